This design comes from an exercise in tuning for small area, a short achievable clock period and few clock cycles per item on the open sky130 flow, not from production work.
At most, simulation tests tie the RTL to the original design; equivalence was not proved.
Runs are listed by start time; runs that overlapped did not see each other's results, and the first one shown may already differ from the original design.
Not every run is shown, and edits may drop behaviour that the tests do not exercise.
Only the layout flow was run in runs 13 and 18; the RTL was not checked for function there.
Power and IR drop assume default switching activity.

--- design/flow/config.mk ---
export PLATFORM = sky130hd
export DESIGN_NAME = image_moments_by_projections
export DESIGN_NICKNAME = image_moments_by_projections
export VERILOG_FILES = /design/flow/design.v
export SDC_FILE = /design/flow/constraint.sdc
export NUM_CORES = 4
export LEC_CHECK = 0
export CAP_MARGIN = 20
export CORE_MARGIN = 2
export CORE_UTILIZATION = 40
export PLACE_DENSITY = 0.6
export SLEW_MARGIN = 20
--- design/flow/constraint.sdc ---
create_clock -name core_clock -period 10.0 [get_ports {clk_i}]
set_input_delay 2.0000 -clock core_clock [delete_from_list [all_inputs] [get_ports {clk_i}]]
set_output_delay 2.0000 -clock core_clock [all_outputs]
set_load 0.01 [all_outputs]
--- design/flow/design.v ---
`default_nettype none
package imbp_pkg;
  localparam int unsigned CFG_BITS     = 11;
  localparam int unsigned CFG_IDX_BITS = 2;
  localparam logic [CFG_IDX_BITS-1:0] REG_IMAGE_WIDTH  = 2'd0;
  localparam logic [CFG_IDX_BITS-1:0] REG_IMAGE_HEIGHT = 2'd1;
  localparam logic [CFG_BITS-1:0]     CFG_DIM_RESET    = 11'd1024;
  localparam int unsigned DEF_MAX_WIDTH  = 1024;
  localparam int unsigned DEF_MAX_HEIGHT = 1024;
  localparam int unsigned DEF_PIXEL_BITS = 8;
  localparam int unsigned PIX_PORT_BITS  = 8;
  localparam int unsigned ACC_BITS = 56;
  localparam int unsigned NUM_MOM  = 10;
  localparam int unsigned NUM_TERM = 5;
  localparam int unsigned W_M00 = 28;
  localparam int unsigned W_M1  = 37;
  localparam int unsigned W_M2  = 47;
  localparam int unsigned W_M11 = 46;
  localparam int unsigned W_M3  = 56;
  localparam int unsigned STEP_BITS = 4;
  localparam logic [STEP_BITS-1:0] STEP_PX   = 4'd0;
  localparam logic [STEP_BITS-1:0] STEP_PY   = 4'd1;
  localparam logic [STEP_BITS-1:0] STEP_PX2  = 4'd2;
  localparam logic [STEP_BITS-1:0] STEP_PXY  = 4'd3;
  localparam logic [STEP_BITS-1:0] STEP_PY2  = 4'd4;
  localparam logic [STEP_BITS-1:0] STEP_PX3  = 4'd5;
  localparam logic [STEP_BITS-1:0] STEP_PX2Y = 4'd6;
  localparam logic [STEP_BITS-1:0] STEP_PXY2 = 4'd7;
  localparam logic [STEP_BITS-1:0] STEP_PY3  = 4'd8;
  typedef logic [NUM_MOM-1:0][ACC_BITS-1:0] acc_arr_t;
  typedef struct packed {
    logic                 load;
    logic                 mul_en;
    logic [STEP_BITS-1:0] mul_sel;
    logic                 clear;
  } cmd_t;
  typedef struct packed {
    logic frame_end;
  } status_t;
endpackage
`default_nettype wire
`default_nettype none
import imbp_pkg::*;
module imbp_ctrl (
  input  logic    clk_i,
  input  logic    rst_ni,
  input  logic    start,
  input  imbp_pkg::status_t status_i,
  output imbp_pkg::cmd_t    cmd_o,
  output logic    busy,
  output logic    valid_o
);
  typedef enum logic [3:0] {
    ST_IDLE  = 4'b0001,
    ST_MUL   = 4'b0010,
    ST_DRAIN = 4'b0100,
    ST_DONE  = 4'b1000
  } state_e;
  state_e               state_q, state_d;
  logic [STEP_BITS-1:0] cnt_q, cnt_d;
  always_comb begin
    state_d       = state_q;
    cnt_d         = cnt_q;
    cmd_o         = '0;
    case (state_q)
      ST_IDLE: begin
        if (start) begin
          cmd_o.load = 1'b1;
          cnt_d      = STEP_PX;
          state_d    = ST_MUL;
        end
      end
      ST_MUL: begin
        cmd_o.mul_en  = 1'b1;
        cmd_o.mul_sel = cnt_q;
        if (cnt_q == STEP_PY3) begin
          state_d = ST_DRAIN;
        end else begin
          cnt_d = cnt_q + 4'd1;
        end
      end
      ST_DRAIN: begin
        state_d = status_i.frame_end ? ST_DONE : ST_IDLE;
      end
      ST_DONE: begin
        cmd_o.clear = 1'b1;
        state_d     = ST_IDLE;
      end
      default: state_d = ST_IDLE;
    endcase
  end
  always_ff @(posedge clk_i or negedge rst_ni) begin
    if (!rst_ni) begin
      state_q <= ST_IDLE;
      cnt_q   <= '0;
    end else begin
      state_q <= state_d;
      cnt_q   <= cnt_d;
    end
  end
  assign busy    = (state_q != ST_IDLE);
  assign valid_o = (state_q == ST_DONE);
endmodule
`default_nettype wire
`default_nettype none
import imbp_pkg::*;
module imbp_datapath #(
  parameter int unsigned MAX_WIDTH  = DEF_MAX_WIDTH,
  parameter int unsigned MAX_HEIGHT = DEF_MAX_HEIGHT,
  parameter int unsigned PIXEL_BITS = DEF_PIXEL_BITS
) (
  input  logic                    clk_i,
  input  logic                    rst_ni,
  input  imbp_pkg::cmd_t                    cmd_i,
  output imbp_pkg::status_t                 status_o,
  input  logic [PIX_PORT_BITS-1:0] pixel_i,
  input  logic                    cfg_we_i,
  input  logic [CFG_IDX_BITS-1:0] cfg_idx_i,
  input  logic [CFG_BITS-1:0]     cfg_wdata_i,
  output logic [NUM_MOM*ACC_BITS-1:0]    acc_o
);
  localparam int unsigned XW = (MAX_WIDTH  > 1) ? $clog2(MAX_WIDTH)  : 1;
  localparam int unsigned YW = (MAX_HEIGHT > 1) ? $clog2(MAX_HEIGHT) : 1;
  localparam int unsigned DW = (XW > YW) ? XW : YW;
  localparam int unsigned AW = PIXEL_BITS + 2 * DW;
  localparam int unsigned PW = AW + DW;
  localparam int unsigned DMW = (($clog2(MAX_WIDTH + 1) > $clog2(MAX_HEIGHT + 1)) ?
                                 $clog2(MAX_WIDTH + 1) : $clog2(MAX_HEIGHT + 1));
  localparam int unsigned DB  = (DMW > CFG_BITS) ? DMW : CFG_BITS;
  logic [CFG_BITS-1:0]   width_q, height_q;
  logic [DB-1:0]         eff_w, eff_h;
  logic [XW-1:0]         col_q;
  logic [YW-1:0]         row_q;
  logic                  last_col, last_row, frame_end_q;
  logic [PIXEL_BITS-1:0] p_q, p_in;
  logic [15:0]           pix_ext;
  logic [DW-1:0]         x_q, y_q, b_mux;
  logic [AW-1:0]         a_mux;
  logic [AW-1:0]         term_q [NUM_TERM];
  logic [PW-1:0]         prod_q;
  logic                  acc_en_q;
  logic [STEP_BITS-1:0]  sel_q, acc_idx;
  logic [ACC_BITS-1:0]   acc_q [NUM_MOM];
  logic                  cfg_hit, wipe;
  assign pix_ext = 16'(pixel_i);
  assign p_in    = pix_ext[PIXEL_BITS-1:0];
  always_comb begin
    if (width_q == '0)                          eff_w = DB'(1);
    else if (DB'(width_q) > DB'(MAX_WIDTH))     eff_w = DB'(MAX_WIDTH);
    else                                        eff_w = DB'(width_q);
    if (height_q == '0)                         eff_h = DB'(1);
    else if (DB'(height_q) > DB'(MAX_HEIGHT))   eff_h = DB'(MAX_HEIGHT);
    else                                        eff_h = DB'(height_q);
  end
  assign last_col = (DB'(col_q) + DB'(1)) >= eff_w;
  assign last_row = (DB'(row_q) + DB'(1)) >= eff_h;
  assign cfg_hit = cfg_we_i &&
                   ((cfg_idx_i == REG_IMAGE_WIDTH) || (cfg_idx_i == REG_IMAGE_HEIGHT));
  assign wipe    = cfg_hit || cmd_i.clear;
  always_ff @(posedge clk_i or negedge rst_ni) begin
    if (!rst_ni) begin
      width_q  <= CFG_DIM_RESET;
      height_q <= CFG_DIM_RESET;
    end else if (cfg_we_i) begin
      if (cfg_idx_i == REG_IMAGE_WIDTH)  width_q  <= cfg_wdata_i;
      if (cfg_idx_i == REG_IMAGE_HEIGHT) height_q <= cfg_wdata_i;
    end
  end
  always_ff @(posedge clk_i or negedge rst_ni) begin
    if (!rst_ni) begin
      col_q       <= '0;
      row_q       <= '0;
      frame_end_q <= 1'b0;
    end else if (cfg_hit) begin
      col_q <= '0;
      row_q <= '0;
    end else if (cmd_i.load) begin
      frame_end_q <= last_col & last_row;
      if (last_col) begin
        col_q <= '0;
        row_q <= last_row ? '0 : row_q + YW'(1);
      end else begin
        col_q <= col_q + XW'(1);
      end
    end
  end
  always_ff @(posedge clk_i) begin
    if (cmd_i.load) begin
      p_q <= p_in;
      x_q <= DW'(col_q);
      y_q <= DW'(row_q);
    end
  end
  always_comb begin
    a_mux = '0;
    b_mux = y_q;
    case (cmd_i.mul_sel)
      STEP_PX:   begin a_mux = AW'(p_q);   b_mux = x_q; end
      STEP_PY:   a_mux = AW'(p_q);
      STEP_PX2:  begin a_mux = term_q[0];  b_mux = x_q; end
      STEP_PXY:  a_mux = term_q[0];
      STEP_PY2:  a_mux = term_q[1];
      STEP_PX3:  begin a_mux = term_q[2];  b_mux = x_q; end
      STEP_PX2Y: a_mux = term_q[2];
      STEP_PXY2: a_mux = term_q[3];
      STEP_PY3:  a_mux = term_q[4];
      default:   a_mux = '0;
    endcase
  end
  always_ff @(posedge clk_i) begin
    if (cmd_i.mul_en) prod_q <= PW'(a_mux) * PW'(b_mux);
    sel_q <= cmd_i.mul_sel;
    if (acc_en_q && (sel_q < STEP_BITS'(NUM_TERM))) begin
      term_q[sel_q[2:0]] <= AW'(prod_q);
    end
  end
  always_ff @(posedge clk_i or negedge rst_ni) begin
    if (!rst_ni) acc_en_q <= 1'b0;
    else         acc_en_q <= cmd_i.mul_en;
  end
  assign acc_idx = sel_q + STEP_BITS'(1);
  for (genvar g = 0; g < NUM_MOM; g++) begin : g_acc
    always_ff @(posedge clk_i or negedge rst_ni) begin
      if (!rst_ni) begin
        acc_q[g] <= '0;
      end else if (wipe) begin
        acc_q[g] <= '0;
      end else begin
        if (g == 0 && cmd_i.load)              acc_q[g] <= acc_q[g] + ACC_BITS'(p_in);
        if (acc_en_q && acc_idx == STEP_BITS'(g)) acc_q[g] <= acc_q[g] + ACC_BITS'(prod_q);
      end
    end
  end
  assign status_o.frame_end = frame_end_q;
  for (genvar g = 0; g < NUM_MOM; g++) begin : g_acc_o
    assign acc_o[g*ACC_BITS +: ACC_BITS] = acc_q[g];
  end
endmodule
`default_nettype wire
`default_nettype none
import imbp_pkg::*;
module image_moments_by_projections #(
  parameter int unsigned MAX_WIDTH  = DEF_MAX_WIDTH,
  parameter int unsigned MAX_HEIGHT = DEF_MAX_HEIGHT,
  parameter int unsigned PIXEL_BITS = DEF_PIXEL_BITS
) (
  input  logic                     clk_i,
  input  logic                     rst_ni,
  input  logic                     start,
  output logic                     busy,
  input  logic [PIX_PORT_BITS-1:0] pixel_i,
  input  logic                     cfg_we_i,
  input  logic [CFG_IDX_BITS-1:0]  cfg_idx_i,
  input  logic [CFG_BITS-1:0]      cfg_wdata_i,
  output logic                     valid_o,
  output logic [W_M00-1:0]         m00_o,
  output logic [W_M1-1:0]          m10_o,
  output logic [W_M1-1:0]          m01_o,
  output logic [W_M2-1:0]          m20_o,
  output logic [W_M11-1:0]         m11_o,
  output logic [W_M2-1:0]          m02_o,
  output logic [W_M3-1:0]          m30_o,
  output logic [W_M3-1:0]          m21_o,
  output logic [W_M3-1:0]          m12_o,
  output logic [W_M3-1:0]          m03_o
);
  imbp_pkg::cmd_t     cmd;
  imbp_pkg::status_t  status;
  logic [NUM_MOM*ACC_BITS-1:0] acc;
  imbp_ctrl u_ctrl (
    .clk_i    (clk_i),
    .rst_ni   (rst_ni),
    .start    (start),
    .status_i (status),
    .cmd_o    (cmd),
    .busy     (busy),
    .valid_o  (valid_o)
  );
  imbp_datapath #(
    .MAX_WIDTH  (MAX_WIDTH),
    .MAX_HEIGHT (MAX_HEIGHT),
    .PIXEL_BITS (PIXEL_BITS)
  ) u_datapath (
    .clk_i       (clk_i),
    .rst_ni      (rst_ni),
    .cmd_i       (cmd),
    .status_o    (status),
    .pixel_i     (pixel_i),
    .cfg_we_i    (cfg_we_i),
    .cfg_idx_i   (cfg_idx_i),
    .cfg_wdata_i (cfg_wdata_i),
    .acc_o       (acc)
  );
  assign m00_o = acc[0*ACC_BITS +: W_M00];
  assign m10_o = acc[1*ACC_BITS +: W_M1];
  assign m01_o = acc[2*ACC_BITS +: W_M1];
  assign m20_o = acc[3*ACC_BITS +: W_M2];
  assign m11_o = acc[4*ACC_BITS +: W_M11];
  assign m02_o = acc[5*ACC_BITS +: W_M2];
  assign m30_o = acc[6*ACC_BITS +: W_M3];
  assign m21_o = acc[7*ACC_BITS +: W_M3];
  assign m12_o = acc[8*ACC_BITS +: W_M3];
  assign m03_o = acc[9*ACC_BITS +: W_M3];
endmodule
`default_nettype wire
--- design/flow/run.sh ---
#!/bin/bash
# synth_recipe.tcl (not shown) runs the flow's synth.tcl, then flattens the netlist and writes it again
# the make line also repeats each setting of config.mk as NAME=value (left out here)
make -C /OpenROAD-flow-scripts/flow DESIGN_CONFIG=/design/flow/config.mk WORK_HOME=/design/flow/orfs CLKGATE_MAP_FILE= SYNTH_SCRIPT=/design/flow/synth_recipe.tcl finish
==> results of run 1 <==
## metrics by stage
stage | area, µm² | util, % | worst slack [ns] | hold WS [ns]
3_3_place_gp | 64500 | 45.5 | 1.58 | 0.495
4_1_cts | 67800 | 47.8 | 1.37 | 0.521
3_5_place_dp | 64500 | 45.5 | 1.40 | 0.505
6_report | 67800 | 47.8 | 1.21 | 0.521
5_1_grt | 67800 | 47.8 | 0.555 | 0.543
2_1_floorplan | 57300 | - | 2.06 | 0.450
## Yosys cell counts, types with 44 or more instances
| library cell | n |
|---|---|
| clkbuf_1 | 201 |
| mux2i_1 | 45 |
| nor2b_1 | 44 |
| edfxtp_1 | 206 |
| dfrtp_1 | 515 |
| nand3_1 | 148 |
| a31oi_1 | 51 |
| nor2_1 | 496 |
| and2_1 | 65 |
| nor3_1 | 87 |
| or3_1 | 52 |
| o21ai_0 | 269 |
| xnor2_1 | 237 |
| and3_1 | 77 |
| o21bai_1 | 69 |
| ha_1 | 464 |
| nand4_1 | 87 |
| inv_1 | 337 |
| o21a_1 | 47 |
| a211oi_1 | 72 |
| nand2_1 | 996 |
| a21o_1 | 235 |
| fa_1 | 216 |
| xor2_1 | 137 |
| a21oi_1 | 645 |
## layout make-up
cell class	instances	share of cell area, %
Clock buffer	117	3.74
Antenna cell	1	0.00369
Inverter	340	1.88
Sequential cell	728	28.4
Timing Repair Buffer	589	8.38
Clock inverter	52	1.13
Multi-Input combinational cell	5137	53.0
Tap cell	1890	3.49
## worst paths after layout
check	from	to	slack [ns]	cells past startpoint
worst max-delay path	u_ctrl.state_q[3]	u_datapath.prod_q[37]	1.21	28
worst min-delay path	u_datapath.acc_q[0][19]	u_datapath.acc_q[0][19]	0.52	2
worst max register to register	u_ctrl.state_q[3]	u_datapath.prod_q[37]	1.21	28
worst min register to register	u_datapath.acc_q[0][19]	u_datapath.acc_q[0][19]	0.52	2
max in group asynchronous	rst_ni	u_datapath.acc_q[4][40]	6.56	3
min in group asynchronous	rst_ni	u_datapath.acc_q[8][19]	1.32	1
## power by group
group / leakage (nW) / switching (mW) / internal (mW)
Combinational: 20.3 / 3.42 / 1.96
Clock: 1.61 / 1.43 / 2.28
Sequential: 9.08 / 0.211 / 3.43
## routing by layer
| layer | up-vias | share of wire [%] | GRT usage [%] |
|---|---|---|---|
| met3 | 351 | 9.1 | 5.82 |
| li1 | 23900 | - | - |
| met5 | - | 0.0062 | 0 |
| met1 | 25600 | 43 | 39.2 |
| met2 | 2015 | 43 | 42.5 |
| met4 | 2 | 4.7 | 11.7 |
## flip-flops by register name, summed over array words and instances, names as in the netlist
register / count
u_ctrl.state_q: 4
u_datapath.term_q: 140
u_datapath.height_q: 11
u_datapath.p_q: 8
u_datapath.row_q: 10
u_datapath.acc_en_q: 1
u_datapath.col_q: 10
u_datapath.acc_q: 466
u_datapath.prod_q: 38
u_datapath.sel_q: 4
u_datapath.y_q: 10
u_datapath.x_q: 10
u_datapath.frame_end_q: 1
u_ctrl.cnt_q: 4
u_datapath.width_q: 11
## logic make-up after synthesis
logic type | Yosys count | synth area share [%]
AO/OA/AOI/OAI | 1777 | 20.1
adder cells (fa/ha/maj) | 680 | 17.7
AND/OR/NAND/NOR | 2221 | 17.5
XOR/XNOR | 374 | 5.72
multiplexers | 85 | 1.57
buffers and inverters | 582 | 3.85
flip-flops | 728 | 33.6
## worst max-delay path: cells and delay by family (launching register included)
| family | cells | cell delay [ns] |
|---|---|---|
| DFF | 1 | 0.42 |
| AOI/OAI and AO/OA | 7 | 2.09 |
| adders and majority gates | 6 | 2.72 |
| muxes | 1 | 0.17 |
| and+or+nand+nor | 9 | 2.26 |
| buffers and inverters | 5 | 0.84 |
==> out/metrics.csv, run 1 <==
stage;metric;value;unit
synth;synth.avg_cell_area;8.88;µm²
synth;seq_area_frac_synth;33.6;%
clocking;cts_num_sinks;728;
outcome;status;finished clean;
global_routing;track_usage;28.2;%
critical_path;crit_required;10.43;ns
min_path;hp-class;register to register;
job;maxCapViolCount;0;
global_routing;grt_pass1_wl;315000;µm
final_layout;fin_cells;8854;
clocking;clock_latency;0.72;ns
sta;finalSetupTns;0;ns
placement;dp_cells;8684;
synth;synth_warnings;3;
critical_path;slowest_stage;a211oi_1;
final_layout;multi_input_area;0.0359;mm²
sta;tightest_slew;1.09;ns
drt;wl_per_cell;23.8;µm
drt;drt-total-wl;211000;µm
drt;routed_via_density;5.86;
clocking;path_clk_slew;0.06;ns
critical_path;worstPathArrival;9.22;ns
clocking;clockBufferDepth;3;
synth;yosysUniqueCellTypes;99;
sta;max_freq;114;MHz
drt;drt_pre_antenna_iters;8;
floorplanning;core-area;0.142;mm²
synth;syn_inst;6447;
power_and_ir_drop;leakagePower;31.0;nW
placement;gp_congestion;0.929;
final_layout;final_cell_mix;nand2_1 (996), a21oi_1 (645), dfrtp_1 (515);
power_and_ir_drop;cellPowerDensity;188;mW/mm²
final_layout;layout-area-overhead-vs-synth;18.4;%
synth;synth-seq-cells;728;
final_layout;final_common_cell;nand2_1;
sta;grt_setup_unrepaired;no;
placement;port-buffer-count;492;
sta;fin_crit;8.79;ns
clocking;cts_resized;0;
sta;skew;0.0302;ns
drt;first_iter_violations;4947;
synth;synth.net_count;7152;
global_routing;gr-total-overflow;0;
clocking;postCtsSetupBuffers;0;
floorplanning;ios;493;
synth;postSynth.asyncResetShare;71.2;%
drt;vias;51900;
critical_path;critical_path.max_stage_delay;0.78;ns
synth;yosys-top-cells-area;dfrtp_1 (23%), edfxtp_1 (11%), ha_1 (10%);
synth;synth_edf_count;206;
sta;hold_viol_final;0;
synth;synth_area_leader_cell;dfrtp_1;
clocking;cts_max_level;3;
drt;drt.antenna.violating_nets;0;
global_routing;grt_max_degree;146;
clocking;ctsRootBufferMaster;clkbuf_16;
placement;dp_hpwl;151000;µm
final_layout;drive_above_1_share;5.34;%
synth;synth_area;0.0573;mm²
critical_path;cp_common_cell;fa_1;
synth;synth.top_cell.area_share;22.5;%
global_routing;antenna_found_initial;17;
synth;synthFlopType;dfrtp_1;
sta;finalCritPeriodShare;87.9;%
clocking;numCtsBuffers;91;
global_routing;grt_pass1_vias;49400;
critical_path;endpoint_kind;register;
final_layout;nets;7592;
power_and_ir_drop;power.total;12.7;mW
floorplanning;dieHeight;382;µm
floorplanning;rows;138;
drt;drc_errors;0;
floorplanning;die_w;382;µm
sta;setup_violations;0;
clocking;cts_hold_buf;0;
critical_path;crit_path_start_kind;register;
sta;relSlewSlack;27.3;%
floorplanning;die_area;0.146;mm²
power_and_ir_drop;peakVddDrop;0.325;mV
final_layout;fillerInstances;13500;
clocking;cts_tree;done;
final_layout;seqCellArea;0.0192;mm²
sta;finalMaxSlewViolations;0;
floorplanning;initial_core_util;40.4;%
critical_path;worstPathMaxFanout;21;
critical_path;critical_path_class;register to register;
Testbench counts, summed over its fixed seeds: cycles 434,139, pixels 39,465.
==> inputs of run 2 (changes only) <==
==> design/flow/design.v (replaced) <==
`default_nettype none
package imbp_pkg;
  localparam int unsigned CFG_BITS     = 11;
  localparam int unsigned CFG_IDX_BITS = 2;
  localparam logic [CFG_IDX_BITS-1:0] REG_IMAGE_WIDTH  = 2'd0;
  localparam logic [CFG_IDX_BITS-1:0] REG_IMAGE_HEIGHT = 2'd1;
  localparam logic [CFG_BITS-1:0]     CFG_DIM_RESET    = 11'd1024;
  localparam int unsigned DEF_MAX_WIDTH  = 1024;
  localparam int unsigned DEF_MAX_HEIGHT = 1024;
  localparam int unsigned DEF_PIXEL_BITS = 8;
  localparam int unsigned PIX_PORT_BITS  = 8;
  localparam int unsigned ACC_BITS = 56;
  localparam int unsigned NUM_MOM  = 10;
  localparam int unsigned NUM_TERM = 5;
  localparam int unsigned W_M00 = 28;
  localparam int unsigned W_M1  = 37;
  localparam int unsigned W_M2  = 47;
  localparam int unsigned W_M11 = 46;
  localparam int unsigned W_M3  = 56;
  localparam int unsigned STEP_BITS = 4;
  localparam logic [STEP_BITS-1:0] STEP_PX   = 4'd0;
  localparam logic [STEP_BITS-1:0] STEP_PY   = 4'd1;
  localparam logic [STEP_BITS-1:0] STEP_PX2  = 4'd2;
  localparam logic [STEP_BITS-1:0] STEP_PXY  = 4'd3;
  localparam logic [STEP_BITS-1:0] STEP_PY2  = 4'd4;
  localparam logic [STEP_BITS-1:0] STEP_PX3  = 4'd5;
  localparam logic [STEP_BITS-1:0] STEP_PX2Y = 4'd6;
  localparam logic [STEP_BITS-1:0] STEP_PXY2 = 4'd7;
  localparam logic [STEP_BITS-1:0] STEP_PY3  = 4'd8;
  typedef logic [NUM_MOM-1:0][ACC_BITS-1:0] acc_arr_t;
  typedef struct packed {
    logic                 load;
    logic                 mul_en;
    logic [STEP_BITS-1:0] mul_sel;
    logic                 clear;
  } cmd_t;
  typedef struct packed {
    logic frame_end;
  } status_t;
endpackage
`default_nettype wire
`default_nettype none
import imbp_pkg::*;
module image_moments_by_projections #(
  parameter int unsigned MAX_WIDTH  = DEF_MAX_WIDTH,
  parameter int unsigned MAX_HEIGHT = DEF_MAX_HEIGHT,
  parameter int unsigned PIXEL_BITS = DEF_PIXEL_BITS
) (
  input  logic                     clk_i,
  input  logic                     rst_ni,
  input  logic                     start,
  output logic                     busy,
  input  logic [PIX_PORT_BITS-1:0] pixel_i,
  input  logic                     cfg_we_i,
  input  logic [CFG_IDX_BITS-1:0]  cfg_idx_i,
  input  logic [CFG_BITS-1:0]      cfg_wdata_i,
  output logic                     valid_o,
  output logic [W_M00-1:0]         m00_o,
  output logic [W_M1-1:0]          m10_o,
  output logic [W_M1-1:0]          m01_o,
  output logic [W_M2-1:0]          m20_o,
  output logic [W_M11-1:0]         m11_o,
  output logic [W_M2-1:0]          m02_o,
  output logic [W_M3-1:0]          m30_o,
  output logic [W_M3-1:0]          m21_o,
  output logic [W_M3-1:0]          m12_o,
  output logic [W_M3-1:0]          m03_o
);
  function automatic logic [9:0] eff_m1(input logic [10:0] v);
    if (v == 11'd0)            eff_m1 = 10'd0;
    else if (v >= 11'd1024)    eff_m1 = 10'd1023;
    else                       eff_m1 = 10'(v - 11'd1);
  endfunction
  logic [9:0] wm1_q, hm1_q;
  logic       cfg_hit;
  assign cfg_hit = cfg_we_i && (cfg_idx_i == REG_IMAGE_WIDTH || cfg_idx_i == REG_IMAGE_HEIGHT);
  always_ff @(posedge clk_i or negedge rst_ni) begin
    if (!rst_ni) begin
      wm1_q <= 10'd1023;
      hm1_q <= 10'd1023;
    end else if (cfg_we_i) begin
      if (cfg_idx_i == REG_IMAGE_WIDTH)  wm1_q <= eff_m1(cfg_wdata_i);
      if (cfg_idx_i == REG_IMAGE_HEIGHT) hm1_q <= eff_m1(cfg_wdata_i);
    end
  end
  logic [9:0] nx_q, ny_q;
  logic       accept;
  logic       rl_now, rf_now, fl_now, y0_now, ff_now;
  logic       rl_after, ff_after;
  assign accept = start && !busy;
  assign rl_now = (nx_q == wm1_q);
  assign rf_now = (nx_q == 10'd0);
  assign y0_now = (ny_q == 10'd0);
  assign ff_now = rf_now && y0_now;
  assign fl_now = rl_now && (ny_q == hm1_q);
  assign rl_after = rl_now ? (wm1_q == 10'd0) : ((nx_q + 10'd1) == wm1_q);
  assign ff_after = fl_now;
  always_ff @(posedge clk_i or negedge rst_ni) begin
    if (!rst_ni) begin
      nx_q <= '0;
      ny_q <= '0;
    end else if (cfg_hit) begin
      nx_q <= '0;
      ny_q <= '0;
    end else if (accept) begin
      if (rl_now) begin
        nx_q <= '0;
        ny_q <= (ny_q == hm1_q) ? 10'd0 : ny_q + 10'd1;
      end else begin
        nx_q <= nx_q + 10'd1;
      end
    end
  end
  logic       s0_v, s1_v, s2_v, s3_v;
  logic [7:0] s0_p, s1_p;
  logic       s0_rf, s0_rl, s0_fl, s0_y0;
  logic       s1_rf, s1_rl, s1_fl, s1_y0;
  logic       s2_rf, s2_rl, s2_fl, s2_y0;
  logic             s3_rl, s3_fl, s3_y0;
  always_ff @(posedge clk_i or negedge rst_ni) begin
    if (!rst_ni) begin
      s0_v <= 1'b0;
      s1_v <= 1'b0;
      s2_v <= 1'b0;
      s3_v <= 1'b0;
    end else begin
      s0_v <= accept;
      s1_v <= s0_v;
      s2_v <= s1_v;
      s3_v <= s2_v;
    end
  end
  always_ff @(posedge clk_i) begin
    s0_p  <= pixel_i;
    s0_rf <= rf_now;
    s0_rl <= rl_now;
    s0_fl <= fl_now;
    s0_y0 <= y0_now;
    s1_p  <= s0_p;
    s1_rf <= s0_rf;
    s1_rl <= s0_rl;
    s1_fl <= s0_fl;
    s1_y0 <= s0_y0;
    s2_rf <= s1_rf;
    s2_rl <= s1_rl;
    s2_fl <= s1_fl;
    s2_y0 <= s1_y0;
    s3_rl <= s2_rl;
    s3_fl <= s2_fl;
    s3_y0 <= s2_y0;
  end
  logic [9:0]  x1_q;
  logic [19:0] x2_q;
  logic [29:0] x3_q;
  logic [21:0] xd_q;
  always_ff @(posedge clk_i) begin
    if (s0_v) begin
      if (s0_rf) begin
        x1_q <= '0;
        x2_q <= '0;
        x3_q <= '0;
        xd_q <= 22'd1;
      end else begin
        x1_q <= x1_q + 10'd1;
        x2_q <= x2_q + {9'd0, x1_q, 1'b1};
        x3_q <= x3_q + 30'(xd_q);
        xd_q <= xd_q + 22'({x1_q, 2'b00}) + 22'({x1_q, 1'b0}) + 22'd6;
      end
    end
  end
  logic [7:0]  p0_q;
  logic [17:0] p1_q;
  logic [27:0] p2_q;
  logic [37:0] p3_q;
  always_ff @(posedge clk_i) begin
    p0_q <= s1_p;
    p1_q <= 18'(s1_p) * 18'(x1_q);
    p2_q <= 28'(s1_p) * 28'(x2_q);
    p3_q <= 38'(s1_p) * 38'(x3_q);
  end
  logic [17:0] r0_q;
  logic [27:0] r1_q;
  logic [36:0] r2_q;
  logic [W_M00-1:0] b00_q;
  logic [W_M1-1:0]  b10_q;
  logic [W_M2-1:0]  b20_q;
  logic [W_M3-1:0]  b30_q;
  logic s2_ff;
  assign s2_ff = s2_rf && s2_y0;
  always_ff @(posedge clk_i) begin
    r0_q  <= ((s2_v && s2_rf) ? 18'd0 : r0_q) + (s2_v ? 18'(p0_q) : 18'd0);
    r1_q  <= ((s2_v && s2_rf) ? 28'd0 : r1_q) + (s2_v ? 28'(p1_q) : 28'd0);
    r2_q  <= ((s2_v && s2_rf) ? 37'd0 : r2_q) + (s2_v ? 37'(p2_q) : 37'd0);
    b00_q <= ((s2_v && s2_ff) ? '0 : b00_q) + (s2_v ? W_M00'(p0_q) : '0);
    b10_q <= ((s2_v && s2_ff) ? '0 : b10_q) + (s2_v ? W_M1'(p1_q)  : '0);
    b20_q <= ((s2_v && s2_ff) ? '0 : b20_q) + (s2_v ? W_M2'(p2_q)  : '0);
    b30_q <= ((s2_v && s2_ff) ? '0 : b30_q) + (s2_v ? W_M3'(p3_q)  : '0);
  end
  logic        load;
  logic [4:0]  rem_q, rem_d;      
  logic [4:0]  c_q;               
  logic        b1_q, b2_q, b3_q;  
  logic        clr_q, qfl_q;
  logic [46:0] q0_q;
  logic [46:0] q1_q;
  logic [45:0] q2_q;
  logic [9:0]  y1_q, y1_n;
  logic [19:0] y2_q, y2_n;
  logic [29:0] y3_q, y3_n;
  logic [21:0] yd_q, yd_n;
  logic [4:0]  steps_n;
  logic        act, last_step;
  assign load      = s3_v && s3_rl;
  assign act       = (rem_q != 5'd0);
  assign last_step = (rem_q == 5'd1);
  always_comb begin
    if (s3_y0) begin
      y1_n = '0;
      y2_n = '0;
      y3_n = '0;
      yd_n = 22'd1;
    end else begin
      y1_n = y1_q + 10'd1;
      y2_n = y2_q + {9'd0, y1_q, 1'b1};
      y3_n = y3_q + 30'(yd_q);
      yd_n = yd_q + 22'({y1_q, 2'b00}) + 22'({y1_q, 1'b0}) + 22'd6;
    end
  end
  function automatic logic [4:0] nsteps(input logic [9:0] y);
    nsteps = 5'd1;
    for (int i = 0; i < 10; i++) if (y[i]) nsteps = 5'(3 * (i + 1));
  endfunction
  assign steps_n = nsteps(y1_n);
  always_comb begin
    if (load)     rem_d = steps_n;
    else if (act) rem_d = rem_q - 5'd1;
    else          rem_d = rem_q;
  end
  always_ff @(posedge clk_i or negedge rst_ni) begin
    if (!rst_ni) begin
      rem_q   <= '0;
      valid_o <= 1'b0;
    end else begin
      rem_q   <= rem_d;
      valid_o <= last_step && qfl_q;
    end
  end
  always_ff @(posedge clk_i) begin
    if (load) begin
      y1_q  <= y1_n;
      y2_q  <= y2_n;
      y3_q  <= y3_n;
      yd_q  <= yd_n;
      q0_q  <= 47'(r0_q);
      q1_q  <= 47'(r1_q);
      q2_q  <= 46'(r2_q);
      c_q   <= 5'd0;
      b1_q  <= y1_n[0];
      b2_q  <= y2_n[0];
      b3_q  <= y3_n[0];
      clr_q <= s3_y0;
      qfl_q <= s3_fl;
    end else begin
      q0_q  <= {q0_q[45:0], 1'b0};
      q1_q  <= {q1_q[45:0], 1'b0};
      q2_q  <= {q2_q[44:0], 1'b0};
      c_q   <= c_q + 5'd1;
      b1_q  <= (c_q < 5'd9)  ? y1_q[c_q + 5'd1] : 1'b0;
      b2_q  <= (c_q < 5'd19) ? y2_q[c_q + 5'd1] : 1'b0;
      b3_q  <= (c_q < 5'd29) ? y3_q[c_q + 5'd1] : 1'b0;
      if (act) clr_q <= 1'b0;
    end
  end
  logic [W_M1-1:0]  b01_q;
  logic [W_M2-1:0]  b02_q;
  logic [W_M3-1:0]  b03_q;
  logic [W_M11-1:0] b11_q;
  logic [W_M3-1:0]  b12_q;
  logic [W_M3-1:0]  b21_q;
  logic e1, e2, e3, clr;
  assign e1  = act && b1_q;
  assign e2  = act && b2_q;
  assign e3  = act && b3_q;
  assign clr = act && clr_q;
  always_ff @(posedge clk_i) begin
    b01_q <= (clr ? '0 : b01_q) + (e1 ? W_M1'(q0_q)  : '0);
    b02_q <= (clr ? '0 : b02_q) + (e2 ? W_M2'(q0_q)  : '0);
    b03_q <= (clr ? '0 : b03_q) + (e3 ? W_M3'(q0_q)  : '0);
    b11_q <= (clr ? '0 : b11_q) + (e1 ? W_M11'(q1_q) : '0);
    b12_q <= (clr ? '0 : b12_q) + (e2 ? W_M3'(q1_q)  : '0);
    b21_q <= (clr ? '0 : b21_q) + (e1 ? W_M3'(q2_q)  : '0);
  end
  logic inflight_d, rl_d, ff_d, busy_d;
  assign inflight_d = (accept && rl_now) || (s0_v && s0_rl) || (s1_v && s1_rl) || (s2_v && s2_rl);
  assign rl_d = accept ? rl_after : rl_now;
  assign ff_d = accept ? ff_after : ff_now;
  assign busy_d = cfg_hit ||
                  (rl_d && (inflight_d || rem_d > 5'd5)) ||
                  (ff_d && (inflight_d || rem_d > 5'd3));
  always_ff @(posedge clk_i or negedge rst_ni) begin
    if (!rst_ni) busy <= 1'b1;
    else         busy <= busy_d;
  end
  assign m00_o = b00_q;
  assign m10_o = b10_q;
  assign m01_o = b01_q;
  assign m20_o = b20_q;
  assign m11_o = b11_q;
  assign m02_o = b02_q;
  assign m30_o = b30_q;
  assign m21_o = b21_q;
  assign m12_o = b12_q;
  assign m03_o = b03_q;
endmodule
`default_nettype wire
==> out/metrics.csv, run 2 <==
stage;metric;value;unit;change
sta;max_freq;159;MHz;+40%
global_routing;antenna_found_initial;0;;-17
sta;finalMaxSlewViolations;0;;unchanged
sta;hold_viol_final;0;;unchanged
final_layout;layout-area-overhead-vs-synth;15.1;%;
drt;drt_pre_antenna_iters;8;;unchanged
clocking;cts_num_sinks;1035;;+42%
power_and_ir_drop;cell_internal_pwr;17.7;mW;+130%
job;maxCapViolCount;0;;unchanged
global_routing;grt_pass1_wl;339000;µm;+7.9%
power_and_ir_drop;p_clk_share;14.9;%;-14 points
synth;seq_area_frac_synth;29.4;%;-4.2 points
global_routing;grt_max_degree;114;;-22%
critical_path;r2r_slack;3.72;ns;+2.51 ns
drt;drc_errors;0;;unchanged
critical_path;r2r_start;rem_q[2];;
clocking;path_clk_slew;0.06;ns;about the same
sta;fin_crit;6.28;ns;-2.51 ns
final_layout;antenna_cells;0;;-1
power_and_ir_drop;cellPowerDensity;364;mW/mm²;+94%
critical_path;worstPathMaxFanout;93;;+340%
drt;vias;62400;;+20%
drt;routed_via_density;5.30;;-9.5%
global_routing;gr-total-overflow;0;;unchanged
sta;setup_violations;0;;unchanged
synth;synth.top_cell.area_share;21.3;%;-1.2 points
clocking;cts_hold_buf;0;;unchanged
final_layout;final_common_cell;and2_1;;
clocking;cts_max_level;4;;+1
final_layout;final_cell_mix;and2_1 (1076), nand2_1 (822), dfxtp_1 (809);;
sta;grt_setup_unrepaired;no;;
sta;hold_slack;0.326;ns;-0.195 ns
clocking;clockBufferDepth;3;;unchanged
synth;synth.avg_cell_area;8.76;µm²;-1.3%
power_and_ir_drop;power.total;32.3;mW;+150%
clocking;cts_tree;done;;
synth;synth_warnings;1;;-2
clocking;clock_latency;0.78;ns;+0.06 ns
critical_path;critical_path_class;register to register;;
sta;tightest_slew;1.25;ns;+0.164 ns
critical_path;crit_required;10.66;ns;+0.23 ns
power_and_ir_drop;pwr-share-comb;64.2;%;+22 points
drt;drt-total-wl;215000;µm;+2.0%
synth;yosysUniqueCellTypes;99;;unchanged
floorplanning;core-area;0.192;mm²;+35%
critical_path;cp-startpoint;rem_q[2];;
synth;yosys-top-cells-area;dfxtp_1 (21%), ha_1 (11%), fa_1 (9.4%);;
sta;finalCritPeriodShare;62.8;%;-25 points
drt;wl_per_cell;18.3;µm;-23%
global_routing;grt_pass1_vias;61400;;+24%
global_routing;track_usage;21.5;%;-6.7 points
sta;layout_setup_ws;3.72;ns;+2.51 ns
floorplanning;die_area;0.196;mm²;+34%
floorplanning;die_w;443;µm;+16%
sta;skew;0.0225;ns;-0.00770 ns
synth;synth.net_count;9866;;+38%
synth;syn_inst;8789;;+36%
clocking;ctsRootBufferMaster;clkbuf_16;;
critical_path;crit_path_start_kind;register;;
critical_path;worstPathArrival;6.94;ns;-2.28 ns
floorplanning;initial_core_util;40.1;%;-0.28 points
critical_path;reg2regPathDepth;17;;-39%
clocking;cts_resized;0;;unchanged
sta;finalSetupTns;0;ns;unchanged
drt;first_iter_violations;3472;;-30%
power_and_ir_drop;p_sw_share;45.3;%;+5.6 points
clocking;numCtsBuffers;131;;+44%
synth;synthFlopType;dfxtp_1;;
clocking;postCtsSetupBuffers;0;;unchanged
placement;dp_hpwl;165000;µm;+9.2%
synth;synth_area_leader_cell;dfxtp_1;;
synth;synth-seq-cells;1035;;+42%
outcome;status;finished clean;;
sta;relSlewSlack;16.3;%;-11 points
critical_path;rr_endpoint;b03_q[44];;
final_layout;nets;10200;;+35%
placement;preCtsSetupSlack;3.57;ns;+2.17 ns
synth;postSynth.asyncResetShare;4.93;%;-66 points
critical_path;endpoint_kind;register;;
synth;synth_edf_count;164;;-20%
drt;drt.antenna.violating_nets;0;;unchanged
synth;synth_most_common_cell;and2_1;;
synth;synth_area;0.0770;mm²;+35%
final_layout;drive_above_1_share;4.33;%;-1.0 points
power_and_ir_drop;power_frac_seq;20.8;%;-7.8 points
final_layout;fillerInstances;18600;;+38%
floorplanning;ios;493;;unchanged
placement;port-buffer-count;492;;unchanged
power_and_ir_drop;peakVddDrop;1.22;mV;+270%
power_and_ir_drop;leakagePower;40.5;nW;+31%
floorplanning;rows;161;;+17%
power_and_ir_drop;power_switching;14.6;mW;+190%
placement;gp_congestion;0.915;;-1.5%
min_path;hp-class;register to register;;
synth;synth_commonest_cells;and2_1 (1076), nand2_1 (825), dfxtp_1 (820);;
floorplanning;dieHeight;443;µm;+16%
critical_path;endpoint;b03_q[44];;
==> run 2: cell types whose count changed in the layout (fill, tap and decap cells not counted), moves of 56 or more <==
| cell | delta |
|---|---|
| and2_1 | +1012 |
| dfxtp_1 | +805 |
| dfrtp_1 | -487 |
| inv_1 | +242 |
| ha_1 | +227 |
| nand2_1 | -174 |
| nor2b_1 | +153 |
| xnor2_1 | +149 |
| fa_1 | +145 |
| a21oi_1 | -130 |
| xor2_1 | +85 |
| o21ai_0 | +73 |
| buf_4 | -60 |
| nor3_1 | +56 |
==> run 2: logic make-up after synthesis <==
group | Yosys count | share of synthesized area, %
DFF | 1035 | 29.4
and+or+nand+nor | 3404 | 23.1
AOI/OAI and AO/OA | 1751 | 14.7
buffers and inverters | 885 | 4.35
adders and majority gates | 1052 | 20.6
muxes | 54 | 0.944
xor gates and xnor gates | 608 | 6.91
==> run 2: final cells by class <==
class	instances	area (µm²)	area share [%]
clock buffer	177	3810	4.30
clock inverter	54	553	0.624
inverter	579	2180	2.46
multi-input combinational	6869	51100	57.6
sequential	1035	22700	25.6
tap	2526	3160	3.56
timing repair buffer	528	5200	5.87
==> run 2: power groups by stage <==
stage	registers (mW)	clock network, mW	logic, mW
after floorplan	6.45	0	15.3
after global placement	6.81	0	20.5
after detailed placement	6.82	0	20.8
after CTS	6.75	4.97	21.0
after global routing	6.85	5.12	23.4
final	6.73	4.82	20.7
==> run 2: stage by stage <==
stage	utilization (%)	std cells	instance area [µm²]
floorplan	-	8789	77000
global placement	43.9	11500	84300
detailed placement	43.9	11500	84300
CTS	46.2	11800	88700
global route	46.2	11800	88700
finish	46.2	11800	88700
==> run 2: worst min path at each step <==
stage / endpoint / slack [ns] / start / cells after the start
global route: s1_p[1] / 0.33 / s0_p[1] / 0
CTS: s1_p[6] / 0.33 / s0_p[6] / 0
detailed placement: s1_p[6] / 0.31 / s0_p[6] / 0
finish: s1_p[6] / 0.33 / s0_p[6] / 0
floorplan: s1_fl / 0.31 / s0_fl / 0
global placement: s2_fl / 0.31 / s1_fl / 0
==> run 2: per-layer routing <==
metal	routed length, µm	GRT usage (%)
met3	8260	2.69
met5	0	0
met2	105000	37.4
met4	7590	7.70
met1	94000	27.1
==> run 2: worst max-delay path, cell delays in order (launching register included) <==
cell	delay [ns]
dfrtp_1	0.42
nor3_1	0.28
and2_1	0.60
nand2b_4	0.58
buf_4	0.57
buf_4	0.76
and2_1	0.23
ha_1	0.27
nor2b_1	0.17
o31a_1	0.29
o21bai_1	0.26
and4_1	0.28
nor4_1	0.08
o2111ai_1	0.30
nand2_1	0.16
a2111oi_0	0.58
o31ai_1	0.14
xor2_1	0.16
Testbench counts for the RTL of run 2, summed over its fixed seeds: cycles 39,926, pixels 39,465.
==> inputs of run 3 (changes only) <==
--- a/design/flow/design.v
+++ b/design/flow/design.v
@@ -41,4 +41,37 @@
 `default_nettype wire
 `default_nettype none
+module imbp_dca #(
+  parameter int unsigned W = 56,
+  parameter int unsigned K = 8
+) (
+  input  logic         clk_i,
+  input  logic         clr,
+  input  logic [W-1:0] op,
+  output logic [W-1:0] s_q
+);
+  localparam int unsigned N = (W + K - 1) / K;
+  logic [W-1:0] x, sum;
+  logic [W:0]   c;
+  logic [N-1:0] cq;
+  assign x = clr ? '0 : s_q;
+  for (genvar i = 0; i < W; i++) begin : g_bit
+    if (i % K == 0) begin : g_cin
+      if (i == 0) begin : g_lsb
+        assign c[i] = 1'b0;
+      end else begin : g_chunk
+        assign c[i] = cq[i/K - 1] & ~clr;
+      end
+    end
+    assign sum[i] = x[i] ^ op[i] ^ c[i];
+    if ((i + 1) % K != 0 && i != W - 1) begin : g_ripple
+      assign c[i+1] = (x[i] & op[i]) | (c[i] & (x[i] ^ op[i]));
+    end else if (i != W - 1) begin : g_cout
+      always_ff @(posedge clk_i) cq[i/K] <= (x[i] & op[i]) | (c[i] & (x[i] ^ op[i]));
+    end
+  end
+  always_ff @(posedge clk_i) s_q <= sum;
+endmodule
+`default_nettype wire
+`default_nettype none
 import imbp_pkg::*;
 module image_moments_by_projections #(
@@ -67,4 +100,6 @@
   output logic [W_M3-1:0]          m03_o
 );
+  localparam int unsigned CK    = 8;                         
+  localparam int unsigned FLUSH = (W_M3 + CK - 1) / CK - 1;  
   function automatic logic [9:0] eff_m1(input logic [10:0] v);
     if (v == 11'd0)            eff_m1 = 10'd0;
@@ -112,40 +147,45 @@
     end
   end
-  logic       s0_v, s1_v, s2_v, s3_v;
+  logic       s0_v;
   logic [7:0] s0_p, s1_p;
   logic       s0_rf, s0_rl, s0_fl, s0_y0;
   logic       s1_rf, s1_rl, s1_fl, s1_y0;
   logic       s2_rf, s2_rl, s2_fl, s2_y0;
-  logic             s3_rl, s3_fl, s3_y0;
+  logic              s3_rl, s3_fl, s3_y0;
   always_ff @(posedge clk_i or negedge rst_ni) begin
     if (!rst_ni) begin
-      s0_v <= 1'b0;
-      s1_v <= 1'b0;
-      s2_v <= 1'b0;
-      s3_v <= 1'b0;
+      s0_v  <= 1'b0;
+      s0_rf <= 1'b0;
+      s0_rl <= 1'b0;
+      s0_fl <= 1'b0;
+      s1_rf <= 1'b0;
+      s1_rl <= 1'b0;
+      s1_fl <= 1'b0;
+      s2_rf <= 1'b0;
+      s2_rl <= 1'b0;
+      s2_fl <= 1'b0;
+      s3_rl <= 1'b0;
+      s3_fl <= 1'b0;
     end else begin
-      s0_v <= accept;
-      s1_v <= s0_v;
-      s2_v <= s1_v;
-      s3_v <= s2_v;
+      s0_v  <= accept;
+      s0_rf <= accept && rf_now;
+      s0_rl <= accept && rl_now;
+      s0_fl <= accept && fl_now;
+      s1_rf <= s0_rf;
+      s1_rl <= s0_rl;
+      s1_fl <= s0_fl;
+      s2_rf <= s1_rf;
+      s2_rl <= s1_rl;
+      s2_fl <= s1_fl;
+      s3_rl <= s2_rl;
+      s3_fl <= s2_fl;
     end
   end
   always_ff @(posedge clk_i) begin
-    s0_p  <= pixel_i;
-    s0_rf <= rf_now;
-    s0_rl <= rl_now;
-    s0_fl <= fl_now;
+    s0_p  <= accept ? pixel_i : 8'd0;
     s0_y0 <= y0_now;
     s1_p  <= s0_p;
-    s1_rf <= s0_rf;
-    s1_rl <= s0_rl;
-    s1_fl <= s0_fl;
     s1_y0 <= s0_y0;
-    s2_rf <= s1_rf;
-    s2_rl <= s1_rl;
-    s2_fl <= s1_fl;
     s2_y0 <= s1_y0;
-    s3_rl <= s2_rl;
-    s3_fl <= s2_fl;
     s3_y0 <= s2_y0;
   end
@@ -189,17 +229,18 @@
   assign s2_ff = s2_rf && s2_y0;
   always_ff @(posedge clk_i) begin
-    r0_q  <= ((s2_v && s2_rf) ? 18'd0 : r0_q) + (s2_v ? 18'(p0_q) : 18'd0);
-    r1_q  <= ((s2_v && s2_rf) ? 28'd0 : r1_q) + (s2_v ? 28'(p1_q) : 28'd0);
-    r2_q  <= ((s2_v && s2_rf) ? 37'd0 : r2_q) + (s2_v ? 37'(p2_q) : 37'd0);
-    b00_q <= ((s2_v && s2_ff) ? '0 : b00_q) + (s2_v ? W_M00'(p0_q) : '0);
-    b10_q <= ((s2_v && s2_ff) ? '0 : b10_q) + (s2_v ? W_M1'(p1_q)  : '0);
-    b20_q <= ((s2_v && s2_ff) ? '0 : b20_q) + (s2_v ? W_M2'(p2_q)  : '0);
-    b30_q <= ((s2_v && s2_ff) ? '0 : b30_q) + (s2_v ? W_M3'(p3_q)  : '0);
-  end
+    r0_q <= (s2_rf ? 18'd0 : r0_q) + 18'(p0_q);
+    r1_q <= (s2_rf ? 28'd0 : r1_q) + 28'(p1_q);
+    r2_q <= (s2_rf ? 37'd0 : r2_q) + 37'(p2_q);
+  end
+  imbp_dca #(.W(W_M00), .K(CK)) u_b00 (.clk_i, .clr(s2_ff), .op(W_M00'(p0_q)), .s_q(b00_q));
+  imbp_dca #(.W(W_M1),  .K(CK)) u_b10 (.clk_i, .clr(s2_ff), .op(W_M1'(p1_q)),  .s_q(b10_q));
+  imbp_dca #(.W(W_M2),  .K(CK)) u_b20 (.clk_i, .clr(s2_ff), .op(W_M2'(p2_q)),  .s_q(b20_q));
+  imbp_dca #(.W(W_M3),  .K(CK)) u_b30 (.clk_i, .clr(s2_ff), .op(W_M3'(p3_q)),  .s_q(b30_q));
   logic        load;
-  logic [4:0]  rem_q, rem_d;      
-  logic [4:0]  c_q;               
-  logic        b1_q, b2_q, b3_q;  
+  logic [5:0]  rem_q, rem_d;        
+  logic [5:0]  c_q;                 
+  logic        e1_q, e2_q, e3_q;    
   logic        clr_q, qfl_q;
+  logic        b1_n, b2_n, b3_n;
   logic [46:0] q0_q;
   logic [46:0] q1_q;
@@ -209,9 +250,9 @@
   logic [29:0] y3_q, y3_n;
   logic [21:0] yd_q, yd_n;
-  logic [4:0]  steps_n;
+  logic [5:0]  steps_n;
   logic        act, last_step;
-  assign load      = s3_v && s3_rl;
-  assign act       = (rem_q != 5'd0);
-  assign last_step = (rem_q == 5'd1);
+  assign load      = s3_rl;
+  assign act       = (rem_q != 6'd0);
+  assign last_step = (rem_q == 6'd1);
   always_comb begin
     if (s3_y0) begin
@@ -227,21 +268,40 @@
     end
   end
-  function automatic logic [4:0] nsteps(input logic [9:0] y);
-    nsteps = 5'd1;
-    for (int i = 0; i < 10; i++) if (y[i]) nsteps = 5'(3 * (i + 1));
+  function automatic logic [5:0] nsteps(input logic [9:0] y);
+    nsteps = 6'd1;
+    for (int i = 0; i < 10; i++) if (y[i]) nsteps = 6'(3 * (i + 1));
   endfunction
-  assign steps_n = nsteps(y1_n);
+  assign steps_n = nsteps(y1_n) + (s3_fl ? 6'(FLUSH) : 6'd0);
   always_comb begin
     if (load)     rem_d = steps_n;
-    else if (act) rem_d = rem_q - 5'd1;
+    else if (act) rem_d = rem_q - 6'd1;
     else          rem_d = rem_q;
   end
+  always_comb begin
+    if (load) begin
+      b1_n = y1_n[0];
+      b2_n = y2_n[0];
+      b3_n = y3_n[0];
+    end else begin
+      b1_n = (c_q < 6'd9)  ? y1_q[4'(c_q + 6'd1)] : 1'b0;
+      b2_n = (c_q < 6'd19) ? y2_q[5'(c_q + 6'd1)] : 1'b0;
+      b3_n = (c_q < 6'd29) ? y3_q[5'(c_q + 6'd1)] : 1'b0;
+    end
+  end
   always_ff @(posedge clk_i or negedge rst_ni) begin
     if (!rst_ni) begin
       rem_q   <= '0;
       valid_o <= 1'b0;
+      e1_q    <= 1'b0;
+      e2_q    <= 1'b0;
+      e3_q    <= 1'b0;
+      clr_q   <= 1'b0;
     end else begin
       rem_q   <= rem_d;
       valid_o <= last_step && qfl_q;
+      e1_q    <= (rem_d != 6'd0) && b1_n;
+      e2_q    <= (rem_d != 6'd0) && b2_n;
+      e3_q    <= (rem_d != 6'd0) && b3_n;
+      clr_q   <= load && s3_y0;
     end
   end
@@ -255,9 +315,5 @@
       q1_q  <= 47'(r1_q);
       q2_q  <= 46'(r2_q);
-      c_q   <= 5'd0;
-      b1_q  <= y1_n[0];
-      b2_q  <= y2_n[0];
-      b3_q  <= y3_n[0];
-      clr_q <= s3_y0;
+      c_q   <= 6'd0;
       qfl_q <= s3_fl;
     end else begin
@@ -265,9 +321,5 @@
       q1_q  <= {q1_q[45:0], 1'b0};
       q2_q  <= {q2_q[44:0], 1'b0};
-      c_q   <= c_q + 5'd1;
-      b1_q  <= (c_q < 5'd9)  ? y1_q[c_q + 5'd1] : 1'b0;
-      b2_q  <= (c_q < 5'd19) ? y2_q[c_q + 5'd1] : 1'b0;
-      b3_q  <= (c_q < 5'd29) ? y3_q[c_q + 5'd1] : 1'b0;
-      if (act) clr_q <= 1'b0;
+      c_q   <= c_q + 6'd1;
     end
   end
@@ -278,24 +330,17 @@
   logic [W_M3-1:0]  b12_q;
   logic [W_M3-1:0]  b21_q;
-  logic e1, e2, e3, clr;
-  assign e1  = act && b1_q;
-  assign e2  = act && b2_q;
-  assign e3  = act && b3_q;
-  assign clr = act && clr_q;
-  always_ff @(posedge clk_i) begin
-    b01_q <= (clr ? '0 : b01_q) + (e1 ? W_M1'(q0_q)  : '0);
-    b02_q <= (clr ? '0 : b02_q) + (e2 ? W_M2'(q0_q)  : '0);
-    b03_q <= (clr ? '0 : b03_q) + (e3 ? W_M3'(q0_q)  : '0);
-    b11_q <= (clr ? '0 : b11_q) + (e1 ? W_M11'(q1_q) : '0);
-    b12_q <= (clr ? '0 : b12_q) + (e2 ? W_M3'(q1_q)  : '0);
-    b21_q <= (clr ? '0 : b21_q) + (e1 ? W_M3'(q2_q)  : '0);
-  end
+  imbp_dca #(.W(W_M1),  .K(CK)) u_b01 (.clk_i, .clr(clr_q), .op(e1_q ? W_M1'(q0_q)  : '0), .s_q(b01_q));
+  imbp_dca #(.W(W_M2),  .K(CK)) u_b02 (.clk_i, .clr(clr_q), .op(e2_q ? W_M2'(q0_q)  : '0), .s_q(b02_q));
+  imbp_dca #(.W(W_M3),  .K(CK)) u_b03 (.clk_i, .clr(clr_q), .op(e3_q ? W_M3'(q0_q)  : '0), .s_q(b03_q));
+  imbp_dca #(.W(W_M11), .K(CK)) u_b11 (.clk_i, .clr(clr_q), .op(e1_q ? W_M11'(q1_q) : '0), .s_q(b11_q));
+  imbp_dca #(.W(W_M3),  .K(CK)) u_b12 (.clk_i, .clr(clr_q), .op(e2_q ? W_M3'(q1_q)  : '0), .s_q(b12_q));
+  imbp_dca #(.W(W_M3),  .K(CK)) u_b21 (.clk_i, .clr(clr_q), .op(e1_q ? W_M3'(q2_q)  : '0), .s_q(b21_q));
   logic inflight_d, rl_d, ff_d, busy_d;
-  assign inflight_d = (accept && rl_now) || (s0_v && s0_rl) || (s1_v && s1_rl) || (s2_v && s2_rl);
+  assign inflight_d = (accept && rl_now) || s0_rl || s1_rl || s2_rl;
   assign rl_d = accept ? rl_after : rl_now;
   assign ff_d = accept ? ff_after : ff_now;
   assign busy_d = cfg_hit ||
-                  (rl_d && (inflight_d || rem_d > 5'd5)) ||
-                  (ff_d && (inflight_d || rem_d > 5'd3));
+                  (rl_d && (inflight_d || rem_d > 6'd5)) ||
+                  (ff_d && (inflight_d || rem_d > 6'd3));
   always_ff @(posedge clk_i or negedge rst_ni) begin
     if (!rst_ni) busy <= 1'b1;
==> out/metrics.csv, run 3 <==
stage;metric;value;unit;change
outcome;status;finished clean;;
min_path;min_path_cells;0;;unchanged
global_routing;grt_max_degree;134;;+18%
sta;tightest_slew;1.07;ns;-0.181 ns
clocking;numCtsBuffers;132;;+0.76%
critical_path;cp_top_family;adder cells;;
critical_path;critical_path.max_stage_delay;0.73;ns;-0.03 ns
synth;synth-seq-cells;1084;;+4.7%
power_and_ir_drop;power.total;22.4;mW;-31%
synth;synth_commonest_cells;dfxtp_1 (857), fa_1 (701), inv_1 (690);;
power_and_ir_drop;cellPowerDensity;286;mW/mm²;-21%
critical_path;crit_path_start_kind;register;;
final_layout;nets;7994;;-22%
power_and_ir_drop;power_frac_seq;32.2;%;+11 points
critical_path;reg2regPathDepth;15;;-2
critical_path;cp_common_cell;fa_1;;
power_and_ir_drop;cell_internal_pwr;13.6;mW;-23%
final_layout;multi_input_area;0.0396;mm²;-22%
final_layout;fin_cells;9139;;-22%
synth;postSynth.asyncResetShare;5.90;%;+0.98 points
synth;synth_area;0.0668;mm²;-13%
drt;vias;44500;;-29%
clocking;cts_num_sinks;1084;;+4.7%
power_and_ir_drop;leakagePower;35.4;nW;-13%
power_and_ir_drop;power_switching;8.77;mW;-40%
sta;max_freq;168;MHz;+5.4%
placement;dp_hpwl;117000;µm;-29%
floorplanning;core-area;0.166;mm²;-13%
min_path;min_to;s1_p[0];;
floorplanning;dieHeight;413;µm;-6.8%
power_and_ir_drop;p_clk_share;21.3;%;+6.4 points
global_routing;track_usage;18.9;%;-2.6 points
sta;fin_crit;5.96;ns;-0.320 ns
clocking;cts_resized;0;;unchanged
power_and_ir_drop;pwr-share-comb;46.5;%;-18 points
drt;wl_per_cell;17.2;µm;-6.1%
critical_path;r2r_start;s1_p[4];;
synth;seq_area_frac_synth;35.4;%;+6.0 points
sta;finalMaxSlewViolations;0;;unchanged
synth;synthFlopType;dfxtp_1;;
placement;dp_cells;8895;;-23%
final_layout;final_common_cell;dfxtp_1;;
critical_path;rr_endpoint;p3_q[34];;
final_layout;final_cell_mix;dfxtp_1 (848), fa_1 (701), inv_1 (690);;
job;maxCapViolCount;0;;unchanged
final_layout;layout-area-overhead-vs-synth;17.0;%;
drt;first_iter_violations;2027;;-42%
synth;synth_warnings;6;;+5
critical_path;critical_path_class;register to register;;
drt;drt_pre_antenna_iters;6;;-2
synth;synth.net_count;7584;;-23%
floorplanning;ios;493;;unchanged
sta;setup_violations;0;;unchanged
clocking;path_clk_slew;0.06;ns;about the same
floorplanning;die_area;0.170;mm²;-13%
clocking;clock_latency;0.78;ns;about the same
global_routing;gr-total-overflow;0;;unchanged
placement;gp_congestion;0.812;;-11%
critical_path;path_buf_inv;1;;-1
min_path;hold_path.startpoint;s0_p[0];;
critical_path;worstPathArrival;6.60;ns;-0.34 ns
synth;synth.avg_cell_area;10.4;µm²;+19%
placement;placedInstanceArea;0.0738;mm²;-12%
critical_path;worstPathMaxFanout;34;;-63%
clocking;postCtsSetupBuffers;0;;unchanged
drt;routed_via_density;4.87;;-8.2%
synth;synth_most_common_cell;dfxtp_1;;
power_and_ir_drop;peakVddDrop;0.199;mV;-84%
clocking;ctsRootBufferMaster;clkbuf_16;;
critical_path;r2r_slack;4.04;ns;+0.32 ns
drt;drc_errors;0;;unchanged
sta;finalCritPeriodShare;59.6;%;-3.2 points
global_routing;grt_pass1_wl;257000;µm;-24%
power_and_ir_drop;p_sw_share;39.2;%;-6.1 points
clocking;cts_tree;done;;
synth;yosys-top-cells-area;dfxtp_1 (26%), fa_1 (21%), ha_1 (8.3%);;
global_routing;antenna_found_initial;6;;+6
critical_path;crit_required;10.65;ns;about the same
floorplanning;rows;150;;-6.8%
drt;drt-total-wl;157000;µm;-27%
synth;synth_edf_count;163;;-0.61%
synth;yosysUniqueCellTypes;88;;-11%
drt;drt.antenna.violating_nets;0;;unchanged
critical_path;endpoint_kind;register;;
synth;synth.top_cell.area_share;25.7;%;+4.4 points
global_routing;grt_pass1_vias;46400;;-24%
clocking;cts_hold_buf;0;;unchanged
clocking;cts_max_level;4;;unchanged
sta;hold_viol_final;0;;unchanged
placement;port-buffer-count;492;;unchanged
critical_path;worstPathCellList;buf_4 > and2_1 > fa_1 > fa_1 > fa_1 > fa_1 > ha_1 > a21o_1 > a211o_1 > nand4b_1 > a221oi_2 > o21ai_1 > a311o_1 > nand4_1 > o211ai_1;;
sta;relSlewSlack;28.5;%;+12 points
sta;finalSetupTns;0;ns;unchanged
final_layout;drive_above_1_share;6.12;%;+1.8 points
clocking;clockBufferDepth;3;;unchanged
final_layout;seqCellArea;0.0237;mm²;+4.6%
min_path;hp-class;register to register;;
final_layout;finalInstanceArea;0.0782;mm²;-12%
synth;syn_inst;6415;;-27%
final_layout;fillerInstances;15300;;-17%
floorplanning;initial_core_util;40.1;%;about the same
sta;skew;0.0332;ns;+0.0107 ns
floorplanning;die_w;413;µm;-6.8%
synth;synth_area_leader_cell;dfxtp_1;;
sta;grt_setup_unrepaired;no;;
critical_path;slowest_stage;dfxtp_2;;
run 3: cell count changes after synthesis, sizes merged, moves of 116 or more:
cell / delta
nor2b: +196
inv: +116
a21oi: -322
o21ai: -194
and2: -392
fa: +340
xnor2: -203
a21o: -206
nand2: -402
ha: -248
xor2: -132
nor2: -212
run 3: area by class of cell:
| type | count | area share [%] |
|---|---|---|
| sequential | 1084 | 30.3 |
| antenna | 2 | 0.00640 |
| clock inverter | 58 | 0.766 |
| inverter | 692 | 3.32 |
| multi-input combinational | 4397 | 50.7 |
| timing repair buffer | 518 | 6.56 |
| tap | 2204 | 3.53 |
| clock buffer | 184 | 4.81 |
run 3: metal layers:
metal / share of wire [%] / wire [µm] / track usage [%] / vias up
li1: - / - / - / 21400
met1: 46 / 71500 / 25.6 / 22100
met2: 47 / 73000 / 30.4 / 816
met3: 6.0 / 9370 / 4.38 / 201
met4: 1.9 / 2900 / 4.75 / 2
met5: 0.0070 / 11 / 0 / -
run 3: power groups by stage:
stage | clock [mW] | sequential [mW] | combinational, mW
3_5_place_dp | 0 | 7.29 | 10.5
3_3_place_gp | 0 | 7.28 | 10.3
2_1_floorplan | 0 | 7.06 | 6.81
5_1_grt | 5.12 | 7.39 | 11.9
6_report | 4.77 | 7.20 | 10.4
4_1_cts | 4.95 | 7.23 | 10.6
run 3: kinds of logic (layout without fill, tap and decap cells):
| logic type | Yosys count | in the layout | synth area share [%] |
|---|---|---|---|
| simple gates | 2224 | 2224 | 18.0 |
| compound gates | 638 | 638 | 6.16 |
| xor+xnor | 273 | 273 | 3.58 |
| other cells | 0 | 2 | 0 |
| buf+inv | 934 | 1452 | 5.26 |
| flops | 1084 | 1084 | 35.4 |
| mux | 118 | 118 | 2.27 |
| fa+ha+maj | 1144 | 1144 | 29.3 |
run 3: per-stage QoR:
| step | setup slack [ns] | util [%] | hold slack [ns] |
|---|---|---|---|
| 2_1_floorplan | 5.10 | - | 0.310 |
| 3_3_place_gp | 3.98 | 44.4 | 0.316 |
| 3_5_place_dp | 3.90 | 44.4 | 0.312 |
| 4_1_cts | 3.91 | 47.0 | 0.328 |
| 5_1_grt | 3.73 | 47.0 | 0.334 |
| 6_report | 4.04 | 47.0 | 0.325 |
run 3: worst register-to-register path, stage by stage (launching register included):
cell	delay (ns)
dfxtp_2	0.73
buf_4	0.46
and2_1	0.23
fa_1	0.44
fa_1	0.59
fa_1	0.44
fa_1	0.45
ha_1	0.35
a21o_1	0.18
a211o_1	0.34
nand4b_1	0.32
a221oi_2	0.47
o21ai_1	0.20
a311o_1	0.44
nand4_1	0.11
o211ai_1	0.08
run 3: how the worst max path moves through the flow:
stage | start | to | slack, ns | cells past startpoint
after global routing | s1_p[2] | p3_q[29] | 3.73 | 16
after global placement | s1_p[7] | p3_q[34] | 3.98 | 15
final | s1_p[4] | p3_q[34] | 4.04 | 15
after CTS | s1_p[7] | p3_q[34] | 3.91 | 15
after detailed placement | s1_p[7] | p3_q[34] | 3.90 | 15
after floorplan | s1_p[2] | p3_q[37] | 5.10 | 18
Testbench counts for the RTL of run 3, summed over its fixed seeds: cycles 40,070, pixels 39,465.
==> inputs of run 4 (changes only) <==
--- a/design/flow/design.v
+++ b/design/flow/design.v
@@ -74,4 +74,75 @@
 `default_nettype wire
 `default_nettype none
+module imbp_dca3 #(
+  parameter int unsigned W = 56,
+  parameter int unsigned K = 8
+) (
+  input  logic         clk_i,
+  input  logic         clr,
+  input  logic [W-1:0] a,
+  input  logic [W-1:0] b,
+  output logic [W-1:0] s_q
+);
+  localparam int unsigned N = (W + K - 1) / K;
+  logic [W-1:0] x, ss, cc, sum;
+  logic [W:0]   c;
+  logic [N-1:0] cq;
+  assign x  = clr ? '0 : s_q;
+  assign ss = x ^ a ^ b;
+  assign cc = {(x[W-2:0] & a[W-2:0]) | (x[W-2:0] & b[W-2:0]) | (a[W-2:0] & b[W-2:0]), 1'b0};
+  for (genvar i = 0; i < W; i++) begin : g_bit
+    if (i % K == 0) begin : g_cin
+      if (i == 0) begin : g_lsb
+        assign c[i] = 1'b0;
+      end else begin : g_chunk
+        assign c[i] = cq[i/K - 1] & ~clr;
+      end
+    end
+    assign sum[i] = ss[i] ^ cc[i] ^ c[i];
+    if ((i + 1) % K != 0 && i != W - 1) begin : g_ripple
+      assign c[i+1] = (ss[i] & cc[i]) | (c[i] & (ss[i] ^ cc[i]));
+    end else if (i != W - 1) begin : g_cout
+      always_ff @(posedge clk_i) cq[i/K] <= (ss[i] & cc[i]) | (c[i] & (ss[i] ^ cc[i]));
+    end
+  end
+  always_ff @(posedge clk_i) s_q <= sum;
+endmodule
+`default_nettype wire
+`default_nettype none
+module imbp_ppcsa #(
+  parameter int unsigned XW = 30
+) (
+  input  logic [7:0]      p,
+  input  logic [XW-1:0]   x,
+  output logic [XW+7:0]   s,
+  output logic [XW+7:0]   c
+);
+  localparam int unsigned PW = XW + 8;
+  logic [PW-1:0] r [8];
+  function automatic logic [PW-1:0] csa_s(input logic [PW-1:0] a, input logic [PW-1:0] b, input logic [PW-1:0] d);
+    csa_s = a ^ b ^ d;
+  endfunction
+  function automatic logic [PW-1:0] csa_c(input logic [PW-1:0] a, input logic [PW-1:0] b, input logic [PW-1:0] d);
+    csa_c = ((a & b) | (a & d) | (b & d)) << 1;
+  endfunction
+  for (genvar i = 0; i < 8; i++) begin : g_row
+    assign r[i] = p[i] ? (PW'(x) << i) : '0;
+  end
+  logic [PW-1:0] a1, b1, a2, b2, a3, b3, a4, b4, a5, b5;
+  assign a1 = csa_s(r[0], r[1], r[2]);
+  assign b1 = csa_c(r[0], r[1], r[2]);
+  assign a2 = csa_s(r[3], r[4], r[5]);
+  assign b2 = csa_c(r[3], r[4], r[5]);
+  assign a3 = csa_s(a1, b1, a2);
+  assign b3 = csa_c(a1, b1, a2);
+  assign a4 = csa_s(b2, r[6], r[7]);
+  assign b4 = csa_c(b2, r[6], r[7]);
+  assign a5 = csa_s(a3, b3, a4);
+  assign b5 = csa_c(a3, b3, a4);
+  assign s  = csa_s(a5, b5, b4);
+  assign c  = csa_c(a5, b5, b4);
+endmodule
+`default_nettype wire
+`default_nettype none
 import imbp_pkg::*;
 module image_moments_by_projections #(
@@ -100,5 +171,5 @@
   output logic [W_M3-1:0]          m03_o
 );
-  localparam int unsigned CK    = 8;                         
+  localparam int unsigned CK    = 6;                         
   localparam int unsigned FLUSH = (W_M3 + CK - 1) / CK - 1;  
   function automatic logic [9:0] eff_m1(input logic [10:0] v);
@@ -194,4 +265,5 @@
   logic [29:0] x3_q;
   logic [21:0] xd_q;
+  logic [12:0] xe_q;
   always_ff @(posedge clk_i) begin
     if (s0_v) begin
@@ -201,21 +273,29 @@
         x3_q <= '0;
         xd_q <= 22'd1;
+        xe_q <= 13'd6;
       end else begin
         x1_q <= x1_q + 10'd1;
         x2_q <= x2_q + {9'd0, x1_q, 1'b1};
         x3_q <= x3_q + 30'(xd_q);
-        xd_q <= xd_q + 22'({x1_q, 2'b00}) + 22'({x1_q, 1'b0}) + 22'd6;
+        xd_q <= xd_q + 22'(xe_q);
+        xe_q <= xe_q + 13'd6;
       end
     end
   end
   logic [7:0]  p0_q;
-  logic [17:0] p1_q;
-  logic [27:0] p2_q;
-  logic [37:0] p3_q;
+  logic [17:0] p1s, p1c, p1s_q, p1c_q;
+  logic [27:0] p2s, p2c, p2s_q, p2c_q;
+  logic [37:0] p3s, p3c, p3s_q, p3c_q;
+  imbp_ppcsa #(.XW(10)) u_m1 (.p(s1_p), .x(x1_q), .s(p1s), .c(p1c));
+  imbp_ppcsa #(.XW(20)) u_m2 (.p(s1_p), .x(x2_q), .s(p2s), .c(p2c));
+  imbp_ppcsa #(.XW(30)) u_m3 (.p(s1_p), .x(x3_q), .s(p3s), .c(p3c));
   always_ff @(posedge clk_i) begin
-    p0_q <= s1_p;
-    p1_q <= 18'(s1_p) * 18'(x1_q);
-    p2_q <= 28'(s1_p) * 28'(x2_q);
-    p3_q <= 38'(s1_p) * 38'(x3_q);
+    p0_q  <= s1_p;
+    p1s_q <= p1s;
+    p1c_q <= p1c;
+    p2s_q <= p2s;
+    p2c_q <= p2c;
+    p3s_q <= p3s;
+    p3c_q <= p3c;
   end
   logic [17:0] r0_q;
@@ -230,11 +310,11 @@
   always_ff @(posedge clk_i) begin
     r0_q <= (s2_rf ? 18'd0 : r0_q) + 18'(p0_q);
-    r1_q <= (s2_rf ? 28'd0 : r1_q) + 28'(p1_q);
-    r2_q <= (s2_rf ? 37'd0 : r2_q) + 37'(p2_q);
+    r1_q <= (s2_rf ? 28'd0 : r1_q) + 28'(p1s_q) + 28'(p1c_q);
+    r2_q <= (s2_rf ? 37'd0 : r2_q) + 37'(p2s_q) + 37'(p2c_q);
   end
-  imbp_dca #(.W(W_M00), .K(CK)) u_b00 (.clk_i, .clr(s2_ff), .op(W_M00'(p0_q)), .s_q(b00_q));
-  imbp_dca #(.W(W_M1),  .K(CK)) u_b10 (.clk_i, .clr(s2_ff), .op(W_M1'(p1_q)),  .s_q(b10_q));
-  imbp_dca #(.W(W_M2),  .K(CK)) u_b20 (.clk_i, .clr(s2_ff), .op(W_M2'(p2_q)),  .s_q(b20_q));
-  imbp_dca #(.W(W_M3),  .K(CK)) u_b30 (.clk_i, .clr(s2_ff), .op(W_M3'(p3_q)),  .s_q(b30_q));
+  imbp_dca  #(.W(W_M00), .K(CK)) u_b00 (.clk_i, .clr(s2_ff), .op(W_M00'(p0_q)), .s_q(b00_q));
+  imbp_dca3 #(.W(W_M1),  .K(CK)) u_b10 (.clk_i, .clr(s2_ff), .a(W_M1'(p1s_q)), .b(W_M1'(p1c_q)), .s_q(b10_q));
+  imbp_dca3 #(.W(W_M2),  .K(CK)) u_b20 (.clk_i, .clr(s2_ff), .a(W_M2'(p2s_q)), .b(W_M2'(p2c_q)), .s_q(b20_q));
+  imbp_dca3 #(.W(W_M3),  .K(CK)) u_b30 (.clk_i, .clr(s2_ff), .a(W_M3'(p3s_q)), .b(W_M3'(p3c_q)), .s_q(b30_q));
   logic        load;
   logic [5:0]  rem_q, rem_d;        
@@ -250,4 +330,5 @@
   logic [29:0] y3_q, y3_n;
   logic [21:0] yd_q, yd_n;
+  logic [12:0] ye_q, ye_n;
   logic [5:0]  steps_n;
   logic        act, last_step;
@@ -261,9 +342,11 @@
       y3_n = '0;
       yd_n = 22'd1;
+      ye_n = 13'd6;
     end else begin
       y1_n = y1_q + 10'd1;
       y2_n = y2_q + {9'd0, y1_q, 1'b1};
       y3_n = y3_q + 30'(yd_q);
-      yd_n = yd_q + 22'({y1_q, 2'b00}) + 22'({y1_q, 1'b0}) + 22'd6;
+      yd_n = yd_q + 22'(ye_q);
+      ye_n = ye_q + 13'd6;
     end
   end
@@ -312,4 +395,5 @@
       y3_q  <= y3_n;
       yd_q  <= yd_n;
+      ye_q  <= ye_n;
       q0_q  <= 47'(r0_q);
       q1_q  <= 47'(r1_q);
--- a/design/flow/config.mk
+++ b/design/flow/config.mk
@@ -10,3 +10,4 @@
 export CORE_UTILIZATION = 40
 export PLACE_DENSITY = 0.6
+export SETUP_SLACK_MARGIN = 5
 export SLEW_MARGIN = 20
==> out/metrics.csv, run 4 <==
stage;metric;value;unit;change
outcome;status;finished clean;;
synth;synth_compound_area_share;4.49;%;-1.7 points
job;maxCapViolCount;0;;unchanged
synth;postSynth.asyncResetShare;5.35;%;-0.56 points
placement;dp_hpwl;117000;µm;+0.71%
floorplanning;ios;493;;unchanged
drt;vias;43800;;-1.7%
synth;yosys-top-cells-area;dfxtp_1 (28%), fa_1 (23%), edfxtp_1 (8.2%);;
sta;finalSetupTns;0;ns;unchanged
final_layout;drive_above_1_share;6.33;%;+0.22 points
power_and_ir_drop;cellPowerDensity;292;mW/mm²;+2.1%
critical_path;worstPathMaxFanout;56;;+65%
final_layout;final_common_cell;dfxtp_1;;
sta;finalCritPeriodShare;47.4;%;-12 points
sta;finalMaxSlewViolations;0;;unchanged
critical_path;rr_endpoint;u_b10.s_q[17];;
synth;synth-simple-area-share;17.6;%;-0.41 points
critical_path;endpoint_kind;register;;
sta;skew;0.0205;ns;-0.0127 ns
sta;max_freq;211;MHz;+26%
placement;gp_congestion;0.810;;-0.17%
clocking;clockBufferDepth;3;;unchanged
critical_path;r2r_start;s2_rf;;
floorplanning;initial_core_util;40.1;%;about the same
sta;grt_setup_unrepaired;no;;
global_routing;grt_pass1_wl;258000;µm;+0.63%
synth;synthFlopType;dfxtp_1;;
floorplanning;die_w;418;µm;+1.4%
final_layout;antenna_cells;0;;-2
min_path;hp-class;register to register;;
floorplanning;die_area;0.175;mm²;+2.8%
synth;seq_area_frac_synth;38.1;%;+2.7 points
sta;tightest_slew;1.06;ns;-0.0129 ns
drt;routed_via_density;4.78;;-1.8%
sta;hold_slack;0.325;ns;-0.000398 ns
placement;port-buffer-count;492;;unchanged
min_path;min_to;s1_p[0];;
critical_path;reg2regPathDepth;12;;-3
drt;drc_errors;0;;unchanged
synth;synth.avg_cell_area;10.8;µm²;+3.4%
global_routing;gr-total-overflow;0;;unchanged
final_layout;layout-area-overhead-vs-synth;17.4;%;
synth;synth.net_count;7527;;-0.75%
final_layout;nets;7951;;-0.54%
floorplanning;dieHeight;418;µm;+1.4%
global_routing;grt_pass1_vias;47000;;+1.2%
synth;synth_commonest_cells;dfxtp_1 (946), fa_1 (788), inv_1 (770);;
critical_path;worstPathArrival;5.38;ns;-1.22 ns
sta;fin_crit;4.74;ns;-1.22 ns
clocking;numCtsBuffers;143;;+8.3%
sta;relSlewSlack;28.9;%;+0.35 points
synth;yosys.area_share.xor_xnor;2.96;%;-0.62 points
floorplanning;core-area;0.171;mm²;+2.8%
global_routing;antenna_found_initial;1;;-5
clocking;ctsRootBufferMaster;clkbuf_16;;
sta;setup_violations;0;;unchanged
floorplanning;rows;152;;+1.3%
min_path;hold_path.startpoint;s0_p[0];;
drt;drt_pre_antenna_iters;5;;-1
drt;wl_per_cell;17.4;µm;+1.3%
min_path;min_path_cells;0;;unchanged
synth;synth_area;0.0687;mm²;+2.8%
clocking;cts_num_sinks;1197;;+10%
synth;synth.top_cell.area_share;27.6;%;+1.9 points
synth;synth_most_common_cell;dfxtp_1;;
synth;syn_inst;6378;;-0.58%
critical_path;crit_path_start_kind;register;;
clocking;path_clk_slew;0.06;ns;about the same
drt;drt-total-wl;159000;µm;+1.5%
power_and_ir_drop;leakagePower;36.1;nW;+1.9%
power_and_ir_drop;peakVddDrop;0.204;mV;+2.6%
critical_path;crit_required;10.64;ns;about the same
synth;synth_comb_area_leader;adder cells;;
synth;synth_edf_count;187;;+15%
clocking;cts_max_level;4;;unchanged
synth;synth_area_leader_cell;dfxtp_1;;
drt;first_iter_violations;1908;;-5.9%
drt;drt.antenna.violating_nets;0;;unchanged
clocking;clock_latency;0.79;ns;about the same
synth;synth-seq-cells;1197;;+10%
final_layout;final_cell_mix;dfxtp_1 (937), fa_1 (788), inv_1 (770);;
synth;synthAdderAreaFrac;29.1;%;-0.22 points
global_routing;grt_max_degree;168;;+25%
synth;yosysUniqueCellTypes;89;;+1.1%
clocking;cts_tree;done;;
synth;synth_warnings;15;;+9
clocking;cts_hold_buf;0;;unchanged
global_routing;track_usage;18.6;%;-0.27 points
sta;hold_viol_final;0;;unchanged
critical_path;r2r_slack;5.26;ns;+1.22 ns
critical_path;cp-startpoint;s2_rf;;
synth;muxShareOfSynthArea;2.17;%;-0.091 points
critical_path;critical_path_class;register to register;;
run 4: changes by cell type after synthesis, moves of 54 or more:
cell	previous run	this run
dfxtp_1	857	946
fa_1	701	788
a21oi_1	191	137
inv_1	690	770
ha_1	443	336
and2_1	684	741
run 4: layout make-up:
type	count	area, µm²
Clock buffer	201	4130
Clock inverter	60	743
Fill cell	15800	90500
Inverter	773	2900
Multi-Input combinational cell	4166	38700
Sequential cell	1197	26200
Tap cell	2233	2790
Timing Repair Buffer	521	5190
run 4: per-layer routing:
| metal | part of all wire, % | global-route usage, % |
|---|---|---|
| met1 | 43 | 23.2 |
| met2 | 51 | 33.2 |
| met3 | 3.5 | 3.03 |
| met4 | 2.3 | 5.07 |
| met5 | 0 | 0 |
run 4: worst max-delay path by stage:
stage                          to  cells after the start
floorplan           u_b10.s_q[11]                     13
global placement    u_b10.s_q[11]                     12
detailed placement  u_b10.s_q[17]                     12
CTS                 u_b10.s_q[17]                     12
global route        u_b10.s_q[17]                     12
finish              u_b10.s_q[17]                     12
run 4: critical path, stage by stage (launching register included):
cell	delay, ns
dfrtp_4	0.64
nand2_8	0.29
buf_12	0.30
and2_1	0.22
fa_1	0.43
inv_1	0.08
fa_1	0.16
inv_1	0.05
fa_1	0.45
fa_1	0.46
fa_1	0.46
fa_1	0.47
fa_1	0.50
run 4: cell families (layout without fill, tap and decap cells):
logic type	count (synthesis)	after routing
compound gates	493	493
xor+xnor	232	232
fa+ha+maj	1124	1124
buf+inv	1015	1555
flops	1197	1197
mux	117	117
simple gates	2200	2200
run 4: stage by stage:
stage               instances  total power, mW  util [%]  area [µm²]  setup slack, ns
floorplan                6378             14.3         -       68700             5.85
finish                   9151             23.6      47.1       80700             5.26
detailed placement       8888             18.4      44.3       75700             4.49
CTS                      9150             24.0      47.1       80700             5.02
global placement         8888             18.1      44.3       75700             4.58
global route             9151             25.6      47.1       80700             5.06
run 4: power by group:
group	internal, mW	switching [mW]	total (mW)
combinational	4.77	5.39	10.2
clock	3.21	2.16	5.37
sequential	6.63	1.41	8.04
total	14.6	8.96	23.6
run 4: what timing repair did:
item                       CTS  global route
setup endpoints to repair   13             4
gates resized for setup      3             1
setup buffers                1             1
Testbench counts for the RTL of run 4, summed over its fixed seeds: cycles 40,142, pixels 39,465.
==> inputs of run 5 (changes only) <==
--- a/design/flow/config.mk
+++ b/design/flow/config.mk
@@ -10,4 +10,3 @@
 export CORE_UTILIZATION = 40
 export PLACE_DENSITY = 0.6
-export SETUP_SLACK_MARGIN = 5
 export SLEW_MARGIN = 20
==> out/metrics.csv, run 5 <==
stage;metric;value;unit;change
synth;synth.net_count;7527;;unchanged
clocking;cts_hold_buf;0;;unchanged
floorplanning;core-area;0.171;mm²;unchanged
sta;grt_setup_unrepaired;no;;
floorplanning;initial_core_util;40.1;%;unchanged
placement;dp_cells;8888;;unchanged
global_routing;grt_pass1_wl;258000;µm;-0.17%
sta;skew;0.0212;ns;+0.000764 ns
drt;drt_pre_antenna_iters;5;;unchanged
global_routing;grt_pass1_vias;47000;;-0.081%
clocking;postCtsSetupBuffers;0;;-1
min_path;hp-class;register to register;;
sta;finalCritPeriodShare;54.3;%;+6.9 points
critical_path;crit_required;10.64;ns;about the same
min_path;min_to;s2_y0;;
global_routing;antenna_found_initial;1;;unchanged
critical_path;rr_endpoint;u_b10.s_q[17];;
clocking;clock_latency;0.78;ns;about the same
min_path;min_path_cells;0;;unchanged
critical_path;critical_path.max_stage_delay;0.86;ns;+0.22 ns
drt;wl_per_cell;17.3;µm;-0.44%
clocking;ctsRootBufferMaster;clkbuf_16;;
synth;synth_edf_count;187;;unchanged
drt;drt-total-wl;158000;µm;-0.46%
global_routing;gr-total-overflow;0;;unchanged
final_layout;layout-area-overhead-vs-synth;17.3;%;about the same
placement;port-buffer-count;492;;unchanged
synth;seq_area_frac_synth;38.1;%;unchanged
floorplanning;die_area;0.175;mm²;unchanged
clocking;path_clk_slew;0.05;ns;about the same
synth;synth.top_cell.area_share;27.6;%;unchanged
synth;synth_area;0.0687;mm²;unchanged
drt;vias;43700;;-0.17%
floorplanning;die_w;418;µm;unchanged
synth;synth_area_leader_cell;dfxtp_1;;
critical_path;critical_path_class;register to register;;
floorplanning;rows;152;;unchanged
sta;setup_violations;0;;unchanged
final_layout;antenna_cells;0;;unchanged
final_layout;fillerInstances;15800;;+0.044%
sta;max_freq;184;MHz;-13%
min_path;hold_path.startpoint;s1_y0;;
final_layout;drive_above_1_share;6.30;%;-0.027 points
clocking;cts_tree;done;;
synth;yosys-top-cells-area;dfxtp_1 (28%), fa_1 (23%), edfxtp_1 (8.2%);;
global_routing;track_usage;18.6;%;-0.043 points
placement;gp_congestion;0.810;;unchanged
clocking;cts_max_level;4;;unchanged
critical_path;worstPathArrival;6.07;ns;+0.69 ns
global_routing;grt_max_degree;168;;unchanged
critical_path;worstPathCellList;nand2_4 > buf_4 > and2_1 > fa_1 > inv_1 > fa_1 > inv_1 > fa_1 > fa_1 > fa_1 > fa_1 > fa_1;;
critical_path;r2r_start;s2_rf;;
sta;finalMaxSlewViolations;0;;unchanged
clocking;clockBufferDepth;3;;unchanged
synth;synth_warnings;15;;unchanged
power_and_ir_drop;peakVddDrop;0.204;mV;-0.19%
outcome;status;finished clean;;
sta;tightest_slew;1.06;ns;-0.00283 ns
synth;syn_inst;6378;;unchanged
synth;synth.avg_cell_area;10.8;µm²;unchanged
final_layout;nets;7949;;-0.025%
drt;first_iter_violations;1909;;+0.052%
critical_path;r2r_slack;4.57;ns;-0.69 ns
critical_path;cp_top_family;adder cells;;
final_layout;final_cell_mix;dfxtp_1 (937), fa_1 (788), inv_1 (770);;
final_layout;fin_cells;9149;;-0.022%
drt;drc_errors;0;;unchanged
final_layout;final_common_cell;dfxtp_1;;
sta;relSlewSlack;29.0;%;+0.19 points
job;maxCapViolCount;0;;unchanged
critical_path;slowest_stage;dfrtp_4;;
drt;routed_via_density;4.78;;-0.14%
floorplanning;ios;493;;unchanged
drt;drt.antenna.violating_nets;0;;unchanged
synth;postSynth.asyncResetShare;5.35;%;unchanged
critical_path;cp_common_cell;fa_1;;
sta;hold_viol_final;0;;unchanged
clocking;numCtsBuffers;143;;unchanged
power_and_ir_drop;leakagePower;36.1;nW;about the same
synth;synth_commonest_cells;dfxtp_1 (946), fa_1 (788), inv_1 (770);;
power_and_ir_drop;cellPowerDensity;292;mW/mm²;-0.11%
synth;synthFlopType;dfxtp_1;;
critical_path;crit_path_start_kind;register;;
sta;finalSetupTns;0;ns;unchanged
clocking;cts_num_sinks;1197;;unchanged
critical_path;reg2regPathDepth;12;;unchanged
floorplanning;dieHeight;418;µm;unchanged
critical_path;endpoint_kind;register;;
sta;fin_crit;5.43;ns;+0.692 ns
clocking;cts_resized;0;;-3
critical_path;worstPathMaxFanout;57;;+1.8%
synth;synth-seq-cells;1197;;unchanged
synth;yosysUniqueCellTypes;89;;unchanged
placement;dp_hpwl;117000;µm;unchanged
synth;synth_most_common_cell;dfxtp_1;;
critical_path;path_buf_inv;3;;unchanged
run 5: cell counts after synthesis:
No cell type changed its count.
run 5: routing by layer:
| metal | vias to the layer above | track usage (%) | routed length [µm] |
|---|---|---|---|
| met3 | 200 | 3.03 | 5630 |
| met5 | - | 0 | 0 |
| met1 | 22000 | 23.1 | 68100 |
| li1 | 20900 | - | - |
| met2 | 605 | 33.1 | 81200 |
| met4 | 0 | 5.07 | 3610 |
run 5: final cells by class:
class	instances	area, µm²	area share [%]
inverters	773	2900	3.60
multi-input cells	4166	38700	48.0
clock buffers	201	4130	5.12
repair buffers	519	5130	6.37
clock inverters	60	743	0.922
well taps	2233	2790	3.47
flip-flops and latches	1197	26200	32.5
run 5: cell families after synthesis:
kind of cell    Yosys count  synth area share, %
xor+xnor                232                 2.96
flops                  1197                 38.1
fa+ha+maj              1124                 29.1
compound gates          493                 4.49
buf+inv                1015                 5.60
mux                     117                 2.17
simple gates           2200                 17.6
run 5: metrics by stage:
stage / area, µm² / utilization (%) / power (mW) / setup slack, ns / hold slack (ns)
floorplan: 68700 / - / 14.3 / 5.85 / 0.310
global placement: 75700 / 44.3 / 18.1 / 4.58 / 0.310
finish: 80600 / 47.1 / 23.5 / 4.57 / 0.325
CTS: 80600 / 47.1 / 24.0 / 4.45 / 0.324
detailed placement: 75700 / 44.3 / 18.4 / 4.49 / 0.312
global route: 80600 / 47.1 / 25.6 / 4.23 / 0.326
run 5: worst max-delay path by stage:
stage                     startpoint            end  depth (start not counted)
after floorplan                s2_rf  u_b10.s_q[11]                         13
after global placement         s2_rf  u_b10.s_q[11]                         12
after detailed placement       s2_rf  u_b10.s_q[17]                         12
after CTS                      s2_rf  u_b10.s_q[17]                         12
after global routing           s2_rf  u_b10.s_q[17]                         12
final                          s2_rf  u_b10.s_q[17]                         12
run 5: power by group:
part,internal [mW],switching (mW),leakage (nW),total (mW)
logic,4.75,5.35,23.4,10.1
clock network,3.21,2.16,2.39,5.37
registers,6.63,1.43,10.3,8.06
==> inputs of run 6 (changes only) <==
--- a/design/flow/design.v
+++ b/design/flow/design.v
@@ -54,5 +54,5 @@
   logic [W:0]   c;
   logic [N-1:0] cq;
-  assign x = clr ? '0 : s_q;
+  assign x = s_q;
   for (genvar i = 0; i < W; i++) begin : g_bit
     if (i % K == 0) begin : g_cin
@@ -60,5 +60,5 @@
         assign c[i] = 1'b0;
       end else begin : g_chunk
-        assign c[i] = cq[i/K - 1] & ~clr;
+        assign c[i] = cq[i/K - 1];
       end
     end
@@ -67,8 +67,8 @@
       assign c[i+1] = (x[i] & op[i]) | (c[i] & (x[i] ^ op[i]));
     end else if (i != W - 1) begin : g_cout
-      always_ff @(posedge clk_i) cq[i/K] <= (x[i] & op[i]) | (c[i] & (x[i] ^ op[i]));
+      always_ff @(posedge clk_i) cq[i/K] <= ((x[i] & op[i]) | (c[i] & (x[i] ^ op[i]))) & ~clr;
     end
   end
-  always_ff @(posedge clk_i) s_q <= sum;
+  always_ff @(posedge clk_i) s_q <= sum & {W{~clr}};
 endmodule
 `default_nettype wire
@@ -88,5 +88,5 @@
   logic [W:0]   c;
   logic [N-1:0] cq;
-  assign x  = clr ? '0 : s_q;
+  assign x  = s_q;
   assign ss = x ^ a ^ b;
   assign cc = {(x[W-2:0] & a[W-2:0]) | (x[W-2:0] & b[W-2:0]) | (a[W-2:0] & b[W-2:0]), 1'b0};
@@ -96,5 +96,5 @@
         assign c[i] = 1'b0;
       end else begin : g_chunk
-        assign c[i] = cq[i/K - 1] & ~clr;
+        assign c[i] = cq[i/K - 1];
       end
     end
@@ -103,8 +103,8 @@
       assign c[i+1] = (ss[i] & cc[i]) | (c[i] & (ss[i] ^ cc[i]));
     end else if (i != W - 1) begin : g_cout
-      always_ff @(posedge clk_i) cq[i/K] <= (ss[i] & cc[i]) | (c[i] & (ss[i] ^ cc[i]));
+      always_ff @(posedge clk_i) cq[i/K] <= ((ss[i] & cc[i]) | (c[i] & (ss[i] ^ cc[i]))) & ~clr;
     end
   end
-  always_ff @(posedge clk_i) s_q <= sum;
+  always_ff @(posedge clk_i) s_q <= sum & {W{~clr}};
 endmodule
 `default_nettype wire
@@ -171,6 +171,8 @@
   output logic [W_M3-1:0]          m03_o
 );
-  localparam int unsigned CK    = 6;                         
-  localparam int unsigned FLUSH = (W_M3 + CK - 1) / CK - 1;  
+  localparam int unsigned CK0   = 6;
+  localparam int unsigned CK3   = 5;
+  localparam int unsigned CKE   = 4;
+  localparam int unsigned FLUSH = (W_M3 + CKE - 1) / CKE - 1;
   function automatic logic [9:0] eff_m1(input logic [10:0] v);
     if (v == 11'd0)            eff_m1 = 10'd0;
@@ -223,5 +225,4 @@
   logic       s1_rf, s1_rl, s1_fl, s1_y0;
   logic       s2_rf, s2_rl, s2_fl, s2_y0;
-  logic              s3_rl, s3_fl, s3_y0;
   always_ff @(posedge clk_i or negedge rst_ni) begin
     if (!rst_ni) begin
@@ -236,6 +237,4 @@
       s2_rl <= 1'b0;
       s2_fl <= 1'b0;
-      s3_rl <= 1'b0;
-      s3_fl <= 1'b0;
     end else begin
       s0_v  <= accept;
@@ -249,15 +248,19 @@
       s2_rl <= s1_rl;
       s2_fl <= s1_fl;
-      s3_rl <= s2_rl;
-      s3_fl <= s2_fl;
+    end
+  end
+  always_ff @(posedge clk_i or negedge rst_ni) begin
+    if (!rst_ni) begin
+      s0_p <= 8'd0;
+      s1_p <= 8'd0;
+    end else begin
+      s0_p <= accept ? pixel_i : 8'd0;
+      s1_p <= s0_p;
     end
   end
   always_ff @(posedge clk_i) begin
-    s0_p  <= accept ? pixel_i : 8'd0;
     s0_y0 <= y0_now;
-    s1_p  <= s0_p;
     s1_y0 <= s0_y0;
     s2_y0 <= s1_y0;
-    s3_y0 <= s2_y0;
   end
   logic [9:0]  x1_q;
@@ -299,61 +302,47 @@
     p3c_q <= p3c;
   end
-  logic [17:0] r0_q;
-  logic [27:0] r1_q;
-  logic [36:0] r2_q;
+  logic [17:0] r0_q, r0_n;
+  logic [27:0] r1_q, r1_n;
+  logic [36:0] r2_q, r2_n;
   logic [W_M00-1:0] b00_q;
   logic [W_M1-1:0]  b10_q;
   logic [W_M2-1:0]  b20_q;
   logic [W_M3-1:0]  b30_q;
-  logic s2_ff;
-  assign s2_ff = s2_rf && s2_y0;
+  logic bclr_q;
+  assign r0_n = r0_q + 18'(p0_q);
+  assign r1_n = r1_q + 28'(p1s_q) + 28'(p1c_q);
+  assign r2_n = r2_q + 37'(p2s_q) + 37'(p2c_q);
   always_ff @(posedge clk_i) begin
-    r0_q <= (s2_rf ? 18'd0 : r0_q) + 18'(p0_q);
-    r1_q <= (s2_rf ? 28'd0 : r1_q) + 28'(p1s_q) + 28'(p1c_q);
-    r2_q <= (s2_rf ? 37'd0 : r2_q) + 37'(p2s_q) + 37'(p2c_q);
-  end
-  imbp_dca  #(.W(W_M00), .K(CK)) u_b00 (.clk_i, .clr(s2_ff), .op(W_M00'(p0_q)), .s_q(b00_q));
-  imbp_dca3 #(.W(W_M1),  .K(CK)) u_b10 (.clk_i, .clr(s2_ff), .a(W_M1'(p1s_q)), .b(W_M1'(p1c_q)), .s_q(b10_q));
-  imbp_dca3 #(.W(W_M2),  .K(CK)) u_b20 (.clk_i, .clr(s2_ff), .a(W_M2'(p2s_q)), .b(W_M2'(p2c_q)), .s_q(b20_q));
-  imbp_dca3 #(.W(W_M3),  .K(CK)) u_b30 (.clk_i, .clr(s2_ff), .a(W_M3'(p3s_q)), .b(W_M3'(p3c_q)), .s_q(b30_q));
+    r0_q <= s1_rf ? 18'd0 : r0_n;
+    r1_q <= s1_rf ? 28'd0 : r1_n;
+    r2_q <= s1_rf ? 37'd0 : r2_n;
+  end
+  imbp_dca  #(.W(W_M00), .K(CK0)) u_b00 (.clk_i, .clr(bclr_q), .op(W_M00'(p0_q)), .s_q(b00_q));
+  imbp_dca3 #(.W(W_M1),  .K(CK3)) u_b10 (.clk_i, .clr(bclr_q), .a(W_M1'(p1s_q)), .b(W_M1'(p1c_q)), .s_q(b10_q));
+  imbp_dca3 #(.W(W_M2),  .K(CK3)) u_b20 (.clk_i, .clr(bclr_q), .a(W_M2'(p2s_q)), .b(W_M2'(p2c_q)), .s_q(b20_q));
+  imbp_dca3 #(.W(W_M3),  .K(CK3)) u_b30 (.clk_i, .clr(bclr_q), .a(W_M3'(p3s_q)), .b(W_M3'(p3c_q)), .s_q(b30_q));
   logic        load;
   logic [5:0]  rem_q, rem_d;        
-  logic [5:0]  c_q;                 
   logic        e1_q, e2_q, e3_q;    
-  logic        clr_q, qfl_q;
+  logic        qfl_q;
   logic        b1_n, b2_n, b3_n;
   logic [46:0] q0_q;
   logic [46:0] q1_q;
   logic [45:0] q2_q;
-  logic [9:0]  y1_q, y1_n;
-  logic [19:0] y2_q, y2_n;
-  logic [29:0] y3_q, y3_n;
-  logic [21:0] yd_q, yd_n;
-  logic [12:0] ye_q, ye_n;
+  logic [9:0]  y_q, y_n;
+  logic [9:0]  ys_q;                
+  logic [9:0]  a2_q, a3_q, a2_n, a3_n;
+  logic [10:0] t2, t3;
   logic [5:0]  steps_n;
   logic        act, last_step;
-  assign load      = s3_rl;
+  assign load      = s2_rl;
   assign act       = (rem_q != 6'd0);
   assign last_step = (rem_q == 6'd1);
-  always_comb begin
-    if (s3_y0) begin
-      y1_n = '0;
-      y2_n = '0;
-      y3_n = '0;
-      yd_n = 22'd1;
-      ye_n = 13'd6;
-    end else begin
-      y1_n = y1_q + 10'd1;
-      y2_n = y2_q + {9'd0, y1_q, 1'b1};
-      y3_n = y3_q + 30'(yd_q);
-      yd_n = yd_q + 22'(ye_q);
-      ye_n = ye_q + 13'd6;
-    end
-  end
+  assign y_n       = s2_y0 ? 10'd0 : y_q + 10'd1;
   function automatic logic [5:0] nsteps(input logic [9:0] y);
     nsteps = 6'd1;
     for (int i = 0; i < 10; i++) if (y[i]) nsteps = 6'(3 * (i + 1));
   endfunction
-  assign steps_n = nsteps(y1_n) + (s3_fl ? 6'(FLUSH) : 6'd0);
+  assign steps_n = nsteps(y_n) + (s2_fl ? 6'(FLUSH) : 6'd0);
   always_comb begin
     if (load)     rem_d = steps_n;
@@ -363,11 +352,19 @@
   always_comb begin
     if (load) begin
-      b1_n = y1_n[0];
-      b2_n = y2_n[0];
-      b3_n = y3_n[0];
+      b1_n = y_n[0];
+      b2_n = y_n[0];
+      b3_n = y_n[0];
+      t2   = '0;
+      t3   = '0;
+      a2_n = y_n[0] ? {1'b0, y_n[9:1]} : 10'd0;
+      a3_n = y_n[0] ? {1'b0, y_n[9:1]} : 10'd0;
     end else begin
-      b1_n = (c_q < 6'd9)  ? y1_q[4'(c_q + 6'd1)] : 1'b0;
-      b2_n = (c_q < 6'd19) ? y2_q[5'(c_q + 6'd1)] : 1'b0;
-      b3_n = (c_q < 6'd29) ? y3_q[5'(c_q + 6'd1)] : 1'b0;
+      b1_n = ys_q[0];
+      t2   = {1'b0, a2_q} + (b1_n ? {1'b0, y_q} : 11'd0);
+      b2_n = t2[0];
+      t3   = {1'b0, a3_q} + (b2_n ? {1'b0, y_q} : 11'd0);
+      b3_n = t3[0];
+      a2_n = t2[10:1];
+      a3_n = t3[10:1];
     end
   end
@@ -376,34 +373,32 @@
       rem_q   <= '0;
       valid_o <= 1'b0;
+      bclr_q  <= 1'b1;
       e1_q    <= 1'b0;
       e2_q    <= 1'b0;
       e3_q    <= 1'b0;
-      clr_q   <= 1'b0;
     end else begin
       rem_q   <= rem_d;
       valid_o <= last_step && qfl_q;
+      bclr_q  <= last_step && qfl_q;
       e1_q    <= (rem_d != 6'd0) && b1_n;
       e2_q    <= (rem_d != 6'd0) && b2_n;
       e3_q    <= (rem_d != 6'd0) && b3_n;
-      clr_q   <= load && s3_y0;
     end
   end
   always_ff @(posedge clk_i) begin
+    a2_q <= a2_n;
+    a3_q <= a3_n;
     if (load) begin
-      y1_q  <= y1_n;
-      y2_q  <= y2_n;
-      y3_q  <= y3_n;
-      yd_q  <= yd_n;
-      ye_q  <= ye_n;
-      q0_q  <= 47'(r0_q);
-      q1_q  <= 47'(r1_q);
-      q2_q  <= 46'(r2_q);
-      c_q   <= 6'd0;
-      qfl_q <= s3_fl;
+      y_q   <= y_n;
+      ys_q  <= {1'b0, y_n[9:1]};
+      q0_q  <= 47'(r0_n);
+      q1_q  <= 47'(r1_n);
+      q2_q  <= 46'(r2_n);
+      qfl_q <= s2_fl;
     end else begin
       q0_q  <= {q0_q[45:0], 1'b0};
       q1_q  <= {q1_q[45:0], 1'b0};
       q2_q  <= {q2_q[44:0], 1'b0};
-      c_q   <= c_q + 6'd1;
+      ys_q  <= {1'b0, ys_q[9:1]};
     end
   end
@@ -414,17 +409,19 @@
   logic [W_M3-1:0]  b12_q;
   logic [W_M3-1:0]  b21_q;
-  imbp_dca #(.W(W_M1),  .K(CK)) u_b01 (.clk_i, .clr(clr_q), .op(e1_q ? W_M1'(q0_q)  : '0), .s_q(b01_q));
-  imbp_dca #(.W(W_M2),  .K(CK)) u_b02 (.clk_i, .clr(clr_q), .op(e2_q ? W_M2'(q0_q)  : '0), .s_q(b02_q));
-  imbp_dca #(.W(W_M3),  .K(CK)) u_b03 (.clk_i, .clr(clr_q), .op(e3_q ? W_M3'(q0_q)  : '0), .s_q(b03_q));
-  imbp_dca #(.W(W_M11), .K(CK)) u_b11 (.clk_i, .clr(clr_q), .op(e1_q ? W_M11'(q1_q) : '0), .s_q(b11_q));
-  imbp_dca #(.W(W_M3),  .K(CK)) u_b12 (.clk_i, .clr(clr_q), .op(e2_q ? W_M3'(q1_q)  : '0), .s_q(b12_q));
-  imbp_dca #(.W(W_M3),  .K(CK)) u_b21 (.clk_i, .clr(clr_q), .op(e1_q ? W_M3'(q2_q)  : '0), .s_q(b21_q));
-  logic inflight_d, rl_d, ff_d, busy_d;
-  assign inflight_d = (accept && rl_now) || s0_rl || s1_rl || s2_rl;
-  assign rl_d = accept ? rl_after : rl_now;
-  assign ff_d = accept ? ff_after : ff_now;
-  assign busy_d = cfg_hit ||
-                  (rl_d && (inflight_d || rem_d > 6'd5)) ||
-                  (ff_d && (inflight_d || rem_d > 6'd3));
+  imbp_dca #(.W(W_M1),  .K(CKE)) u_b01 (.clk_i, .clr(bclr_q), .op(e1_q ? W_M1'(q0_q)  : '0), .s_q(b01_q));
+  imbp_dca #(.W(W_M2),  .K(CKE)) u_b02 (.clk_i, .clr(bclr_q), .op(e2_q ? W_M2'(q0_q)  : '0), .s_q(b02_q));
+  imbp_dca #(.W(W_M3),  .K(CKE)) u_b03 (.clk_i, .clr(bclr_q), .op(e3_q ? W_M3'(q0_q)  : '0), .s_q(b03_q));
+  imbp_dca #(.W(W_M11), .K(CKE)) u_b11 (.clk_i, .clr(bclr_q), .op(e1_q ? W_M11'(q1_q) : '0), .s_q(b11_q));
+  imbp_dca #(.W(W_M3),  .K(CKE)) u_b12 (.clk_i, .clr(bclr_q), .op(e2_q ? W_M3'(q1_q)  : '0), .s_q(b12_q));
+  imbp_dca #(.W(W_M3),  .K(CKE)) u_b21 (.clk_i, .clr(bclr_q), .op(e1_q ? W_M3'(q2_q)  : '0), .s_q(b21_q));
+  logic inf_base, gt4, gt2, busy_acc, busy_noacc, busy_d;
+  assign inf_base   = s0_rl || s1_rl;
+  assign gt4        = load ? (s2_fl || (!s2_y0 && y_q != 10'd0)) : (rem_q > 6'd5);
+  assign gt2        = load ? (s2_fl || !s2_y0) : (rem_q > 6'd3);
+  assign busy_acc   = (rl_after && (rl_now || inf_base || gt4)) ||
+                      (ff_after && (rl_now || inf_base || gt2));
+  assign busy_noacc = (rl_now && (inf_base || gt4)) ||
+                      (ff_now && (inf_base || gt2));
+  assign busy_d     = cfg_hit || (accept ? busy_acc : busy_noacc);
   always_ff @(posedge clk_i or negedge rst_ni) begin
     if (!rst_ni) busy <= 1'b1;
--- a/design/flow/config.mk
+++ b/design/flow/config.mk
@@ -10,3 +10,4 @@
 export CORE_UTILIZATION = 40
 export PLACE_DENSITY = 0.6
+export SETUP_SLACK_MARGIN = 5
 export SLEW_MARGIN = 20
==> out/metrics.csv, run 6 <==
stage;metric;value;unit;change
synth;seq_area_frac_synth;37.7;%;-0.37 points
synth;synth.top_cell.area_share;30.0;%;+2.4 points
global_routing;grt_pass1_wl;242000;µm;-6.4%
clocking;clock_latency;0.78;ns;about the same
min_path;min_path_cells;0;;unchanged
final_layout;final_common_cell;inv_1;;
sta;finalSetupTns;0;ns;unchanged
power_and_ir_drop;power.total;23.6;mW;+0.48%
floorplanning;dieHeight;409;µm;-2.4%
critical_path;critical_path_class;register to output port;;
drt;drt.antenna.violating_nets;0;;unchanged
floorplanning;rows;148;;-2.6%
critical_path;crit_cells;1;;-11
final_layout;final_cell_mix;inv_1 (1079), dfxtp_1 (980), fa_1 (787);;
synth;yosysUniqueCellTypes;93;;+4.5%
clocking;clockBufferDepth;3;;unchanged
drt;drt_pre_antenna_iters;5;;unchanged
placement;dp_hpwl;109000;µm;-7.2%
power_and_ir_drop;cellPowerDensity;306;mW/mm²;+4.9%
clocking;cts_num_sinks;1161;;-3.0%
sta;setup_violations;0;;unchanged
sta;finalMaxSlewViolations;0;;unchanged
min_path;hp-class;register to register;;
critical_path;cp_top_family;buffers and inverters;;
global_routing;grt_max_degree;184;;+9.5%
synth;synth_commonest_cells;inv_1 (1079), dfxtp_1 (980), fa_1 (787);;
floorplanning;core-area;0.163;mm²;-5.0%
placement;gp_congestion;0.842;;+4.0%
critical_path;crit_required;8.00;ns;-2.64 ns
drt;first_iter_violations;2004;;+5.0%
floorplanning;die_w;409;µm;-2.4%
floorplanning;ios;493;;unchanged
synth;synth_area;0.0655;mm²;-4.7%
synth;synth_edf_count;104;;-44%
critical_path;endpoint_kind;output port;;
sta;fin_crit;3.90;ns;-1.53 ns
power_and_ir_drop;leakagePower;34.0;nW;-5.7%
final_layout;fin_cells;9116;;-0.36%
floorplanning;initial_core_util;40.3;%;+0.12 points
clocking;path_clk_slew;0.06;ns;about the same
critical_path;reg2regPathDepth;11;;-1
critical_path;worstPathArrival;1.90;ns;-4.17 ns
synth;syn_inst;6406;;+0.44%
final_layout;drive_above_1_share;5.61;%;-0.70 points
clocking;cts_max_level;4;;unchanged
sta;relSlewSlack;28.4;%;-0.61 points
clocking;cts_tree;done;;
global_routing;antenna_found_initial;3;;+2
drt;vias;42200;;-3.5%
final_layout;finalInstanceArea;0.0772;mm²;-4.3%
synth;synth.net_count;7530;;+0.040%
synth;postSynth.asyncResetShare;6.63;%;+1.3 points
clocking;numCtsBuffers;138;;-3.5%
synth;synth-seq-cells;1161;;-3.0%
job;maxCapViolCount;0;;unchanged
drt;drc_errors;0;;unchanged
final_layout;nets;7947;;-0.025%
sta;skew;0.0405;ns;+0.0192 ns
placement;placedInstanceArea;0.0724;mm²;-4.4%
clocking;cts_hold_buf;0;;unchanged
synth;synth_area_leader_cell;dfxtp_1;;
critical_path;critical_path.max_stage_delay;0.77;ns;-0.09 ns
drt;wl_per_cell;16.1;µm;-7.1%
synth;yosys-top-cells-area;dfxtp_1 (30%), fa_1 (24%), inv_1 (6.2%);;
drt;drt-total-wl;147000;µm;-7.5%
final_layout;layout-area-overhead-vs-synth;17.9;%;
critical_path;path_buf_inv;1;;-2
sta;max_freq;256;MHz;+39%
synth;synth_warnings;15;;unchanged
synth;synth.avg_cell_area;10.2;µm²;-5.2%
critical_path;worstPathMaxFanout;2;;-96%
power_and_ir_drop;peakVddDrop;0.228;mV;+12%
synth;synth_most_common_cell;inv_1;;
global_routing;track_usage;18.1;%;-0.52 points
critical_path;worstPathCellList;clkdlybuf4s50_1;;
outcome;status;finished clean;;
global_routing;gr-total-overflow;0;;unchanged
sta;finalCritPeriodShare;39.0;%;-15 points
global_routing;grt_pass1_vias;44300;;-5.7%
placement;port-buffer-count;492;;unchanged
synth;synthFlopType;dfxtp_1;;
placement;preCtsSetupSlack;5.89;ns;+1.40 ns
sta;tightest_slew;1.05;ns;-0.0102 ns
clocking;ctsRootBufferMaster;clkbuf_16;;
critical_path;slowest_stage;clkdlybuf4s50_1;;
placement;dp_cells;8858;;-0.34%
clocking;cts_resized;0;;unchanged
clocking;postCtsSetupBuffers;0;;unchanged
drt;routed_via_density;4.62;;-3.2%
sta;hold_viol_final;0;;unchanged
sta;layout_setup_ws;6.10;ns;+1.53 ns
floorplanning;die_area;0.167;mm²;-4.7%
critical_path;crit_path_start_kind;register;;
sta;grt_setup_unrepaired;no;;
## run 6: changes by cell type in the layout (fill, tap and decap cells not counted), sizes merged, moves of 40 or more
| cell | previous run | this run |
|---|---|---|
| nor2 | 260 | 516 |
| edfxtp | 187 | 104 |
| and2 | 742 | 489 |
| nand2b | 174 | 24 |
| nand2 | 393 | 433 |
| nor2b | 364 | 411 |
| inv | 780 | 1088 |
## run 6: final timing paths
| path | from | to | slack (ns) |
|---|---|---|---|
| max | u_b20.s_q[18] | m20_o[18] | 6.10 |
| min | s1_y0 | s2_y0 | 0.32 |
| max reg2reg | p2s_q[1] | q2_q[27] | 6.33 |
| min reg2reg | s1_y0 | s2_y0 | 0.32 |
| max in group asynchronous | rst_ni | s0_v | 8.15 |
| min in group asynchronous | rst_ni | valid_o | 1.24 |
## run 6: cell families after synthesis
kind of cell / Yosys count / synth area share, %
xor+xnor: 193 / 2.58
mux: 66 / 1.14
simple gates: 2102 / 16.4
flops: 1161 / 37.7
buf+inv: 1319 / 7.62
fa+ha+maj: 1099 / 30.0
compound gates: 466 / 4.48
## run 6: power by group
group	internal, mW	switching [mW]	leakage [nW]
Clock	3.13	2.09	2.36
Sequential	6.41	1.30	10.0
Combinational	5.02	5.69	21.7
Total	14.6	9.08	34.0
## run 6: stage by stage
stage	util, %	hold WS, ns
2_1_floorplan	-	0.310
3_3_place_gp	44.5	0.311
3_5_place_dp	44.5	0.312
4_1_cts	47.5	0.325
5_1_grt	47.5	0.333
6_report	47.5	0.325
## run 6: final cells by class
cell class | instances | area (µm²)
fill | 15200 | 85400
multi-input combinational | 3926 | 35800
sequential | 1161 | 24700
timing repair buffer | 516 | 5120
clock buffer | 199 | 4090
inverter | 1080 | 4050
tap | 2175 | 2720
clock inverter | 57 | 689
antenna | 2 | 5.00
## run 6: metal layers
metal  GRT usage (%)  vias to the layer above  wire (µm)
li1                -                    20400          -
met1            23.6                    20800      65700
met2            30.0                      709      70100
met3            3.87                      190       7340
met4            5.22                        0       3540
met5               0                        -          0
Testbench counts for the RTL of run 6, summed over its fixed seeds: cycles 40,230, pixels 39,465.
==> inputs of run 7 (changes only) <==
--- a/design/flow/design.v
+++ b/design/flow/design.v
@@ -381,7 +381,7 @@
       valid_o <= last_step && qfl_q;
       bclr_q  <= last_step && qfl_q;
-      e1_q    <= (rem_d != 6'd0) && b1_n;
-      e2_q    <= (rem_d != 6'd0) && b2_n;
-      e3_q    <= (rem_d != 6'd0) && b3_n;
+      e1_q    <= (load || rem_q > 6'd1) && b1_n;
+      e2_q    <= (load || rem_q > 6'd1) && b2_n;
+      e3_q    <= (load || rem_q > 6'd1) && b3_n;
     end
   end
==> design/flow/flow/run.sh (new file) <==
#!/bin/bash
# Standard layout (standard.sh, all steps), with plain buffers
# (buf_1) on the ports instead of the delay buffers buffer_ports picks by
# default. The full make output is kept in standard.log.
set -euo pipefail
export BUFFER_PORTS_ARGS="-buffer_cell sky130_fd_sc_hd__buf_1"
bash standard.sh finish > standard.log 2>&1
==> design/flow/standard.sh (new file) <==
#!/bin/bash
# synth_recipe.tcl (not shown) runs the flow's synth.tcl, then flattens the netlist and writes it again
# the make line also repeats each setting of config.mk as NAME=value (left out here)
make -C /OpenROAD-flow-scripts/flow DESIGN_CONFIG=/design/flow/config.mk WORK_HOME=/design/flow/orfs CLKGATE_MAP_FILE= SYNTH_SCRIPT=/design/flow/synth_recipe.tcl "${@:-finish}"
removed: design/flow/run.sh
==> out/metrics.csv, run 7 <==
stage;metric;value;unit;change
outcome;status;finished clean;;
min_path;hold_path.startpoint;s1_y0;;
final_layout;fillerInstances;15500;;+2.2%
final_layout;drive_above_1_share;5.61;%;about the same
critical_path;endpoint;m20_o[29];;
clocking;cts_num_sinks;1161;;unchanged
synth;seq_area_frac_synth;37.4;%;-0.36 points
global_routing;gr-total-overflow;0;;unchanged
synth;synth.net_count;7625;;+1.3%
floorplanning;ios;493;;unchanged
power_and_ir_drop;cellPowerDensity;301;mW/mm²;-1.6%
placement;dp_cells;8954;;+1.1%
drt;routed_via_density;4.70;;+1.6%
critical_path;cp-startpoint;u_b20.s_q[29];;
drt;drt_pre_antenna_iters;5;;unchanged
critical_path;reg2regPathDepth;9;;-2
synth;synth.avg_cell_area;10.2;µm²;-0.52%
clocking;numCtsBuffers;140;;+1.4%
final_layout;nets;8031;;+1.1%
clocking;clock_latency;0.81;ns;+0.03 ns
synth;synthFlopType;dfxtp_1;;
placement;gp_congestion;0.834;;-1.0%
drt;drt-total-wl;152000;µm;+3.8%
synth;synth_warnings;15;;unchanged
floorplanning;rows;149;;+0.68%
final_layout;fin_cells;9213;;+1.1%
synth;postSynth.asyncResetShare;6.63;%;unchanged
power_and_ir_drop;leakagePower;33.0;nW;-2.9%
global_routing;grt_pass1_wl;249000;µm;+3.1%
critical_path;worstPathArrival;1.66;ns;-0.24 ns
clocking;clockBufferDepth;3;;unchanged
critical_path;crit_required;8.00;ns;about the same
critical_path;crit_path_start_kind;register;;
final_layout;postLayoutCoreUtil;45.6;%;-1.9 points
sta;tightest_slew;1.10;ns;+0.0535 ns
floorplanning;die_area;0.168;mm²;+0.95%
drt;vias;43300;;+2.7%
critical_path;worstPathMaxFanout;2;;unchanged
synth;yosysUniqueCellTypes;97;;+4.3%
final_layout;multi_input_area;0.0363;mm²;+1.5%
final_layout;seqCellArea;0.0247;mm²;about the same
drt;wl_per_cell;16.5;µm;+2.7%
critical_path;rr_endpoint;u_b11.s_q[31];;
drt;drt.antenna.violating_nets;0;;unchanged
final_layout;final_common_cell;inv_1;;
critical_path;slowest_stage;dfxtp_1;;
critical_path;r2r_start;e1_q;;
synth;synth-seq-cells;1161;;unchanged
critical_path;cp_top_family;flip-flops;;
sta;relSlewSlack;26.7;%;-1.8 points
sta;finalMaxSlewViolations;0;;unchanged
placement;dp_hpwl;112000;µm;+2.5%
sta;hold_slack;0.326;ns;+0.00104 ns
placement;placedInstanceArea;0.0700;mm²;-3.4%
drt;drc_errors;0;;unchanged
sta;layout_setup_ws;6.34;ns;+0.246 ns
synth;yosys-top-cells-area;dfxtp_1 (30%), fa_1 (24%), inv_1 (6.2%);;
critical_path;critical_path_class;register to output port;;
clocking;cts_max_level;4;;unchanged
global_routing;grt_pass1_vias;45000;;+1.7%
final_layout;layout-area-overhead-vs-synth;13.4;%;
clocking;postCtsSetupBuffers;0;;unchanged
synth;synth.top_cell.area_share;29.7;%;-0.28 points
critical_path;path_buf_inv;1;;unchanged
sta;fin_crit;3.66;ns;-0.246 ns
sta;setup_violations;0;;unchanged
synth;synth_most_common_cell;inv_1;;
sta;max_freq;274;MHz;+6.7%
placement;port-buffer-count;492;;unchanged
global_routing;track_usage;18.6;%;+0.51 points
floorplanning;die_w;410;µm;+0.47%
sta;finalSetupTns;0;ns;unchanged
sta;hold_viol_final;0;;unchanged
critical_path;critical_path.max_stage_delay;0.57;ns;-0.20 ns
global_routing;antenna_found_initial;3;;unchanged
sta;skew;0.0599;ns;+0.0194 ns
critical_path;endpoint_kind;output port;;
sta;grt_setup_unrepaired;no;;
drt;first_iter_violations;2048;;+2.2%
power_and_ir_drop;peakVddDrop;0.191;mV;-16%
critical_path;crit_cells;1;;unchanged
synth;synth_area;0.0661;mm²;+0.96%
critical_path;worstPathCellList;buf_1;;
min_path;hp-class;register to register;;
synth;syn_inst;6501;;+1.5%
clocking;cts_resized;0;;unchanged
final_layout;final_cell_mix;inv_1 (1094), dfxtp_1 (980), fa_1 (787);;
synth;synth_area_leader_cell;dfxtp_1;;
global_routing;grt_max_degree;212;;+15%
placement;preCtsSetupSlack;6.16;ns;+0.269 ns
floorplanning;core-area;0.164;mm²;+1.1%
floorplanning;dieHeight;410;µm;+0.47%
synth;synth_commonest_cells;inv_1 (1094), dfxtp_1 (980), fa_1 (787);;
job;maxCapViolCount;0;;unchanged
clocking;ctsRootBufferMaster;clkbuf_16;;
power_and_ir_drop;power.total;22.6;mW;-4.5%
critical_path;r2r_slack;6.37;ns;+0.04 ns
clocking;path_clk_slew;0.06;ns;about the same
synth;synth_edf_count;104;;unchanged
sta;finalCritPeriodShare;36.6;%;-2.5 points
floorplanning;initial_core_util;40.2;%;-0.070 points
clocking;cts_tree;done;;
final_layout;finalInstanceArea;0.0750;mm²;-2.9%
clocking;cts_hold_buf;0;;unchanged
## run 7: cell types whose count changed after synthesis, moves of 13 or more
cell / before / now
nor2b_1: 411 / 367
and2_1: 489 / 525
nand3_1: 43 / 72
and3_1: 35 / 52
clkbuf_1: 211 / 228
inv_1: 1079 / 1094
nor2_1: 515 / 502
## run 7: cell families after synthesis
| kind of cell | synth area share (%) |
|---|---|
| AO/OA/AOI/OAI | 4.95 |
| flip-flops | 37.4 |
| XOR/XNOR | 2.35 |
| adder cells (fa/ha/maj) | 29.7 |
| AND/OR/NAND/NOR | 16.7 |
| buffers and inverters | 7.69 |
| multiplexers | 1.16 |
## run 7: how the worst min path moves through the flow
stage,end,cells past startpoint
final,s2_y0,0
after global routing,s1_y0,0
after CTS,s1_y0,0
after detailed placement,s1_y0,0
after global placement,s2_y0,0
after floorplan,s1_y0,0
## run 7: worst register-to-register path: stages (launching register included)
cell and delay [ns]:
dfrtp_4 0.95, buf_4 0.69, nand2_1 0.17, fa_1 0.42, fa_1 0.39, inv_1 0.09, fa_1 0.17, inv_1 0.05
fa_1 0.50, nor2_1 0.05
## run 7: area by class of cell
type,count,share of cell area [%]
timing repair buffer,517,2.76
tap,2189,3.65
inverter,1097,5.49
clock inverter,61,1.31
multi-input combinational,3990,48.4
clock buffer,197,5.35
antenna,1,0.00334
sequential,1161,33.0
## run 7: where the power goes
part,leakage (nW),switching [mW],internal [mW]
sequential,9.99,1.17,6.29
combinational,20.6,5.69,4.02
clock,2.44,2.17,3.24
total,33.0,9.02,13.6
## run 7: metal layers
layer	up-vias	track usage [%]	share of wire, %
li1	20800	-	-
met1	21500	25.0	46
met2	795	29.1	45
met3	235	4.53	6.0
met4	0	6.51	3.3
met5	-	0	0
Testbench counts for the RTL of run 7, summed over its fixed seeds: cycles 40,230, pixels 39,465.
==> inputs of run 8 (changes only) <==
--- a/design/flow/config.mk
+++ b/design/flow/config.mk
@@ -9,4 +9,7 @@
 export CORE_MARGIN = 2
 export CORE_UTILIZATION = 40
+export CTS_BUF_LIST = sky130_fd_sc_hd__clkbuf_8 sky130_fd_sc_hd__clkbuf_16
+export CTS_CLUSTER_DIAMETER = 60
+export CTS_CLUSTER_SIZE = 25
 export PLACE_DENSITY = 0.6
 export SETUP_SLACK_MARGIN = 5
==> out/metrics.csv, run 8 <==
stage;metric;value;unit;change
drt;drc_errors;0;;unchanged
clocking;cts_resized;0;;unchanged
min_path;hold_path.startpoint;s1_y0;;
critical_path;slowest_stage;dfrtp_4;;
sta;finalMaxSlewViolations;0;;unchanged
critical_path;critical_path_class;register to register;;
clocking;path_clk_slew;0.07;ns;about the same
final_layout;nets;8006;;-0.31%
global_routing;antenna_found_initial;6;;+3
sta;finalCritPeriodShare;36.6;%;about the same
synth;synth_commonest_cells;inv_1 (1094), dfxtp_1 (980), fa_1 (787);;
synth;yosysUniqueCellTypes;97;;unchanged
min_path;hp-class;register to register;;
power_and_ir_drop;power.total;21.9;mW;-2.9%
clocking;postCtsSetupBuffers;0;;unchanged
synth;synth_area_leader_cell;dfxtp_1;;
clocking;numCtsBuffers;115;;-18%
global_routing;grt_pass1_vias;44800;;-0.53%
synth;seq_area_frac_synth;37.4;%;unchanged
global_routing;grt_pass1_wl;247000;µm;-0.78%
floorplanning;dieHeight;410;µm;unchanged
synth;syn_inst;6501;;unchanged
synth;synthFlopType;dfxtp_1;;
placement;gp_congestion;0.834;;unchanged
floorplanning;die_w;410;µm;unchanged
global_routing;met2_usage;29.0;%;-0.090 points
sta;setup_violations;0;;unchanged
final_layout;drive_above_1_share;5.50;%;-0.11 points
sta;skew;0.0531;ns;-0.00677 ns
placement;port-buffer-count;492;;unchanged
critical_path;cp_common_cell;fa_1;;
floorplanning;die_area;0.168;mm²;unchanged
floorplanning;rows;149;;unchanged
critical_path;cp-startpoint;e1_q;;
placement;dp_hpwl;112000;µm;unchanged
drt;wl_per_cell;16.5;µm;-0.46%
power_and_ir_drop;leakagePower;32.6;nW;-1.2%
sta;relSlewSlack;25.8;%;-0.91 points
synth;synth_warnings;15;;unchanged
critical_path;r2r_start;e1_q;;
final_layout;final_common_cell;inv_1;;
critical_path;worstPathCellList;buf_4 > nand2_1 > fa_1 > fa_1 > inv_1 > fa_1 > inv_1 > fa_1 > nor2_1;;
synth;synth-seq-cells;1161;;unchanged
clocking;ctsRootBufferMaster;clkbuf_16;;
global_routing;track_usage;18.3;%;-0.26 points
power_and_ir_drop;cellPowerDensity;295;mW/mm²;-1.9%
synth;synth.avg_cell_area;10.2;µm²;unchanged
critical_path;worstPathMaxFanout;72;;+70
clocking;cts_num_sinks;1161;;unchanged
global_routing;gr-usage-met3;3.82;%;-0.70 points
final_layout;layout-area-overhead-vs-synth;12.3;%;
clocking;cts_hold_buf;0;;unchanged
job;maxCapViolCount;0;;unchanged
global_routing;grtUsageMet1;25.1;%;+0.081 points
critical_path;crit_required;10.58;ns;+2.58 ns
floorplanning;ios;493;;unchanged
clocking;cts_max_level;3;;-1
clocking;cts_tree;done;;
critical_path;critical_path.max_stage_delay;0.96;ns;+0.39 ns
floorplanning;initial_core_util;40.2;%;unchanged
critical_path;endpoint_kind;register;;
critical_path;worstPathArrival;4.24;ns;+2.58 ns
synth;synth.top_cell.area_share;29.7;%;unchanged
drt;routed_via_density;4.70;;about the same
sta;tightest_slew;1.11;ns;+0.0136 ns
clocking;clockBufferDepth;3;;unchanged
floorplanning;core-area;0.164;mm²;unchanged
drt;drt_pre_antenna_iters;5;;unchanged
synth;synth_area;0.0661;mm²;unchanged
synth;synth_edf_count;104;;unchanged
synth;synth.net_count;7625;;unchanged
sta;finalSetupTns;0;ns;unchanged
global_routing;grt_max_degree;212;;unchanged
final_layout;final_cell_mix;inv_1 (1097), dfxtp_1 (980), fa_1 (787);;
power_and_ir_drop;peakVddDrop;0.198;mV;+3.7%
sta;max_freq;274;MHz;about the same
global_routing;grt.busiest_layer;met2;;
synth;postSynth.asyncResetShare;6.63;%;unchanged
drt;first_iter_violations;2256;;+10%
outcome;status;finished clean;;
critical_path;crit_path_start_kind;register;;
global_routing;gr-total-overflow;0;;unchanged
drt;drt.antenna.violating_nets;0;;unchanged
sta;grt_setup_unrepaired;no;;
sta;hold_viol_final;0;;unchanged
drt;vias;43100;;-0.39%
synth;synth_most_common_cell;inv_1;;
synth;yosys-top-cells-area;dfxtp_1 (30%), fa_1 (24%), inv_1 (6.2%);;
sta;fin_crit;3.66;ns;-0.000660 ns
clocking;clock_latency;0.77;ns;-0.04 ns
sta;hold_slack;0.329;ns;+0.00336 ns
drt;drt-total-wl;151000;µm;-0.87%
## run 8: routing by layer
metal / wire [µm] / share of wire [%] / vias to the layer above
met3: 8670 / 5.7 / 201
met5: 0 / 0 / -
li1: - / - / 20700
met4: 4320 / 2.9 / 0
met2: 68500 / 45 / 756
met1: 69500 / 46 / 21400
## run 8: layout make-up
type	instances	area, µm²
multi-input combinational	3990	36300
timing repair buffer	517	2070
tap	2189	2740
clock inverter	98	1250
clock buffer	122	3000
inverter	1097	4120
sequential	1161	24700
fill	15600	90200
antenna	1	2.50
## run 8: stage by stage
stage	cells	worst slack (ns)	area [µm²]	utilization (%)
detailed placement	8954	6.16	70000	42.5
global placement	8954	6.18	70000	42.5
global route	9174	6.09	74200	45.1
floorplan	6501	6.71	66100	-
CTS	9174	6.22	74200	45.1
finish	9175	6.34	74200	45.1
## run 8: power breakdown
| part | switching, mW | internal (mW) | total, mW |
|---|---|---|---|
| Sequential | 1.17 | 6.29 | 7.46 |
| Clock | 2.27 | 2.49 | 4.76 |
| Combinational | 5.70 | 4.02 | 9.72 |
| Total | 9.13 | 12.8 | 21.9 |
## run 8: kinds of logic after synthesis
| kind of cell | Yosys count | share of synthesized area (%) |
|---|---|---|
| and+or+nand+nor | 2148 | 16.7 |
| buffers and inverters | 1350 | 7.69 |
| DFF | 1161 | 37.4 |
| adders and majority gates | 1099 | 29.7 |
| AOI/OAI and AO/OA | 498 | 4.95 |
| xor gates and xnor gates | 177 | 2.35 |
| muxes | 68 | 1.16 |
## run 8: critical path, delay by kind of cell, from the launching register on
kind                       cells  cell delay, ns
DFF                            1            0.96
adders and majority gates      4            1.47
buffers and inverters          3            0.78
and+or+nand+nor                2            0.19
## run 8: worst paths after layout
path,to,slack (ns),cells past startpoint
worst max register to register,u_b11.s_q[11],6.34,9
worst min register to register,s2_y0,0.33,0
worst max-delay path,u_b11.s_q[11],6.34,9
max in group asynchronous,s0_v,7.62,2
min in group asynchronous,rem_q[5],1.08,1
worst min-delay path,s2_y0,0.33,0
==> inputs of run 9 (changes only) <==
--- a/design/flow/config.mk
+++ b/design/flow/config.mk
@@ -9,7 +9,7 @@
 export CORE_MARGIN = 2
 export CORE_UTILIZATION = 40
-export CTS_BUF_LIST = sky130_fd_sc_hd__clkbuf_8 sky130_fd_sc_hd__clkbuf_16
+export CTS_BUF_LIST = sky130_fd_sc_hd__clkbuf_8
 export CTS_CLUSTER_DIAMETER = 60
-export CTS_CLUSTER_SIZE = 25
+export CTS_CLUSTER_SIZE = 20
 export PLACE_DENSITY = 0.6
 export SETUP_SLACK_MARGIN = 5
==> out/metrics.csv, run 9 <==
stage;metric;value;unit;change
critical_path;worstPathCellList;buf_1;;
critical_path;slowest_stage;dfxtp_1;;
clocking;clock_latency;0.90;ns;+0.13 ns
placement;port-buffer-count;492;;unchanged
critical_path;rr_endpoint;u_b11.s_q[11];;
synth;yosysUniqueCellTypes;97;;unchanged
clocking;path_clk_slew;0.10;ns;+0.03 ns
drt;wl_per_cell;16.4;µm;-0.21%
floorplanning;initial_core_util;40.2;%;unchanged
power_and_ir_drop;p_clk_share;17.3;%;-4.4 points
global_routing;grt_pass1_vias;44700;;-0.22%
synth;seq_area_frac_synth;37.4;%;unchanged
final_layout;drive_above_1_share;5.51;%;+0.013 points
synth;muxShareOfSynthArea;1.16;%;unchanged
clocking;postCtsSetupBuffers;0;;unchanged
critical_path;critical_path.max_stage_delay;0.60;ns;-0.36 ns
synth;synth_most_common_cell;inv_1;;
power_and_ir_drop;power.total;20.8;mW;-5.3%
final_layout;layout-area-overhead-vs-synth;10.3;%;
sta;relSlewSlack;23.2;%;-2.6 points
synth;synth_commonest_cells;inv_1 (1094), dfxtp_1 (980), fa_1 (787);;
drt;drt.antenna.violating_nets;0;;unchanged
synth;synth_comb_area_leader;adder cells;;
critical_path;reg2regPathDepth;9;;unchanged
synth;synth_compound_area_share;4.95;%;unchanged
floorplanning;die_w;410;µm;unchanged
clocking;ctsRootBufferMaster;clkbuf_8;;
power_and_ir_drop;cell_internal_pwr;11.8;mW;-7.6%
global_routing;grt_max_degree;212;;unchanged
global_routing;grt_pass1_wl;247000;µm;-0.28%
critical_path;crit_required;8.00;ns;-2.58 ns
sta;hold_viol_final;0;;unchanged
drt;vias;43100;;-0.070%
critical_path;r2r_slack;6.33;ns;about the same
sta;skew;0.103;ns;+0.0501 ns
sta;finalCritPeriodShare;37.3;%;+0.75 points
sta;setup_violations;0;;unchanged
clocking;cts_resized;0;;unchanged
outcome;status;finished clean;;
synth;synth_area;0.0661;mm²;unchanged
min_path;hp-class;register to register;;
synth;yosys.area_share.xor_xnor;2.35;%;unchanged
synth;synth.top_cell.area_share;29.7;%;unchanged
power_and_ir_drop;pwr-share-comb;46.8;%;+2.5 points
power_and_ir_drop;power_switching;8.93;mW;-2.2%
drt;first_iter_violations;2253;;-0.13%
final_layout;final_common_cell;inv_1;;
global_routing;track_usage;18.3;%;-0.055 points
final_layout;nets;8007;;+0.012%
clocking;cts_tree;done;;
clocking;cts_hold_buf;0;;unchanged
global_routing;gr-total-overflow;0;;unchanged
drt;drt_pre_antenna_iters;5;;unchanged
synth;synth-simple-area-share;16.7;%;unchanged
synth;synth-seq-cells;1161;;unchanged
final_layout;final_cell_mix;inv_1 (1098), dfxtp_1 (980), fa_1 (787);;
power_and_ir_drop;cellPowerDensity;285;mW/mm²;-3.6%
clocking;clockBufferDepth;3;;unchanged
critical_path;path_buf_inv;1;;-2
power_and_ir_drop;power_frac_seq;35.9;%;+1.9 points
synth;synth_warnings;15;;unchanged
final_layout;fillerInstances;15800;;+0.86%
synth;synth.avg_cell_area;10.2;µm²;unchanged
placement;gp_congestion;0.834;;unchanged
sta;finalMaxSlewViolations;0;;unchanged
critical_path;crit_cells;1;;-8
drt;drc_errors;0;;unchanged
critical_path;r2r_start;e1_q;;
synth;synth.net_count;7625;;unchanged
drt;routed_via_density;4.69;;about the same
synth;synthFlopType;dfxtp_1;;
clocking;numCtsBuffers;116;;+0.87%
synth;synth_area_leader_cell;dfxtp_1;;
clocking;cts_num_sinks;1161;;unchanged
sta;tightest_slew;1.15;ns;+0.0386 ns
power_and_ir_drop;peakVddDrop;0.174;mV;-12%
synth;postSynth.asyncResetShare;6.63;%;unchanged
critical_path;worstPathArrival;1.73;ns;-2.51 ns
floorplanning;rows;149;;unchanged
critical_path;cp_top_family;flip-flops;;
placement;dp_hpwl;112000;µm;unchanged
sta;max_freq;268;MHz;-2.0%
critical_path;endpoint;m20_o[29];;
floorplanning;ios;493;;unchanged
job;maxCapViolCount;0;;unchanged
floorplanning;core-area;0.164;mm²;unchanged
critical_path;worstPathMaxFanout;2;;-97%
floorplanning;die_area;0.168;mm²;unchanged
power_and_ir_drop;p_sw_share;43.0;%;+1.4 points
power_and_ir_drop;leakagePower;32.0;nW;-1.9%
critical_path;endpoint_kind;output port;;
sta;fin_crit;3.73;ns;+0.0751 ns
synth;syn_inst;6501;;unchanged
sta;grt_setup_unrepaired;no;;
sta;finalSetupTns;0;ns;unchanged
critical_path;critical_path_class;register to output port;;
critical_path;crit_path_start_kind;register;;
drt;drt-total-wl;151000;µm;-0.19%
global_routing;antenna_found_initial;7;;+1
floorplanning;dieHeight;410;µm;unchanged
critical_path;cp-startpoint;u_b20.s_q[29];;
clocking;cts_max_level;3;;unchanged
synth;synth_edf_count;104;;unchanged
synth;synthAdderAreaFrac;29.7;%;unchanged
synth;yosys-top-cells-area;dfxtp_1 (30%), fa_1 (24%), inv_1 (6.2%);;
[run 9: power groups by stage]
| stage | logic (mW) | registers [mW] | clock network [mW] |
|---|---|---|---|
| after floorplan | 6.85 | 7.43 | 0 |
| after global placement | 9.55 | 7.55 | 0 |
| after detailed placement | 9.74 | 7.58 | 0 |
| after CTS | 9.90 | 7.48 | 3.74 |
| after global routing | 11.4 | 7.65 | 3.92 |
| final | 9.71 | 7.45 | 3.60 |
[run 9: per-layer routing]
layer / part of all wire (%) / track usage, % / routed length, µm / vias up
met3: 6.0 / 3.87 / 9070 / 198
met4: 2.7 / 5.44 / 4100 / 0
met5: 0 / 0 / 0 / -
met2: 45 / 29.0 / 68200 / 803
met1: 46 / 25.0 / 69300 / 21400
li1: - / - / - / 20700
[run 9: logic make-up after synthesis]
family / count (synthesis)
multiplexers: 68
XOR/XNOR: 177
AND/OR/NAND/NOR: 2148
adder cells (fa/ha/maj): 1099
buffers and inverters: 1350
AO/OA/AOI/OAI: 498
flip-flops: 1161
[run 9: metrics by stage]
step / instance area [µm²] / worst slack, ns / cells / util (%) / hold WS (ns)
global route: 72900 / 6.08 / 9177 / 44.3 / 0.344
detailed placement: 70000 / 6.16 / 8954 / 42.5 / 0.314
finish: 72900 / 6.27 / 9177 / 44.3 / 0.335
floorplan: 66100 / 6.71 / 6501 / - / 0.310
global placement: 70000 / 6.18 / 8954 / 42.5 / 0.315
CTS: 72900 / 6.05 / 9176 / 44.3 / 0.332
[run 9: worst min-delay path by stage]
| stage | to | cells after the start | slack [ns] | from |
|---|---|---|---|---|
| after CTS | s2_y0 | 0 | 0.33 | s1_y0 |
| final | s2_y0 | 0 | 0.34 | s1_y0 |
| after global placement | s2_y0 | 0 | 0.32 | s1_y0 |
| after detailed placement | s1_y0 | 0 | 0.31 | s0_y0 |
| after floorplan | s1_y0 | 0 | 0.31 | s0_y0 |
| after global routing | s2_y0 | 0 | 0.34 | s1_y0 |
[run 9: final cells by class]
cell class	instances	area, µm²	area share [%]
Multi-Input combinational cell	3990	36300	49.8
Sequential cell	1161	24700	33.9
Inverter	1097	4120	5.65
Tap cell	2189	2740	3.76
Timing Repair Buffer	517	2070	2.84
Clock buffer	121	1670	2.29
Clock inverter	101	1230	1.69
Antenna cell	1	2.50	0.00343
==> inputs of run 10 (changes only) <==
--- a/design/flow/config.mk
+++ b/design/flow/config.mk
@@ -8,9 +8,9 @@
 export CAP_MARGIN = 20
 export CORE_MARGIN = 2
-export CORE_UTILIZATION = 40
+export CORE_UTILIZATION = 55
 export CTS_BUF_LIST = sky130_fd_sc_hd__clkbuf_8
-export CTS_CLUSTER_DIAMETER = 60
-export CTS_CLUSTER_SIZE = 20
-export PLACE_DENSITY = 0.6
+export CTS_CLUSTER_DIAMETER = 50
+export CTS_CLUSTER_SIZE = 16
+export PLACE_DENSITY = 0.7
 export SETUP_SLACK_MARGIN = 5
 export SLEW_MARGIN = 20
==> out/metrics.csv, run 10 <==
stage;metric;value;unit;change
sta;tightest_slew;1.08;ns;-0.0724 ns
critical_path;critical_path_class;register to output port;;
synth;synth.net_count;7625;;unchanged
synth;muxShareOfSynthArea;1.16;%;unchanged
global_routing;antenna_found_initial;2;;-5
sta;hold_viol_final;0;;unchanged
synth;seq_area_frac_synth;37.4;%;unchanged
clocking;cts_resized;0;;unchanged
power_and_ir_drop;cellPowerDensity;287;mW/mm²;+0.63%
clocking;cts_num_sinks;1161;;unchanged
synth;synth_edf_count;104;;unchanged
synth;postSynth.asyncResetShare;6.63;%;unchanged
sta;hold_slack;0.335;ns;-0.000409 ns
floorplanning;dieHeight;351;µm;-15%
synth;syn_inst;6501;;unchanged
drt;routed_via_density;5.02;;+6.9%
clocking;clockBufferDepth;3;;unchanged
clocking;cts_max_level;4;;+1
final_layout;final_common_cell;inv_1;;
synth;synth_comb_area_leader;adder cells;;
critical_path;cp_top_family;flip-flops;;
sta;finalCritPeriodShare;36.7;%;-0.58 points
final_layout;nets;8025;;+0.22%
final_layout;multi_input_area;0.0363;mm²;unchanged
clocking;cts_hold_buf;0;;unchanged
synth;synth_most_common_cell;inv_1;;
synth;synth.avg_cell_area;10.2;µm²;unchanged
synth;yosys.area_share.xor_xnor;2.35;%;unchanged
final_layout;fillerInstances;10100;;-36%
clocking;clock_latency;0.85;ns;-0.05 ns
power_and_ir_drop;leakagePower;32.1;nW;+0.23%
final_layout;fin_cells;8623;;-6.0%
final_layout;layout-area-overhead-vs-synth;9.34;%;
critical_path;worstPathMaxFanout;2;;unchanged
critical_path;endpoint_kind;output port;;
synth;synth-seq-cells;1161;;unchanged
drt;drt-total-wl;142000;µm;-5.9%
synth;synth_compound_area_share;4.95;%;unchanged
critical_path;slowest_stage;dfxtp_1;;
sta;finalSetupTns;0;ns;unchanged
drt;drt_pre_antenna_iters;6;;+1
critical_path;worstPathCellList;buf_1;;
global_routing;gr-total-overflow;0;;unchanged
global_routing;grt_pass1_wl;233000;µm;-5.3%
critical_path;crit_required;8.00;ns;about the same
final_layout;final_cell_mix;inv_1 (1102), dfxtp_1 (980), fa_1 (787);;
drt;wl_per_cell;16.4;µm;+0.19%
drt;first_iter_violations;2334;;+3.6%
sta;max_freq;272;MHz;+1.6%
power_and_ir_drop;power.total;20.7;mW;-0.20%
sta;relSlewSlack;28.0;%;+4.8 points
drt;drt.antenna.violating_nets;0;;unchanged
synth;synthFlopType;dfxtp_1;;
clocking;cts_tree;done;;
sta;setup_violations;0;;unchanged
placement;gp_congestion;0.873;;+4.7%
drt;drc_errors;0;;unchanged
synth;synth_area_leader_cell;dfxtp_1;;
critical_path;path_buf_inv;1;;unchanged
global_routing;track_usage;23.8;%;+5.5 points
placement;port-buffer-count;492;;unchanged
synth;yosys-top-cells-area;dfxtp_1 (30%), fa_1 (24%), inv_1 (6.2%);;
power_and_ir_drop;peakVddDrop;0.207;mV;+19%
critical_path;worstPathArrival;1.67;ns;-0.06 ns
floorplanning;die_area;0.123;mm²;-27%
outcome;status;finished clean;;
clocking;ctsRootBufferMaster;clkbuf_8;;
synth;yosysUniqueCellTypes;97;;unchanged
clocking;numCtsBuffers;133;;+15%
floorplanning;core-area;0.119;mm²;-27%
synth;synth_warnings;15;;unchanged
job;maxCapViolCount;0;;unchanged
placement;dp_hpwl;105000;µm;-5.7%
min_path;hp-class;register to register;;
clocking;path_clk_slew;0.08;ns;-0.02 ns
floorplanning;rows;127;;-15%
sta;fin_crit;3.67;ns;-0.0583 ns
sta;finalMaxSlewViolations;0;;unchanged
critical_path;crit_path_start_kind;register;;
floorplanning;initial_core_util;55.3;%;+15 points
placement;dp_cells;8377;;-6.4%
synth;synth.top_cell.area_share;29.7;%;unchanged
sta;skew;0.0559;ns;-0.0474 ns
placement;preCtsSetupSlack;6.18;ns;+0.0170 ns
global_routing;grt_pass1_vias;44500;;-0.46%
critical_path;critical_path.max_stage_delay;0.57;ns;-0.03 ns
synth;synth-simple-area-share;16.7;%;unchanged
synth;synth_area;0.0661;mm²;unchanged
sta;layout_setup_ws;6.33;ns;+0.0583 ns
final_layout;seqCellArea;0.0247;mm²;about the same
floorplanning;die_w;351;µm;-15%
sta;grt_setup_unrepaired;no;;
floorplanning;ios;493;;unchanged
final_layout;drive_above_1_share;5.71;%;+0.20 points
drt;vias;43300;;+0.42%
global_routing;grt_max_degree;202;;-4.7%
synth;synth_commonest_cells;inv_1 (1094), dfxtp_1 (980), fa_1 (787);;
clocking;postCtsSetupBuffers;0;;unchanged
synth;synthAdderAreaFrac;29.7;%;unchanged
[run 10: cell counts after synthesis]
No cell type changed its count.
[run 10: worst register-to-register path: cells and delay by family, from the launching register on]
kind,cells,cell delay (ns)
simple gates,2,0.22
fa+ha+maj,4,1.49
buf+inv,3,0.82
flops,1,0.97
[run 10: layout make-up]
type,count,area share (%)
Antenna cell,3,0.0104
Clock buffer,146,2.78
Clock inverter,96,1.38
Inverter,1097,5.70
Multi-Input combinational cell,3990,50.2
Sequential cell,1161,34.2
Tap cell,1612,2.79
Timing Repair Buffer,518,2.87
[run 10: power breakdown]
group	total, mW	switching [mW]	internal [mW]
clock network	3.65	1.93	1.72
logic	9.62	5.61	4.01
registers	7.45	1.17	6.28
[run 10: layer usage]
| metal | routed length, µm | up-vias | global-route usage (%) |
|---|---|---|---|
| met5 | 0 | - | 0 |
| met1 | 61800 | 21400 | 31.1 |
| met2 | 66300 | 870 | 38.9 |
| met3 | 9570 | 209 | 5.98 |
| li1 | - | 20800 | - |
| met4 | 4110 | 0 | 7.48 |
[run 10: final timing paths]
kind / startpoint / endpoint / slack (ns) / cells past startpoint
min: s1_y0 / s2_y0 / 0.33 / 0
max reg2reg: e1_q / u_b11.s_q[15] / 6.35 / 9
min reg2reg: s1_y0 / s2_y0 / 0.33 / 0
max: u_b20.s_q[29] / m20_o[29] / 6.33 / 1
min in group asynchronous: rst_ni / e2_q / 1.29 / 2
max in group asynchronous: rst_ni / s0_rf / 8.04 / 2
[run 10: cells by family (layout without fill, tap and decap cells)]
| group | after synthesis | count (layout) |
|---|---|---|
| xor gates and xnor gates | 177 | 177 |
| adders and majority gates | 1099 | 1099 |
| and+or+nand+nor | 2148 | 2148 |
| muxes | 68 | 68 |
| buffers and inverters | 1350 | 1857 |
| other | 0 | 3 |
| AOI/OAI and AO/OA | 498 | 498 |
| DFF | 1161 | 1161 |
[run 10: per-stage QoR]
step	instance area, µm²	util, %
2_1_floorplan	66100	-
3_3_place_gp	69200	57.9
3_5_place_dp	69200	57.9
4_1_cts	72200	60.4
5_1_grt	72300	60.5
6_report	72300	60.5
==> inputs of run 11 (changes only) <==
--- a/design/flow/config.mk
+++ b/design/flow/config.mk
@@ -8,9 +8,9 @@
 export CAP_MARGIN = 20
 export CORE_MARGIN = 2
-export CORE_UTILIZATION = 55
+export CORE_UTILIZATION = 40
 export CTS_BUF_LIST = sky130_fd_sc_hd__clkbuf_8
 export CTS_CLUSTER_DIAMETER = 50
 export CTS_CLUSTER_SIZE = 16
-export PLACE_DENSITY = 0.7
+export PLACE_DENSITY = 0.6
 export SETUP_SLACK_MARGIN = 5
 export SLEW_MARGIN = 20
==> out/metrics.csv, run 11 <==
stage;metric;value;unit;change
outcome;status;finished clean;;
critical_path;cp_top_family;flip-flops;;
clocking;cts_hold_buf;0;;unchanged
sta;finalMaxSlewViolations;0;;unchanged
final_layout;finalInstanceArea;0.0733;mm²;+1.5%
clocking;cts_resized;0;;unchanged
critical_path;path_buf_inv;1;;unchanged
drt;wl_per_cell;16.4;µm;-0.17%
clocking;ctsRootBufferMaster;clkbuf_8;;
floorplanning;die_area;0.168;mm²;+37%
synth;synth_area_leader_cell;dfxtp_1;;
drt;drt-total-wl;151000;µm;+6.7%
power_and_ir_drop;peakVddDrop;0.190;mV;-8.4%
synth;synth_edf_count;104;;unchanged
clocking;clockBufferDepth;3;;unchanged
final_layout;final_cell_mix;inv_1 (1101), dfxtp_1 (980), fa_1 (787);;
power_and_ir_drop;leakagePower;32.3;nW;+0.56%
synth;yosysUniqueCellTypes;97;;unchanged
critical_path;worstPathArrival;1.82;ns;+0.15 ns
sta;hold_viol_final;0;;unchanged
drt;drt.antenna.violating_nets;0;;unchanged
min_path;min_path_cells;0;;unchanged
sta;max_freq;262;MHz;-3.9%
critical_path;slowest_stage;dfxtp_1;;
global_routing;grt_pass1_wl;248000;µm;+6.1%
placement;placedInstanceArea;0.0700;mm²;+1.1%
floorplanning;ios;493;;unchanged
placement;gp_congestion;0.834;;-4.5%
critical_path;worstPathMaxFanout;2;;unchanged
global_routing;gr-total-overflow;0;;unchanged
final_layout;postLayoutCoreUtil;44.6;%;-16 points
synth;synth.net_count;7625;;unchanged
job;maxCapViolCount;0;;unchanged
placement;port-buffer-count;492;;unchanged
critical_path;critical_path.max_stage_delay;0.59;ns;+0.02 ns
final_layout;final_common_cell;inv_1;;
clocking;cts_max_level;4;;unchanged
global_routing;antenna_found_initial;6;;+4
synth;synth.avg_cell_area;10.2;µm²;unchanged
min_path;hold_path.startpoint;s1_y0;;
global_routing;track_usage;18.4;%;-5.3 points
clocking;cts_tree;done;;
clocking;postCtsSetupBuffers;0;;unchanged
sta;grt_setup_unrepaired;no;;
drt;first_iter_violations;2205;;-5.5%
critical_path;rr_endpoint;u_b11.s_q[31];;
synth;yosys-top-cells-area;dfxtp_1 (30%), fa_1 (24%), inv_1 (6.2%);;
floorplanning;die_w;410;µm;+17%
sta;fin_crit;3.82;ns;+0.148 ns
synth;seq_area_frac_synth;37.4;%;unchanged
critical_path;r2r_slack;6.38;ns;+0.03 ns
floorplanning;dieHeight;410;µm;+17%
final_layout;layout-area-overhead-vs-synth;10.9;%;
final_layout;nets;8034;;+0.11%
critical_path;crit_path_start_kind;register;;
sta;finalSetupTns;0;ns;unchanged
floorplanning;core-area;0.164;mm²;+38%
synth;synth.top_cell.area_share;29.7;%;unchanged
final_layout;fillerInstances;15800;;+55%
synth;synthFlopType;dfxtp_1;;
clocking;cts_num_sinks;1161;;unchanged
sta;skew;0.0950;ns;+0.0391 ns
sta;tightest_slew;1.15;ns;+0.0737 ns
floorplanning;rows;149;;+17%
sta;setup_violations;0;;unchanged
sta;finalCritPeriodShare;38.2;%;+1.5 points
synth;synth_commonest_cells;inv_1 (1094), dfxtp_1 (980), fa_1 (787);;
critical_path;reg2regPathDepth;9;;unchanged
drt;vias;43200;;-0.19%
sta;hold_slack;0.336;ns;+0.00109 ns
critical_path;r2r_start;e1_q;;
clocking;numCtsBuffers;143;;+7.5%
global_routing;grt_max_degree;212;;+5.0%
drt;routed_via_density;4.68;;-6.7%
min_path;min_to;s2_y0;;
synth;syn_inst;6501;;unchanged
synth;postSynth.asyncResetShare;6.63;%;unchanged
critical_path;critical_path_class;register to output port;;
synth;synth_warnings;15;;unchanged
global_routing;grt_pass1_vias;44800;;+0.68%
final_layout;drive_above_1_share;6.05;%;+0.34 points
critical_path;crit_required;8.00;ns;about the same
synth;synth_most_common_cell;inv_1;;
power_and_ir_drop;cellPowerDensity;288;mW/mm²;+0.41%
synth;synth-seq-cells;1161;;unchanged
clocking;clock_latency;0.95;ns;+0.10 ns
drt;drc_errors;0;;unchanged
critical_path;endpoint_kind;output port;;
clocking;path_clk_slew;0.10;ns;+0.02 ns
placement;dp_hpwl;112000;µm;+6.1%
floorplanning;initial_core_util;40.2;%;-15 points
drt;drt_pre_antenna_iters;6;;unchanged
critical_path;worstPathCellList;buf_1;;
min_path;hp-class;register to register;;
synth;synth_area;0.0661;mm²;unchanged
sta;relSlewSlack;23.1;%;-4.9 points
[run 11: through the flow]
| stage | setup slack [ns] | cells | power (mW) |
|---|---|---|---|
| final | 6.18 | 9220 | 21.1 |
| after floorplan | 6.71 | 6501 | 14.3 |
| after detailed placement | 6.16 | 8954 | 17.3 |
| after CTS | 5.94 | 9219 | 21.5 |
| after global placement | 6.18 | 8954 | 17.1 |
| after global routing | 6.04 | 9220 | 23.3 |
[run 11: worst max-delay path by stage]
stage | from | to | cells after the start
5_1_grt | u_b20.s_q[29] | m20_o[29] | 1
3_5_place_dp | start | ny_q[2] | 7
6_report | u_b20.s_q[29] | m20_o[29] | 1
2_1_floorplan | cfg_wdata_i[6] | wm1_q[9] | 6
3_3_place_gp | start | ny_q[2] | 7
4_1_cts | u_b20.s_q[29] | m20_o[29] | 1
[run 11: report_power, final]
group          leakage, nW  internal, mW  switching (mW)
Combinational         20.6          4.02            5.68
Sequential            9.99          6.28            1.17
Clock                 1.69          1.87            2.09
[run 11: area by class of cell]
type                       count  area [µm²]  share of cell area, %
multi-input combinational   3990       36300                   49.5
sequential                  1161       24700                   33.7
inverter                    1097        4120                   5.62
tap                         2189        2740                   3.74
clock buffer                 151        2080                   2.83
timing repair buffer         517        2070                   2.82
clock inverter               114        1280                   1.74
antenna                        1        2.50                0.00341
[run 11: cell families (layout without fill, tap and decap cells)]
kind of cell | count (synthesis) | count (layout) | share of synthesized area (%)
AOI/OAI and AO/OA | 498 | 498 | 4.95
xor gates and xnor gates | 177 | 177 | 2.35
adders and majority gates | 1099 | 1099 | 29.7
buffers and inverters | 1350 | 1879 | 7.69
DFF | 1161 | 1161 | 37.4
muxes | 68 | 68 | 1.16
other | 0 | 1 | 0
and+or+nand+nor | 2148 | 2148 | 16.7
[run 11: metal layers]
| metal | wire, µm | vias to the layer above | track usage [%] |
|---|---|---|---|
| met5 | 0 | - | 0 |
| met4 | 4650 | 0 | 6.14 |
| met3 | 9040 | 220 | 4.33 |
| met2 | 68300 | 825 | 28.9 |
| met1 | 69400 | 21400 | 25.0 |
| li1 | - | 20800 | - |
==> inputs of run 12 (changes only) <==
--- a/design/flow/design.v
+++ b/design/flow/design.v
@@ -48,5 +48,6 @@
   input  logic         clr,
   input  logic [W-1:0] op,
-  output logic [W-1:0] s_q
+  output logic [W-1:0] s_q,
+  output logic         cp       
 );
   localparam int unsigned N = (W + K - 1) / K;
@@ -71,4 +72,9 @@
   end
   always_ff @(posedge clk_i) s_q <= sum & {W{~clr}};
+  if (N > 1) begin : g_cp
+    assign cp = |cq[N-2:0];
+  end else begin : g_nocp
+    assign cp = 1'b0;
+  end
 endmodule
 `default_nettype wire
@@ -82,5 +88,6 @@
   input  logic [W-1:0] a,
   input  logic [W-1:0] b,
-  output logic [W-1:0] s_q
+  output logic [W-1:0] s_q,
+  output logic         cp       
 );
   localparam int unsigned N = (W + K - 1) / K;
@@ -107,4 +114,9 @@
   end
   always_ff @(posedge clk_i) s_q <= sum & {W{~clr}};
+  if (N > 1) begin : g_cp
+    assign cp = |cq[N-2:0];
+  end else begin : g_nocp
+    assign cp = 1'b0;
+  end
 endmodule
 `default_nettype wire
@@ -174,5 +186,4 @@
   localparam int unsigned CK3   = 5;
   localparam int unsigned CKE   = 4;
-  localparam int unsigned FLUSH = (W_M3 + CKE - 1) / CKE - 1;
   function automatic logic [9:0] eff_m1(input logic [10:0] v);
     if (v == 11'd0)            eff_m1 = 10'd0;
@@ -310,4 +321,8 @@
   logic [W_M3-1:0]  b30_q;
   logic bclr_q;
+  logic cp_b00, cp_b10, cp_b20, cp_b30, cp_b01, cp_b02, cp_b03, cp_b11, cp_b12, cp_b21;
+  logic cpend, fw_q, vfire;
+  assign cpend = cp_b00 | cp_b10 | cp_b20 | cp_b30 | cp_b01 | cp_b02 | cp_b03 |
+                 cp_b11 | cp_b12 | cp_b21;
   assign r0_n = r0_q + 18'(p0_q);
   assign r1_n = r1_q + 28'(p1s_q) + 28'(p1c_q);
@@ -318,8 +333,8 @@
     r2_q <= s1_rf ? 37'd0 : r2_n;
   end
-  imbp_dca  #(.W(W_M00), .K(CK0)) u_b00 (.clk_i, .clr(bclr_q), .op(W_M00'(p0_q)), .s_q(b00_q));
-  imbp_dca3 #(.W(W_M1),  .K(CK3)) u_b10 (.clk_i, .clr(bclr_q), .a(W_M1'(p1s_q)), .b(W_M1'(p1c_q)), .s_q(b10_q));
-  imbp_dca3 #(.W(W_M2),  .K(CK3)) u_b20 (.clk_i, .clr(bclr_q), .a(W_M2'(p2s_q)), .b(W_M2'(p2c_q)), .s_q(b20_q));
-  imbp_dca3 #(.W(W_M3),  .K(CK3)) u_b30 (.clk_i, .clr(bclr_q), .a(W_M3'(p3s_q)), .b(W_M3'(p3c_q)), .s_q(b30_q));
+  imbp_dca  #(.W(W_M00), .K(CK0)) u_b00 (.clk_i, .clr(bclr_q), .op(W_M00'(p0_q)), .s_q(b00_q), .cp(cp_b00));
+  imbp_dca3 #(.W(W_M1),  .K(CK3)) u_b10 (.clk_i, .clr(bclr_q), .a(W_M1'(p1s_q)), .b(W_M1'(p1c_q)), .s_q(b10_q), .cp(cp_b10));
+  imbp_dca3 #(.W(W_M2),  .K(CK3)) u_b20 (.clk_i, .clr(bclr_q), .a(W_M2'(p2s_q)), .b(W_M2'(p2c_q)), .s_q(b20_q), .cp(cp_b20));
+  imbp_dca3 #(.W(W_M3),  .K(CK3)) u_b30 (.clk_i, .clr(bclr_q), .a(W_M3'(p3s_q)), .b(W_M3'(p3c_q)), .s_q(b30_q), .cp(cp_b30));
   logic        load;
   logic [5:0]  rem_q, rem_d;        
@@ -339,4 +354,5 @@
   assign act       = (rem_q != 6'd0);
   assign last_step = (rem_q == 6'd1);
+  assign vfire     = fw_q && !cpend;
   assign y_n       = s2_y0 ? 10'd0 : y_q + 10'd1;
   function automatic logic [5:0] nsteps(input logic [9:0] y);
@@ -344,5 +360,5 @@
     for (int i = 0; i < 10; i++) if (y[i]) nsteps = 6'(3 * (i + 1));
   endfunction
-  assign steps_n = nsteps(y_n) + (s2_fl ? 6'(FLUSH) : 6'd0);
+  assign steps_n = nsteps(y_n);
   always_comb begin
     if (load)     rem_d = steps_n;
@@ -374,4 +390,5 @@
       valid_o <= 1'b0;
       bclr_q  <= 1'b1;
+      fw_q    <= 1'b0;
       e1_q    <= 1'b0;
       e2_q    <= 1'b0;
@@ -379,6 +396,7 @@
     end else begin
       rem_q   <= rem_d;
-      valid_o <= last_step && qfl_q;
-      bclr_q  <= last_step && qfl_q;
+      fw_q    <= (fw_q && !vfire) || (last_step && qfl_q);
+      valid_o <= vfire;
+      bclr_q  <= vfire;
       e1_q    <= (load || rem_q > 6'd1) && b1_n;
       e2_q    <= (load || rem_q > 6'd1) && b2_n;
@@ -409,18 +427,18 @@
   logic [W_M3-1:0]  b12_q;
   logic [W_M3-1:0]  b21_q;
-  imbp_dca #(.W(W_M1),  .K(CKE)) u_b01 (.clk_i, .clr(bclr_q), .op(e1_q ? W_M1'(q0_q)  : '0), .s_q(b01_q));
-  imbp_dca #(.W(W_M2),  .K(CKE)) u_b02 (.clk_i, .clr(bclr_q), .op(e2_q ? W_M2'(q0_q)  : '0), .s_q(b02_q));
-  imbp_dca #(.W(W_M3),  .K(CKE)) u_b03 (.clk_i, .clr(bclr_q), .op(e3_q ? W_M3'(q0_q)  : '0), .s_q(b03_q));
-  imbp_dca #(.W(W_M11), .K(CKE)) u_b11 (.clk_i, .clr(bclr_q), .op(e1_q ? W_M11'(q1_q) : '0), .s_q(b11_q));
-  imbp_dca #(.W(W_M3),  .K(CKE)) u_b12 (.clk_i, .clr(bclr_q), .op(e2_q ? W_M3'(q1_q)  : '0), .s_q(b12_q));
-  imbp_dca #(.W(W_M3),  .K(CKE)) u_b21 (.clk_i, .clr(bclr_q), .op(e1_q ? W_M3'(q2_q)  : '0), .s_q(b21_q));
-  logic inf_base, gt4, gt2, busy_acc, busy_noacc, busy_d;
+  imbp_dca #(.W(W_M1),  .K(CKE)) u_b01 (.clk_i, .clr(bclr_q), .op(e1_q ? W_M1'(q0_q)  : '0), .s_q(b01_q), .cp(cp_b01));
+  imbp_dca #(.W(W_M2),  .K(CKE)) u_b02 (.clk_i, .clr(bclr_q), .op(e2_q ? W_M2'(q0_q)  : '0), .s_q(b02_q), .cp(cp_b02));
+  imbp_dca #(.W(W_M3),  .K(CKE)) u_b03 (.clk_i, .clr(bclr_q), .op(e3_q ? W_M3'(q0_q)  : '0), .s_q(b03_q), .cp(cp_b03));
+  imbp_dca #(.W(W_M11), .K(CKE)) u_b11 (.clk_i, .clr(bclr_q), .op(e1_q ? W_M11'(q1_q) : '0), .s_q(b11_q), .cp(cp_b11));
+  imbp_dca #(.W(W_M3),  .K(CKE)) u_b12 (.clk_i, .clr(bclr_q), .op(e2_q ? W_M3'(q1_q)  : '0), .s_q(b12_q), .cp(cp_b12));
+  imbp_dca #(.W(W_M3),  .K(CKE)) u_b21 (.clk_i, .clr(bclr_q), .op(e1_q ? W_M3'(q2_q)  : '0), .s_q(b21_q), .cp(cp_b21));
+  logic inf_base, gt4, gt0, busy_acc, busy_noacc, busy_d;
   assign inf_base   = s0_rl || s1_rl;
-  assign gt4        = load ? (s2_fl || (!s2_y0 && y_q != 10'd0)) : (rem_q > 6'd5);
-  assign gt2        = load ? (s2_fl || !s2_y0) : (rem_q > 6'd3);
+  assign gt4        = load ? (!s2_y0 && y_q != 10'd0) : (rem_q > 6'd5);
+  assign gt0        = load || rem_q > 6'd1 || (fw_q && !vfire) || (last_step && qfl_q);
   assign busy_acc   = (rl_after && (rl_now || inf_base || gt4)) ||
-                      (ff_after && (rl_now || inf_base || gt2));
+                      (ff_after && (rl_now || inf_base || gt0));
   assign busy_noacc = (rl_now && (inf_base || gt4)) ||
-                      (ff_now && (inf_base || gt2));
+                      (ff_now && (inf_base || gt0));
   assign busy_d     = cfg_hit || (accept ? busy_acc : busy_noacc);
   always_ff @(posedge clk_i or negedge rst_ni) begin
--- a/design/flow/config.mk
+++ b/design/flow/config.mk
@@ -8,9 +8,9 @@
 export CAP_MARGIN = 20
 export CORE_MARGIN = 2
-export CORE_UTILIZATION = 40
+export CORE_UTILIZATION = 55
 export CTS_BUF_LIST = sky130_fd_sc_hd__clkbuf_8
 export CTS_CLUSTER_DIAMETER = 50
 export CTS_CLUSTER_SIZE = 16
-export PLACE_DENSITY = 0.6
+export PLACE_DENSITY = 0.7
 export SETUP_SLACK_MARGIN = 5
 export SLEW_MARGIN = 20
==> out/metrics.csv, run 12 <==
stage;metric;value;unit;change
synth;synth.avg_cell_area;10.2;µm²;+0.45%
sta;grt_setup_unrepaired;no;;
clocking;cts_tree;done;;
global_routing;gr-total-overflow;0;;unchanged
critical_path;r2r_start;e1_q;;
drt;drc_errors;0;;unchanged
synth;synth_area_leader_cell;dfxtp_1;;
clocking;ctsRootBufferMaster;clkbuf_8;;
critical_path;crit_path_start_kind;register;;
critical_path;slowest_stage;dfrtp_4;;
global_routing;grt_max_degree;215;;+1.4%
final_layout;final_cell_mix;inv_1 (1092), dfxtp_1 (980), fa_1 (787);;
power_and_ir_drop;peakVddDrop;0.224;mV;+18%
synth;synth_area;0.0655;mm²;-0.84%
placement;placedInstanceArea;0.0686;mm²;-1.9%
clocking;clockBufferDepth;3;;unchanged
power_and_ir_drop;p_sw_share;42.6;%;+0.26 points
final_layout;finalInstanceArea;0.0716;mm²;-2.3%
synth;postSynth.asyncResetShare;6.71;%;+0.080 points
synth;synth-simple-area-share;16.9;%;+0.13 points
floorplanning;rows;126;;-15%
global_routing;antenna_found_initial;3;;-3
clocking;path_clk_slew;0.09;ns;about the same
sta;finalSetupTns;0;ns;unchanged
sta;hold_viol_final;0;;unchanged
power_and_ir_drop;leakagePower;32.2;nW;-0.27%
final_layout;fin_cells;8476;;-8.1%
sta;max_freq;264;MHz;+0.74%
final_layout;final_common_cell;inv_1;;
clocking;postCtsSetupBuffers;0;;unchanged
final_layout;postLayoutCoreUtil;60.7;%;+16 points
critical_path;worstPathArrival;4.48;ns;+2.66 ns
synth;synth-seq-cells;1162;;+0.086%
synth;yosysUniqueCellTypes;91;;-6.2%
clocking;cts_resized;0;;unchanged
min_path;hp-class;register to register;;
placement;dp_cells;8232;;-8.1%
critical_path;cp_common_cell;fa_1;;
synth;muxShareOfSynthArea;1.25;%;+0.092 points
floorplanning;ios;493;;unchanged
synth;synth_compound_area_share;4.17;%;-0.79 points
critical_path;worstPathMaxFanout;60;;+58
critical_path;critical_path_class;register to register;;
power_and_ir_drop;cell_internal_pwr;12.3;mW;+0.74%
sta;skew;0.0480;ns;-0.0470 ns
floorplanning;dieHeight;349;µm;-15%
drt;drt_pre_antenna_iters;5;;-1
critical_path;worstPathCellList;buf_4 > buf_4 > nand2_1 > fa_1 > fa_1 > inv_1 > fa_1 > inv_1 > fa_1 > nor2_1;;
drt;drt-total-wl;151000;µm;-0.53%
power_and_ir_drop;cellPowerDensity;298;mW/mm²;+3.6%
synth;synthFlopType;dfxtp_1;;
critical_path;cp-startpoint;e1_q;;
synth;synth.net_count;7537;;-1.2%
global_routing;grt_pass1_wl;243000;µm;-1.9%
floorplanning;initial_core_util;55.5;%;+15 points
synth;synthAdderAreaFrac;29.9;%;+0.16 points
synth;yosys.area_share.xor_xnor;2.50;%;+0.15 points
sta;tightest_slew;1.11;ns;-0.0418 ns
clocking;cts_hold_buf;0;;unchanged
synth;synth_commonest_cells;inv_1 (1081), dfxtp_1 (980), fa_1 (787);;
synth;seq_area_frac_synth;37.7;%;+0.35 points
synth;synth.top_cell.area_share;29.9;%;+0.25 points
final_layout;multi_input_area;0.0358;mm²;-1.3%
global_routing;grt_pass1_vias;44700;;-0.22%
placement;port-buffer-count;492;;unchanged
floorplanning;die_w;349;µm;-15%
synth;synth_edf_count;104;;unchanged
clocking;cts_max_level;4;;unchanged
final_layout;layout-area-overhead-vs-synth;9.31;%;
critical_path;r2r_slack;6.21;ns;-0.17 ns
sta;finalMaxSlewViolations;0;;unchanged
power_and_ir_drop;power.total;21.4;mW;+1.2%
final_layout;fillerInstances;10000;;-37%
floorplanning;core-area;0.118;mm²;-28%
synth;synth_most_common_cell;inv_1;;
synth;synth_comb_area_leader;adder cells;;
final_layout;nets;7948;;-1.1%
critical_path;path_buf_inv;4;;+3
placement;dp_hpwl;115000;µm;+2.6%
synth;syn_inst;6418;;-1.3%
placement;gp_congestion;0.901;;+8.0%
floorplanning;die_area;0.122;mm²;-28%
sta;finalCritPeriodShare;37.9;%;-0.28 points
min_path;hold_path.startpoint;s1_y0;;
critical_path;critical_path.max_stage_delay;0.57;ns;-0.02 ns
drt;vias;43200;;+0.016%
synth;yosys-top-cells-area;dfxtp_1 (30%), fa_1 (24%), inv_1 (6.2%);;
power_and_ir_drop;pwr-share-comb;46.4;%;+0.5 points
critical_path;crit_required;10.69;ns;+2.69 ns
synth;synth_warnings;15;;unchanged
final_layout;drive_above_1_share;5.57;%;-0.48 points
clocking;cts_num_sinks;1162;;+0.086%
global_routing;track_usage;25.3;%;+6.9 points
sta;setup_violations;0;;unchanged
outcome;status;finished clean;;
drt;wl_per_cell;17.8;µm;+8.2%
power_and_ir_drop;power_frac_seq;36.6;%;+1.3 points
drt;first_iter_violations;2629;;+19%
clocking;clock_latency;0.84;ns;-0.11 ns
power_and_ir_drop;p_clk_share;17.0;%;-1.8 points
sta;relSlewSlack;25.9;%;+2.8 points
sta;fin_crit;3.79;ns;-0.0282 ns
final_layout;seqCellArea;0.0247;mm²;about the same
power_and_ir_drop;power_switching;9.10;mW;+1.8%
critical_path;endpoint_kind;register;;
clocking;numCtsBuffers;131;;-8.4%
critical_path;cp_top_family;adder cells;;
drt;routed_via_density;5.10;;+8.8%
job;maxCapViolCount;0;;unchanged
drt;drt.antenna.violating_nets;0;;unchanged
## run 12: changes by cell type in the layout (fill, tap and decap cells not counted), moves of 9 or more
cell      before   now
nand3_1       72    50
a211oi_1      24    14
nand4_1       21    34
o21ai_0      124   112
and3_1        52    39
xor2_1        78    90
inv_1       1101  1092
a21oi_1      130   114
nor4_1        16    38
nor2_1       502   524
## run 12: worst register-to-register path, cell delays in order, from the launching register on
cell and delay, ns:
dfrtp_4 0.57, buf_4 0.58, buf_4 0.62, nand2_1 0.21, fa_1 0.41, fa_1 0.41
inv_1 0.08, fa_1 0.16, inv_1 0.05, fa_1 0.50, nor2_1 0.05
## run 12: cell type report
type / count / share of cell area [%]
Multi-Input combinational cell: 3937 / 50.0
Sequential cell: 1162 / 34.5
Inverter: 1081 / 5.66
Timing Repair Buffer: 516 / 2.89
Clock buffer: 148 / 2.84
Tap cell: 1536 / 2.68
Clock inverter: 92 / 1.33
Antenna cell: 4 / 0.0140
## run 12: worst paths after layout
kind	end	cells past startpoint
worst max-delay path	u_b11.s_q[19]	10
worst min-delay path	s2_y0	0
worst max register to register	u_b11.s_q[19]	10
worst min register to register	s2_y0	0
max in group asynchronous	s0_v	2
min in group asynchronous	valid_o	1
## run 12: metrics by stage
stage | hold slack (ns) | setup WS [ns]
after floorplan | 0.310 | 6.66
after global placement | 0.312 | 5.89
final | 0.341 | 6.21
after CTS | 0.342 | 6.20
after detailed placement | 0.319 | 6.22
after global routing | 0.346 | 5.98
## run 12: per-layer routing
metal | global-route usage [%] | routed length, µm | vias up
met5 | 0 | 13 | -
met1 | 33.4 | 65100 | 21600
met4 | 8.42 | 4650 | 2
li1 | - | - | 20500
met3 | 5.42 | 9670 | 223
met2 | 41.6 | 71200 | 910
## run 12: kinds of logic after synthesis
| group | count (synthesis) |
|---|---|
| and+or+nand+nor | 2159 |
| buffers and inverters | 1319 |
| xor gates and xnor gates | 187 |
| AOI/OAI and AO/OA | 425 |
| adders and majority gates | 1094 |
| muxes | 72 |
| DFF | 1162 |
## run 12: power groups by stage
| stage | registers (mW) | clock network (mW) | logic, mW |
|---|---|---|---|
| after floorplan | 7.69 | 0 | 6.85 |
| after global placement | 7.89 | 0 | 9.56 |
| after detailed placement | 7.92 | 0 | 9.90 |
| after CTS | 7.83 | 3.73 | 10.0 |
| after global routing | 8.00 | 3.91 | 11.5 |
| final | 7.82 | 3.64 | 9.90 |
Testbench counts for the RTL of run 12, summed over its fixed seeds: cycles 39,979, pixels 39,465.
==> inputs of run 13 (changes only) <==
--- a/design/flow/design.v
+++ b/design/flow/design.v
@@ -185,5 +185,5 @@
   localparam int unsigned CK0   = 6;
   localparam int unsigned CK3   = 5;
-  localparam int unsigned CKE   = 4;
+  localparam int unsigned CKE   = 3;
   function automatic logic [9:0] eff_m1(input logic [10:0] v);
     if (v == 11'd0)            eff_m1 = 10'd0;
--- a/design/flow/config.mk
+++ b/design/flow/config.mk
@@ -8,9 +8,9 @@
 export CAP_MARGIN = 20
 export CORE_MARGIN = 2
-export CORE_UTILIZATION = 55
+export CORE_UTILIZATION = 70
 export CTS_BUF_LIST = sky130_fd_sc_hd__clkbuf_8
 export CTS_CLUSTER_DIAMETER = 50
 export CTS_CLUSTER_SIZE = 16
-export PLACE_DENSITY = 0.7
+export PLACE_DENSITY = 0.8
 export SETUP_SLACK_MARGIN = 5
 export SLEW_MARGIN = 20
==> out/metrics.csv, run 13 <==
stage;metric;value;unit;change
floorplanning;ios;493;;unchanged
floorplanning;core-area;0.0946;mm²;-20%
critical_path;crit_path_start_kind;register;;
synth;yosysUniqueCellTypes;78;;-14%
synth;synth_most_common_cell;inv_1;;
clocking;path_clk_slew;0.09;ns;about the same
synth;synth_area;0.0666;mm²;+1.7%
drt;drt.antenna.violating_nets;0;;unchanged
synth;synthFlopType;dfxtp_1;;
sta;finalSetupTns;0;ns;unchanged
critical_path;crit_required;10.67;ns;-0.02 ns
placement;port-buffer-count;492;;unchanged
global_routing;met2_usage;53.3;%;+12 points
clocking;cts_resized;0;;unchanged
power_and_ir_drop;cell_internal_pwr;12.2;mW;-0.70%
critical_path;slowest_stage;o41ai_1;;
global_routing;grt_pass1_wl;248000;µm;+2.1%
power_and_ir_drop;power_frac_seq;36.7;%;about the same
sta;fin_crit;3.91;ns;+0.115 ns
sta;skew;0.0506;ns;+0.00254 ns
synth;synth_compound_area_share;4.39;%;+0.22 points
synth;synth_edf_count;104;;unchanged
synth;synth_warnings;15;;unchanged
sta;relSlewSlack;20.5;%;-5.4 points
drt;drt_pre_antenna_iters;7;;+2
placement;dp_hpwl;116000;µm;+0.83%
clocking;numCtsBuffers;130;;-0.76%
clocking;ctsRootBufferMaster;clkbuf_8;;
synth;synth_commonest_cells;inv_1 (1122), dfxtp_1 (1006), fa_1 (787);;
drt;drt-total-wl;153000;µm;+1.6%
outcome;status;finished clean;;
drt;routed_via_density;5.37;;+5.3%
critical_path;worstPathCellList;ha_1 > ha_1 > fa_1 > a211oi_1 > nor2_1 > o21bai_1 > a211oi_1 > o41ai_1 > nor2_1 > xnor2_1 > a21oi_1;;
final_layout;nets;8083;;+1.7%
clocking;postCtsSetupBuffers;0;;unchanged
power_and_ir_drop;power_switching;8.96;mW;-1.5%
sta;hold_slack;0.331;ns;-0.0102 ns
clocking;cts_num_sinks;1188;;+2.2%
sta;finalCritPeriodShare;39.1;%;+1.2 points
global_routing;gr-usage-met3;6.41;%;+0.99 points
sta;hold_viol_final;0;;unchanged
final_layout;drive_above_1_share;5.14;%;-0.43 points
final_layout;layout-area-overhead-vs-synth;8.44;%;
clocking;clock_latency;0.84;ns;about the same
job;maxCapViolCount;0;;unchanged
global_routing;track_usage;32.3;%;+7.0 points
power_and_ir_drop;peakVddDrop;0.275;mV;+23%
synth;yosys.area_share.xor_xnor;2.37;%;-0.13 points
synth;synthAdderAreaFrac;29.4;%;-0.49 points
placement;preCtsSetupSlack;6.19;ns;-0.0249 ns
power_and_ir_drop;p_clk_share;17.1;%;about the same
min_path;min_path_cells;0;;unchanged
floorplanning;die_w;312;µm;-11%
drt;vias;44700;;+3.5%
power_and_ir_drop;cellPowerDensity;293;mW/mm²;-1.9%
global_routing;grt_pass1_vias;46700;;+4.5%
synth;synth.top_cell.area_share;30.2;%;+0.29 points
global_routing;gr-total-overflow;0;;unchanged
power_and_ir_drop;leakagePower;32.8;nW;+2.0%
synth;seq_area_frac_synth;37.9;%;+0.16 points
final_layout;postLayoutCoreUtil;76.4;%;+16 points
global_routing;grt_max_degree;229;;+6.5%
synth;syn_inst;6567;;+2.3%
floorplanning;dieHeight;312;µm;-11%
synth;yosys-top-cells-area;dfxtp_1 (30%), fa_1 (24%), inv_1 (6.3%);;
global_routing;antenna_found_initial;2;;-1
sta;setup_violations;0;;unchanged
power_and_ir_drop;power.total;21.1;mW;-1.0%
critical_path;endpoint_kind;register;;
synth;synth_area_leader_cell;dfxtp_1;;
floorplanning;initial_core_util;70.4;%;+15 points
critical_path;worstPathArrival;4.58;ns;+0.10 ns
drt;wl_per_cell;18.4;µm;+3.4%
sta;max_freq;256;MHz;-2.9%
clocking;cts_tree;done;;
sta;tightest_slew;1.18;ns;+0.0698 ns
synth;synth.net_count;7686;;+2.0%
global_routing;grt.busiest_layer;met2;;
power_and_ir_drop;p_sw_share;42.4;%;-0.20 points
floorplanning;rows;113;;-10%
power_and_ir_drop;pwr-share-comb;46.2;%;-0.2 points
clocking;cts_hold_buf;0;;unchanged
min_path;hp-class;register to register;;
final_layout;final_common_cell;inv_1;;
drt;first_iter_violations;3277;;+25%
synth;postSynth.asyncResetShare;6.57;%;-0.15 points
clocking;clockBufferDepth;3;;unchanged
sta;layout_setup_ws;6.09;ns;-0.115 ns
critical_path;worstPathMaxFanout;6;;-90%
synth;muxShareOfSynthArea;1.16;%;-0.088 points
global_routing;grtUsageMet1;42.1;%;+8.6 points
clocking;cts_max_level;4;;unchanged
critical_path;critical_path.max_stage_delay;0.94;ns;+0.37 ns
sta;finalMaxSlewViolations;0;;unchanged
critical_path;critical_path_class;register to register;;
synth;synth-seq-cells;1188;;+2.2%
placement;gp_congestion;0.915;;+1.6%
final_layout;final_cell_mix;inv_1 (1131), dfxtp_1 (1006), fa_1 (787);;
sta;grt_setup_unrepaired;no;;
drt;drc_errors;0;;unchanged
floorplanning;die_area;0.0977;mm²;-20%
critical_path;reg2regPathDepth;11;;+1
synth;synth-simple-area-share;17.0;%;+0.12 points
synth;synth.avg_cell_area;10.1;µm²;-0.65%
synth;synth_comb_area_leader;adder cells;;
run 13: critical path, delay by kind of cell (launching register included):
| kind | cells | cell delay, ns |
|---|---|---|
| AOI/OAI and AO/OA | 5 | 1.90 |
| adders and majority gates | 3 | 1.01 |
| DFF | 1 | 0.33 |
| and+or+nand+nor | 2 | 0.26 |
| xor gates and xnor gates | 1 | 0.26 |
run 13: logic make-up after synthesis:
logic type / count (synthesis)
buffers and inverters: 1372
adder cells (fa/ha/maj): 1094
flip-flops: 1188
AND/OR/NAND/NOR: 2195
XOR/XNOR: 180
AO/OA/AOI/OAI: 469
multiplexers: 69
run 13: layer usage:
metal	share of wire [%]	routed length, µm	vias to the layer above
met3	6.4	9780	322
met1	41	62800	22300
met5	0	0	-
met2	48	73700	1235
li1	-	-	20900
met4	4.4	6750	0
run 13: worst paths after layout:
| check | start | endpoint | slack [ns] |
|---|---|---|---|
| setup reg to reg | p1s_q[1] | q1_q[27] | 6.09 |
| min in group asynchronous | rst_ni | ny_q[9] | 1.12 |
| setup / recovery | p1s_q[1] | q1_q[27] | 6.09 |
| max in group asynchronous | rst_ni | s0_v | 7.71 |
| hold reg to reg | s0_p[0] | s1_p[0] | 0.33 |
| hold / removal | s0_p[0] | s1_p[0] | 0.33 |
run 13: through the flow:
step	area, µm²	instances
2_1_floorplan	66600	6567
3_3_place_gp	69300	8096
3_5_place_dp	69300	8097
4_1_cts	72200	8328
5_1_grt	72200	8330
6_report	72200	8331
run 13: power groups by stage:
stage | sequential, mW | clock [mW] | combinational [mW]
after floorplan | 7.63 | 0 | 6.76
after global placement | 7.81 | 0 | 9.19
after detailed placement | 7.85 | 0 | 9.68
after CTS | 7.76 | 3.66 | 9.83
after global routing | 7.94 | 3.85 | 11.2
final | 7.77 | 3.61 | 9.77
run 13: final cells by class:
type                            count  area [µm²]
Sequential cell                  1188       25300
Fill cell                        6552       22300
Antenna cell                        3        7.51
Tap cell                         1265        1580
Clock inverter                     89         966
Multi-Input combinational cell   4007       36200
Clock buffer                      142        1950
Inverter                         1122        4210
Timing Repair Buffer              515        2030
==> inputs of run 14 (changes only) <==
--- a/design/flow/design.v
+++ b/design/flow/design.v
@@ -185,5 +185,5 @@
   localparam int unsigned CK0   = 6;
   localparam int unsigned CK3   = 5;
-  localparam int unsigned CKE   = 3;
+  localparam int unsigned CKE   = 4;
   function automatic logic [9:0] eff_m1(input logic [10:0] v);
     if (v == 11'd0)            eff_m1 = 10'd0;
==> out/metrics.csv, run 14 <==
stage;metric;value;unit;change
clocking;ctsRootBufferMaster;clkbuf_8;;
final_layout;layout-area-overhead-vs-synth;8.53;%;about the same
sta;skew;0.0647;ns;+0.0142 ns
synth;synth.top_cell.area_share;29.9;%;-0.29 points
drt;first_iter_violations;2765;;-16%
floorplanning;core-area;0.0930;mm²;-1.6%
synth;yosys-top-cells-area;dfxtp_1 (30%), fa_1 (24%), inv_1 (6.2%);;
sta;finalCritPeriodShare;37.8;%;-1.3 points
global_routing;track_usage;31.5;%;-0.81 points
synth;seq_area_frac_synth;37.7;%;-0.16 points
placement;placedInstanceArea;0.0683;mm²;-1.5%
critical_path;reg2regPathDepth;8;;-3
final_layout;finalInstanceArea;0.0711;mm²;-1.5%
floorplanning;ios;493;;unchanged
critical_path;worstPathMaxFanout;2;;-4
clocking;numCtsBuffers;117;;-10%
drt;vias;43500;;-2.8%
clocking;clockBufferDepth;3;;unchanged
synth;synth.net_count;7537;;-1.9%
floorplanning;dieHeight;310;µm;-0.81%
placement;dp_hpwl;112000;µm;-3.4%
drt;wl_per_cell;18.0;µm;-1.9%
critical_path;cp_top_family;simple AND/OR/NAND/NOR gates;;
floorplanning;initial_core_util;70.4;%;about the same
synth;synth-seq-cells;1162;;-2.2%
synth;synth_warnings;15;;unchanged
power_and_ir_drop;peakVddDrop;0.268;mV;-2.6%
power_and_ir_drop;power.total;21.4;mW;+1.0%
placement;port-buffer-count;492;;unchanged
power_and_ir_drop;cellPowerDensity;300;mW/mm²;+2.6%
critical_path;r2r_slack;6.22;ns;+0.13 ns
critical_path;slowest_stage;nor4_1;;
min_path;min_to;s1_p[5];;
placement;preCtsSetupSlack;6.24;ns;+0.0454 ns
synth;synth_edf_count;104;;unchanged
drt;drt-total-wl;147000;µm;-3.8%
synth;synth_area;0.0655;mm²;-1.6%
critical_path;path_buf_inv;0;;unchanged
synth;synth.avg_cell_area;10.2;µm²;+0.65%
critical_path;critical_path_class;register to register;;
final_layout;final_cell_mix;inv_1 (1089), dfxtp_1 (980), fa_1 (787);;
synth;synth_commonest_cells;inv_1 (1081), dfxtp_1 (980), fa_1 (787);;
drt;routed_via_density;5.32;;-0.89%
synth;synth_area_leader_cell;dfxtp_1;;
placement;gp_congestion;0.893;;-2.4%
critical_path;worstPathArrival;4.51;ns;-0.07 ns
min_path;min_path_cells;0;;unchanged
global_routing;grt_max_degree;236;;+3.1%
drt;drt.antenna.violating_nets;0;;unchanged
synth;synth_most_common_cell;inv_1;;
floorplanning;die_w;310;µm;-0.81%
global_routing;grt_pass1_vias;45200;;-3.2%
placement;dp_cells;7950;;-1.8%
sta;tightest_slew;1.15;ns;-0.0286 ns
clocking;path_clk_slew;0.10;ns;about the same
critical_path;endpoint_kind;register;;
power_and_ir_drop;leakagePower;32.1;nW;-2.2%
clocking;cts_resized;0;;unchanged
sta;finalMaxSlewViolations;0;;unchanged
sta;setup_violations;0;;unchanged
outcome;status;finished clean;;
drt;drt_pre_antenna_iters;5;;-2
sta;layout_setup_ws;6.22;ns;+0.126 ns
synth;postSynth.asyncResetShare;6.71;%;+0.15 points
clocking;postCtsSetupBuffers;0;;unchanged
sta;fin_crit;3.78;ns;-0.126 ns
clocking;cts_hold_buf;0;;unchanged
critical_path;crit_required;10.73;ns;+0.06 ns
critical_path;r2r_start;u_b20.cq[2];;
sta;grt_setup_unrepaired;no;;
job;maxCapViolCount;0;;unchanged
sta;relSlewSlack;22.4;%;+1.9 points
final_layout;drive_above_1_share;5.29;%;+0.15 points
sta;hold_slack;0.343;ns;+0.0119 ns
floorplanning;die_area;0.0961;mm²;-1.6%
clocking;cts_tree;done;;
sta;max_freq;264;MHz;+3.3%
critical_path;rr_endpoint;busy;;
min_path;hp-class;register to register;;
synth;yosysUniqueCellTypes;91;;+17%
global_routing;grt_pass1_wl;236000;µm;-4.9%
sta;finalSetupTns;0;ns;unchanged
final_layout;final_common_cell;inv_1;;
final_layout;nets;7934;;-1.8%
synth;syn_inst;6418;;-2.3%
final_layout;fin_cells;8172;;-1.9%
sta;hold_viol_final;0;;unchanged
critical_path;crit_path_start_kind;register;;
clocking;cts_max_level;3;;-1
critical_path;worstPathCellList;nor4_1 > nand4_1 > nor4_1 > nand4_1 > a32o_1 > o21a_1 > o21ai_0 > o211ai_1;;
min_path;hold_path.startpoint;s0_p[5];;
drt;drc_errors;0;;unchanged
synth;synthFlopType;dfxtp_1;;
floorplanning;rows;112;;-0.88%
global_routing;antenna_found_initial;5;;+3
global_routing;gr-total-overflow;0;;unchanged
final_layout;postLayoutCoreUtil;76.4;%;about the same
critical_path;critical_path.max_stage_delay;0.99;ns;+0.05 ns
clocking;clock_latency;0.84;ns;about the same
clocking;cts_num_sinks;1162;;-2.2%
[run 14: changes by cell type in the layout (fill, tap and decap cells not counted), sizes merged, moves of 8 or more]
cell / previous run / this run
nor2b: 394 / 375
xnor2: 89 / 97
a211oi: 22 / 14
and2: 549 / 533
a31oi: 25 / 13
o21ai: 151 / 122
inv: 1155 / 1126
dfxtp: 1006 / 980
clkbuf: 143 / 127
o22ai: 4 / 12
and3: 59 / 39
nand2: 410 / 433
a21o: 42 / 32
[run 14: worst register-to-register path: stages (launching register included)]
cell and delay [ns]:
dfxtp_1 0.38, nor4_1 1.00, nand4_1 0.48, nor4_1 0.43, nand4_1 0.46, a32o_1 0.41
o21a_1 0.21, o21ai_0 0.19, o211ai_1 0.11
[run 14: cells by family after synthesis]
kind of cell               synth area share (%)
AOI/OAI and AO/OA                          4.17
muxes                                      1.25
adders and majority gates                  29.9
DFF                                        37.7
xor gates and xnor gates                   2.50
and+or+nand+nor                            16.9
buffers and inverters                      7.60
[run 14: report_power, final]
group / internal, mW / switching [mW]
Sequential: 6.41 / 1.34
Combinational: 4.17 / 5.88
Clock: 1.65 / 1.91
[run 14: layout make-up]
type,count,area [µm²]
inverter,1081,4060
antenna,2,5.00
tap,1254,1570
sequential,1162,24700
clock inverter,94,1120
fill,6310,21900
multi-input combinational,3937,35800
timing repair buffer,516,2060
clock buffer,126,1730
[run 14: metal layers]
layer	GRT usage [%]	wire length, µm
met1	40.1	59800
met2	51.9	70000
met3	6.89	10100
met4	14.3	7360
met5	0	8
[run 14: how the worst max path moves through the flow]
| stage | endpoint | cells after the start | startpoint |
|---|---|---|---|
| 2_1_floorplan | hm1_q[0] | 6 | cfg_wdata_i[6] |
| 3_3_place_gp | hm1_q[0] | 6 | cfg_wdata_i[4] |
| 3_5_place_dp | hm1_q[2] | 6 | cfg_wdata_i[4] |
| 4_1_cts | m20_o[14] | 1 | u_b20.s_q[14] |
| 5_1_grt | busy | 8 | u_b20.cq[2] |
| 6_report | busy | 8 | u_b20.cq[2] |
Testbench counts for the RTL of run 14, summed over its fixed seeds: cycles 39,979, pixels 39,465.
==> inputs of run 15 (changes only) <==
--- a/design/flow/config.mk
+++ b/design/flow/config.mk
@@ -10,6 +10,6 @@
 export CORE_UTILIZATION = 70
 export CTS_BUF_LIST = sky130_fd_sc_hd__clkbuf_8
-export CTS_CLUSTER_DIAMETER = 50
-export CTS_CLUSTER_SIZE = 16
+export CTS_CLUSTER_DIAMETER = 60
+export CTS_CLUSTER_SIZE = 20
 export PLACE_DENSITY = 0.8
 export SETUP_SLACK_MARGIN = 5
==> out/metrics.csv, run 15 <==
stage;metric;value;unit;change
outcome;status;finished clean;;
power_and_ir_drop;peakVddDrop;0.261;mV;-2.4%
sta;finalSetupTns;0;ns;unchanged
power_and_ir_drop;power_frac_seq;37.4;%;+1.1 points
synth;synth_area_leader_cell;dfxtp_1;;
placement;gp_congestion;0.893;;unchanged
power_and_ir_drop;leakagePower;31.7;nW;-1.2%
synth;synth.avg_cell_area;10.2;µm²;unchanged
drt;wl_met2;69500;µm;-0.62%
floorplanning;rows;112;;unchanged
synth;synth-seq-cells;1162;;unchanged
floorplanning;die_w;310;µm;unchanged
final_layout;drive_above_1_share;4.63;%;-0.66 points
power_and_ir_drop;pwr-share-comb;48.5;%;+1.5 points
sta;skew;0.0484;ns;-0.0163 ns
power_and_ir_drop;cellPowerDensity;295;mW/mm²;-1.9%
sta;hold_viol_final;0;;unchanged
synth;synth.top_cell.area_share;29.9;%;unchanged
synth;yosys-top-cells-area;dfxtp_1 (30%), fa_1 (24%), inv_1 (6.2%);;
sta;setup_violations;0;;unchanged
synth;synth_commonest_cells;inv_1 (1081), dfxtp_1 (980), fa_1 (787);;
sta;relSlewSlack;19.5;%;-3.0 points
critical_path;worstPathArrival;4.51;ns;about the same
placement;placedInstanceArea;0.0683;mm²;unchanged
sta;hold_slack;0.328;ns;-0.0144 ns
drt;drc_errors;0;;unchanged
placement;port-buffer-count;492;;unchanged
sta;max_freq;263;MHz;-0.54%
synth;seq_area_frac_synth;37.7;%;unchanged
drt;drt-total-wl;147000;µm;-0.33%
drt;routed_via_density;5.33;;+0.20%
drt;dr.max_layer_used;met5;;
global_routing;gr-total-overflow;0;;unchanged
synth;synth.net_count;7537;;unchanged
drt;first_iter_violations;2744;;-0.76%
synth;synthFlopType;dfxtp_1;;
placement;dp_cells;7950;;unchanged
drt;drt.antenna.violating_nets;0;;unchanged
drt;met3_length;9700;µm;-3.9%
final_layout;postLayoutCoreUtil;75.6;%;-0.81 points
synth;synth_most_common_cell;inv_1;;
drt;met1_length;60300;µm;+0.82%
floorplanning;dieHeight;310;µm;unchanged
final_layout;nets;7910;;-0.30%
job;maxCapViolCount;0;;unchanged
final_layout;seqCellArea;0.0247;mm²;unchanged
critical_path;worstPathMaxFanout;2;;unchanged
min_path;hp-class;register to register;;
clocking;cts_hold_buf;0;;unchanged
power_and_ir_drop;p_clk_share;14.1;%;-2.5 points
final_layout;finalInstanceArea;0.0704;mm²;-1.1%
global_routing;grt_max_degree;236;;unchanged
floorplanning;die_area;0.0961;mm²;unchanged
power_and_ir_drop;cell_internal_pwr;11.7;mW;-4.3%
floorplanning;initial_core_util;70.4;%;unchanged
synth;postSynth.asyncResetShare;6.71;%;unchanged
synth;syn_inst;6418;;unchanged
final_layout;fin_cells;8125;;-0.58%
synth;yosysUniqueCellTypes;91;;unchanged
final_layout;final_common_cell;inv_1;;
sta;finalMaxSlewViolations;0;;unchanged
global_routing;grt_pass1_vias;44800;;-0.90%
clocking;cts_num_sinks;1162;;unchanged
sta;tightest_slew;1.20;ns;+0.0442 ns
synth;synth_warnings;15;;unchanged
critical_path;crit_path_start_kind;register;;
critical_path;r2r_slack;6.20;ns;-0.02 ns
clocking;clockBufferDepth;3;;unchanged
floorplanning;ios;493;;unchanged
final_layout;layout-area-overhead-vs-synth;7.38;%;
clocking;ctsRootBufferMaster;clkbuf_8;;
sta;grt_setup_unrepaired;no;;
synth;synth_edf_count;104;;unchanged
clocking;postCtsSetupBuffers;0;;unchanged
final_layout;final_cell_mix;inv_1 (1086), dfxtp_1 (980), fa_1 (787);;
power_and_ir_drop;power_switching;9.03;mW;-1.1%
clocking;clock_latency;0.83;ns;about the same
sta;finalCritPeriodShare;38.0;%;+0.21 points
critical_path;crit_required;10.71;ns;-0.02 ns
final_layout;fillerInstances;6439;;+2.0%
global_routing;grt_pass1_wl;236000;µm;+0.21%
clocking;path_clk_slew;0.12;ns;+0.02 ns
global_routing;track_usage;31.4;%;-0.061 points
floorplanning;core-area;0.0930;mm²;unchanged
critical_path;critical_path_class;register to register;;
drt;vias;43300;;-0.38%
power_and_ir_drop;p_sw_share;43.6;%;+0.82 points
drt;wl_per_cell;18.1;µm;+0.24%
critical_path;endpoint_kind;register;;
drt;drt_pre_antenna_iters;6;;+1
sta;fin_crit;3.80;ns;+0.0207 ns
clocking;numCtsBuffers;93;;-21%
clocking;cts_max_level;3;;unchanged
final_layout;multi_input_area;0.0358;mm²;unchanged
global_routing;antenna_found_initial;5;;unchanged
placement;dp_hpwl;112000;µm;unchanged
synth;synth_area;0.0655;mm²;unchanged
clocking;cts_resized;0;;unchanged
clocking;cts_tree;done;;
-- run 15: cell counts after synthesis --
Identical to the previous run, type by type.
-- run 15: final cells by class --
type	count	share of cell area [%]
tap	1254	2.23
clock inverter	73	1.06
sequential	1162	35.2
timing repair buffer	516	2.93
clock buffer	98	1.92
antenna	4	0.0142
inverter	1081	5.77
multi-input combinational	3937	50.9
-- run 15: power groups by stage --
stage,combinational [mW],sequential (mW),clock (mW)
global route,11.6,7.93,3.15
finish,10.0,7.75,2.93
global placement,9.50,7.80,0
detailed placement,9.94,7.85,0
floorplan,6.85,7.69,0
CTS,10.1,7.75,2.98
-- run 15: per-layer routing --
layer / global-route usage [%] / vias to the layer above
met1: 40.4 / 21500
met2: 51.9 / 1090
met5: 0 / -
li1: - / 20300
met4: 13.5 / 2
met3: 6.69 / 343
-- run 15: worst paths after layout --
| kind | start | end | cells after the start |
|---|---|---|---|
| max | u_b30.cq[0] | busy | 8 |
| min reg2reg | s0_p[5] | s1_p[5] | 0 |
| max reg2reg | u_b30.cq[0] | busy | 8 |
| min in group asynchronous | rst_ni | e1_q | 2 |
| max in group asynchronous | rst_ni | s0_rf | 2 |
| min | s0_p[5] | s1_p[5] | 0 |
-- run 15: worst max-delay path, stage by stage (launching register included) --
cell      delay [ns]
dfxtp_1         0.43
nor4_1          1.00
nand4_1         0.46
nor4_1          0.44
nand4_1         0.46
a32o_1          0.42
o21a_1          0.21
o21ai_0         0.17
o211ai_1        0.11
-- run 15: per-stage QoR --
step | power, mW | setup slack [ns]
2_1_floorplan | 14.5 | 6.66
3_3_place_gp | 17.3 | 6.36
3_5_place_dp | 17.8 | 6.24
4_1_cts | 20.9 | 6.26
5_1_grt | 22.7 | 6.03
6_report | 20.7 | 6.20
-- run 15: kinds of logic (layout without fill, tap and decap cells) --
family	after synthesis	in the layout	synth area share (%)
AO/OA/AOI/OAI	425	425	4.17
XOR/XNOR	187	187	2.50
adder cells (fa/ha/maj)	1094	1094	29.9
buffers and inverters	1319	1768	7.60
flip-flops	1162	1162	37.7
multiplexers	72	72	1.25
other	0	4	0
AND/OR/NAND/NOR	2159	2159	16.9
==> inputs of run 16 (changes only) <==
--- a/design/flow/config.mk
+++ b/design/flow/config.mk
@@ -8,9 +8,9 @@
 export CAP_MARGIN = 20
 export CORE_MARGIN = 2
-export CORE_UTILIZATION = 70
+export CORE_UTILIZATION = 80
 export CTS_BUF_LIST = sky130_fd_sc_hd__clkbuf_8
-export CTS_CLUSTER_DIAMETER = 60
-export CTS_CLUSTER_SIZE = 20
-export PLACE_DENSITY = 0.8
+export CTS_CLUSTER_DIAMETER = 50
+export CTS_CLUSTER_SIZE = 16
+export PLACE_DENSITY = 0.88
 export SETUP_SLACK_MARGIN = 5
 export SLEW_MARGIN = 20
==> out/metrics.csv, run 16 <==
stage;metric;value;unit;change
outcome;status;finished clean;;
critical_path;crit_required;10.63;ns;-0.08 ns
synth;synth_edf_count;104;;unchanged
global_routing;track_usage;38.8;%;+7.3 points
drt;wl_per_cell;19.9;µm;+10%
power_and_ir_drop;p_sw_share;43.4;%;-0.16 points
synth;syn_inst;6418;;unchanged
sta;hold_slack;0.336;ns;+0.00803 ns
placement;gp_congestion;0.909;;+1.7%
critical_path;endpoint_kind;register;;
clocking;cts_resized;0;;unchanged
drt;met1_length;58900;µm;-2.4%
synth;yosys-top-cells-area;dfxtp_1 (30%), fa_1 (24%), inv_1 (6.2%);;
power_and_ir_drop;peakVddDrop;0.251;mV;-4.0%
clocking;numCtsBuffers;115;;+24%
synth;seq_area_frac_synth;37.7;%;unchanged
critical_path;r2r_slack;6.20;ns;about the same
floorplanning;die_area;0.0842;mm²;-12%
final_layout;final_common_cell;inv_1;;
floorplanning;core-area;0.0808;mm²;-13%
power_and_ir_drop;power_switching;9.37;mW;+3.8%
sta;hold_viol_final;0;;unchanged
drt;met3_length;13200;µm;+36%
drt;drt.antenna.violating_nets;0;;unchanged
final_layout;nets;7932;;+0.28%
drt;first_iter_violations;3424;;+25%
synth;synthAdderAreaFrac;29.9;%;unchanged
final_layout;layout-area-overhead-vs-synth;8.00;%;
global_routing;antenna_found_initial;7;;+2
synth;synth_area;0.0655;mm²;unchanged
global_routing;grt_pass1_wl;257000;µm;+8.7%
floorplanning;initial_core_util;81.1;%;+11 points
synth;synth.top_cell.area_share;29.9;%;unchanged
final_layout;fillerInstances;4092;;-36%
drt;drc_errors;0;;unchanged
final_layout;drive_above_1_share;5.27;%;+0.64 points
placement;dp_hpwl;117000;µm;+4.3%
sta;fin_crit;3.80;ns;-0.00138 ns
synth;muxShareOfSynthArea;1.25;%;unchanged
sta;finalCritPeriodShare;38.0;%;about the same
sta;finalSetupTns;0;ns;unchanged
critical_path;worstPathMaxFanout;35;;+33
synth;postSynth.asyncResetShare;6.71;%;unchanged
global_routing;gr-total-overflow;0;;unchanged
synth;synth_compound_area_share;4.17;%;unchanged
clocking;cts_hold_buf;0;;unchanged
drt;dr.max_layer_used;met5;;
clocking;path_clk_slew;0.10;ns;-0.02 ns
floorplanning;dieHeight;290;µm;-6.4%
final_layout;final_cell_mix;inv_1 (1089), dfxtp_1 (980), fa_1 (787);;
sta;relSlewSlack;27.6;%;+8.1 points
drt;vias;45500;;+5.0%
synth;yosys.area_share.xor_xnor;2.50;%;unchanged
clocking;clock_latency;0.79;ns;-0.04 ns
power_and_ir_drop;cellPowerDensity;305;mW/mm²;+3.6%
clocking;postCtsSetupBuffers;0;;unchanged
synth;synth_comb_area_leader;adder cells;;
min_path;hp-class;register to register;;
power_and_ir_drop;cell_internal_pwr;12.2;mW;+4.5%
synth;synth_most_common_cell;inv_1;;
power_and_ir_drop;pwr-share-comb;47.9;%;-0.6 points
critical_path;crit_path_start_kind;register;;
floorplanning;die_w;290;µm;-6.4%
sta;grt_setup_unrepaired;no;;
synth;synth-simple-area-share;16.9;%;unchanged
synth;synth_area_leader_cell;dfxtp_1;;
global_routing;grt_pass1_vias;48200;;+7.8%
sta;tightest_slew;1.08;ns;-0.121 ns
clocking;cts_num_sinks;1162;;unchanged
synth;synth.avg_cell_area;10.2;µm²;unchanged
synth;synth-seq-cells;1162;;unchanged
drt;drt_pre_antenna_iters;6;;unchanged
drt;routed_via_density;5.70;;+7.0%
power_and_ir_drop;p_clk_share;15.9;%;+1.8 points
clocking;ctsRootBufferMaster;clkbuf_8;;
drt;drt-total-wl;159000;µm;+8.0%
critical_path;critical_path_class;register to register;;
power_and_ir_drop;power_frac_seq;36.2;%;-1.2 points
synth;yosysUniqueCellTypes;91;;unchanged
floorplanning;rows;104;;-7.1%
placement;port-buffer-count;492;;unchanged
clocking;clockBufferDepth;3;;unchanged
synth;synth_commonest_cells;inv_1 (1081), dfxtp_1 (980), fa_1 (787);;
synth;synthFlopType;dfxtp_1;;
floorplanning;ios;493;;unchanged
power_and_ir_drop;leakagePower;32.1;nW;+1.1%
sta;finalMaxSlewViolations;0;;unchanged
sta;max_freq;263;MHz;about the same
critical_path;worstPathArrival;4.43;ns;-0.08 ns
global_routing;grt_max_degree;215;;-8.9%
synth;synth.net_count;7537;;unchanged
synth;synth_warnings;15;;unchanged
clocking;cts_max_level;3;;unchanged
sta;setup_violations;0;;unchanged
drt;wl_met2;76700;µm;+10%
sta;skew;0.0578;ns;+0.00935 ns
clocking;cts_tree;done;;
job;maxCapViolCount;0;;unchanged
==> run 16: final cells by class <==
cell class,count,area [µm²],share of cell area [%]
antenna,1,2.50,0.00354
clock buffer,129,1780,2.51
clock inverter,87,955,1.35
inverter,1081,4060,5.73
multi-input combinational,3937,35800,50.6
sequential,1162,24700,35.0
tap,1060,1330,1.87
timing repair buffer,516,2070,2.92
==> run 16: power by group through the flow <==
stage,clock (mW),combinational (mW),sequential (mW)
3_5_place_dp,0,10.1,7.86
6_report,3.44,10.3,7.82
5_1_grt,3.65,11.7,7.97
2_1_floorplan,0,6.85,7.69
3_3_place_gp,0,9.38,7.79
4_1_cts,3.47,10.3,7.78
==> run 16: final timing paths <==
| kind | from | end | depth (start not counted) |
|---|---|---|---|
| max | s1_p[4] | p3s_q[31] | 8 |
| min | s0_p[7] | s1_p[7] | 0 |
| max reg2reg | s1_p[4] | p3s_q[31] | 8 |
| min reg2reg | s0_p[7] | s1_p[7] | 0 |
| max in group asynchronous | rst_ni | e1_q | 2 |
| min in group asynchronous | rst_ni | s0_p[2] | 2 |
==> run 16: metrics by stage <==
stage               area (µm²)  util (%)  cells  setup slack [ns]  total power, mW
finish                   70800      87.6   7973              6.20             21.6
detailed placement       68000      84.2   7756              6.27             17.9
global placement         68000      84.2   7755              5.91             17.2
CTS                      70800      87.6   7972              6.26             21.6
floorplan                65500         -   6418              6.66             14.5
global route             70800      87.6   7973              6.05             23.3
==> run 16: worst max-delay path, cell delays in order (launching register included) <==
cell	delay [ns]
dfrtp_1	0.89
buf_4	0.51
and2_1	0.21
fa_1	0.45
fa_1	0.56
inv_1	0.05
fa_1	0.49
inv_1	0.05
fa_1	0.42
==> run 16: cell families after synthesis <==
family          after synthesis
compound gates              425
xor+xnor                    187
fa+ha+maj                  1094
buf+inv                    1319
flops                      1162
mux                          72
simple gates               2159
==> run 16: routing by layer <==
metal	up-vias	GRT usage (%)
met3	508	8.33
met5	-	0
met4	6	21.1
li1	20400	-
met2	1926	64.3
met1	22600	47.9
==> inputs of run 17 (changes only) <==
--- a/design/flow/config.mk
+++ b/design/flow/config.mk
@@ -8,9 +8,9 @@
 export CAP_MARGIN = 20
 export CORE_MARGIN = 2
-export CORE_UTILIZATION = 80
-export CTS_BUF_LIST = sky130_fd_sc_hd__clkbuf_8
-export CTS_CLUSTER_DIAMETER = 50
-export CTS_CLUSTER_SIZE = 16
-export PLACE_DENSITY = 0.88
+export CORE_UTILIZATION = 70
+export CTS_BUF_LIST = sky130_fd_sc_hd__clkbuf_8 sky130_fd_sc_hd__clkbuf_16
+export CTS_CLUSTER_DIAMETER = 40
+export CTS_CLUSTER_SIZE = 12
+export PLACE_DENSITY = 0.8
 export SETUP_SLACK_MARGIN = 5
 export SLEW_MARGIN = 20
==> out/metrics.csv, run 17 <==
stage;metric;value;unit;change
outcome;status;finished clean;;
synth;synth-seq-cells;1162;;unchanged
min_path;hold_path.startpoint;s0_p[7];;
global_routing;grt_pass1_vias;46400;;-3.8%
drt;vias;44400;;-2.3%
drt;drt-total-wl;154000;µm;-2.7%
min_path;min_path_cells;0;;unchanged
synth;synth_edf_count;104;;unchanged
final_layout;final_common_cell;inv_1;;
power_and_ir_drop;leakagePower;33.4;nW;+4.0%
min_path;min_to;s1_p[7];;
synth;synth.top_cell.area_share;29.9;%;unchanged
synth;synth_commonest_cells;inv_1 (1081), dfxtp_1 (980), fa_1 (787);;
synth;synth_most_common_cell;inv_1;;
critical_path;endpoint_kind;register;;
clocking;path_clk_slew;0.06;ns;-0.04 ns
floorplanning;die_w;310;µm;+6.8%
sta;grt_setup_unrepaired;no;;
synth;yosys-top-cells-area;dfxtp_1 (30%), fa_1 (24%), inv_1 (6.2%);;
sta;relSlewSlack;19.7;%;-7.9 points
synth;synth_compound_area_share;4.17;%;unchanged
clocking;cts_tree;done;;
sta;max_freq;270;MHz;+2.6%
global_routing;antenna_found_initial;6;;-1
floorplanning;initial_core_util;70.4;%;-11 points
placement;dp_hpwl;112000;µm;-4.1%
synth;syn_inst;6418;;unchanged
sta;fin_crit;3.71;ns;-0.0947 ns
placement;dp_cells;7950;;+2.5%
drt;drt.antenna.violating_nets;0;;unchanged
synth;synth_comb_area_leader;adder cells;;
clocking;numCtsBuffers;158;;+37%
synth;synthFlopType;dfxtp_1;;
synth;synthAdderAreaFrac;29.9;%;unchanged
final_layout;nets;7976;;+0.55%
clocking;cts_hold_buf;0;;unchanged
synth;yosys.area_share.xor_xnor;2.50;%;unchanged
sta;finalCritPeriodShare;37.1;%;-0.95 points
sta;setup_violations;0;;unchanged
critical_path;worstPathCellList;nor4_1 > nand4_1 > nor4_1 > nand4_1 > a32o_1 > o21a_1 > o21ai_0 > o211ai_1;;
floorplanning;core-area;0.0930;mm²;+15%
floorplanning;dieHeight;310;µm;+6.8%
critical_path;worstPathArrival;4.36;ns;-0.07 ns
clocking;cts_num_sinks;1162;;unchanged
final_layout;drive_above_1_share;6.05;%;+0.78 points
floorplanning;ios;493;;unchanged
global_routing;grt_max_degree;236;;+9.8%
critical_path;reg2regPathDepth;8;;unchanged
final_layout;layout-area-overhead-vs-synth;12.3;%;
synth;synth_warnings;15;;unchanged
clocking;cts_max_level;4;;+1
synth;seq_area_frac_synth;37.7;%;unchanged
final_layout;fin_cells;8234;;+3.3%
global_routing;grt_pass1_wl;247000;µm;-3.8%
drt;routed_via_density;5.39;;-5.4%
clocking;postCtsSetupBuffers;0;;unchanged
clocking;ctsRootBufferMaster;clkbuf_16;;
critical_path;rr_endpoint;busy;;
critical_path;critical_path.max_stage_delay;0.97;ns;+0.08 ns
drt;first_iter_violations;2828;;-17%
global_routing;track_usage;33.1;%;-5.7 points
floorplanning;rows;112;;+7.7%
job;maxCapViolCount;0;;unchanged
critical_path;r2r_slack;6.29;ns;+0.09 ns
drt;drt_pre_antenna_iters;6;;unchanged
synth;synth_area_leader_cell;dfxtp_1;;
synth;synth_area;0.0655;mm²;unchanged
critical_path;cp_top_family;simple AND/OR/NAND/NOR gates;;
synth;muxShareOfSynthArea;1.25;%;unchanged
critical_path;crit_path_start_kind;register;;
drt;drc_errors;0;;unchanged
sta;hold_viol_final;0;;unchanged
synth;synth.net_count;7537;;unchanged
placement;port-buffer-count;492;;unchanged
power_and_ir_drop;power.total;23.6;mW;+9.3%
critical_path;path_buf_inv;0;;-3
power_and_ir_drop;cellPowerDensity;321;mW/mm²;+5.1%
clocking;cts_resized;0;;unchanged
sta;skew;0.0259;ns;-0.0319 ns
synth;postSynth.asyncResetShare;6.71;%;unchanged
clocking;clock_latency;0.76;ns;-0.03 ns
critical_path;critical_path_class;register to register;;
final_layout;postLayoutCoreUtil;79.1;%;-8.5 points
sta;finalSetupTns;0;ns;unchanged
floorplanning;die_area;0.0961;mm²;+14%
critical_path;r2r_start;u_b30.cq[2];;
clocking;clockBufferDepth;3;;unchanged
final_layout;final_cell_mix;inv_1 (1097), dfxtp_1 (980), fa_1 (787);;
power_and_ir_drop;peakVddDrop;0.243;mV;-3.2%
synth;yosysUniqueCellTypes;91;;unchanged
placement;gp_congestion;0.893;;-1.7%
sta;tightest_slew;1.19;ns;+0.118 ns
critical_path;crit_required;10.66;ns;+0.03 ns
critical_path;slowest_stage;nor4_1;;
synth;synth.avg_cell_area;10.2;µm²;unchanged
drt;wl_per_cell;18.7;µm;-5.8%
critical_path;worstPathMaxFanout;2;;-94%
synth;synth-simple-area-share;16.9;%;unchanged
global_routing;gr-total-overflow;0;;unchanged
min_path;hp-class;register to register;;
sta;finalMaxSlewViolations;0;;unchanged
[run 17: layout make-up]
cell class / instances / area, µm²
Sequential cell: 1162 / 24700
Timing Repair Buffer: 517 / 2070
Fill cell: 5849 / 19400
Multi-Input combinational cell: 3937 / 35800
Tap cell: 1254 / 1570
Clock buffer: 184 / 4390
Inverter: 1081 / 4060
Clock inverter: 98 / 946
Antenna cell: 1 / 2.50
[run 17: worst max-delay path by stage]
stage | startpoint | end | slack (ns) | depth (start not counted)
after global routing | e1_q | u_b11.s_q[35] | 6.15 | 9
final | u_b30.cq[2] | busy | 6.29 | 8
after detailed placement | cfg_wdata_i[4] | hm1_q[2] | 6.24 | 6
after floorplan | cfg_wdata_i[6] | hm1_q[0] | 6.66 | 6
after CTS | u_b30.cq[1] | busy | 6.19 | 8
after global placement | cfg_wdata_i[4] | hm1_q[0] | 6.36 | 6
[run 17: metal layers]
| metal | track usage (%) | share of wire (%) |
|---|---|---|
| met3 | 8.29 | 7.5 |
| met5 | 0 | 0.0084 |
| met1 | 40.7 | 39 |
| met4 | 16.9 | 5.3 |
| met2 | 54.4 | 48 |
[run 17: metrics by stage]
step	hold slack (ns)	instance area, µm²	worst slack [ns]
final	0.349	73600	6.29
after global routing	0.365	73600	6.15
after CTS	0.350	73600	6.19
after detailed placement	0.333	68300	6.24
after global placement	0.315	68300	6.36
after floorplan	0.310	65500	6.66
[run 17: report_power, final]
part           total, mW  internal, mW  switching (mW)
Combinational       10.2          4.19            6.00
Clock               5.62          3.45            2.17
Sequential          7.79          6.43            1.36
Total               23.6          14.1            9.54
[run 17: cell families after synthesis]
logic type / after synthesis
multiplexers: 72
AND/OR/NAND/NOR: 2159
buffers and inverters: 1319
adder cells (fa/ha/maj): 1094
AO/OA/AOI/OAI: 425
XOR/XNOR: 187
flip-flops: 1162
[run 17: worst reg2reg max path, stage by stage (launching register included)]
cell and delay (ns):
dfxtp_1 0.47, nor4_1 0.98, nand4_1 0.32, nor4_1 0.40
nand4_1 0.51, a32o_1 0.44, o21a_1 0.21, o21ai_0 0.17
o211ai_1 0.12
==> inputs of run 18 (changes only) <==
--- a/design/flow/design.v
+++ b/design/flow/design.v
@@ -347,4 +347,6 @@
   logic [9:0]  y_q, y_n;
   logic [9:0]  ys_q;                
+  logic [3:0]  c_q;                 
+  logic        e1b_q, b1b_n;        
   logic [9:0]  a2_q, a3_q, a2_n, a3_n;
   logic [10:0] t2, t3;
@@ -366,4 +368,5 @@
     else          rem_d = rem_q;
   end
+  assign b1b_n = load ? y_n[0] : (c_q < 4'd9 ? y_q[c_q + 4'd1] : 1'b0);
   always_comb begin
     if (load) begin
@@ -392,4 +395,5 @@
       fw_q    <= 1'b0;
       e1_q    <= 1'b0;
+      e1b_q   <= 1'b0;
       e2_q    <= 1'b0;
       e3_q    <= 1'b0;
@@ -400,4 +404,5 @@
       bclr_q  <= vfire;
       e1_q    <= (load || rem_q > 6'd1) && b1_n;
+      e1b_q   <= (load || rem_q > 6'd1) && b1b_n;
       e2_q    <= (load || rem_q > 6'd1) && b2_n;
       e3_q    <= (load || rem_q > 6'd1) && b3_n;
@@ -410,4 +415,5 @@
       y_q   <= y_n;
       ys_q  <= {1'b0, y_n[9:1]};
+      c_q   <= 4'd0;
       q0_q  <= 47'(r0_n);
       q1_q  <= 47'(r1_n);
@@ -419,4 +425,5 @@
       q2_q  <= {q2_q[44:0], 1'b0};
       ys_q  <= {1'b0, ys_q[9:1]};
+      c_q   <= (c_q == 4'd15) ? c_q : c_q + 4'd1;
     end
   end
@@ -432,5 +439,5 @@
   imbp_dca #(.W(W_M11), .K(CKE)) u_b11 (.clk_i, .clr(bclr_q), .op(e1_q ? W_M11'(q1_q) : '0), .s_q(b11_q), .cp(cp_b11));
   imbp_dca #(.W(W_M3),  .K(CKE)) u_b12 (.clk_i, .clr(bclr_q), .op(e2_q ? W_M3'(q1_q)  : '0), .s_q(b12_q), .cp(cp_b12));
-  imbp_dca #(.W(W_M3),  .K(CKE)) u_b21 (.clk_i, .clr(bclr_q), .op(e1_q ? W_M3'(q2_q)  : '0), .s_q(b21_q), .cp(cp_b21));
+  imbp_dca #(.W(W_M3),  .K(CKE)) u_b21 (.clk_i, .clr(bclr_q), .op(e1b_q ? W_M3'(q2_q) : '0), .s_q(b21_q), .cp(cp_b21));
   logic inf_base, gt4, gt0, busy_acc, busy_noacc, busy_d;
   assign inf_base   = s0_rl || s1_rl;
--- a/design/flow/config.mk
+++ b/design/flow/config.mk
@@ -9,7 +9,7 @@
 export CORE_MARGIN = 2
 export CORE_UTILIZATION = 70
-export CTS_BUF_LIST = sky130_fd_sc_hd__clkbuf_8 sky130_fd_sc_hd__clkbuf_16
-export CTS_CLUSTER_DIAMETER = 40
-export CTS_CLUSTER_SIZE = 12
+export CTS_BUF_LIST = sky130_fd_sc_hd__clkbuf_8
+export CTS_CLUSTER_DIAMETER = 50
+export CTS_CLUSTER_SIZE = 16
 export PLACE_DENSITY = 0.8
 export SETUP_SLACK_MARGIN = 5
==> out/metrics.csv, run 18 <==
stage;metric;value;unit;change
drt;routed_via_density;5.45;;+1.1%
floorplanning;core-area;0.0935;mm²;+0.45%
final_layout;drive_above_1_share;5.05;%;-1.0 points
final_layout;final_common_cell;inv_1;;
drt;wl_per_cell;18.8;µm;+0.43%
sta;finalCritPeriodShare;36.7;%;-0.37 points
power_and_ir_drop;peakVddDrop;0.237;mV;-2.4%
synth;synth_commonest_cells;inv_1 (1108), dfxtp_1 (984), fa_1 (787);;
synth;synth_area;0.0661;mm²;+0.92%
clocking;ctsRootBufferMaster;clkbuf_8;;
clocking;cts_tree;done;;
synth;synth_most_common_cell;inv_1;;
final_layout;multi_input_area;0.0362;mm²;+1.0%
critical_path;r2r_slack;6.33;ns;+0.04 ns
critical_path;crit_required;10.76;ns;+0.10 ns
synth;synthFlopType;dfxtp_1;;
clocking;clock_latency;0.85;ns;+0.09 ns
floorplanning;ios;493;;unchanged
sta;finalMaxSlewViolations;0;;unchanged
global_routing;grt_max_degree;225;;-4.7%
critical_path;worstPathMaxFanout;3;;+1
synth;yosys-top-cells-area;dfxtp_1 (30%), fa_1 (24%), inv_1 (6.3%);;
final_layout;seqCellArea;0.0249;mm²;+0.46%
global_routing;grt_pass1_vias;47500;;+2.4%
synth;syn_inst;6547;;+2.0%
clocking;cts_max_level;4;;unchanged
min_path;hp-class;register to register;;
placement;dp_hpwl;117000;µm;+5.0%
placement;gp_congestion;0.919;;+2.9%
sta;tightest_slew;1.07;ns;-0.126 ns
critical_path;reg2regPathDepth;8;;unchanged
clocking;clockBufferDepth;3;;unchanged
clocking;cts_hold_buf;0;;unchanged
critical_path;worstPathArrival;4.43;ns;+0.07 ns
clocking;numCtsBuffers;131;;-17%
clocking;cts_num_sinks;1167;;+0.43%
synth;synth_warnings;15;;unchanged
critical_path;endpoint_kind;register;;
outcome;status;finished clean;;
floorplanning;rows;112;;unchanged
drt;drt-total-wl;156000;µm;+1.4%
job;maxCapViolCount;0;;unchanged
critical_path;endpoint;busy;;
sta;relSlewSlack;28.8;%;+9.1 points
critical_path;critical_path_class;register to register;;
global_routing;grt_pass1_wl;255000;µm;+3.0%
synth;postSynth.asyncResetShare;6.77;%;+0.057 points
synth;synth-seq-cells;1167;;+0.43%
clocking;postCtsSetupBuffers;0;;unchanged
synth;synth.avg_cell_area;10.1;µm²;-1.1%
placement;port-buffer-count;492;;unchanged
sta;grt_setup_unrepaired;no;;
floorplanning;die_area;0.0970;mm²;+0.91%
critical_path;crit_path_start_kind;register;;
sta;setup_violations;0;;unchanged
synth;synth_edf_count;104;;unchanged
power_and_ir_drop;cellPowerDensity;295;mW/mm²;-7.9%
final_layout;layout-area-overhead-vs-synth;8.77;%;
final_layout;nets;8072;;+1.2%
critical_path;cp-startpoint;u_b20.cq[3];;
floorplanning;dieHeight;311;µm;+0.45%
drt;drt.antenna.violating_nets;0;;unchanged
synth;seq_area_frac_synth;37.5;%;-0.19 points
sta;hold_slack;0.334;ns;-0.0153 ns
drt;drt_pre_antenna_iters;8;;+2
sta;max_freq;273;MHz;+1.0%
synth;synth.net_count;7668;;+1.7%
synth;synth_area_leader_cell;dfxtp_1;;
critical_path;r2r_start;u_b20.cq[3];;
min_path;hold_path.startpoint;s0_y0;;
drt;vias;45300;;+2.1%
sta;hold_viol_final;0;;unchanged
final_layout;final_cell_mix;inv_1 (1123), dfxtp_1 (984), fa_1 (787);;
global_routing;track_usage;33.3;%;+0.26 points
critical_path;rr_endpoint;busy;;
global_routing;antenna_found_initial;5;;-1
clocking;cts_resized;0;;unchanged
synth;yosysUniqueCellTypes;84;;-7.7%
clocking;path_clk_slew;0.08;ns;+0.02 ns
synth;synth.top_cell.area_share;29.8;%;-0.15 points
power_and_ir_drop;leakagePower;32.4;nW;-2.9%
floorplanning;initial_core_util;70.8;%;+0.33 points
drt;drc_errors;0;;unchanged
sta;finalSetupTns;0;ns;unchanged
sta;skew;0.0385;ns;+0.0127 ns
final_layout;fillerInstances;6440;;+10%
sta;fin_crit;3.67;ns;-0.0374 ns
global_routing;gr-total-overflow;0;;unchanged
floorplanning;die_w;311;µm;+0.45%
drt;first_iter_violations;3334;;+18%
## run 18: cell types whose count changed in the layout (fill, tap and decap cells not counted), moves of 31 or more
cell | previous run | this run
clkbuf_16 | 165 | 0
clkbuf_8 | 19 | 153
o21ai_1 | 7 | 46
and2_1 | 531 | 494
nand3_1 | 50 | 83
nor2b_1 | 375 | 406
## run 18: final cells by class
cell class / count / area share (%)
well taps: 1254 / 2.18
diodes: 5 / 0.0174
inverters: 1110 / 5.79
clock inverters: 81 / 1.31
repair buffers: 520 / 2.89
clock buffers: 153 / 2.93
multi-input cells: 4021 / 50.3
flip-flops and latches: 1167 / 34.6
## run 18: kinds of logic (layout without fill, tap and decap cells)
| group | after synthesis | in the layout | synth area share, % |
|---|---|---|---|
| adders and majority gates | 1096 | 1096 | 29.7 |
| and+or+nand+nor | 2188 | 2188 | 16.9 |
| AOI/OAI and AO/OA | 499 | 499 | 4.71 |
| buffers and inverters | 1359 | 1864 | 7.72 |
| DFF | 1167 | 1167 | 37.5 |
| muxes | 69 | 69 | 1.21 |
| xor gates and xnor gates | 169 | 169 | 2.24 |
| other | 0 | 5 | 0 |
## run 18: worst min path at each step
| stage | to | depth (start not counted) | slack (ns) |
|---|---|---|---|
| 4_1_cts | s1_y0 | 0 | 0.34 |
| 3_5_place_dp | s1_y0 | 0 | 0.32 |
| 6_report | s1_y0 | 0 | 0.33 |
| 3_3_place_gp | s2_y0 | 0 | 0.31 |
| 5_1_grt | s1_y0 | 0 | 0.35 |
| 2_1_floorplan | s1_y0 | 0 | 0.31 |
## run 18: through the flow
step	util, %	power (mW)	setup slack (ns)	std cells	instance area (µm²)
3_5_place_dp	73.7	17.5	6.28	8072	68900
3_3_place_gp	73.7	16.9	6.06	8072	68900
4_1_cts	76.9	21.4	6.25	8306	71900
6_report	77.0	21.2	6.33	8311	71900
5_1_grt	77.0	23.1	6.23	8310	71900
2_1_floorplan	-	14.3	6.69	6547	66100
## run 18: critical path, stage by stage, from the launching register on
cell and delay [ns]:
dfxtp_1 0.42, nor4_1 0.88, nand4_1 0.47, nor4_1 0.39, nand4_1 0.52, a221oi_1 0.56, nor3b_1 0.11, a21oi_1 0.13
o211ai_1 0.10
## run 18: metal layers
| metal | global-route usage (%) | vias up | part of all wire, % |
|---|---|---|---|
| li1 | - | 20900 | - |
| met1 | 43.3 | 22600 | 40 |
| met2 | 55.9 | 1451 | 49 |
| met3 | 5.88 | 331 | 6.5 |
| met4 | 13.3 | 0 | 4.2 |
| met5 | 0 | - | 0 |
## run 18: power by group
part | switching, mW | leakage [nW] | internal, mW | total (mW)
clock | 1.88 | 1.58 | 1.85 | 3.73
combinational | 5.72 | 20.8 | 4.02 | 9.74
sequential | 1.43 | 10.1 | 6.34 | 7.77

[what the ideal ports hide]
No port has a modelled driver above. Below, the same layouts with a new extraction and two added sets of constraints. Step 1: set_driving_cell puts a clkbuf_16 on clk_i and a buf_2 on each other input, an assumption about the parent block. Step 2 times the ports against the registers' clock, not the clock port: input delays grow and output delays shrink by t, the midpoint of the rising clock arrivals with the driver on. Three values: ideal, step 1, step 2; two values: the first two.
run | t (ns) | setup slack, ns | worst register clock-pin slew, ns | pins driven straight from the clock port
run 1 | 0.780 | 1.210 / 1.210 / 1.210 | 0.07 / 0.07 | 1
run 2 | 0.845 | 3.723 / 3.723 / 3.723 | 0.06 / 0.06 | 1
run 3 | 0.843 | 4.043 / 4.043 / 4.043 | 0.06 / 0.06 | 1
run 4 | 0.859 | 5.258 / 5.258 / 5.258 | 0.06 / 0.06 | 1
run 5 | 0.859 | 4.566 / 4.566 / 4.566 | 0.06 / 0.06 | 1
run 6 | 0.841 | 6.098 / 6.015 / 5.914 | 0.06 / 0.06 | 1
run 7 | 0.851 | 6.344 / 6.271 / 6.173 | 0.07 / 0.07 | 1
run 8 | 0.823 | 6.345 / 6.308 / 6.160 | 0.09 / 0.09 | 1
run 9 | 0.928 | 6.269 / 6.191 / 6.144 | 0.12 / 0.12 | 1
run 10 | 0.891 | 6.328 / 6.261 / 6.223 | 0.10 / 0.10 | 1
run 11 | 0.981 | 6.180 / 6.104 / 6.196 | 0.10 / 0.10 | 1
run 12 | 0.889 | 6.208 / 6.208 / 6.208 | 0.10 / 0.10 | 1
run 13 | 0.884 | 6.093 / 6.093 / 6.093 | 0.10 / 0.10 | 1
run 14 | 0.875 | 6.219 / 6.162 / 6.205 | 0.10 / 0.10 | 1
run 15 | 0.868 | 6.198 / 6.198 / 6.165 | 0.12 / 0.12 | 1
run 16 | 0.829 | 6.199 / 6.199 / 6.199 | 0.10 / 0.10 | 1
run 17 | 0.821 | 6.294 / 6.288 / 6.183 | 0.06 / 0.06 | 1
run 18 | 0.895 | 6.331 / 6.272 / 6.331 | 0.10 / 0.10 | 1
After both steps every run listed still meets setup and hold. The setup slack of run 8, which loses most, moves by -0.037 ns with the drivers and by -0.185 ns with both steps.
